What follows belongs to an exercise in optimizing a design on an open flow for small area, a short achievable clock period and few clock cycles per item; a production flow would make more cautious choices. Where RTL was checked, it was by simulation tests only, not by an equivalence proof against the original. Runs are listed by start time; runs that overlapped did not see each other's results, and the first one shown may already differ from the original design. The series may have gaps, and a smaller design here may also do less where the tests do not look. The RTL of runs 2, 5, 6, 9, 10, 12 and 13 was laid out without a check of its function. Power figures rest on the tool's default switching activity, not on a simulated workload.

## config.mk

```make
export PLATFORM = sky130hd
export DESIGN_NAME = alu_cluster
export DESIGN_NICKNAME = alu_cluster
export VERILOG_FILES = /design/flow/design.v
export SDC_FILE = /design/flow/constraint.sdc
export NUM_CORES = 4
export LEC_CHECK = 0
export CAP_MARGIN = 20
export CORE_MARGIN = 2
export CORE_UTILIZATION = 40
export SETUP_SLACK_MARGIN = 0.3
export SLEW_MARGIN = 20
```

## constraint.sdc

```tcl
create_clock -name core_clock -period 7.0 [get_ports {clk}]
set_input_delay 1.4000 -clock core_clock [delete_from_list [all_inputs] [get_ports {clk}]]
set_output_delay 1.4000 -clock core_clock [all_outputs]
set_load 0.01 [all_outputs]
```

## design.v

```verilog
`default_nettype none
`timescale 1ns/1ps
package rs_pkg;
	typedef enum logic [2:0] {
		OP_ADD = 3'd0,
		OP_SUB = 3'd1,
		OP_SLL = 3'd2,
		OP_SLT = 3'd3,
		OP_XOR = 3'd4,
		OP_SR  = 3'd5,
		OP_OR  = 3'd6,
		OP_AND = 3'd7
	} alu_op_t;
endpackage
`default_nettype wire
`default_nettype none
`timescale 1ns/1ps
module reservation_station (
	input wire logic clk,
	input wire logic rst_n,
	input wire logic enable,
	input wire logic dispatched_in,
	input wire logic [5-1:0] q1_in,
	input wire logic [32-1:0] v1_in,
	input wire logic [5-1:0] q2_in,
	input wire logic [32-1:0] v2_in,
	input wire rs_pkg::alu_op_t alu_op_in,
	input wire logic alu_sign_in,
	input wire logic [5-1:0] reorder_buffer_tag_in,
	input wire logic cdb_active,
	input wire logic [5-1:0] cdb_tag,
	input wire logic [32-1:0] cdb_data,
	output logic [5-1:0] q1_out,
	output logic [32-1:0] v1_out,
	output logic [5-1:0] q2_out,
	output logic [32-1:0] v2_out,
	output rs_pkg::alu_op_t alu_op_out,
	output logic alu_sign_out,
	output logic [5-1:0] reorder_buffer_tag_out,
	output logic busy,
	output logic ready_to_execute
);
	logic dispatched;
	logic snoop_op1;
	logic snoop_op2;
	logic free_self;
	assign snoop_op1 = cdb_active && ((enable ? q1_in : q1_out) == cdb_tag);
	assign snoop_op2 = cdb_active && ((enable ? q2_in : q2_out) == cdb_tag);
	assign free_self = busy && cdb_active && (cdb_tag == reorder_buffer_tag_out);
	assign ready_to_execute = busy && !dispatched && (q1_out == '0) && (q2_out == '0);
	always_ff @(posedge clk or negedge rst_n) begin
		if (!rst_n) begin
			busy <= 1'b0;
			dispatched <= 1'b0;
			q1_out <= '0;
			q2_out <= '0;
			reorder_buffer_tag_out <= '0;
		end else if (free_self) begin
			busy <= 1'b0;
			dispatched <= 1'b0;
			q1_out <= '0;
			q2_out <= '0;
			reorder_buffer_tag_out <= '0;
		end else begin
			if (enable) begin
				busy <= 1'b1;
				reorder_buffer_tag_out <= reorder_buffer_tag_in;
			end
			q1_out <= snoop_op1 ? '0 : (enable ? q1_in : q1_out);
			q2_out <= snoop_op2 ? '0 : (enable ? q2_in : q2_out);
			if (dispatched_in)
				dispatched <= 1'b1;
		end
	end
	always_ff @(posedge clk) begin
		if (snoop_op1)
			v1_out <= cdb_data;
		else if (enable)
			v1_out <= v1_in;
		if (snoop_op2)
			v2_out <= cdb_data;
		else if (enable)
			v2_out <= v2_in;
		if (enable) begin
			alu_op_out <= alu_op_in;
			alu_sign_out <= alu_sign_in;
		end
	end
endmodule
`default_nettype wire
`default_nettype none
`timescale 1ns/1ps
module rs_dispatch_select (
	input wire logic clk,
	input wire logic rst_n,
	input wire logic issue_valid,
	input wire logic [4-1:0] busy,
	input wire logic [4-1:0] ready,
	input wire logic [4-1:0][32-1:0] v1,
	input wire logic [4-1:0][32-1:0] v2,
	input wire logic [4-1:0][2:0] op,
	input wire logic [4-1:0] sign,
	input wire logic [4-1:0][5-1:0] rob_tag,
	output logic [4-1:0] enable,
	output logic [4-1:0] dispatched_pulse,
	output logic full,
	output logic exec_valid,
	output logic [32-1:0] exec_v1,
	output logic [32-1:0] exec_v2,
	output rs_pkg::alu_op_t exec_op,
	output logic exec_op_sign,
	output logic [5-1:0] exec_rob_tag,
	input wire logic exec_accept
);
	localparam int IDX_W = $clog2(4);
	logic [IDX_W-1:0] low_idx;
	logic [IDX_W-1:0] sel_idx;
	logic [IDX_W-1:0] lock_idx;
	logic lock_valid;
	assign full = &busy;
	always_comb begin : alloc
		logic found;
		found = 1'b0;
		enable = '0;
		for (int i = 0; i < 4; i++) begin
			if (!found && !busy[i]) begin
				enable[i] = issue_valid;
				found = 1'b1;
			end
		end
	end
	always_comb begin : pick
		logic found;
		found = 1'b0;
		low_idx = '0;
		for (int i = 0; i < 4; i++) begin
			if (!found && ready[i]) begin
				low_idx = IDX_W'(i);
				found = 1'b1;
			end
		end
	end
	assign sel_idx = (lock_valid && ready[lock_idx]) ? lock_idx : low_idx;
	always_ff @(posedge clk or negedge rst_n) begin
		if (!rst_n)
			lock_valid <= 1'b0;
		else
			lock_valid <= exec_valid && !exec_accept;
	end
	always_ff @(posedge clk)
		lock_idx <= sel_idx;
	assign exec_valid = |ready;
	assign exec_v1 = v1[sel_idx];
	assign exec_v2 = v2[sel_idx];
	assign exec_op = rs_pkg::alu_op_t'(op[sel_idx]);
	assign exec_op_sign = sign[sel_idx];
	assign exec_rob_tag = rob_tag[sel_idx];
	always_comb begin
		dispatched_pulse = '0;
		if (exec_valid && exec_accept)
			dispatched_pulse[sel_idx] = 1'b1;
	end
endmodule
`default_nettype wire
`default_nettype none
`timescale 1ns/1ps
module alu_unit (
	input wire logic clk,
	input wire logic rst_n,
	input wire logic exec_valid,
	input wire logic [32-1:0] exec_v1,
	input wire logic [32-1:0] exec_v2,
	input wire rs_pkg::alu_op_t exec_op,
	input wire logic exec_op_sign,
	input wire logic [5-1:0] exec_rob_tag,
	output logic exec_accept,
	input wire logic ext_cdb_active,
	input wire logic [5-1:0] ext_cdb_tag,
	input wire logic [32-1:0] ext_cdb_data,
	output logic cdb_active,
	output logic [5-1:0] cdb_tag,
	output logic [32-1:0] cdb_data
);
	logic [32-1:0] alu_result;
	logic [5-1:0] shamt;
	logic less_than;
	logic take;
	logic res_sent;
	logic res_valid;
	logic [5-1:0] res_tag;
	logic [32-1:0] res_data;
	assign shamt = exec_v2[5-1:0];
	assign less_than = exec_op_sign ? ($signed(exec_v1) < $signed(exec_v2))
		: (exec_v1 < exec_v2);
	always_comb begin
		case (exec_op)
			rs_pkg::OP_ADD: alu_result = exec_v1 + exec_v2;
			rs_pkg::OP_SUB: alu_result = exec_v1 - exec_v2;
			rs_pkg::OP_SLL: alu_result = exec_v1 << shamt;
			rs_pkg::OP_SLT: alu_result = {{(32-1){1'b0}}, less_than};
			rs_pkg::OP_XOR: alu_result = exec_v1 ^ exec_v2;
			rs_pkg::OP_SR: alu_result = exec_op_sign ? 32'($signed(exec_v1) >>> shamt)
				: (exec_v1 >> shamt);
			rs_pkg::OP_OR: alu_result = exec_v1 | exec_v2;
			rs_pkg::OP_AND: alu_result = exec_v1 & exec_v2;
			default: alu_result = '0;
		endcase
	end
	assign res_sent = res_valid && !ext_cdb_active;
	assign exec_accept = !res_valid || !ext_cdb_active;
	assign take = exec_valid && exec_accept;
	always_ff @(posedge clk or negedge rst_n) begin
		if (!rst_n)
			res_valid <= 1'b0;
		else if (take)
			res_valid <= 1'b1;
		else if (res_sent)
			res_valid <= 1'b0;
	end
	always_ff @(posedge clk) begin
		if (take) begin
			res_tag <= exec_rob_tag;
			res_data <= alu_result;
		end
	end
	assign cdb_active = ext_cdb_active || res_valid;
	assign cdb_tag = ext_cdb_active ? ext_cdb_tag : res_tag;
	assign cdb_data = ext_cdb_active ? ext_cdb_data : res_data;
endmodule
`default_nettype wire
`default_nettype none
`timescale 1ns/1ps
module alu_cluster (
	input wire logic clk,
	input wire logic rst_n,
	input wire logic issue_valid,
	input wire logic [5-1:0] issue_q1,
	input wire logic [32-1:0] issue_v1,
	input wire logic [5-1:0] issue_q2,
	input wire logic [32-1:0] issue_v2,
	input wire rs_pkg::alu_op_t issue_op,
	input wire logic issue_sign,
	input wire logic [5-1:0] issue_rob_tag,
	output logic full,
	input wire logic ext_cdb_active,
	input wire logic [5-1:0] ext_cdb_tag,
	input wire logic [32-1:0] ext_cdb_data,
	output logic cdb_active,
	output logic [5-1:0] cdb_tag,
	output logic [32-1:0] cdb_data
);
	logic [4-1:0] enable;
	logic [4-1:0] dispatched_pulse;
	logic [4-1:0] busy;
	logic [4-1:0] ready;
	logic [4-1:0] ent_sign;
	logic [4-1:0][32-1:0] ent_v1;
	logic [4-1:0][32-1:0] ent_v2;
	logic [4-1:0][5-1:0] ent_rob_tag;
	logic [4-1:0][2:0] ent_op;
	logic exec_valid;
	logic [32-1:0] exec_v1;
	logic [32-1:0] exec_v2;
	rs_pkg::alu_op_t exec_op;
	logic exec_op_sign;
	logic [5-1:0] exec_rob_tag;
	logic exec_accept;
	for (genvar i = 0; i < 4; i++) begin : g_entry
		reservation_station entry_i (
			.clk                    (clk),
			.rst_n                  (rst_n),
			.enable                 (enable[i]),
			.dispatched_in          (dispatched_pulse[i]),
			.q1_in                  (issue_q1),
			.v1_in                  (issue_v1),
			.q2_in                  (issue_q2),
			.v2_in                  (issue_v2),
			.alu_op_in              (issue_op),
			.alu_sign_in            (issue_sign),
			.reorder_buffer_tag_in  (issue_rob_tag),
			.cdb_active             (cdb_active),
			.cdb_tag                (cdb_tag),
			.cdb_data               (cdb_data),
			.q1_out                 (),
			.v1_out                 (ent_v1[i]),
			.q2_out                 (),
			.v2_out                 (ent_v2[i]),
			.alu_op_out             (ent_op[i]),
			.alu_sign_out           (ent_sign[i]),
			.reorder_buffer_tag_out (ent_rob_tag[i]),
			.busy                   (busy[i]),
			.ready_to_execute       (ready[i])
		);
	end
	rs_dispatch_select select_i (
		.clk              (clk),
		.rst_n            (rst_n),
		.issue_valid      (issue_valid),
		.busy             (busy),
		.ready            (ready),
		.v1               (ent_v1),
		.v2               (ent_v2),
		.op               (ent_op),
		.sign             (ent_sign),
		.rob_tag          (ent_rob_tag),
		.enable           (enable),
		.dispatched_pulse (dispatched_pulse),
		.full             (full),
		.exec_valid       (exec_valid),
		.exec_v1          (exec_v1),
		.exec_v2          (exec_v2),
		.exec_op          (exec_op),
		.exec_op_sign     (exec_op_sign),
		.exec_rob_tag     (exec_rob_tag),
		.exec_accept      (exec_accept)
	);
	alu_unit alu_i (
		.clk            (clk),
		.rst_n          (rst_n),
		.exec_valid     (exec_valid),
		.exec_v1        (exec_v1),
		.exec_v2        (exec_v2),
		.exec_op        (exec_op),
		.exec_op_sign   (exec_op_sign),
		.exec_rob_tag   (exec_rob_tag),
		.exec_accept    (exec_accept),
		.ext_cdb_active (ext_cdb_active),
		.ext_cdb_tag    (ext_cdb_tag),
		.ext_cdb_data   (ext_cdb_data),
		.cdb_active     (cdb_active),
		.cdb_tag        (cdb_tag),
		.cdb_data       (cdb_data)
	);
endmodule
`default_nettype wire
```

## run.sh

```bash
#!/bin/bash
# synth_recipe.tcl (not shown) runs the flow's synth.tcl, then flattens the netlist and writes it again
# the make line also repeats each setting of config.mk as NAME=value (left out here)
make -C /OpenROAD-flow-scripts/flow DESIGN_CONFIG=/design/flow/config.mk WORK_HOME=/design/flow/orfs CLKGATE_MAP_FILE= SYNTH_SCRIPT=/design/flow/synth_recipe.tcl finish
```

==> results of run 1 <==
## through the flow
step	hold slack [ps]	instance area, µm²	std cells	utilization	setup WS [ps]
3_5_place_dp	488.6	29290	3969	0.4462	360.6
6_report	506.9	30940	4052	0.4714	544.5
5_1_grt	526.0	30930	4050	0.4714	318.8
2_1_floorplan	463.5	26460	3036	-	441.7
4_1_cts	500.9	30790	4046	0.4692	312.0
3_3_place_gp	478.2	29270	3968	0.4461	522.3
## metal layers
metal	global-route usage	vias to the layer above
li1	-	11150
met1	0.4656	12190
met2	0.4700	1388
met3	0.05265	200
met4	0.08965	0
met5	0	-
## placed cells by master, fill, tap and decap left out, types with 16 or more instances in the layout
cell type and n:
o21ai_1 21, ha_1 96, buf_4 102, a211oi_1 28, nand3_1 171, nor3_1 29
dfrtp_1 70, a21o_1 16, o22ai_1 30, o21ai_0 232, o211ai_1 34, edfxtp_1 309
xor2_1 23, mux4_2 34, nor2_1 388, mux2i_1 127, clkbuf_16 44, xnor2_1 64
nand4_1 16, nand2_1 367, a31oi_1 20, inv_1 138, and2_1 33, a21oi_1 327
clkdlybuf4s50_1 160
## sequential cells by signal, summed over array words and instances, names as in the netlist, 5 cells and up
name,count
alu_i.res_data,32
alu_i.res_tag,5
g_entry.entry_i.alu_op_out,12
g_entry.entry_i.q1_out,20
g_entry.entry_i.q2_out,20
g_entry.entry_i.reorder_buffer_tag_out,20
g_entry.entry_i.v1_out,128
g_entry.entry_i.v2_out,128
## layout make-up
cell class / instances / share of cell area
clock buffers: 47 / 0.03526
repair buffers: 270 / 0.08108
inverters: 148 / 0.01820
well taps: 864 / 0.03494
diodes: 3 / 0.0002426
flip-flops and latches: 381 / 0.3578
multi-input cells: 2309 / 0.4590
clock inverters: 30 / 0.01343
## repair_timing
item	4_1_cts	5_1_grt
endpoints found under the hold margin	0	0
gates resized for setup	0	17
setup buffers	0	2
setup endpoints to repair	0	8
## worst max-delay path, cell delays in order (launching register included)
cell	delay, ps
dfrtp_1	380
or4b_4	580
nor4_1	300
o22ai_1	160
a211oi_4	280
buf_4	180
inv_6	90
mux4_2	510
ha_1	360
o21ba_2	180
o211ai_1	180
a2111o_1	430
a311o_1	380
a211o_1	370
a211oi_1	320
buf_4	200
a21o_1	130
a31oi_1	110
o221ai_1	260
nor2_1	70
a31oi_1	180
xnor2_1	90
a2111o_1	430
## logic make-up after synthesis
family / Yosys count / share of synthesized area
simple gates: 1098 / 0.1799
fa+ha+maj: 99 / 0.04739
mux: 180 / 0.08602
flops: 381 / 0.4184
compound gates: 845 / 0.1883
xor+xnor: 87 / 0.02880
buf+inv: 346 / 0.05112
## how the worst max path moves through the flow
stage / endpoint / from / depth (start not counted)
finish: alu_i.res_data[29] / g_entry[2].entry_i.dispatched / 22
global route: alu_i.res_data[29] / g_entry[2].entry_i.dispatched / 22
CTS: alu_i.res_data[31] / g_entry[3].entry_i.dispatched / 21
detailed placement: alu_i.res_data[31] / g_entry[3].entry_i.dispatched / 21
global placement: alu_i.res_data[31] / g_entry[3].entry_i.dispatched / 21
floorplan: alu_i.res_data[31] / g_entry[2].entry_i.dispatched / 26
==> impl_metrics.json, run 1 <==
{
  "cts_sinks": 381,
  "vias": 24930,
  "synth_area_per_cell_um2": 8.714,
  "syn_to_final_growth_pct": 16.95,
  "status": "no timing/DRC/antenna violations",
  "maxSlewHeadroom": 0.1987,
  "ys_ff_latch": 381,
  "drt-initial-drc-count": 3329,
  "dp_hpwl_um": 79980,
  "gp_congestion": 1.045,
  "timing.rr.start": "g_entry[2].entry_i.dispatched",
  "final_nets": 3376,
  "final_antenna_net_count": 0,
  "synthDistinctLibCells": 85,
  "ff2ff_setup_slack_ps": 540,
  "fin_tns_setup_ps": 0,
  "finalClockSkew_ps": 27.94,
  "clock.fmax_ghz": 0.1549,
  "root_buffer": "clkbuf_16",
  "cp_max_fo": 18,
  "hold_viol_final": 0,
  "dieArea_mm2": 0.06822,
  "cts_made_buffers": 43,
  "layout-drive-gt1-share": 0.09231,
  "start_util": 0.4031,
  "synth_nets": 3259,
  "regArea_mm2": 0.01107,
  "r2r-end": "alu_i.res_data[29]",
  "fillers": 6320,
  "cp_data_arrival_time_ps": 6770,
  "hold_path_startpoint": "g_entry[2].entry_i.dispatched",
  "finalWirelength_um": 108600,
  "synthArstFlopShare": 0.1837,
  "startpoint_type": "flip-flop",
  "synth_ff_type": "edfxtp_1",
  "synthDominantCellAreaShare": 0.3507,
  "viasPerCell": 6.151,
  "synthesis.area_mm2": 0.02646,
  "cts_hold_buf": 0,
  "ff2ff_path_depth": 22,
  "slew_viol_final": 0,
  "syn_inst": 3036,
  "ios": 163,
  "dr.max_layer_used": "met4",
  "yosysTopAreaCell": "edfxtp_1",
  "setup_viol": 0,
  "cts_tree": "done",
  "crit_type": "reg2reg",
  "synth_commonest_cells": "389 x nor2_1, 367 x nand2_1, 328 x a21oi_1, 309 x edfxtp_1, 232 x o21ai_0",
  "yosysMostFrequentCell": "nor2_1",
  "ys_warn_count": 3,
  "grt.overflow.total": 0,
  "antenna_found_initial": 2,
  "die_w_um": 261.2,
  "rsz0062_at_grt": "false",
  "wl_met3_um": 10940,
  "clkSlewWorstSetupHoldPaths_ps": 60,
  "period_minus_slack_ps": 6455,
  "worstMarginPinSlew_ps": 1168,
  "die-height_um": 261.2,
  "holdCritPathClass": "reg2reg",
  "synth_edf_count": 309,
  "core_mm2": 0.06563,
  "cap_violations": 0,
  "synth_area_leaders": "edfxtp_1 35%, dfrtp_1 6.6%, a21oi_1 6.2%",
  "yosysSeqAreaShare": 0.4184,
  "min_to": "g_entry[2].entry_i.dispatched",
  "dr.pass1.iters": 6,
  "grt_pass1_wl_um": 157900,
  "min_path_cells": 2,
  "h-tree-depth": 2,
  "timing.final.crit_share": 0.9222,
  "grt_max_degree": 71,
  "clk_path_buf_depth": 3,
  "wire_per_inst_um": 26.80,
  "multi_input_area_mm2": 0.01420,
  "cp.required_ps": 7310,
  "io_buffer_count": 162,
  "grt_util_all_layers": 0.3138,
  "wl_met1_um": 47270,
  "clk_latency_ps": 590,
  "met2WireLength_um": 46810,
  "drc": 0,
  "grt_pass1_vias": 23360,
  "crit_path_end_kind": "flip-flop",
  "row_count": 94
}
Testbench counts, summed over its fixed seeds: cycles 4,562, items 3,200.
Power of run 1 is left out: the tool's default activity adds up to more than one toggle a clock period on the data nets, which glitch-free logic cannot reach.
==> run 2: changes to the inputs <==
==> design.v (replaced) <==
`default_nettype none
`timescale 1ns/1ps
package rs_pkg;
	typedef enum logic [2:0] {
		OP_ADD = 3'd0,
		OP_SUB = 3'd1,
		OP_SLL = 3'd2,
		OP_SLT = 3'd3,
		OP_XOR = 3'd4,
		OP_SR  = 3'd5,
		OP_OR  = 3'd6,
		OP_AND = 3'd7
	} alu_op_t;
endpackage
`default_nettype wire
`default_nettype none
`timescale 1ns/1ps
module reservation_station (
	input wire logic clk,
	input wire logic rst_n,
	input wire logic enable,
	input wire logic dispatched,
	input wire logic [5-1:0] q1_in,
	input wire logic [32-1:0] v1_in,
	input wire logic [5-1:0] q2_in,
	input wire logic [32-1:0] v2_in,
	input wire logic [2:0] alu_op_in,
	input wire logic alu_sign_in,
	input wire logic [5-1:0] reorder_buffer_tag_in,
	input wire logic cdb_active,
	input wire logic [5-1:0] cdb_tag,
	input wire logic [32-1:0] cdb_data,
	output logic [5-1:0] q1_out,
	output logic [32-1:0] v1_out,
	output logic [5-1:0] q2_out,
	output logic [32-1:0] v2_out,
	output logic [2:0] alu_op_out,
	output logic alu_sign_out,
	output logic [5-1:0] reorder_buffer_tag_out,
	output logic busy
);
	logic snoop1;
	logic snoop2;
	assign snoop1 = cdb_active && ((enable ? q1_in : q1_out) == cdb_tag);
	assign snoop2 = cdb_active && ((enable ? q2_in : q2_out) == cdb_tag);
	always_ff @(posedge clk or negedge rst_n) begin
		if (!rst_n)
			busy <= 1'b0;
		else if (enable)
			busy <= 1'b1;
		else if (dispatched)
			busy <= 1'b0;
	end
	always_ff @(posedge clk) begin
		if (snoop1) begin
			q1_out <= '0;
			v1_out <= cdb_data;
		end else if (enable) begin
			q1_out <= q1_in;
			v1_out <= v1_in;
		end
		if (snoop2) begin
			q2_out <= '0;
			v2_out <= cdb_data;
		end else if (enable) begin
			q2_out <= q2_in;
			v2_out <= v2_in;
		end
		if (enable) begin
			alu_op_out <= alu_op_in;
			alu_sign_out <= alu_sign_in;
			reorder_buffer_tag_out <= reorder_buffer_tag_in;
		end
	end
endmodule
`default_nettype wire
`default_nettype none
`timescale 1ns/1ps
module rs_dispatch_select (
	input wire logic issue_valid,
	input wire logic busy,
	input wire logic [5-1:0] q1,
	input wire logic [5-1:0] q2,
	input wire logic [32-1:0] v1,
	input wire logic [32-1:0] v2,
	input wire logic res_valid,
	input wire logic [5-1:0] res_tag,
	input wire logic [32-1:0] res_data,
	input wire logic exec_accept,
	output logic enable,
	output logic dispatched,
	output logic full,
	output logic exec_valid,
	output logic [32-1:0] exec_v1,
	output logic [32-1:0] exec_v2
);
	logic byp1;
	logic byp2;
	assign byp1 = res_valid && (q1 == res_tag);
	assign byp2 = res_valid && (q2 == res_tag);
	assign exec_valid = busy && ((q1 == '0) || byp1) && ((q2 == '0) || byp2);
	assign dispatched = exec_valid && exec_accept;
	assign full = busy && !dispatched;
	assign enable = issue_valid && !full;
	assign exec_v1 = byp1 ? res_data : v1;
	assign exec_v2 = byp2 ? res_data : v2;
endmodule
`default_nettype wire
`default_nettype none
`timescale 1ns/1ps
module alu_unit (
	input wire logic [32-1:0] a,
	input wire logic [32-1:0] b,
	input wire logic [2:0] op,
	input wire logic op_sign,
	output logic [32-1:0] result
);
	logic sub;
	logic [32:0] sum;
	logic less_than;
	logic [5-1:0] shamt;
	logic [32-1:0] a_rev;
	logic [32-1:0] sh_in;
	logic fill;
	logic [32-1:0] sh_out;
	logic [32-1:0] sh_out_rev;
	assign sub = !op[2] && op[0];
	assign sum = {1'b0, a} + {1'b0, b ^ {32{sub}}} + {{32{1'b0}}, sub};
	assign less_than = op_sign ? ((a[32-1] ^ b[32-1]) ? a[32-1] : sum[32-1])
		: !sum[32];
	assign shamt = b[5-1:0];
	always_comb
		for (int i = 0; i < 32; i++)
			a_rev[i] = a[32-1-i];
	assign sh_in = op[2] ? a : a_rev;
	assign fill = op[2] && op_sign && a[32-1];
	assign sh_out = 32'($signed({fill, sh_in}) >>> shamt);
	always_comb
		for (int i = 0; i < 32; i++)
			sh_out_rev[i] = sh_out[32-1-i];
	always_comb begin
		case (op)
			3'd0, 3'd1: result = sum[32-1:0];
			3'd2: result = sh_out_rev;
			3'd3: result = {{(32-1){1'b0}}, less_than};
			3'd4: result = a ^ b;
			3'd5: result = sh_out;
			3'd6: result = a | b;
			default: result = a & b;
		endcase
	end
endmodule
`default_nettype wire
`default_nettype none
`timescale 1ns/1ps
module alu_cluster (
	input wire logic clk,
	input wire logic rst_n,
	input wire logic issue_valid,
	input wire logic [5-1:0] issue_q1,
	input wire logic [32-1:0] issue_v1,
	input wire logic [5-1:0] issue_q2,
	input wire logic [32-1:0] issue_v2,
	input wire rs_pkg::alu_op_t issue_op,
	input wire logic issue_sign,
	input wire logic [5-1:0] issue_rob_tag,
	output logic full,
	input wire logic ext_cdb_active,
	input wire logic [5-1:0] ext_cdb_tag,
	input wire logic [32-1:0] ext_cdb_data,
	output logic cdb_active,
	output logic [5-1:0] cdb_tag,
	output logic [32-1:0] cdb_data
);
	logic enable;
	logic dispatched;
	logic busy;
	logic [5-1:0] ent_q1;
	logic [5-1:0] ent_q2;
	logic [32-1:0] ent_v1;
	logic [32-1:0] ent_v2;
	logic [2:0] ent_op;
	logic ent_sign;
	logic [5-1:0] ent_rob_tag;
	logic exec_valid;
	logic exec_accept;
	logic [32-1:0] exec_v1;
	logic [32-1:0] exec_v2;
	logic [32-1:0] alu_result;
	logic res_valid;
	logic [5-1:0] res_tag;
	logic [32-1:0] res_data;
	reservation_station entry_i (
		.clk                    (clk),
		.rst_n                  (rst_n),
		.enable                 (enable),
		.dispatched             (dispatched),
		.q1_in                  (issue_q1),
		.v1_in                  (issue_v1),
		.q2_in                  (issue_q2),
		.v2_in                  (issue_v2),
		.alu_op_in              (issue_op),
		.alu_sign_in            (issue_sign),
		.reorder_buffer_tag_in  (issue_rob_tag),
		.cdb_active             (cdb_active),
		.cdb_tag                (cdb_tag),
		.cdb_data               (cdb_data),
		.q1_out                 (ent_q1),
		.v1_out                 (ent_v1),
		.q2_out                 (ent_q2),
		.v2_out                 (ent_v2),
		.alu_op_out             (ent_op),
		.alu_sign_out           (ent_sign),
		.reorder_buffer_tag_out (ent_rob_tag),
		.busy                   (busy)
	);
	rs_dispatch_select select_i (
		.issue_valid (issue_valid),
		.busy        (busy),
		.q1          (ent_q1),
		.q2          (ent_q2),
		.v1          (ent_v1),
		.v2          (ent_v2),
		.res_valid   (res_valid),
		.res_tag     (res_tag),
		.res_data    (res_data),
		.exec_accept (exec_accept),
		.enable      (enable),
		.dispatched  (dispatched),
		.full        (full),
		.exec_valid  (exec_valid),
		.exec_v1     (exec_v1),
		.exec_v2     (exec_v2)
	);
	alu_unit alu_i (
		.a       (exec_v1),
		.b       (exec_v2),
		.op      (ent_op),
		.op_sign (ent_sign),
		.result  (alu_result)
	);
	assign exec_accept = !res_valid || !ext_cdb_active;
	always_ff @(posedge clk or negedge rst_n) begin
		if (!rst_n)
			res_valid <= 1'b0;
		else if (exec_accept)
			res_valid <= exec_valid;
	end
	always_ff @(posedge clk) begin
		if (exec_accept) begin
			res_tag <= ent_rob_tag;
			res_data <= alu_result;
		end
	end
	assign cdb_active = ext_cdb_active || res_valid;
	assign cdb_tag = ext_cdb_active ? ext_cdb_tag : res_tag;
	assign cdb_data = ext_cdb_active ? ext_cdb_data : res_data;
endmodule
`default_nettype wire
==> run 2 against run 1 <==
  * Cell area down 45%
  * Global-route usage grew 3.0 points
  * Clock skew down 14 ps
  * Critical path depth is 4 lower
  * Non-clock buffer count down 57
  * First-iteration DRC count is 38% lower
  * Maximum frequency up 13%
  * Via count decreased by 41%
==> impl_metrics.json, run 2 <==
{
  "synth_area_per_cell_um2": 8.697,
  "final_cell_mix": "161 x clkdlybuf4s50_1, 142 x a21oi_1, 125 x nand2_1",
  "worstMarginPinSlew_ps": 1312,
  "syn_to_final_growth_pct": 19.02,
  "clock.fmax_ghz": 0.1756,
  "synthAdderAreaFrac": 0.08412,
  "yosysTopAreaCell": "edfxtp_1",
  "placed_cells": 2210,
  "synth_compound_area_frac": 0.2442,
  "hold_viol_final": 0,
  "synthSimpleGateAreaFrac": 0.1323,
  "ys_warn_count": 3,
  "synth_comb_area_leader": "compound AO/OA/AOI/OAI gates",
  "yosysMostFrequentCell": "a21oi_1",
  "crit_type": "reg2reg",
  "worstPathCellList": "xnor2_1 -> and4_1 -> nand3_1 -> o211ai_1 -> a21boi_0 -> fa_1 -> a21o_1 -> a21oi_1 -> o31ai_1 -> o211a_1 -> nor3b_1 -> o41ai_1 -> buf_4 -> o22ai_1 -> a31oi_1 -> xnor2_1 -> a22oi_1 -> o21ai_0",
  "finalClockSkew_ps": 14.10,
  "layout-drive-gt1-share": 0.1173,
  "ys_ff_latch": 122,
  "setup_viol": 0,
  "synth_area_leaders": "edfxtp_1 23%, ha_1 8.3%, mux2i_1 5.9%",
  "dp_hpwl_um": 50170,
  "critPathSlowestCell": "and4_1",
  "syn_inst": 1652,
  "cts_hold_buf": 0,
  "holdCritPathClass": "reg2reg",
  "cap_violations": 0,
  "slew_viol_final": 0,
  "cts_tree": "done",
  "status": "no timing/DRC/antenna violations",
  "cts_made_buffers": 17,
  "yosysSeqAreaShare": 0.2473,
  "clk_path_buf_depth": 2,
  "cts_sinks": 122,
  "start_util": 0.4049,
  "crit_buf_inv": 1,
  "startpoint_type": "flip-flop",
  "row_count": 69,
  "clkSlewWorstSetupHoldPaths_ps": 60,
  "grt_pass1_wl_um": 95910,
  "crit_path_end_kind": "flip-flop",
  "synthDistinctLibCells": 91,
  "cp.required_ps": 7170,
  "ir_drop_mv": 0.2220,
  "drc": 0,
  "synth_commonest_cells": "142 x a21oi_1, 126 x nand2_1, 110 x edfxtp_1, 110 x nor2_1, 96 x o21ai_0",
  "cp_max_fo": 15,
  "postCtsSetupBuffers": 0,
  "synth_edf_count": 110,
  "cellLeakagePower_nw": 6.798,
  "grt_max_degree": 45,
  "io_buffer_count": 162,
  "drt-initial-drc-count": 2050,
  "grt.overflow.total": 0,
  "die_w_um": 193.5,
  "timing.final.crit_share": 0.8134,
  "core_mm2": 0.03548,
  "vias": 14830,
  "critPathMostFrequentCell": "xnor2_1",
  "ios": 163,
  "yosys-mux-area-fraction": 0.1859,
  "p_per_area_mw_per_mm2": 283.6,
  "wire_per_inst_um": 29.40,
  "synthDominantCellAreaShare": 0.2299,
  "grt_util_all_layers": 0.3441,
  "cts_resized": 0,
  "synthXorXnorAreaFrac": 0.04572,
  "synth_ff_type": "edfxtp_1",
  "instances_no_fill": 2244,
  "synthArstFlopShare": 0.01639,
  "dieArea_mm2": 0.03745,
  "die-height_um": 193.5,
  "cp_data_arrival_time_ps": 5860,
  "rsz0062_at_grt": "false",
  "final_antenna_net_count": 0,
  "final_nets": 1988,
  "antenna_found_initial": 1,
  "h-tree-depth": 4,
  "final_common_cell": "clkdlybuf4s50_1",
  "reg_top3": "entry_i.v1_out (32), entry_i.v2_out (32), res_data (32)",
  "clk_latency_ps": 450,
  "finalWirelength_um": 65970,
  "viasPerCell": 6.607,
  "synth_nets": 1872,
  "slowest_delay_ps": 720,
  "period_minus_slack_ps": 5694,
  "crit_family": "compound AO/OA/AOI/OAI gates",
  "grt_pass1_vias": 14260,
  "fin_tns_setup_ps": 0,
  "synthesis.area_mm2": 0.01437,
  "gp_congestion": 1.071,
  "root_buffer": "clkbuf_16",
  "dr.pass1.iters": 8,
  "maxSlewHeadroom": 0.1026
}
## run 2: changes by cell type after synthesis, sizes merged, moves of 19 or more
cell	previous run	this run
inv	147	97
mux2i	131	85
a21o	16	35
o21ai	259	99
a21oi	329	143
nand3	175	43
clkbuf	147	75
edfxtp	309	110
and2	33	12
nor2	389	113
mux2	13	104
dfrtp	70	2
nand2	369	127
## run 2: path summary, 6_finish.rpt
check                                             startpoint      endpoint  slack (ps)  cells past startpoint
setup / recovery                                  res_tag[0]  res_data[30]        1310                     18
hold / removal             entry_i.reorder_buffer_tag_out[3]    res_tag[3]         420                      0
setup reg to reg                                  res_tag[0]  res_data[30]        1310                     18
hold reg to reg            entry_i.reorder_buffer_tag_out[3]    res_tag[3]         420                      0
max in group asynchronous                              rst_n  entry_i.busy        5760                      1
min in group asynchronous                              rst_n     res_valid        1120                      1
## run 2: cells by family after synthesis
group / after synthesis
muxes: 213
AOI/OAI and AO/OA: 533
buffers and inverters: 215
xor gates and xnor gates: 75
and+or+nand+nor: 398
DFF: 122
adders and majority gates: 96
## run 2: per-layer routing
layer  vias to the layer above  global-route usage  part of all wire
li1                       6490                   -                 -
met1                      7158              0.4595              0.41
met2                       993              0.5052              0.42
met3                       186              0.1037              0.11
met4                         0              0.1671             0.051
met5                         -                   0                 0
## run 2: cell type report
type	instances	area (µm²)
antenna	2	5.005
clock buffer	29	584.3
clock inverter	3	22.52
fill	3430	18380
inverter	99	371.6
multi-input combinational	1315	9987
sequential	122	3553
tap	461	576.8
timing repair buffer	213	1999
## run 2: metrics by stage
step	utilization	setup slack, ps	area, µm²	hold WS, ps	total power, mW
floorplan	-	1518	14370	400.3	2.819
global placement	0.4644	1628	16480	404.8	3.837
detailed placement	0.4644	1516	16480	404.5	3.829
CTS	0.4815	1478	17090	418.6	4.762
global route	0.4818	958.8	17100	422.7	5.057
finish	0.4819	1306	17100	417.8	4.849
## run 2: report_power, final
part	total, mW	leakage [nW]	internal, mW	switching [mW]
Clock	0.916	0.299	0.565	0.351
Combinational	2.67	5.33	1.01	1.66
Sequential	1.26	1.17	1.02	0.243
==> run 3: changes to the inputs <==
--- a/design.v
+++ b/design.v
@@ -81,29 +81,16 @@
 	input wire logic busy,
 	input wire logic [5-1:0] q1,
 	input wire logic [5-1:0] q2,
-	input wire logic [32-1:0] v1,
-	input wire logic [32-1:0] v2,
-	input wire logic res_valid,
-	input wire logic [5-1:0] res_tag,
-	input wire logic [32-1:0] res_data,
 	input wire logic exec_accept,
 	output logic enable,
 	output logic dispatched,
 	output logic full,
-	output logic exec_valid,
-	output logic [32-1:0] exec_v1,
-	output logic [32-1:0] exec_v2
-);
-	logic byp1;
-	logic byp2;
-	assign byp1 = res_valid && (q1 == res_tag);
-	assign byp2 = res_valid && (q2 == res_tag);
-	assign exec_valid = busy && ((q1 == '0) || byp1) && ((q2 == '0) || byp2);
+	output logic exec_valid
+);
+	assign exec_valid = busy && (q1 == '0) && (q2 == '0);
 	assign dispatched = exec_valid && exec_accept;
 	assign full = busy && !dispatched;
 	assign enable = issue_valid && !full;
-	assign exec_v1 = byp1 ? res_data : v1;
-	assign exec_v2 = byp2 ? res_data : v2;
 endmodule
 `default_nettype wire
 `default_nettype none
@@ -115,39 +102,71 @@
 	input wire logic op_sign,
 	output logic [32-1:0] result
 );
+	localparam int W = 32;
 	logic sub;
-	logic [32:0] sum;
+	logic use_p;
+	logic use_g;
+	logic use_c;
+	logic use_sll;
+	logic use_sr;
+	logic use_slt;
+	logic [W-1:0] bx;
+	logic [W-1:0] g0;
+	logic [W-1:0] p0;
+	logic [W-1:0] gl [0:5];
+	logic [W-1:0] pl [0:5];
+	logic [W-1:0] carry;
+	logic cout;
+	logic msb_sum;
 	logic less_than;
 	logic [5-1:0] shamt;
-	logic [32-1:0] a_rev;
-	logic [32-1:0] sh_in;
+	logic [W-1:0] a_rev;
+	logic [W-1:0] sh_in;
 	logic fill;
-	logic [32-1:0] sh_out;
-	logic [32-1:0] sh_out_rev;
+	logic [W-1:0] sh_out;
+	logic [W-1:0] sh_out_rev;
 	assign sub = !op[2] && op[0];
-	assign sum = {1'b0, a} + {1'b0, b ^ {32{sub}}} + {{32{1'b0}}, sub};
-	assign less_than = op_sign ? ((a[32-1] ^ b[32-1]) ? a[32-1] : sum[32-1])
-		: !sum[32];
+	assign use_c = !op[2] && !op[1];
+	assign use_p = (op == 3'd0) || (op == 3'd1) || (op == 3'd4) || (op == 3'd6);
+	assign use_g = op[2] && op[1];
+	assign use_sll = (op == 3'd2);
+	assign use_sr = (op == 3'd5);
+	assign use_slt = (op == 3'd3);
+	assign bx = b ^ {W{sub}};
+	assign g0 = a & bx;
+	assign p0 = a ^ bx;
+	always_comb begin
+		gl[0] = g0;
+		pl[0] = p0;
+		gl[0][0] = g0[0] | (p0[0] & sub);
+		for (int l = 0; l < 5; l++) begin
+			gl[l+1] = gl[l];
+			pl[l+1] = pl[l];
+			for (int i = 0; i < W; i++)
+				if (((i >> l) & 1) == 1) begin
+					gl[l+1][i] = gl[l][i] | (pl[l][i] & gl[l][((i >> l) << l) - 1]);
+					pl[l+1][i] = pl[l][i] & pl[l][((i >> l) << l) - 1];
+				end
+		end
+	end
+	assign carry = {gl[5][W-2:0], sub};
+	assign cout = gl[5][W-1];
+	assign msb_sum = p0[W-1] ^ carry[W-1];
+	assign less_than = op_sign ? ((a[W-1] ^ b[W-1]) ? a[W-1] : msb_sum) : !cout;
 	assign shamt = b[5-1:0];
 	always_comb
-		for (int i = 0; i < 32; i++)
-			a_rev[i] = a[32-1-i];
-	assign sh_in = op[2] ? a : a_rev;
-	assign fill = op[2] && op_sign && a[32-1];
-	assign sh_out = 32'($signed({fill, sh_in}) >>> shamt);
+		for (int i = 0; i < W; i++)
+			a_rev[i] = a[W-1-i];
+	assign sh_in = op[0] ? a : a_rev;
+	assign fill = op[0] && op_sign && a[W-1];
+	assign sh_out = W'($signed({fill, sh_in}) >>> shamt);
 	always_comb
-		for (int i = 0; i < 32; i++)
-			sh_out_rev[i] = sh_out[32-1-i];
+		for (int i = 0; i < W; i++)
+			sh_out_rev[i] = sh_out[W-1-i];
 	always_comb begin
-		case (op)
-			3'd0, 3'd1: result = sum[32-1:0];
-			3'd2: result = sh_out_rev;
-			3'd3: result = {{(32-1){1'b0}}, less_than};
-			3'd4: result = a ^ b;
-			3'd5: result = sh_out;
-			3'd6: result = a | b;
-			default: result = a & b;
-		endcase
+		result = ((p0 & {W{use_p}}) ^ (g0 & {W{use_g}}) ^ (carry & {W{use_c}}))
+			| (sh_out & {W{use_sr}}) | (sh_out_rev & {W{use_sll}});
+		result[0] = result[0] | (less_than && use_slt);
 	end
 endmodule
 `default_nettype wire
@@ -184,8 +203,6 @@
 	logic [5-1:0] ent_rob_tag;
 	logic exec_valid;
 	logic exec_accept;
-	logic [32-1:0] exec_v1;
-	logic [32-1:0] exec_v2;
 	logic [32-1:0] alu_result;
 	logic res_valid;
 	logic [5-1:0] res_tag;
@@ -219,22 +236,15 @@
 		.busy        (busy),
 		.q1          (ent_q1),
 		.q2          (ent_q2),
-		.v1          (ent_v1),
-		.v2          (ent_v2),
-		.res_valid   (res_valid),
-		.res_tag     (res_tag),
-		.res_data    (res_data),
 		.exec_accept (exec_accept),
 		.enable      (enable),
 		.dispatched  (dispatched),
 		.full        (full),
-		.exec_valid  (exec_valid),
-		.exec_v1     (exec_v1),
-		.exec_v2     (exec_v2)
+		.exec_valid  (exec_valid)
 	);
 	alu_unit alu_i (
-		.a       (exec_v1),
-		.b       (exec_v2),
+		.a       (ent_v1),
+		.b       (ent_v2),
 		.op      (ent_op),
 		.op_sign (ent_sign),
 		.result  (alu_result)
==> flow/run.sh (new file) <==
#!/bin/bash
# Standard ORFS layout, with plain buffers on the ports instead of the delay cells
# buffer_ports picks by default. Every tool's output goes to a log in this folder.
set -euo pipefail
export BUFFER_PORTS_ARGS="-buffer_cell sky130_fd_sc_hd__buf_1"
bash standard.sh finish > make_finish.log 2>&1
==> standard.sh (new file) <==
#!/bin/bash
# synth_recipe.tcl (not shown) runs the flow's synth.tcl, then flattens the netlist and writes it again
# the make line also repeats each setting of config.mk as NAME=value (left out here)
make -C /OpenROAD-flow-scripts/flow DESIGN_CONFIG=/design/flow/config.mk WORK_HOME=/design/flow/orfs CLKGATE_MAP_FILE= SYNTH_SCRIPT=/design/flow/synth_recipe.tcl "${@:-finish}"
--- a/config.mk
+++ b/config.mk
@@ -5,8 +5,9 @@
 export SDC_FILE = /design/flow/constraint.sdc
 export NUM_CORES = 4
 export LEC_CHECK = 0
+export ABC_AREA = 1
 export CAP_MARGIN = 20
 export CORE_MARGIN = 2
-export CORE_UTILIZATION = 40
-export SETUP_SLACK_MARGIN = 0.3
+export CORE_UTILIZATION = 45
+export SETUP_SLACK_MARGIN = 3.6
 export SLEW_MARGIN = 20
removed: run.sh
==> run 3 against run 2 <==
  * Cell area decreased by 20%
  * Via count decreased by 20%
  * Cell count decreased by 11%
  * Largest cell class unchanged
  * Utilization increased by 12 points
  * Combinational power decreased by 13%
  * First-iteration DRC count decreased by 24%
==> impl_metrics.json, run 3 <==
{
  "dr.pass1.iters": 6,
  "vias": 11870,
  "io_buffer_count": 162,
  "clkSlewWorstSetupHoldPaths_ps": 60,
  "wl_met1_um": 17420,
  "gp_congestion": 0.9854,
  "finalClockSkew_ps": 16.23,
  "cts_tree": "done",
  "grt.overflow.total": 0,
  "finalWirelength_um": 42270,
  "grt_pass1_wl_um": 59500,
  "synth_area_leaders": "edfxtp_1 32%, nand2_1 19%, nand3_1 9.7%",
  "ys_warn_count": 5,
  "placed_cells": 1877,
  "period_minus_slack_ps": 3543,
  "drt-initial-drc-count": 1563,
  "cellLeakagePower_nw": 5.878,
  "wire_per_inst_um": 21.20,
  "synth_commonest_cells": "535 x nand2_1, 203 x nand3_1, 110 x edfxtp_1, 84 x inv_1, 77 x o21ai_0",
  "cts_hold_buf": 0,
  "cts_made_buffers": 17,
  "synthArstFlopShare": 0.01639,
  "ios": 163,
  "dr.max_layer_used": "met4",
  "viasPerCell": 5.951,
  "die_w_um": 156.5,
  "ys_ff_latch": 122,
  "synth_comb_area_leader": "simple AND/OR/NAND/NOR gates",
  "synthesis.area_mm2": 0.01047,
  "layout-drive-gt1-share": 0.1779,
  "syn_inst": 1507,
  "clock.fmax_ghz": 0.2823,
  "wl_met3_um": 4530,
  "instances_no_fill": 1994,
  "crit_path_end_kind": "output port",
  "synth_edf_count": 110,
  "yosysSeqAreaShare": 0.3395,
  "fin_tns_setup_ps": 0,
  "h-tree-depth": 4,
  "p_per_area_mw_per_mm2": 326.1,
  "timing.final.crit_share": 0.5061,
  "final_cell_mix": "477 x nand2_1, 201 x nand3_1, 122 x buf_1",
  "grt_pass1_vias": 10510,
  "met2WireLength_um": 18980,
  "row_count": 55,
  "synthXorXnorAreaFrac": 0.06611,
  "crit_type": "in2out",
  "ir_drop_mv": 0.2198,
  "dp_hpwl_um": 26470,
  "min_path_cells": 0,
  "status": "no timing/DRC/antenna violations",
  "drc": 0,
  "final_common_cell": "nand2_1",
  "start_util": 0.4609,
  "synthDistinctLibCells": 39,
  "cp.required_ps": 5600,
  "synth_area_per_cell_um2": 6.945,
  "reg_top3": "entry_i.v1_out (32), entry_i.v2_out (32), res_data (32)",
  "synthAdderAreaFrac": 0.03825,
  "syn_to_final_growth_pct": 30.44,
  "setup_viol": 0,
  "startpoint_type": "input port",
  "rsz0062_at_grt": "true",
  "maxSlewHeadroom": 0.3065,
  "slew_viol_final": 0,
  "worstMarginPinSlew_ps": 1038,
  "synth_nets": 1663,
  "clk_path_buf_depth": 2,
  "holdCritPathClass": "reg2reg",
  "yosysMostFrequentCell": "nand2_1",
  "diodes": 0,
  "ff2ff_path_depth": 16,
  "ff2ff_setup_slack_ps": 3770,
  "fillers": 2063,
  "core_mm2": 0.02271,
  "cp_max_fo": 7,
  "antenna_found_initial": 0,
  "synthSimpleGateAreaFrac": 0.3774,
  "yosysTopAreaCell": "edfxtp_1",
  "hold_viol_final": 0,
  "synthDominantCellAreaShare": 0.3156,
  "cts_sinks": 122,
  "final_antenna_net_count": 0,
  "grt_util_all_layers": 0.3210,
  "clk_latency_ps": 430,
  "die-height_um": 156.5,
  "grt_max_degree": 52,
  "synth_ff_type": "edfxtp_1",
  "yosys-mux-area-fraction": 0,
  "root_buffer": "clkbuf_16",
  "cap_violations": 0,
  "final_nets": 1852,
  "dieArea_mm2": 0.02449,
  "synth_compound_area_frac": 0.1057,
  "cp_data_arrival_time_ps": 2140
}
-- run 3: cell types whose count changed after synthesis, moves of 33 or more --
cell and change:
a211oi_1 -37, a21o_1 -33, a21oi_1 -120, ha_1 -63, mux2_2 -46, mux2i_1 -85
nand2_1 +409, nand3_1 +162, nand4_1 +63, nor2_1 -70, nor3_1 -38, o211ai_1 +39
-- run 3: layout make-up --
| type | instances | area [µm²] | share of cell area |
|---|---|---|---|
| Timing Repair Buffer | 257 | 2041 | 0.1495 |
| Clock buffer | 21 | 460.4 | 0.03373 |
| Tap cell | 285 | 356.6 | 0.02612 |
| Sequential cell | 122 | 3553 | 0.2603 |
| Inverter | 94 | 395.4 | 0.02896 |
| Multi-Input combinational cell | 1199 | 6658 | 0.4877 |
| Clock inverter | 11 | 158.9 | 0.01164 |
| Timing Repair inverter | 5 | 28.78 | 0.002108 |
-- run 3: cell families (layout without fill, tap and decap cells) --
logic type / count (synthesis) / in the layout
XOR/XNOR: 79 / 79
flip-flops: 122 / 122
buffers and inverters: 191 / 388
AND/OR/NAND/NOR: 900 / 905
adder cells (fa/ha/maj): 32 / 32
AO/OA/AOI/OAI: 183 / 183
-- run 3: layer usage --
layer  track usage  vias up
li1              -     5540
met1        0.4547     5534
met5             0        -
met3       0.05289       88
met4       0.09786        0
met2        0.5037      705
-- run 3: worst paths after layout --
check,startpoint,endpoint
setup reg to reg,entry_i.alu_op_out[2],res_data[24]
max in group asynchronous,rst_n,res_valid
min in group asynchronous,rst_n,entry_i.busy
hold / removal,entry_i.reorder_buffer_tag_out[1],res_tag[1]
setup / recovery,ext_cdb_active,cdb_data[13]
hold reg to reg,entry_i.reorder_buffer_tag_out[1],res_tag[1]
-- run 3: worst max-delay path: stages --
cell,delay [ps]
clkbuf_16,170
inv_16,100
buf_12,130
nand2_1,90
nand2_2,110
buf_2,130
-- run 3: metrics by stage --
step | utilization | hold WS (ps) | power (mW) | setup slack (ps) | area, µm²
after floorplan | - | 400.3 | 2.400 | 3591 | 10530
after global placement | 0.4953 | 401.4 | 2.913 | 2430 | 11250
after detailed placement | 0.4953 | 406.3 | 2.917 | 2347 | 11250
after CTS | 0.5734 | 420.3 | 4.119 | 3461 | 13020
after global routing | 0.6012 | 423.1 | 4.658 | 3440 | 13650
final | 0.6012 | 419.0 | 4.452 | 3457 | 13650
-- run 3: timing repair --
item,4_1_cts,5_1_grt
pin swaps,16,16
setup buffers,40,18
endpoints found under the setup margin,208,163
cloned,16,11
resized for setup,170,67
-- run 3: where the power goes --
part | switching [mW] | total, mW | internal (mW) | leakage (nW)
registers | 0.124 | 1.18 | 1.06 | 1.18
logic | 1.48 | 2.33 | 0.844 | 4.40
clock network | 0.359 | 0.944 | 0.585 | 0.299
Testbench counts for the RTL of run 3, summed over its fixed seeds: cycles 5,241, items 3,200.
==> run 4: changes to the inputs <==
--- a/config.mk
+++ b/config.mk
@@ -9,5 +9,5 @@
 export CAP_MARGIN = 20
 export CORE_MARGIN = 2
 export CORE_UTILIZATION = 45
-export SETUP_SLACK_MARGIN = 3.6
+export SETUP_SLACK_MARGIN = 3.2
 export SLEW_MARGIN = 20
==> run 4 against run 3 <==
  * Critical path type unchanged
  * Highest routed layer unchanged
  * Flip-flop and latch count did not move
  * Largest power group unchanged
  * Largest cell class unchanged
  * Wire length fell by 15%
  * First-iteration DRC count fell by 31%
  * Non-clock buffer count fell by 67
  * Worst hold slack improved by 2.9 ps
  * Clock-buffer cell count rose by 1
  * Utilization fell by 7.3 points
==> impl_metrics.json, run 4 <==
{
  "globalRouteMet3Util": 0.04874,
  "cp_data_arrival_time_ps": 2420,
  "ios": 163,
  "root_buffer": "clkbuf_16",
  "finalClockSkew_ps": 8.679,
  "synthDistinctLibCells": 39,
  "grt.overflow.total": 0,
  "antenna_found_initial": 0,
  "power_frac_seq": 0.294,
  "synthesis.area_mm2": 0.01047,
  "ir_drop_mv": 0.2145,
  "power_mw": 3.943,
  "globalRouteMet2Util": 0.4498,
  "final_antenna_net_count": 0,
  "dr.pass1.iters": 7,
  "maxSlewHeadroom": 0.4082,
  "yosysTopAreaCell": "edfxtp_1",
  "wire_per_inst_um": 18.79,
  "cap_violations": 0,
  "syn_to_final_growth_pct": 14.66,
  "final_common_cell": "nand2_1",
  "final_nets": 1775,
  "cts_made_buffers": 17,
  "crit_path_end_kind": "output port",
  "finalWirelength_um": 36020,
  "synthArstFlopShare": 0.01639,
  "clock.fmax_ghz": 0.2620,
  "startpoint_type": "input port",
  "gp_congestion": 0.9447,
  "busiest_layer": "met2",
  "yosysSeqAreaShare": 0.3395,
  "die-height_um": 156.5,
  "synth_area_per_cell_um2": 6.945,
  "synth_commonest_cells": "535 x nand2_1, 203 x nand3_1, 110 x edfxtp_1, 84 x inv_1, 77 x o21ai_0",
  "ys_ff_latch": 122,
  "status": "no timing/DRC/antenna violations",
  "clk_latency_ps": 430,
  "fillers": 2332,
  "cts_hold_buf": 0,
  "h-tree-depth": 4,
  "p_int_mw": 2.224,
  "cellLeakagePower_nw": 5.103,
  "cp_max_fo": 37,
  "row_count": 55,
  "use_met1": 0.4255,
  "rsz0062_at_grt": "true",
  "cts_tree": "done",
  "min_path_cells": 0,
  "p_switching_mw": 1.720,
  "vias": 10880,
  "dieArea_mm2": 0.02449,
  "grt_max_degree": 52,
  "core_mm2": 0.02271,
  "worstMarginPinSlew_ps": 886.7,
  "fin_tns_setup_ps": 0,
  "diodes": 0,
  "ff2ff_path_depth": 18,
  "layout-drive-gt1-share": 0.07230,
  "hold_viol_final": 0,
  "syn_inst": 1507,
  "pre_cts_ws_ps": 1691,
  "io_buffer_count": 162,
  "die_w_um": 156.5,
  "period_minus_slack_ps": 3817,
  "dp_hpwl_um": 26280,
  "synth_nets": 1663,
  "ys_warn_count": 5,
  "viasPerCell": 5.673,
  "synthDominantCellAreaShare": 0.3156,
  "timing.final.crit_share": 0.5453,
  "grt_pass1_vias": 9821,
  "start_util": 0.4609,
  "crit_type": "in2out",
  "synth_ff_type": "edfxtp_1",
  "p_clk_frac": 0.244,
  "clk_path_buf_depth": 2,
  "drt-initial-drc-count": 1084,
  "power_frac_comb": 0.462,
  "setup_viol": 0,
  "holdCritPathClass": "reg2reg",
  "reg_top3": "entry_i.v1_out (32), entry_i.v2_out (32), res_data (32)",
  "synth_edf_count": 110,
  "grt_util_all_layers": 0.2962,
  "p_per_area_mw_per_mm2": 328.6,
  "synth_area_leaders": "edfxtp_1 32%, nand2_1 19%, nand3_1 9.7%",
  "slew_viol_final": 0,
  "yosysMostFrequentCell": "nand2_1",
  "clkSlewWorstSetupHoldPaths_ps": 60,
  "setup_slack_ps": 3183,
  "cts_sinks": 122,
  "drc": 0,
  "cp.required_ps": 5600,
  "sw_frac_of_total": 0.4361,
  "final_cell_mix": "531 x nand2_1, 201 x nand3_1, 161 x buf_1",
  "grt_pass1_wl_um": 55060
}
run 4: power groups by stage:
stage | combinational, mW | sequential (mW) | clock (mW)
5_1_grt | 2.02 | 1.17 | 0.998
3_5_place_dp | 1.76 | 1.17 | 0
6_report | 1.82 | 1.16 | 0.963
3_3_place_gp | 1.75 | 1.17 | 0
2_1_floorplan | 1.27 | 1.12 | 0
4_1_cts | 1.78 | 1.16 | 0.968
run 4: metrics by stage:
| step | hold WS, ps | cell area (µm²) | instances | utilization |
|---|---|---|---|---|
| 4_1_cts | 420.2 | 11950 | 1914 | 0.5262 |
| 6_report | 421.9 | 12000 | 1917 | 0.5284 |
| 5_1_grt | 431.0 | 12000 | 1917 | 0.5284 |
| 3_5_place_dp | 406.1 | 11240 | 1880 | 0.4949 |
| 2_1_floorplan | 400.3 | 10490 | 1507 | - |
| 3_3_place_gp | 403.3 | 11240 | 1880 | 0.4949 |
run 4: cells by family (layout without fill, tap and decap cells):
logic type	after synthesis	in the layout	synth area share
AO/OA/AOI/OAI	183	183	0.1057
XOR/XNOR	79	79	0.06611
adder cells (fa/ha/maj)	32	32	0.03825
buffers and inverters	191	316	0.07304
flip-flops	122	122	0.3395
AND/OR/NAND/NOR	900	900	0.3774
run 4: worst paths after layout:
check / from / end / slack [ps]
max in group asynchronous: rst_n / res_valid / 6130
setup / recovery: ext_cdb_active / cdb_tag[2] / 3180
hold / removal: entry_i.reorder_buffer_tag_out[3] / res_tag[3] / 420
hold reg to reg: entry_i.reorder_buffer_tag_out[3] / res_tag[3] / 420
min in group asynchronous: rst_n / entry_i.busy / 750
setup reg to reg: entry_i.v2_out[1] / res_data[22] / 3430
run 4: cell type report:
class | instances | area [µm²] | area share
clock buffer | 22 | 464.2 | 0.03868
tap | 285 | 356.6 | 0.02972
inverter | 94 | 367.9 | 0.03065
clock inverter | 10 | 166.4 | 0.01387
multi-input combinational | 1194 | 6227 | 0.5189
sequential | 122 | 3553 | 0.2961
timing repair buffer | 190 | 864.6 | 0.07205
run 4: per-layer routing:
layer  part of all wire  up-vias
met5                  0        -
li1                   -     5368
met3              0.078       51
met2               0.44      419
met4              0.028        0
met1               0.46     5038
run 4: repair_timing:
| action | 4_1_cts | 5_1_grt |
|---|---|---|
| gates cloned | 1 | 0 |
| hold endpoints to repair | 0 | 0 |
| setup buffers | 1 | 2 |
| resized for setup | 11 | 9 |
| endpoints found under the setup margin | 177 | 143 |
| pin swaps | 0 | 1 |
run 4: critical path: stages:
cell       delay (ps)
clkbuf_16         200
inv_12            110
or2_2             280
o21ai_1           200
inv_1              70
buf_1             130
==> run 5: changes to the inputs <==
--- a/design.v
+++ b/design.v
@@ -27,8 +27,10 @@
 	input wire logic [2:0] alu_op_in,
 	input wire logic alu_sign_in,
 	input wire logic [5-1:0] reorder_buffer_tag_in,
-	input wire logic cdb_active,
-	input wire logic [5-1:0] cdb_tag,
+	input wire logic ext_active,
+	input wire logic [5-1:0] ext_tag,
+	input wire logic res_valid,
+	input wire logic [5-1:0] res_tag,
 	input wire logic [32-1:0] cdb_data,
 	output logic [5-1:0] q1_out,
 	output logic [32-1:0] v1_out,
@@ -41,8 +43,12 @@
 );
 	logic snoop1;
 	logic snoop2;
-	assign snoop1 = cdb_active && ((enable ? q1_in : q1_out) == cdb_tag);
-	assign snoop2 = cdb_active && ((enable ? q2_in : q2_out) == cdb_tag);
+	logic [5-1:0] q1_cmp;
+	logic [5-1:0] q2_cmp;
+	assign q1_cmp = enable ? q1_in : q1_out;
+	assign q2_cmp = enable ? q2_in : q2_out;
+	assign snoop1 = ext_active ? (q1_cmp == ext_tag) : (res_valid && (q1_cmp == res_tag));
+	assign snoop2 = ext_active ? (q2_cmp == ext_tag) : (res_valid && (q2_cmp == res_tag));
 	always_ff @(posedge clk or negedge rst_n) begin
 		if (!rst_n)
 			busy <= 1'b0;
@@ -103,7 +109,7 @@
 	output logic [32-1:0] result
 );
 	localparam int W = 32;
-	logic sub;
+	logic inv_b;
 	logic use_p;
 	logic use_g;
 	logic use_c;
@@ -125,20 +131,20 @@
 	logic fill;
 	logic [W-1:0] sh_out;
 	logic [W-1:0] sh_out_rev;
-	assign sub = !op[2] && op[0];
+	assign inv_b = op[0];
 	assign use_c = !op[2] && !op[1];
-	assign use_p = (op == 3'd0) || (op == 3'd1) || (op == 3'd4) || (op == 3'd6);
-	assign use_g = op[2] && op[1];
-	assign use_sll = (op == 3'd2);
-	assign use_sr = (op == 3'd5);
-	assign use_slt = (op == 3'd3);
-	assign bx = b ^ {W{sub}};
+	assign use_p = (op == 3'b000) || (op == 3'b001) || (op == 3'b010) || (op == 3'b100);
+	assign use_g = op[2] && !op[0];
+	assign use_sr = (op == 3'b011);
+	assign use_sll = (op == 3'b101);
+	assign use_slt = (op == 3'b111);
+	assign bx = b ^ {W{inv_b}};
 	assign g0 = a & bx;
 	assign p0 = a ^ bx;
 	always_comb begin
 		gl[0] = g0;
 		pl[0] = p0;
-		gl[0][0] = g0[0] | (p0[0] & sub);
+		gl[0][0] = g0[0] | (p0[0] & inv_b);
 		for (int l = 0; l < 5; l++) begin
 			gl[l+1] = gl[l];
 			pl[l+1] = pl[l];
@@ -149,7 +155,7 @@
 				end
 		end
 	end
-	assign carry = {gl[5][W-2:0], sub};
+	assign carry = {gl[5][W-2:0], inv_b};
 	assign cout = gl[5][W-1];
 	assign msb_sum = p0[W-1] ^ carry[W-1];
 	assign less_than = op_sign ? ((a[W-1] ^ b[W-1]) ? a[W-1] : msb_sum) : !cout;
@@ -157,8 +163,8 @@
 	always_comb
 		for (int i = 0; i < W; i++)
 			a_rev[i] = a[W-1-i];
-	assign sh_in = op[0] ? a : a_rev;
-	assign fill = op[0] && op_sign && a[W-1];
+	assign sh_in = op[2] ? a_rev : a;
+	assign fill = !op[2] && op_sign && a[W-1];
 	assign sh_out = W'($signed({fill, sh_in}) >>> shamt);
 	always_comb
 		for (int i = 0; i < W; i++)
@@ -207,6 +213,19 @@
 	logic res_valid;
 	logic [5-1:0] res_tag;
 	logic [32-1:0] res_data;
+	logic [2:0] issue_op_enc;
+	always_comb begin
+		case (issue_op)
+			rs_pkg::OP_ADD: issue_op_enc = 3'b000;
+			rs_pkg::OP_SUB: issue_op_enc = 3'b001;
+			rs_pkg::OP_SLL: issue_op_enc = 3'b101;
+			rs_pkg::OP_SLT: issue_op_enc = 3'b111;
+			rs_pkg::OP_XOR: issue_op_enc = 3'b010;
+			rs_pkg::OP_SR:  issue_op_enc = 3'b011;
+			rs_pkg::OP_OR:  issue_op_enc = 3'b100;
+			default:        issue_op_enc = 3'b110;
+		endcase
+	end
 	reservation_station entry_i (
 		.clk                    (clk),
 		.rst_n                  (rst_n),
@@ -216,11 +235,13 @@
 		.v1_in                  (issue_v1),
 		.q2_in                  (issue_q2),
 		.v2_in                  (issue_v2),
-		.alu_op_in              (issue_op),
+		.alu_op_in              (issue_op_enc),
 		.alu_sign_in            (issue_sign),
 		.reorder_buffer_tag_in  (issue_rob_tag),
-		.cdb_active             (cdb_active),
-		.cdb_tag                (cdb_tag),
+		.ext_active             (ext_cdb_active),
+		.ext_tag                (ext_cdb_tag),
+		.res_valid              (res_valid),
+		.res_tag                (res_tag),
 		.cdb_data               (cdb_data),
 		.q1_out                 (ent_q1),
 		.v1_out                 (ent_v1),
--- a/config.mk
+++ b/config.mk
@@ -9,5 +9,6 @@
 export CAP_MARGIN = 20
 export CORE_MARGIN = 2
 export CORE_UTILIZATION = 45
+export CTS_BUF_LIST = sky130_fd_sc_hd__clkbuf_8
 export SETUP_SLACK_MARGIN = 3.2
 export SLEW_MARGIN = 20
==> run 5 against run 4 <==
  * Largest power group unchanged
  * Critical endpoint is now cdb_data[9]
  * Global-route usage rose by 3.5 points
  * Utilization is 0.54 points higher
  * Wire length rose by 19%
==> impl_metrics.json, run 5 <==
{
  "status": "no timing/DRC/antenna violations",
  "cellLeakagePower_nw": 5.600,
  "gp_congestion": 0.9344,
  "hold_viol_final": 0,
  "holdCritPathClass": "reg2reg",
  "diodes": 0,
  "worstMarginPinSlew_ps": 1061,
  "synth_nets": 1764,
  "final_antenna_net_count": 0,
  "syn_inst": 1608,
  "timing.final.crit_share": 0.5402,
  "ys_ff_latch": 122,
  "setup_slack_ps": 3219,
  "fillers": 2466,
  "grt_pass1_wl_um": 63770,
  "viasPerCell": 5.706,
  "cp.required_ps": 5600,
  "worstPathCellList": "clkbuf_8 -> buf_12 -> inv_8 -> clkbuf_16 -> nand2_1 -> nand2_1 -> buf_1",
  "core_mm2": 0.02361,
  "root_buffer": "clkbuf_8",
  "maxSlewHeadroom": 0.2909,
  "dr.pass1.iters": 7,
  "cp_max_fo": 5,
  "synthArstFlopShare": 0.01639,
  "vias": 11850,
  "rsz0062_at_grt": "false",
  "synth_edf_count": 110,
  "yosysMostFrequentCell": "nand2_1",
  "slowest_delay_ps": 180,
  "row_count": 56,
  "reg_top3": "entry_i.v1_out (32), entry_i.v2_out (32), res_data (32)",
  "cts_made_buffers": 17,
  "fin_tns_setup_ps": 0,
  "wire_per_inst_um": 20.68,
  "antenna_found_initial": 1,
  "synth_commonest_cells": "556 x nand2_1, 353 x nand3_1, 110 x edfxtp_1, 108 x inv_1, 78 x o21ai_0",
  "cts_tree": "done",
  "synth_ff_type": "edfxtp_1",
  "ir_drop_mv": 0.1283,
  "critPathMostFrequentCell": "nand2_1",
  "drc": 0,
  "drt-initial-drc-count": 1324,
  "grt_max_degree": 57,
  "pre_cts_ws_ps": 2007,
  "crit_buf_inv": 5,
  "synthesis.area_mm2": 0.01086,
  "crit_family": "buffers and inverters",
  "critPathSlowestCell": "clkbuf_16",
  "clkSlewWorstSetupHoldPaths_ps": 90,
  "final_cell_mix": "550 x nand2_1, 351 x nand3_1, 148 x buf_1",
  "grt.overflow.total": 0,
  "start_util": 0.4598,
  "finalClockSkew_ps": 19.48,
  "period_minus_slack_ps": 3781,
  "crit_path_end_kind": "output port",
  "dieArea_mm2": 0.02539,
  "clk_path_buf_depth": 2,
  "synthDistinctLibCells": 44,
  "cap_violations": 0,
  "fin_util": 0.5338,
  "final_nets": 1901,
  "crit_type": "in2out",
  "layout-drive-gt1-share": 0.09101,
  "synth_area_leaders": "edfxtp_1 30%, nand2_1 19%, nand3_1 16%",
  "dp_hpwl_um": 28010,
  "synth_area_per_cell_um2": 6.752,
  "startpoint_type": "input port",
  "finalWirelength_um": 42960,
  "clock.fmax_ghz": 0.2645,
  "die-height_um": 159.3,
  "power_mw": 3.255,
  "slew_viol_final": 0,
  "cp_data_arrival_time_ps": 2380,
  "grt_pass1_vias": 10700,
  "yosysSeqAreaShare": 0.3273,
  "hold_ws_ps": 427.7,
  "io_buffer_count": 162,
  "die_w_um": 159.3,
  "ff2ff_setup_slack_ps": 3500,
  "setup_viol": 0,
  "ios": 163,
  "p_per_area_mw_per_mm2": 258.2,
  "clk_latency_ps": 460,
  "yosysTopAreaCell": "edfxtp_1",
  "final_common_cell": "nand2_1",
  "grt_util_all_layers": 0.3307,
  "ys_warn_count": 5,
  "syn_to_final_growth_pct": 16.09,
  "cts_sinks": 122,
  "cts_hold_buf": 0,
  "synthDominantCellAreaShare": 0.3042,
  "h-tree-depth": 4
}
[run 5: stage by stage]
stage / cells / area, µm²
after floorplan: 1608 / 10880
final: 2077 / 12600
after detailed placement: 2010 / 11530
after global placement: 2010 / 11530
after CTS: 2075 / 12500
after global routing: 2077 / 12600
[run 5: layout make-up]
class | instances | area, µm² | share of cell area
multi-input combinational | 1291 | 6668 | 0.5290
clock inverter | 15 | 150.1 | 0.01191
inverter | 112 | 427.9 | 0.03395
clock buffer | 17 | 234.0 | 0.01856
sequential | 122 | 3553 | 0.2819
timing repair buffer | 201 | 1172 | 0.09301
tap | 319 | 399.1 | 0.03167
[run 5: where the power goes]
part,switching (mW),internal [mW]
sequential,0.104,1.01
combinational,1.02,0.481
clock,0.372,0.266
[run 5: cell families (layout without fill, tap and decap cells)]
family / count (synthesis) / count (layout) / synth area share
AOI/OAI and AO/OA: 130 / 130 / 0.06384
xor gates and xnor gates: 74 / 74 / 0.05969
adders and majority gates: 32 / 32 / 0.03687
buffers and inverters: 204 / 345 / 0.08147
DFF: 122 / 122 / 0.3273
muxes: 1 / 1 / 0.0009219
and+or+nand+nor: 1045 / 1054 / 0.4299
[run 5: path summary, 6_finish.rpt]
check                                                  startpoint            to  cells after the start
worst min register to register  entry_i.reorder_buffer_tag_out[4]    res_tag[4]                      0
min in group asynchronous                                   rst_n     res_valid                      1
worst min-delay path            entry_i.reorder_buffer_tag_out[4]    res_tag[4]                      0
worst max-delay path                               ext_cdb_active   cdb_data[9]                      7
worst max register to register                  entry_i.v2_out[3]  res_data[29]                     12
max in group asynchronous                                   rst_n  entry_i.busy                      1
[run 5: timing repair]
action | 4_1_cts | 5_1_grt
cloned | 12 | 2
setup endpoints to repair | 173 | 60
setup buffers | 21 | 0
pin swaps | 11 | 0
gates resized for setup | 27 | 22
[run 5: per-layer routing]
metal,global-route usage,share of wire
met5,0,0
met4,0.1120,0.037
met3,0.05861,0.094
met2,0.5208,0.44
met1,0.4603,0.43
==> run 6: changes to the inputs <==
--- a/config.mk
+++ b/config.mk
@@ -10,5 +10,5 @@
 export CORE_MARGIN = 2
 export CORE_UTILIZATION = 45
 export CTS_BUF_LIST = sky130_fd_sc_hd__clkbuf_8
-export SETUP_SLACK_MARGIN = 3.2
+export SETUP_SLACK_MARGIN = 3.5
 export SLEW_MARGIN = 20
==> run 6 against run 5 <==
  * Still clean on timing, DRC and antenna
  * Via count rose by 2.8%
  * Flip-flop and latch count did not move
  * Maximum frequency rose by 6.5%
  * Clock power fell by 2%
  * Sequential power barely moved
  * Combinational power rose by 9%
  * Critical endpoint is now cdb_data[17]
==> impl_metrics.json, run 6 <==
{
  "status": "no timing/DRC/antenna violations",
  "io_buffer_count": 162,
  "clk_latency_ps": 460,
  "dieArea_mm2": 0.02539,
  "cp_data_arrival_time_ps": 2150,
  "antenna_found_initial": 0,
  "reg_top3": "entry_i.v1_out (32), entry_i.v2_out (32), res_data (32)",
  "cp.required_ps": 5600,
  "synthDominantCellAreaShare": 0.3042,
  "start_util": 0.4598,
  "setup_viol": 0,
  "r2r-end": "res_data[29]",
  "wire_per_inst_um": 20.89,
  "vias": 12190,
  "final_common_cell": "nand2_1",
  "min_to": "res_tag[2]",
  "viasPerCell": 5.784,
  "fin_tns_setup_ps": 0,
  "ff2ff_path_depth": 13,
  "cts_made_buffers": 17,
  "placed_cells": 2010,
  "dr.pass1.iters": 6,
  "yosysTopAreaCell": "edfxtp_1",
  "hold_viol_final": 0,
  "ys_warn_count": 5,
  "grt_max_degree": 57,
  "synth_area_leaders": "edfxtp_1 30%, nand2_1 19%, nand3_1 16%",
  "gp_congestion": 0.9527,
  "power_mw": 3.419,
  "clkSlewWorstSetupHoldPaths_ps": 80,
  "finalWirelength_um": 44010,
  "final_antenna_net_count": 0,
  "diodes": 0,
  "slowest_delay_ps": 210,
  "cap_violations": 0,
  "grt_pass1_wl_um": 62840,
  "die_w_um": 159.3,
  "clock.fmax_ghz": 0.2817,
  "synthArstFlopShare": 0.01639,
  "synth_nets": 1764,
  "worstPathCellList": "clkbuf_16 -> clkinv_16 -> clkbuf_16 -> nand2_4 -> nand2_4 -> buf_6",
  "syn_inst": 1608,
  "clk_path_buf_depth": 2,
  "maxSlewHeadroom": 0.2799,
  "crit_type": "in2out",
  "yosysMostFrequentCell": "nand2_1",
  "core_mm2": 0.02361,
  "timing.final.crit_share": 0.5071,
  "dp_hpwl_um": 27750,
  "root_buffer": "clkbuf_8",
  "holdCritPathClass": "reg2reg",
  "synthDistinctLibCells": 44,
  "synth_ff_type": "edfxtp_1",
  "ios": 163,
  "ys_ff_latch": 122,
  "cts_hold_buf": 0,
  "ir_drop_mv": 0.1494,
  "finalClockSkew_ps": 19.46,
  "crit_path_end_kind": "output port",
  "cts_sinks": 122,
  "grt_util_all_layers": 0.3251,
  "cellLeakagePower_nw": 5.967,
  "cts_tree": "done",
  "critPathSlowestCell": "clkbuf_16",
  "worstMarginPinSlew_ps": 1078,
  "p_per_area_mw_per_mm2": 256.4,
  "synth_commonest_cells": "556 x nand2_1, 353 x nand3_1, 110 x edfxtp_1, 108 x inv_1, 78 x o21ai_0",
  "syn_to_final_growth_pct": 22.84,
  "timing.rr.start": "entry_i.alu_op_out[0]",
  "hold_path_startpoint": "entry_i.reorder_buffer_tag_out[2]",
  "startpoint_type": "input port",
  "drt-initial-drc-count": 1431,
  "min_path_cells": 0,
  "slew_viol_final": 0,
  "grt.overflow.total": 0,
  "cp_max_fo": 8,
  "synthesis.area_mm2": 0.01086,
  "synth_edf_count": 110,
  "rsz0062_at_grt": "true",
  "die-height_um": 159.3,
  "ff2ff_setup_slack_ps": 3570,
  "row_count": 56,
  "instances_no_fill": 2107,
  "final_nets": 1931,
  "drc": 0,
  "synth_area_per_cell_um2": 6.752,
  "final_cell_mix": "508 x nand2_1, 351 x nand3_1, 127 x buf_1",
  "period_minus_slack_ps": 3550,
  "layout-drive-gt1-share": 0.1437,
  "grt_pass1_vias": 11020,
  "yosysSeqAreaShare": 0.3273,
  "h-tree-depth": 4
}
==> run 6: cell count changes in the layout (fill, tap and decap cells not counted), sizes merged <==
| cell | delta |
|---|---|
| clkinvlp | +4 |
| inv | -4 |
| buf | +30 |
| bufinv | +1 |
| bufbuf | -2 |
| clkbuf | -2 |
| clkdlybuf4s15 | +1 |
| clkinv | +1 |
| nand2 | +1 |
==> run 6: power by group <==
part | leakage (nW) | switching [mW] | internal, mW | total, mW
combinational | 4.60 | 1.06 | 0.585 | 1.64
clock | 0.188 | 0.339 | 0.287 | 0.625
sequential | 1.18 | 0.131 | 1.02 | 1.15
==> run 6: per-stage QoR <==
| stage | hold WS, ps | area [µm²] | utilization | setup WS [ps] |
|---|---|---|---|---|
| floorplan | 400.3 | 10920 | - | 3496 |
| global placement | 402.2 | 11560 | 0.4898 | 2290 |
| detailed placement | 405.4 | 11560 | 0.4898 | 2222 |
| CTS | 423.5 | 12630 | 0.5348 | 3479 |
| global route | 426.5 | 13340 | 0.5649 | 3407 |
| finish | 424.6 | 13340 | 0.5649 | 3450 |
==> run 6: logic make-up after synthesis <==
family	count (synthesis)	synth area share
muxes	1	0.0009219
xor gates and xnor gates	74	0.05969
AOI/OAI and AO/OA	130	0.06384
adders and majority gates	32	0.03687
and+or+nand+nor	1045	0.4299
DFF	122	0.3273
buffers and inverters	204	0.08147
==> run 6: critical path: cells and delay by family <==
kind          cells  cell delay, ps
simple gates      2             130
buf+inv           4             610
==> run 6: final cells by class <==
class                   count  area, µm²
flip-flops and latches    122       3553
multi-input cells        1292       6943
clock buffers              17      234.0
well taps                 319      399.1
fillers                  2359      10270
repair inverters            2      23.77
clock inverters            15      141.4
repair buffers            228       1590
inverters                 112      452.9
==> run 6: per-layer routing <==
metal | global-route usage | vias up | routed length (µm)
met3 | 0.05809 | 111 | 3997
met5 | 0 | - | 0
met1 | 0.4503 | 5734 | 18420
li1 | - | 5712 | -
met2 | 0.5099 | 630 | 19690
met4 | 0.1194 | 0 | 1897
==> run 6: how the worst max path moves through the flow <==
| stage | startpoint | to | slack (ps) | depth (start not counted) |
|---|---|---|---|---|
| 2_1_floorplan | ext_cdb_active | cdb_data[10] | 3500 | 5 |
| 3_3_place_gp | ext_cdb_active | entry_i.v2_out[15] | 2290 | 12 |
| 3_5_place_dp | ext_cdb_active | entry_i.v2_out[15] | 2220 | 12 |
| 4_1_cts | ext_cdb_active | cdb_data[18] | 3480 | 6 |
| 5_1_grt | entry_i.alu_op_out[0] | res_data[29] | 3410 | 13 |
| 6_report | ext_cdb_active | cdb_data[17] | 3450 | 6 |
==> run 6: timing repair <==
action / in CTS / in global routing
setup buffers: 29 / 17
gates cloned: 12 / 7
resized for setup: 61 / 128
setup endpoints to repair: 177 / 95
pin swaps: 11 / 14
hold endpoints to repair: 0 / 0
==> run 7: changes to the inputs <==
--- a/design.v
+++ b/design.v
@@ -27,10 +27,8 @@
 	input wire logic [2:0] alu_op_in,
 	input wire logic alu_sign_in,
 	input wire logic [5-1:0] reorder_buffer_tag_in,
-	input wire logic ext_active,
-	input wire logic [5-1:0] ext_tag,
-	input wire logic res_valid,
-	input wire logic [5-1:0] res_tag,
+	input wire logic cdb_active,
+	input wire logic [5-1:0] cdb_tag,
 	input wire logic [32-1:0] cdb_data,
 	output logic [5-1:0] q1_out,
 	output logic [32-1:0] v1_out,
@@ -43,12 +41,8 @@
 );
 	logic snoop1;
 	logic snoop2;
-	logic [5-1:0] q1_cmp;
-	logic [5-1:0] q2_cmp;
-	assign q1_cmp = enable ? q1_in : q1_out;
-	assign q2_cmp = enable ? q2_in : q2_out;
-	assign snoop1 = ext_active ? (q1_cmp == ext_tag) : (res_valid && (q1_cmp == res_tag));
-	assign snoop2 = ext_active ? (q2_cmp == ext_tag) : (res_valid && (q2_cmp == res_tag));
+	assign snoop1 = cdb_active && ((enable ? q1_in : q1_out) == cdb_tag);
+	assign snoop2 = cdb_active && ((enable ? q2_in : q2_out) == cdb_tag);
 	always_ff @(posedge clk or negedge rst_n) begin
 		if (!rst_n)
 			busy <= 1'b0;
@@ -238,10 +232,8 @@
 		.alu_op_in              (issue_op_enc),
 		.alu_sign_in            (issue_sign),
 		.reorder_buffer_tag_in  (issue_rob_tag),
-		.ext_active             (ext_cdb_active),
-		.ext_tag                (ext_cdb_tag),
-		.res_valid              (res_valid),
-		.res_tag                (res_tag),
+		.cdb_active             (cdb_active),
+		.cdb_tag                (cdb_tag),
 		.cdb_data               (cdb_data),
 		.q1_out                 (ent_q1),
 		.v1_out                 (ent_v1),
--- a/config.mk
+++ b/config.mk
@@ -10,5 +10,5 @@
 export CORE_MARGIN = 2
 export CORE_UTILIZATION = 45
 export CTS_BUF_LIST = sky130_fd_sc_hd__clkbuf_8
-export SETUP_SLACK_MARGIN = 3.5
+export SETUP_SLACK_MARGIN = 3.2
 export SLEW_MARGIN = 20
==> run 7 against run 6 <==
  * Synthesized cell count decreased by 3.5%
  * Still clean on timing, DRC and antenna
  * Worst setup slack got worse by 250 ps
  * Utilization decreased by 4.8 points
  * Combinational power increased by about 40%
  * Highest routed layer unchanged
==> impl_metrics.json, run 7 <==
{
  "drt-initial-drc-count": 1285,
  "crit_type": "in2out",
  "ir_drop_mv": 0.2102,
  "drc": 0,
  "synthesis.area_mm2": 0.01052,
  "timing.rr.start": "entry_i.v2_out[3]",
  "ys_warn_count": 5,
  "ys_ff_latch": 122,
  "ios": 163,
  "synth_area_per_cell_um2": 6.783,
  "worstMarginPinSlew_ps": 1100,
  "min_to": "res_tag[0]",
  "fillers": 2381,
  "dr.pass1.iters": 5,
  "synth_nets": 1707,
  "hold_viol_final": 0,
  "final_cell_mix": "564 x nand2_1, 267 x nand3_1, 161 x buf_1",
  "ff2ff_path_depth": 15,
  "diodes": 0,
  "grt_max_degree": 49,
  "globalRouteMet2Util": 0.4580,
  "die-height_um": 156.9,
  "yosysMostFrequentCell": "nand2_1",
  "cap_violations": 0,
  "vias": 11210,
  "period_minus_slack_ps": 3805,
  "slowest_delay_ps": 290,
  "syn_inst": 1551,
  "dieArea_mm2": 0.02462,
  "final_nets": 1812,
  "grt_util_all_layers": 0.2995,
  "wire_per_inst_um": 18.85,
  "grt_pass1_wl_um": 55910,
  "maxSlewHeadroom": 0.2665,
  "clock.fmax_ghz": 0.2628,
  "holdCritPathClass": "reg2reg",
  "die_w_um": 156.9,
  "root_buffer": "clkbuf_8",
  "p_per_area_mw_per_mm2": 356.6,
  "final_common_cell": "nand2_1",
  "synth_commonest_cells": "567 x nand2_1, 269 x nand3_1, 110 x edfxtp_1, 81 x inv_1, 77 x nand4_1",
  "layout-drive-gt1-share": 0.06591,
  "startpoint_type": "input port",
  "cts_hold_buf": 0,
  "clk_latency_ps": 470,
  "fin_tns_setup_ps": 0,
  "yosysTopAreaCell": "edfxtp_1",
  "r2r-end": "res_data[26]",
  "setup_viol": 0,
  "io_buffer_count": 162,
  "use_met1": 0.4414,
  "start_util": 0.4619,
  "synthDominantCellAreaShare": 0.3140,
  "clk_path_buf_depth": 2,
  "globalRouteMet3Util": 0.04075,
  "synthDistinctLibCells": 42,
  "cts_tree": "done",
  "cp_data_arrival_time_ps": 2400,
  "cellLeakagePower_nw": 5.184,
  "cts_made_buffers": 17,
  "timing.final.crit_share": 0.5435,
  "gp_congestion": 1.025,
  "rsz0062_at_grt": "true",
  "clkSlewWorstSetupHoldPaths_ps": 90,
  "status": "no timing/DRC/antenna violations",
  "h-tree-depth": 4,
  "busiest_layer": "met2",
  "crit_path_end_kind": "output port",
  "worstPathCellList": "clkbuf_16 -> inv_12 -> or2_2 -> o21ai_1 -> inv_1 -> buf_1",
  "synth_ff_type": "edfxtp_1",
  "core_mm2": 0.02278,
  "dp_hpwl_um": 26830,
  "synth_edf_count": 110,
  "slew_viol_final": 0,
  "cts_sinks": 122,
  "hold_path_startpoint": "entry_i.reorder_buffer_tag_out[0]",
  "cp.required_ps": 5600,
  "grt_pass1_vias": 9964,
  "viasPerCell": 5.653,
  "finalWirelength_um": 37370,
  "row_count": 55,
  "reg_top3": "entry_i.v1_out (32), entry_i.v2_out (32), res_data (32)",
  "cp_max_fo": 37,
  "ff2ff_setup_slack_ps": 3530,
  "final_antenna_net_count": 0,
  "grt.overflow.total": 0,
  "syn_to_final_growth_pct": 11.87,
  "min_path_cells": 0,
  "critPathSlowestCell": "or2_2",
  "synthArstFlopShare": 0.01639,
  "antenna_found_initial": 0,
  "synth_area_leaders": "edfxtp_1 31%, nand2_1 20%, nand3_1 13%",
  "hold_ws_ps": 430.9,
  "yosysSeqAreaShare": 0.3378,
  "finalClockSkew_ps": 18.16
}
==> run 7: cell types whose count changed after synthesis, moves of 8 or more <==
cell,before,now
nand2_1,556,567
inv_2,2,14
nand3_2,8,0
nor2_1,60,45
clkbuf_1,41,55
nand3_1,353,269
nand4_1,16,77
inv_1,108,81
==> run 7: how the worst max path moves through the flow <==
stage                              start            endpoint  slack, ps  cells past startpoint
after floorplan           ext_cdb_active   entry_i.v2_out[0]       3250                     13
after global placement    ext_cdb_active  entry_i.v2_out[15]       1780                     12
after detailed placement  ext_cdb_active  entry_i.v2_out[15]       1710                     12
after CTS                 ext_cdb_active          cdb_tag[0]       3150                      6
after global routing      ext_cdb_active          cdb_tag[2]       3140                      6
final                     ext_cdb_active          cdb_tag[2]       3200                      6
==> run 7: kinds of logic (layout without fill, tap and decap cells) <==
group | after synthesis | in the layout | share of synthesized area
AO/OA/AOI/OAI | 127 | 127 | 0.06553
adder cells (fa/ha/maj) | 32 | 32 | 0.03806
multiplexers | 1 | 1 | 0.0009515
buffers and inverters | 196 | 313 | 0.07719
XOR/XNOR | 77 | 77 | 0.06411
flip-flops | 122 | 122 | 0.3378
AND/OR/NAND/NOR | 996 | 997 | 0.4164
==> run 7: per-layer routing <==
layer	share of wire	vias to the layer above
met5	0	-
met3	0.082	53
li1	-	5441
met2	0.44	522
met1	0.45	5189
met4	0.023	0
==> run 7: repair_timing <==
item | CTS | global route
resized for setup | 9 | 5
pin swaps | 0 | 1
cloned | 1 | 2
setup endpoints to repair | 177 | 72
setup buffers | 1 | 0
==> run 7: through the flow <==
stage | power, mW | util | setup WS [ps] | std cells | cell area [µm²]
after floorplan | 2.809 | - | 3248 | 1551 | 10530
after global placement | 3.470 | 0.4942 | 1781 | 1946 | 11260
after detailed placement | 3.474 | 0.4942 | 1712 | 1946 | 11260
after CTS | 4.158 | 0.5151 | 3152 | 1980 | 11730
after global routing | 4.504 | 0.5167 | 3142 | 1982 | 11770
final | 4.197 | 0.5167 | 3195 | 1982 | 11770
==> run 7: final cells by class <==
type / count / area [µm²] / share of cell area
Inverter: 97 / 376.6 / 0.03200
Sequential cell: 122 / 3553 / 0.3019
Clock buffer: 18 / 247.7 / 0.02105
Clock inverter: 14 / 161.4 / 0.01371
Tap cell: 313 / 391.6 / 0.03328
Multi-Input combinational cell: 1234 / 6233 / 0.5297
Timing Repair Buffer: 184 / 804.5 / 0.06836
==> run 7: worst max-delay path: cells and delay by family <==
family / cells / cell delay (ps)
AOI/OAI and AO/OA: 1 / 160
and+or+nand+nor: 1 / 290
buffers and inverters: 4 / 520
==> run 7: power breakdown <==
part	total, mW	internal, mW	switching (mW)
registers	1.23	1.09	0.142
logic	2.30	0.700	1.60
clock network	0.669	0.334	0.336
total	4.20	2.12	2.08
Testbench counts for the RTL of run 7, summed over its fixed seeds: cycles 5,241, items 3,200.
==> run 8: changes to the inputs <==
--- a/config.mk
+++ b/config.mk
@@ -10,5 +10,5 @@
 export CORE_MARGIN = 2
 export CORE_UTILIZATION = 45
 export CTS_BUF_LIST = sky130_fd_sc_hd__clkbuf_8
-export SETUP_SLACK_MARGIN = 3.2
+export SETUP_SLACK_MARGIN = 3.5
 export SLEW_MARGIN = 20
==> run 8 against run 7 <==
  * Critical path depth up 1
  * Clock-buffer cell count is 1 lower
  * Wire length rose by 9.9%
  * Global-route usage increased by 3.6 points
  * Register-to-register slack gained 200 ps
  * Critical path type unchanged
  * Via count increased by 3.1%
  * Power increased by 4.7%
  * Utilization increased by 3.3 points
  * Critical endpoint unchanged
==> impl_metrics.json, run 8 <==
{
  "synthDistinctLibCells": 42,
  "grt_pass1_wl_um": 61840,
  "final_common_cell": "nand2_1",
  "vias": 11560,
  "setup_slack_ps": 3359,
  "fin_tns_setup_ps": 0,
  "root_buffer": "clkbuf_8",
  "gp_congestion": 0.9848,
  "synthesis.area_mm2": 0.01052,
  "fillers": 2291,
  "viasPerCell": 5.698,
  "min_to": "res_tag[0]",
  "grt_pass1_vias": 10530,
  "h-tree-depth": 4,
  "synth_area_per_cell_um2": 6.783,
  "crit_buf_inv": 5,
  "dieArea_mm2": 0.02462,
  "placed_cells": 1948,
  "grt_util_all_layers": 0.3352,
  "ios": 163,
  "row_count": 55,
  "hold_path_startpoint": "entry_i.reorder_buffer_tag_out[0]",
  "cp.required_ps": 5600,
  "ys_ff_latch": 122,
  "period_minus_slack_ps": 3641,
  "reg_top3": "entry_i.v1_out (32), entry_i.v2_out (32), res_data (32)",
  "die_w_um": 156.9,
  "dr.pass1.iters": 6,
  "crit_path_end_kind": "output port",
  "clkSlewWorstSetupHoldPaths_ps": 80,
  "hold_viol_final": 0,
  "cts_made_buffers": 17,
  "rsz0062_at_grt": "true",
  "die-height_um": 156.9,
  "dp_hpwl_um": 28150,
  "synthArstFlopShare": 0.01639,
  "cp_data_arrival_time_ps": 2240,
  "critPathSlowestCell": "or2_4",
  "status": "no timing/DRC/antenna violations",
  "timing.final.crit_share": 0.5201,
  "cellLeakagePower_nw": 5.577,
  "worstMarginPinSlew_ps": 1072,
  "finalClockSkew_ps": 16.80,
  "grt.overflow.total": 0,
  "final_cell_mix": "528 x nand2_1, 267 x nand3_1, 125 x buf_1",
  "layout-drive-gt1-share": 0.1376,
  "clk_path_buf_depth": 2,
  "synth_area_leaders": "edfxtp_1 31%, nand2_1 20%, nand3_1 13%",
  "globalRouteMet3Util": 0.06993,
  "use_met1": 0.4776,
  "clock.fmax_ghz": 0.2747,
  "cts_sinks": 122,
  "crit_family": "buffers and inverters",
  "yosysMostFrequentCell": "nand2_1",
  "yosysTopAreaCell": "edfxtp_1",
  "synth_edf_count": 110,
  "synth_ff_type": "edfxtp_1",
  "ir_drop_mv": 0.1617,
  "pre_cts_ws_ps": 1719,
  "drt-initial-drc-count": 1109,
  "syn_inst": 1551,
  "synthDominantCellAreaShare": 0.3140,
  "instances_no_fill": 2028,
  "finalWirelength_um": 41080,
  "final_antenna_net_count": 0,
  "synth_nets": 1707,
  "cap_violations": 0,
  "wire_per_inst_um": 20.26,
  "ff2ff_setup_slack_ps": 3730,
  "antenna_found_initial": 0,
  "grt_max_degree": 50,
  "diodes": 0,
  "maxSlewHeadroom": 0.2839,
  "start_util": 0.4619,
  "ff2ff_path_depth": 15,
  "r2r-end": "res_data[18]",
  "crit_type": "in2out",
  "p_per_area_mw_per_mm2": 350.9,
  "setup_viol": 0,
  "min_path_cells": 0,
  "io_buffer_count": 162,
  "cp_max_fo": 7,
  "clk_latency_ps": 450,
  "slew_viol_final": 0,
  "core_mm2": 0.02278,
  "syn_to_final_growth_pct": 19.05,
  "timing.rr.start": "entry_i.alu_op_out[0]",
  "multi_input_area_mm2": 0.006484,
  "drc": 0,
  "globalRouteMet2Util": 0.5069,
  "startpoint_type": "input port",
  "final_nets": 1858,
  "slowest_delay_ps": 230,
  "cts_tree": "done",
  "yosysSeqAreaShare": 0.3378,
  "regArea_mm2": 0.003553,
  "worstPathCellList": "clkbuf_16 -> inv_16 -> buf_12 -> or2_4 -> o21ai_4 -> inv_2 -> buf_6",
  "synth_commonest_cells": "567 x nand2_1, 269 x nand3_1, 110 x edfxtp_1, 81 x inv_1, 77 x nand4_1",
  "ys_warn_count": 5,
  "holdCritPathClass": "reg2reg",
  "busiest_layer": "met2"
}
-- run 8: cell counts after synthesis --
Identical to the previous run, type by type.
-- run 8: cell type report --
cell class	instances	share of cell area
timing repair inverter	1	0.001299
tap	313	0.03127
clock buffer	17	0.01868
multi-input combinational	1237	0.5177
sequential	122	0.2837
inverter	97	0.03057
clock inverter	15	0.01099
timing repair buffer	226	0.1058
-- run 8: worst max-delay path by stage --
stage	from	end	slack [ps]	depth (start not counted)
2_1_floorplan	ext_cdb_active	cdb_data[10]	3470	4
3_3_place_gp	ext_cdb_active	entry_i.v2_out[12]	1850	13
6_report	ext_cdb_active	cdb_tag[2]	3360	7
5_1_grt	ext_cdb_active	cdb_tag[2]	3330	7
4_1_cts	ext_cdb_active	cdb_tag[2]	3380	7
3_5_place_dp	ext_cdb_active	entry_i.v2_out[12]	1720	13
-- run 8: power by group --
| group | internal (mW) | switching [mW] |
|---|---|---|
| combinational | 0.816 | 1.72 |
| clock | 0.286 | 0.346 |
| sequential | 1.09 | 0.137 |
| total | 2.19 | 2.21 |
-- run 8: cell families after synthesis --
group,after synthesis,share of synthesized area
DFF,122,0.3378
AOI/OAI and AO/OA,127,0.06553
xor gates and xnor gates,77,0.06411
and+or+nand+nor,996,0.4164
adders and majority gates,32,0.03806
buffers and inverters,196,0.07719
muxes,1,0.0009515
-- run 8: per-stage QoR --
step / util / area [µm²] / power, mW / hold WS, ps
2_1_floorplan: - / 10550 / 2.811 / 400.3
3_3_place_gp: 0.4962 / 11300 / 3.484 / 406.4
3_5_place_dp: 0.4962 / 11300 / 3.500 / 405.1
4_1_cts: 0.5432 / 12370 / 4.301 / 430.7
5_1_grt: 0.5498 / 12520 / 4.696 / 434.6
6_report: 0.5498 / 12520 / 4.395 / 427.1
-- run 8: timing repair --
item,in CTS,in global routing
gates resized for setup,124,19
hold buffers,0,0
endpoints found under the setup margin,177,116
gates cloned,4,1
setup buffers,34,9
pin swaps,15,8
-- run 8: per-layer routing --
| layer | share of wire | up-vias |
|---|---|---|
| li1 | - | 5537 |
| met1 | 0.44 | 5375 |
| met2 | 0.44 | 587 |
| met3 | 0.093 | 56 |
| met4 | 0.030 | 0 |
| met5 | 0 | - |
==> run 9: changes to the inputs <==
--- a/design.v
+++ b/design.v
@@ -113,8 +113,6 @@
 	logic [W-1:0] bx;
 	logic [W-1:0] g0;
 	logic [W-1:0] p0;
-	logic [W-1:0] gl [0:5];
-	logic [W-1:0] pl [0:5];
 	logic [W-1:0] carry;
 	logic cout;
 	logic msb_sum;
@@ -135,22 +133,41 @@
 	assign bx = b ^ {W{inv_b}};
 	assign g0 = a & bx;
 	assign p0 = a ^ bx;
+	logic [7:0] gg [0:3];
+	logic [7:0] gp [0:3];
 	always_comb begin
-		gl[0] = g0;
-		pl[0] = p0;
-		gl[0][0] = g0[0] | (p0[0] & inv_b);
-		for (int l = 0; l < 5; l++) begin
-			gl[l+1] = gl[l];
-			pl[l+1] = pl[l];
-			for (int i = 0; i < W; i++)
-				if (((i >> l) & 1) == 1) begin
-					gl[l+1][i] = gl[l][i] | (pl[l][i] & gl[l][((i >> l) << l) - 1]);
-					pl[l+1][i] = pl[l][i] & pl[l][((i >> l) << l) - 1];
+		for (int k = 0; k < 8; k++) begin
+			logic g;
+			logic p;
+			g = g0[4*k];
+			p = p0[4*k];
+			for (int j = 1; j < 4; j++) begin
+				g = g0[4*k+j] | (p0[4*k+j] & g);
+				p = p0[4*k+j] & p;
+			end
+			gg[0][k] = g;
+			gp[0][k] = p;
+		end
+		gg[0][0] = gg[0][0] | (gp[0][0] & inv_b);
+		for (int l = 0; l < 3; l++) begin
+			gg[l+1] = gg[l];
+			gp[l+1] = gp[l];
+			for (int k = 0; k < 8; k++)
+				if (((k >> l) & 1) == 1) begin
+					gg[l+1][k] = gg[l][k] | (gp[l][k] & gg[l][((k >> l) << l) - 1]);
+					gp[l+1][k] = gp[l][k] & gp[l][((k >> l) << l) - 1];
 				end
 		end
-	end
-	assign carry = {gl[5][W-2:0], inv_b};
-	assign cout = gl[5][W-1];
+		for (int k = 0; k < 8; k++) begin
+			logic c;
+			c = (k == 0) ? inv_b : gg[3][k-1];
+			for (int j = 0; j < 4; j++) begin
+				carry[4*k+j] = c;
+				c = g0[4*k+j] | (p0[4*k+j] & c);
+			end
+		end
+	end
+	assign cout = gg[3][7];
 	assign msb_sum = p0[W-1] ^ carry[W-1];
 	assign less_than = op_sign ? ((a[W-1] ^ b[W-1]) ? a[W-1] : msb_sum) : !cout;
 	assign shamt = b[5-1:0];
--- a/config.mk
+++ b/config.mk
@@ -10,5 +10,5 @@
 export CORE_MARGIN = 2
 export CORE_UTILIZATION = 45
 export CTS_BUF_LIST = sky130_fd_sc_hd__clkbuf_8
-export SETUP_SLACK_MARGIN = 3.5
+export SETUP_SLACK_MARGIN = 3.2
 export SLEW_MARGIN = 20
==> run 9 against run 8 <==
  * Wire length down 22%
  * Worst setup slack worse by 160 ps
  * Worst hold slack worse by 0.50 ps
  * Combinational power down 41%
  * Area after synthesis down 3.7%
  * Non-clock buffer count down 39
  * Critical endpoint unchanged
  * Sequential power down 6%
  * Register-to-register slack worse by 260 ps
  * Still clean
  * First-iteration DRC count down 14%
  * Clock power up 15%
  * Power down 23%
  * Flip-flop and latch count unchanged
  * Critical path type unchanged
==> impl_metrics.json, run 9 <==
{
  "dr.pass1.iters": 5,
  "clkSlewWorstSetupHoldPaths_ps": 90,
  "reg_top3": "entry_i.v1_out (32), entry_i.v2_out (32), res_data (32)",
  "power_frac_seq": 0.341,
  "syn_to_final_growth_pct": 13.78,
  "placed_cells": 1785,
  "final_antenna_net_count": 0,
  "yosysMostFrequentCell": "nand2_1",
  "slew_viol_final": 0,
  "grt.overflow.total": 0,
  "synthXorXnorAreaFrac": 0.07178,
  "final_cell_mix": "519 x nand2_1, 160 x buf_1, 148 x o21ai_0",
  "final_common_cell": "nand2_1",
  "cts_hold_buf": 0,
  "synth_nets": 1565,
  "finalWirelength_um": 32170,
  "fin_util": 0.5247,
  "pre_cts_ws_ps": 1759,
  "cellLeakagePower_nw": 5.058,
  "synthesis.area_mm2": 0.01013,
  "viasPerCell": 5.352,
  "startpoint_type": "input port",
  "critPathSlowestCell": "buf_4",
  "power_frac_comb": 0.443,
  "period_minus_slack_ps": 3804,
  "slowest_delay_ps": 230,
  "antenna_found_initial": 0,
  "sw_frac_of_total": 0.4224,
  "synthArstFlopShare": 0.01639,
  "syn_inst": 1409,
  "clk_path_buf_depth": 2,
  "cts_sinks": 122,
  "synthSimpleGateAreaFrac": 0.2676,
  "die_w_um": 154.0,
  "vias": 9799,
  "grt_util_all_layers": 0.2691,
  "layout-drive-gt1-share": 0.09478,
  "drc": 0,
  "ff2ff_setup_slack_ps": 3470,
  "yosysSeqAreaShare": 0.3509,
  "finalClockSkew_ps": 14.26,
  "timing.final.crit_share": 0.5434,
  "synth_ff_type": "edfxtp_1",
  "cts_tree": "done",
  "drt-initial-drc-count": 953,
  "wire_per_inst_um": 17.57,
  "start_util": 0.4612,
  "maxSlewHeadroom": 0.3891,
  "synth_commonest_cells": "523 x nand2_1, 150 x o21ai_0, 115 x inv_1, 110 x edfxtp_1, 75 x xor2_1",
  "status": "no timing/DRC/antenna violations",
  "die-height_um": 154.0,
  "fin_tns_setup_ps": 0,
  "p_per_area_mw_per_mm2": 292.9,
  "critPathMostFrequentCell": "nand2_1",
  "synth_area_leaders": "edfxtp_1 33%, nand2_1 19%, o21ai_0 7.4%",
  "grt_max_degree": 70,
  "root_buffer": "clkbuf_8",
  "dp_hpwl_um": 22810,
  "synth_comb_area_leader": "simple AND/OR/NAND/NOR gates",
  "cap_violations": 0,
  "yosys-mux-area-fraction": 0.01285,
  "grt_pass1_wl_um": 49270,
  "use_met1": 0.3970,
  "holdCritPathClass": "reg2reg",
  "multi_input_area_mm2": 0.005814,
  "synthAdderAreaFrac": 0.03954,
  "cts_made_buffers": 17,
  "synth_area_per_cell_um2": 7.188,
  "yosysTopAreaCell": "edfxtp_1",
  "fillers": 2234,
  "gp_congestion": 0.9404,
  "diodes": 0,
  "globalRouteMet3Util": 0.03551,
  "crit_path_end_kind": "output port",
  "worstMarginPinSlew_ps": 915.4,
  "regArea_mm2": 0.003553,
  "cp.required_ps": 5600,
  "h-tree-depth": 4,
  "setup_slack_ps": 3196,
  "ys_warn_count": 5,
  "synth_compound_area_frac": 0.1712,
  "synthDistinctLibCells": 48,
  "p_clk_frac": 0.216,
  "synth_edf_count": 110,
  "setup_viol": 0,
  "dieArea_mm2": 0.02372,
  "ios": 163,
  "final_nets": 1694,
  "globalRouteMet2Util": 0.4200,
  "instances_no_fill": 1831,
  "worstPathCellList": "clkbuf_8 -> buf_12 -> buf_4 -> nand2_1 -> nand2_1 -> buf_1",
  "power_mw": 3.375,
  "p_int_mw": 1.949,
  "grt_pass1_vias": 8966,
  "p_switching_mw": 1.426,
  "io_buffer_count": 162,
  "crit_type": "in2out",
  "busiest_layer": "met2",
  "row_count": 54,
  "clk_latency_ps": 470,
  "core_mm2": 0.02196,
  "ys_ff_latch": 122,
  "synthDominantCellAreaShare": 0.3262,
  "ir_drop_mv": 0.1705,
  "hold_viol_final": 0,
  "rsz0062_at_grt": "true",
  "cp_max_fo": 7,
  "clock.fmax_ghz": 0.2629,
  "cp_data_arrival_time_ps": 2400
}
[run 9: changes by cell type in the layout (fill, tap and decap cells not counted), sizes merged, moves of 5 or more]
cell / before / now
nand3: 269 / 33
o21ai: 79 / 222
nand4: 77 / 5
buf: 223 / 183
nand2: 573 / 540
inv: 101 / 120
xor2: 58 / 75
mux2i: 1 / 13
nor2: 49 / 60
xnor2: 19 / 8
o22ai: 1 / 7
a21oi: 28 / 23
clkinv: 9 / 4
or2: 22 / 17
[run 9: final cells by class]
cell class	instances	area share
Tap cell	280	0.03041
Multi-Input combinational cell	1091	0.5046
Clock inverter	13	0.01651
Timing Repair Buffer	187	0.07677
Inverter	119	0.04061
Sequential cell	122	0.3084
Clock buffer	19	0.02270
[run 9: repair_timing]
action / 4_1_cts / 5_1_grt
pin swaps: 2 / 2
gates cloned: 4 / 0
endpoints found under the setup margin: 176 / 135
resized for setup: 16 / 13
setup buffers: 5 / 5
[run 9: path summary, 6_finish.rpt]
check,from,cells after the start,to
setup / recovery,ext_cdb_active,6,cdb_tag[2]
max in group asynchronous,rst_n,1,entry_i.busy
setup reg to reg,entry_i.alu_op_out[2],13,res_data[5]
hold / removal,entry_i.reorder_buffer_tag_out[4],0,res_tag[4]
hold reg to reg,entry_i.reorder_buffer_tag_out[4],0,res_tag[4]
min in group asynchronous,rst_n,1,res_valid
[run 9: worst max-delay path, delay by kind of cell]
family                 cells  cell delay (ps)
buffers and inverters      4              700
AND/OR/NAND/NOR            2              310
[run 9: cells by family (layout without fill, tap and decap cells)]
kind of cell | after synthesis | count (layout)
mux | 13 | 13
compound gates | 295 | 295
flops | 122 | 122
fa+ha+maj | 32 | 32
buf+inv | 198 | 338
xor+xnor | 83 | 83
simple gates | 666 | 668
[run 9: per-layer routing]
metal / part of all wire / routed length (µm)
met2: 0.45 / 14420
met3: 0.066 / 2123
met4: 0.012 / 400
met5: 0 / 0
met1: 0.47 / 15230
[run 9: power groups by stage]
stage,Clock (mW),Sequential (mW),Combinational [mW]
after floorplan,0,1.11,1.06
after global placement,0,1.16,1.40
after detailed placement,0,1.16,1.41
after CTS,0.732,1.15,1.45
after global routing,0.761,1.17,1.67
final,0.729,1.15,1.50
[run 9: metrics by stage]
step | instance area (µm²) | hold WS [ps]
3_3_place_gp | 10790 | 401.5
2_1_floorplan | 10140 | 400.3
6_report | 11520 | 426.6
4_1_cts | 11430 | 425.5
3_5_place_dp | 10790 | 404.5
5_1_grt | 11520 | 422.2
==> run 10: changes to the inputs <==
--- a/config.mk
+++ b/config.mk
@@ -8,7 +8,7 @@
 export ABC_AREA = 1
 export CAP_MARGIN = 20
 export CORE_MARGIN = 2
-export CORE_UTILIZATION = 45
+export CORE_UTILIZATION = 55
 export CTS_BUF_LIST = sky130_fd_sc_hd__clkbuf_8
-export SETUP_SLACK_MARGIN = 3.2
+export SETUP_SLACK_MARGIN = 3.5
 export SLEW_MARGIN = 20
==> run 10 against run 9 <==
  * Area after synthesis stayed put
  * Still clean on timing, DRC and antenna
  * Critical path type unchanged
  * Worst setup slack better by 160 ps
  * Worst hold slack worse by 2.0 ps
  * Largest cell class unchanged
  * Highest routed layer unchanged
  * Synthesized cell count stayed put
==> impl_metrics.json, run 10 <==
{
  "drt-initial-drc-count": 1320,
  "wire_per_inst_um": 20.94,
  "grt_pass1_vias": 9703,
  "synth_ff_type": "edfxtp_1",
  "slew_viol_final": 0,
  "ios": 163,
  "cellLeakagePower_nw": 5.690,
  "cts_sinks": 122,
  "status": "no timing/DRC/antenna violations",
  "synthDistinctLibCells": 48,
  "timing.final.crit_share": 0.5213,
  "layout-drive-gt1-share": 0.1724,
  "start_util": 0.5618,
  "wl_met1_um": 15840,
  "finalClockSkew_ps": 20.36,
  "cts_made_buffers": 17,
  "cts_hold_buf": 0,
  "critPathSlowestCell": "or2_4",
  "finalWirelength_um": 38940,
  "cp.required_ps": 5600,
  "p_per_area_mw_per_mm2": 291.2,
  "hold_ws_ps": 424.6,
  "yosysTopAreaCell": "edfxtp_1",
  "dr.max_layer_used": "met4",
  "diodes": 0,
  "syn_to_final_growth_pct": 24.85,
  "cap_violations": 0,
  "dr.pass1.iters": 7,
  "h-tree-depth": 4,
  "met2WireLength_um": 16950,
  "crit_type": "in2out",
  "setup_viol": 0,
  "die_w_um": 139.7,
  "clk_latency_ps": 470,
  "yosysSeqAreaShare": 0.3509,
  "gp_congestion": 0.9713,
  "final_nets": 1773,
  "holdCritPathClass": "reg2reg",
  "ff2ff_setup_slack_ps": 3590,
  "crit_path_end_kind": "output port",
  "core_mm2": 0.01802,
  "post-route-cell-area_mm2": 0.01264,
  "period_minus_slack_ps": 3649,
  "grt.overflow.total": 0,
  "synthDominantCellAreaShare": 0.3262,
  "synth_area_per_cell_um2": 7.188,
  "dp_hpwl_um": 21880,
  "fillers": 1529,
  "vias": 10960,
  "drc": 0,
  "final_antenna_net_count": 0,
  "cp_data_arrival_time_ps": 2250,
  "worstPathCellList": "clkbuf_16 -> buf_16 -> inv_16 -> or2_4 -> o21ai_4 -> inv_2 -> buf_6",
  "synth_nets": 1565,
  "antenna_found_initial": 0,
  "syn_inst": 1409,
  "placed_cells": 1733,
  "synth_commonest_cells": "523 x nand2_1, 150 x o21ai_0, 115 x inv_1, 110 x edfxtp_1, 75 x xor2_1",
  "row_count": 49,
  "wl_met3_um": 4435,
  "clk_path_buf_depth": 2,
  "synth_edf_count": 110,
  "clkSlewWorstSetupHoldPaths_ps": 80,
  "synthesis.area_mm2": 0.01013,
  "synthArstFlopShare": 0.01639,
  "final_common_cell": "nand2_1",
  "placed_area_mm2": 0.01075,
  "viasPerCell": 5.896,
  "startpoint_type": "input port",
  "ir_drop_mv": 0.2555,
  "cts_tree": "done",
  "ys_warn_count": 5,
  "io_buffer_count": 162,
  "grt_pass1_wl_um": 53480,
  "cp_max_fo": 9,
  "fin_tns_setup_ps": 0,
  "ys_ff_latch": 122,
  "fin_util": 0.7014,
  "slowest_delay_ps": 240,
  "grt_max_degree": 70,
  "reg_top3": "entry_i.v1_out (32), entry_i.v2_out (32), res_data (32)",
  "clock.fmax_ghz": 0.2741,
  "die-height_um": 139.7,
  "synth_area_leaders": "edfxtp_1 33%, nand2_1 19%, o21ai_0 7.4%",
  "grt_util_all_layers": 0.3550,
  "worstMarginPinSlew_ps": 920.2,
  "rsz0062_at_grt": "true",
  "hold_viol_final": 0,
  "instances_no_fill": 1859,
  "yosysMostFrequentCell": "nand2_1",
  "maxSlewHeadroom": 0.3859,
  "final_cell_mix": "498 x nand2_1, 145 x o21ai_0, 130 x buf_1",
  "dieArea_mm2": 0.01951,
  "root_buffer": "clkbuf_8"
}
[run 10: cell counts after synthesis]
No cell type changed its count.
[run 10: timing repair]
action / in CTS / in global routing
cloned: 9 / 12
endpoints found under the setup margin: 199 / 140
pin swaps: 9 / 12
setup buffers: 47 / 26
resized for setup: 67 / 70
[run 10: final timing paths]
check,startpoint,endpoint,cells after the start
setup / recovery,ext_cdb_active,cdb_tag[4],7
hold / removal,entry_i.reorder_buffer_tag_out[4],res_tag[4],0
setup reg to reg,entry_i.alu_op_out[0],res_data[23],20
hold reg to reg,entry_i.reorder_buffer_tag_out[4],res_tag[4],0
max in group asynchronous,rst_n,res_valid,1
min in group asynchronous,rst_n,entry_i.busy,1
[run 10: layout make-up]
type / instances / area (µm²) / area share
multi-input cells: 1095 / 5993 / 0.4740
flip-flops and latches: 122 / 3553 / 0.2810
repair buffers: 259 / 1854 / 0.1467
inverters: 119 / 480.5 / 0.03800
well taps: 229 / 286.5 / 0.02266
clock buffers: 17 / 234.0 / 0.01851
clock inverters: 15 / 183.9 / 0.01455
repair inverters: 3 / 57.56 / 0.004552
[run 10: worst max-delay path: cells and delay by family]
family	cells	cell delay [ps]
AOI/OAI and AO/OA	1	70
buffers and inverters	5	510
and+or+nand+nor	1	240
[run 10: cell families after synthesis]
group	share of synthesized area
buffers and inverters	0.08611
multiplexers	0.01285
adder cells (fa/ha/maj)	0.03954
XOR/XNOR	0.07178
AO/OA/AOI/OAI	0.1712
AND/OR/NAND/NOR	0.2676
flip-flops	0.3509
[run 10: stage by stage]
| step | total power, mW | setup WS [ps] |
|---|---|---|
| 5_1_grt | 3.859 | 3336 |
| 3_3_place_gp | 2.553 | 2089 |
| 4_1_cts | 3.439 | 3369 |
| 3_5_place_dp | 2.564 | 2009 |
| 6_report | 3.681 | 3351 |
| 2_1_floorplan | 2.176 | 3478 |
[run 10: metal layers]
metal / vias to the layer above / GRT usage
met5: - / 0
met1: 5002 / 0.5111
li1: 5068 / -
met3: 142 / 0.06263
met2: 749 / 0.5489
met4: 0 / 0.1058
[run 10: report_power, final]
group | internal, mW | switching [mW]
registers | 1.05 | 0.108
logic | 0.649 | 1.17
clock network | 0.382 | 0.324
total | 2.08 | 1.60
==> run 11: changes to the inputs <==
--- a/design.v
+++ b/design.v
@@ -113,6 +113,8 @@
 	logic [W-1:0] bx;
 	logic [W-1:0] g0;
 	logic [W-1:0] p0;
+	logic [W-1:0] gl [0:5];
+	logic [W-1:0] pl [0:5];
 	logic [W-1:0] carry;
 	logic cout;
 	logic msb_sum;
@@ -133,41 +135,22 @@
 	assign bx = b ^ {W{inv_b}};
 	assign g0 = a & bx;
 	assign p0 = a ^ bx;
-	logic [7:0] gg [0:3];
-	logic [7:0] gp [0:3];
 	always_comb begin
-		for (int k = 0; k < 8; k++) begin
-			logic g;
-			logic p;
-			g = g0[4*k];
-			p = p0[4*k];
-			for (int j = 1; j < 4; j++) begin
-				g = g0[4*k+j] | (p0[4*k+j] & g);
-				p = p0[4*k+j] & p;
-			end
-			gg[0][k] = g;
-			gp[0][k] = p;
-		end
-		gg[0][0] = gg[0][0] | (gp[0][0] & inv_b);
-		for (int l = 0; l < 3; l++) begin
-			gg[l+1] = gg[l];
-			gp[l+1] = gp[l];
-			for (int k = 0; k < 8; k++)
-				if (((k >> l) & 1) == 1) begin
-					gg[l+1][k] = gg[l][k] | (gp[l][k] & gg[l][((k >> l) << l) - 1]);
-					gp[l+1][k] = gp[l][k] & gp[l][((k >> l) << l) - 1];
+		gl[0] = g0;
+		pl[0] = p0;
+		gl[0][0] = g0[0] | (p0[0] & inv_b);
+		for (int l = 0; l < 5; l++) begin
+			gl[l+1] = gl[l];
+			pl[l+1] = pl[l];
+			for (int i = 0; i < W; i++)
+				if (((i >> l) & 1) == 1) begin
+					gl[l+1][i] = gl[l][i] | (pl[l][i] & gl[l][((i >> l) << l) - 1]);
+					pl[l+1][i] = pl[l][i] & pl[l][((i >> l) << l) - 1];
 				end
 		end
-		for (int k = 0; k < 8; k++) begin
-			logic c;
-			c = (k == 0) ? inv_b : gg[3][k-1];
-			for (int j = 0; j < 4; j++) begin
-				carry[4*k+j] = c;
-				c = g0[4*k+j] | (p0[4*k+j] & c);
-			end
-		end
-	end
-	assign cout = gg[3][7];
+	end
+	assign carry = {gl[5][W-2:0], inv_b};
+	assign cout = gl[5][W-1];
 	assign msb_sum = p0[W-1] ^ carry[W-1];
 	assign less_than = op_sign ? ((a[W-1] ^ b[W-1]) ? a[W-1] : msb_sum) : !cout;
 	assign shamt = b[5-1:0];
==> run 11 against run 10 <==
  * Critical path depth shrank 1
  * Still clean on timing, DRC and antenna
  * Via count grew 6.6%
  * Worst hold slack gained 1.5 ps
  * Sequential power grew 7%
  * Highest routed layer unchanged
  * Maximum frequency grew 1.9%
  * Global-route usage grew 2.6 points
  * Area after synthesis grew 3.9%
  * Synthesized cell count grew 10%
  * Cell area shrank 5.3%
  * First-iteration DRC count grew 19%
  * Combinational power grew 33%
==> impl_metrics.json, run 11 <==
{
  "rsz0062_at_grt": "true",
  "synth_edf_count": 110,
  "crit_type": "in2out",
  "finalClockSkew_ps": 22.75,
  "crit_path_end_kind": "output port",
  "post-route-cell-area_mm2": 0.01198,
  "p_per_area_mw_per_mm2": 354.0,
  "synth_nets": 1707,
  "viasPerCell": 6.074,
  "fin_tns_setup_ps": 0,
  "yosysTopAreaCell": "edfxtp_1",
  "drc": 0,
  "cellLeakagePower_nw": 5.359,
  "core_mm2": 0.01877,
  "worstMarginPinSlew_ps": 1073,
  "setup_slack_ps": 3417,
  "ios": 163,
  "critPathSlowestCell": "or2_4",
  "grt_max_degree": 40,
  "final_antenna_net_count": 0,
  "syn_inst": 1551,
  "slew_viol_final": 0,
  "crit_buf_inv": 4,
  "synth_area_per_cell_um2": 6.783,
  "clock.fmax_ghz": 0.2791,
  "clk_path_buf_depth": 2,
  "ff2ff_setup_slack_ps": 3720,
  "root_buffer": "clkbuf_8",
  "synthesis.area_mm2": 0.01052,
  "synth_commonest_cells": "567 x nand2_1, 269 x nand3_1, 110 x edfxtp_1, 81 x inv_1, 77 x nand4_1",
  "timing.final.crit_share": 0.5118,
  "hold_viol_final": 0,
  "syn_to_final_growth_pct": 13.87,
  "cts_sinks": 122,
  "ys_warn_count": 5,
  "io_buffer_count": 162,
  "diodes": 0,
  "die-height_um": 142.3,
  "wire_per_inst_um": 20.51,
  "ff2ff_path_depth": 15,
  "dp_hpwl_um": 27040,
  "reg_top3": "entry_i.v1_out (32), entry_i.v2_out (32), res_data (32)",
  "slowest_delay_ps": 250,
  "yosysSeqAreaShare": 0.3378,
  "startpoint_type": "input port",
  "synth_area_leaders": "edfxtp_1 31%, nand2_1 20%, nand3_1 13%",
  "cp_max_fo": 37,
  "synth_ff_type": "edfxtp_1",
  "cts_hold_buf": 0,
  "dieArea_mm2": 0.02025,
  "grt_pass1_vias": 10280,
  "final_nets": 1833,
  "ys_ff_latch": 122,
  "cap_violations": 0,
  "clkSlewWorstSetupHoldPaths_ps": 90,
  "gp_congestion": 1.029,
  "antenna_found_initial": 0,
  "grt_pass1_wl_um": 58170,
  "placed_area_mm2": 0.01118,
  "die_w_um": 142.3,
  "pre_cts_ws_ps": 2065,
  "ir_drop_mv": 0.3319,
  "cp_data_arrival_time_ps": 2180,
  "r2r-end": "res_data[29]",
  "final_cell_mix": "556 x nand2_1, 267 x nand3_1, 134 x buf_1",
  "cts_made_buffers": 17,
  "timing.rr.start": "entry_i.alu_op_out[0]",
  "cp.required_ps": 5600,
  "vias": 11690,
  "layout-drive-gt1-share": 0.1030,
  "setup_viol": 0,
  "row_count": 50,
  "synthDistinctLibCells": 42,
  "grt.overflow.total": 0,
  "holdCritPathClass": "reg2reg",
  "fin_util": 0.6383,
  "min_path_cells": 0,
  "h-tree-depth": 4,
  "grt_util_all_layers": 0.3812,
  "period_minus_slack_ps": 3583,
  "status": "no timing/DRC/antenna violations",
  "hold_path_startpoint": "entry_i.reorder_buffer_tag_out[4]",
  "drt-initial-drc-count": 1570,
  "synthDominantCellAreaShare": 0.3140,
  "start_util": 0.5605,
  "min_to": "res_tag[4]",
  "dr.pass1.iters": 6,
  "synthArstFlopShare": 0.01639,
  "worstPathCellList": "clkbuf_16 -> inv_16 -> or2_4 -> o21ai_4 -> inv_2 -> buf_2",
  "finalWirelength_um": 39470,
  "yosysMostFrequentCell": "nand2_1",
  "cts_tree": "done",
  "clk_latency_ps": 470,
  "crit_family": "buffers and inverters",
  "final_common_cell": "nand2_1",
  "maxSlewHeadroom": 0.2827
}
-- run 11: cell types whose count changed after synthesis, moves of 13 or more --
| cell | before | now |
|---|---|---|
| clkbuf_1 | 38 | 55 |
| inv_1 | 115 | 81 |
| inv_2 | 1 | 14 |
| nand2_1 | 523 | 567 |
| nand2_2 | 15 | 2 |
| nand3_1 | 30 | 269 |
| nand4_1 | 5 | 77 |
| o21ai_0 | 150 | 75 |
| o21ai_1 | 38 | 4 |
| o21ai_2 | 34 | 0 |
| xor2_1 | 75 | 58 |
-- run 11: final cells by class --
class / instances / area, µm²
clock buffers: 17 / 234.0
clock inverters: 15 / 116.4
fillers: 1697 / 6789
inverters: 97 / 382.9
multi-input cells: 1236 / 6385
flip-flops and latches: 122 / 3553
well taps: 234 / 292.8
repair buffers: 203 / 1015
-- run 11: worst max path at each step --
stage / startpoint / end / slack [ps] / cells after the start
final: ext_cdb_active / cdb_tag[0] / 3420 / 6
after global routing: ext_cdb_active / cdb_tag[0] / 3400 / 6
after CTS: ext_cdb_active / cdb_tag[2] / 3230 / 6
after detailed placement: ext_cdb_active / cdb_tag[2] / 2060 / 6
after global placement: ext_cdb_active / cdb_tag[2] / 2160 / 6
after floorplan: ext_cdb_active / cdb_data[10] / 3470 / 4
-- run 11: repair_timing --
| action | CTS | global route |
|---|---|---|
| endpoints found under the setup margin | 202 | 140 |
| endpoints found under the hold margin | 0 | 0 |
| setup buffers | 9 | 11 |
| gates resized for setup | 32 | 43 |
| gates cloned | 4 | 1 |
| pin swaps | 2 | 3 |
-- run 11: cell families after synthesis --
family / after synthesis / share of synthesized area
buf+inv: 196 / 0.07719
fa+ha+maj: 32 / 0.03806
mux: 1 / 0.0009515
simple gates: 996 / 0.4164
compound gates: 127 / 0.06553
xor+xnor: 77 / 0.06411
flops: 122 / 0.3378
-- run 11: per-stage QoR --
stage               std cells  total power [mW]  hold slack [ps]
floorplan                1551             2.811            400.3
global placement         1867             3.464            401.7
detailed placement       1867             3.484            404.5
CTS                      1912             4.121            425.6
global route             1924             4.491            432.7
finish                   1924             4.241            426.1
-- run 11: power breakdown --
group | internal, mW | total (mW) | leakage, nW | switching, mW
Clock | 0.250 | 0.593 | 0.169 | 0.343
Sequential | 1.09 | 1.23 | 1.18 | 0.138
Combinational | 0.742 | 2.42 | 4.01 | 1.68
Total | 2.08 | 4.24 | 5.36 | 2.16
-- run 11: metal layers --
layer | up-vias | share of wire | global-route usage | wire [µm]
met5 | - | 0 | 0 | 0
met1 | 5352 | 0.41 | 0.5542 | 16170
li1 | 5483 | - | - | -
met3 | 103 | 0.12 | 0.07503 | 4715
met4 | 0 | 0.036 | 0.1417 | 1424
met2 | 748 | 0.43 | 0.5639 | 17150
Testbench counts for the RTL of run 11, summed over its fixed seeds: cycles 5,241, items 3,200.
==> run 12: changes to the inputs <==
--- a/design.v
+++ b/design.v
@@ -113,8 +113,6 @@
 	logic [W-1:0] bx;
 	logic [W-1:0] g0;
 	logic [W-1:0] p0;
-	logic [W-1:0] gl [0:5];
-	logic [W-1:0] pl [0:5];
 	logic [W-1:0] carry;
 	logic cout;
 	logic msb_sum;
@@ -135,22 +133,41 @@
 	assign bx = b ^ {W{inv_b}};
 	assign g0 = a & bx;
 	assign p0 = a ^ bx;
+	logic [7:0] gg [0:3];
+	logic [7:0] gp [0:3];
 	always_comb begin
-		gl[0] = g0;
-		pl[0] = p0;
-		gl[0][0] = g0[0] | (p0[0] & inv_b);
-		for (int l = 0; l < 5; l++) begin
-			gl[l+1] = gl[l];
-			pl[l+1] = pl[l];
-			for (int i = 0; i < W; i++)
-				if (((i >> l) & 1) == 1) begin
-					gl[l+1][i] = gl[l][i] | (pl[l][i] & gl[l][((i >> l) << l) - 1]);
-					pl[l+1][i] = pl[l][i] & pl[l][((i >> l) << l) - 1];
+		for (int k = 0; k < 8; k++) begin
+			logic g;
+			logic p;
+			g = g0[4*k];
+			p = p0[4*k];
+			for (int j = 1; j < 4; j++) begin
+				g = g0[4*k+j] | (p0[4*k+j] & g);
+				p = p0[4*k+j] & p;
+			end
+			gg[0][k] = g;
+			gp[0][k] = p;
+		end
+		gg[0][0] = gg[0][0] | (gp[0][0] & inv_b);
+		for (int l = 0; l < 3; l++) begin
+			gg[l+1] = gg[l];
+			gp[l+1] = gp[l];
+			for (int k = 0; k < 8; k++)
+				if (((k >> l) & 1) == 1) begin
+					gg[l+1][k] = gg[l][k] | (gp[l][k] & gg[l][((k >> l) << l) - 1]);
+					gp[l+1][k] = gp[l][k] & gp[l][((k >> l) << l) - 1];
 				end
 		end
-	end
-	assign carry = {gl[5][W-2:0], inv_b};
-	assign cout = gl[5][W-1];
+		for (int k = 0; k < 8; k++) begin
+			logic c;
+			c = (k == 0) ? inv_b : gg[3][k-1];
+			for (int j = 0; j < 4; j++) begin
+				carry[4*k+j] = c;
+				c = g0[4*k+j] | (p0[4*k+j] & c);
+			end
+		end
+	end
+	assign cout = gg[3][7];
 	assign msb_sum = p0[W-1] ^ carry[W-1];
 	assign less_than = op_sign ? ((a[W-1] ^ b[W-1]) ? a[W-1] : msb_sum) : !cout;
 	assign shamt = b[5-1:0];
@@ -164,7 +181,7 @@
 		for (int i = 0; i < W; i++)
 			sh_out_rev[i] = sh_out[W-1-i];
 	always_comb begin
-		result = ((p0 & {W{use_p}}) ^ (g0 & {W{use_g}}) ^ (carry & {W{use_c}}))
+		result = ((p0 & {W{use_p}}) ^ ((g0 & {W{use_g}}) | (carry & {W{use_c}})))
 			| (sh_out & {W{use_sr}}) | (sh_out_rev & {W{use_sll}});
 		result[0] = result[0] | (less_than && use_slt);
 	end
--- a/config.mk
+++ b/config.mk
@@ -10,5 +10,7 @@
 export CORE_MARGIN = 2
 export CORE_UTILIZATION = 55
 export CTS_BUF_LIST = sky130_fd_sc_hd__clkbuf_8
+export CTS_CLUSTER_DIAMETER = 60
+export CTS_CLUSTER_SIZE = 30
 export SETUP_SLACK_MARGIN = 3.5
 export SLEW_MARGIN = 20
==> run 12 against run 11 <==
  * Largest cell class unchanged
  * First-iteration DRC count shrank 37%
  * Sequential share of layout area grew 0.64 points
  * Worst setup slack gained 52 ps
  * Die area shrank 4.9%
  * Critical path type unchanged
  * Highest routed layer unchanged
  * Non-clock buffer count grew 9
  * Critical endpoint unchanged
==> impl_metrics.json, run 12 <==
{
  "maxSlewHeadroom": 0.2494,
  "start_util": 0.5581,
  "pre_cts_ws_ps": 1696,
  "cp.required_ps": 5600,
  "io_buffer_count": 162,
  "finalClockSkew_ps": 22.18,
  "slew_viol_final": 0,
  "clock.fmax_ghz": 0.2833,
  "grt_pass1_wl_um": 50780,
  "synthDominantCellAreaShare": 0.3306,
  "ys_ff_latch": 122,
  "final_nets": 1701,
  "drt-initial-drc-count": 989,
  "cts_made_buffers": 17,
  "hold_viol_final": 0,
  "ff2ff_path_depth": 20,
  "r2r-end": "res_data[31]",
  "final_antenna_net_count": 0,
  "holdCritPathClass": "reg2reg",
  "min_path_cells": 0,
  "synth_edf_count": 110,
  "cap_violations": 0,
  "synthArstFlopShare": 0.01639,
  "min_to": "res_tag[4]",
  "p_per_area_mw_per_mm2": 348.3,
  "fin_tns_setup_ps": 0,
  "crit_path_end_kind": "output port",
  "core_mm2": 0.01790,
  "cts_hold_buf": 0,
  "reg_top3": "entry_i.v1_out (32), entry_i.v2_out (32), res_data (32)",
  "clkSlewWorstSetupHoldPaths_ps": 80,
  "die-height_um": 138.8,
  "clk_path_buf_depth": 2,
  "final_common_cell": "nand2_1",
  "drc": 0,
  "synth_commonest_cells": "519 x nand2_1, 145 x o21ai_0, 114 x inv_1, 110 x edfxtp_1, 58 x nor2_1",
  "vias": 10140,
  "startpoint_type": "input port",
  "setup_slack_ps": 3470,
  "grt_util_all_layers": 0.3395,
  "cts_tree": "done",
  "viasPerCell": 5.674,
  "synthDistinctLibCells": 44,
  "timing.rr.start": "entry_i.alu_op_out[0]",
  "crit_type": "in2out",
  "grt.overflow.total": 0,
  "h-tree-depth": 4,
  "ff2ff_setup_slack_ps": 3720,
  "layout-drive-gt1-share": 0.1540,
  "synth_area_per_cell_um2": 7.215,
  "cp_data_arrival_time_ps": 2130,
  "fillers": 1641,
  "synth_nets": 1541,
  "antenna_found_initial": 0,
  "synth_area_leaders": "edfxtp_1 33%, nand2_1 19%, o21ai_0 7.3%",
  "clk_latency_ps": 460,
  "hold_path_startpoint": "entry_i.reorder_buffer_tag_out[4]",
  "syn_inst": 1385,
  "yosysTopAreaCell": "edfxtp_1",
  "yosysMostFrequentCell": "nand2_1",
  "rsz0062_at_grt": "true",
  "syn_to_final_growth_pct": 17.35,
  "synthesis.area_mm2": 0.009992,
  "yosysSeqAreaShare": 0.3556,
  "timing.final.crit_share": 0.5043,
  "dp_hpwl_um": 22280,
  "grt_max_degree": 49,
  "grt_pass1_vias": 9214,
  "setup_viol": 0,
  "gp_congestion": 0.9600,
  "final_cell_mix": "497 x nand2_1, 141 x o21ai_0, 124 x buf_1",
  "finalWirelength_um": 33110,
  "synth_ff_type": "edfxtp_1",
  "ys_warn_count": 5,
  "wire_per_inst_um": 18.53,
  "row_count": 49,
  "dr.pass1.iters": 7,
  "status": "no timing/DRC/antenna violations",
  "ir_drop_mv": 0.2505,
  "worstMarginPinSlew_ps": 1125,
  "cp_max_fo": 7,
  "cts_sinks": 122,
  "diodes": 0,
  "ios": 163,
  "die_w_um": 138.8,
  "period_minus_slack_ps": 3530,
  "cellLeakagePower_nw": 5.305,
  "root_buffer": "clkbuf_8",
  "dieArea_mm2": 0.01926
}
-- run 12: changes by cell type after synthesis, moves of 12 or more --
cell,delta
clkbuf_1,-13
buf_2,-15
xnor2_1,-12
nor2_1,+13
o21ai_0,+70
o21ai_2,+52
inv_1,+33
nand4_1,-67
a22oi_1,+16
o21ai_1,+13
nand2_1,-48
mux2i_1,+15
nand3_1,-232
-- run 12: cell families after synthesis --
| logic type | count (synthesis) | share of synthesized area |
|---|---|---|
| xor+xnor | 55 | 0.04896 |
| buf+inv | 201 | 0.08840 |
| flops | 122 | 0.3556 |
| fa+ha+maj | 32 | 0.04007 |
| mux | 16 | 0.01603 |
| simple gates | 658 | 0.2666 |
| compound gates | 301 | 0.1843 |
-- run 12: layer usage --
metal,vias up,GRT usage,routed length (µm)
met5,-,0,0
met2,489,0.5069,14200
met3,75,0.08115,3196
met1,4665,0.4916,14690
met4,0,0.1037,1025
li1,4910,-,-
-- run 12: power by group --
group / total (mW) / leakage (nW) / switching [mW] / internal (mW)
clock network: 0.646 / 0.185 / 0.320 / 0.326
registers: 1.23 / 1.18 / 0.127 / 1.10
logic: 2.21 / 3.94 / 1.47 / 0.732
total: 4.08 / 5.30 / 1.92 / 2.16
-- run 12: how the worst max path moves through the flow --
| stage | slack (ps) | start | depth (start not counted) | end |
|---|---|---|---|---|
| CTS | 3450 | ext_cdb_active | 6 | cdb_tag[3] |
| global placement | 1870 | ext_cdb_active | 14 | entry_i.v1_out[14] |
| floorplan | 3460 | ext_cdb_active | 4 | cdb_data[10] |
| detailed placement | 1700 | ext_cdb_active | 14 | entry_i.v1_out[27] |
| finish | 3470 | ext_cdb_active | 6 | cdb_tag[0] |
| global route | 3460 | ext_cdb_active | 6 | cdb_tag[0] |
-- run 12: layout make-up --
cell class / count / area, µm² / area share
multi-input combinational: 1066 / 5788 / 0.4936
sequential: 122 / 3553 / 0.3030
timing repair buffer: 212 / 1170 / 0.09977
inverter: 124 / 495.5 / 0.04225
tap: 229 / 286.5 / 0.02443
clock buffer: 18 / 247.7 / 0.02113
clock inverter: 14 / 148.9 / 0.01270
timing repair inverter: 2 / 36.28 / 0.003094
-- run 12: critical path, cell delays in order --
cell and delay, ps:
clkbuf_16 170, inv_16 50, or2_4 240, o21ai_4 70, inv_2 70, buf_6 120
-- run 12: what timing repair did --
| action | 4_1_cts | 5_1_grt |
|---|---|---|
| resized for setup | 52 | 77 |
| setup buffers | 24 | 14 |
| endpoints found under the setup margin | 200 | 173 |
| gates cloned | 8 | 0 |
| pin swaps | 4 | 5 |
-- run 12: metrics by stage --
step / util / instances / cell area [µm²] / hold WS (ps) / power [mW]
after floorplan: - / 1385 / 10020 / 400.3 / 2.656
after global placement: 0.5909 / 1709 / 10580 / 405.7 / 3.179
after detailed placement: 0.5909 / 1709 / 10580 / 407.1 / 3.192
after CTS: 0.6395 / 1773 / 11450 / 428.4 / 3.949
after global routing: 0.6550 / 1787 / 11730 / 433.1 / 4.362
final: 0.6550 / 1787 / 11730 / 424.5 / 4.084
==> run 13: changes to the inputs <==
--- a/config.mk
+++ b/config.mk
@@ -10,7 +10,5 @@
 export CORE_MARGIN = 2
 export CORE_UTILIZATION = 55
 export CTS_BUF_LIST = sky130_fd_sc_hd__clkbuf_8
-export CTS_CLUSTER_DIAMETER = 60
-export CTS_CLUSTER_SIZE = 30
-export SETUP_SLACK_MARGIN = 3.5
+export SETUP_SLACK_MARGIN = 3.35
 export SLEW_MARGIN = 20
==> run 13 against run 12 <==
  * Cell area down 3.3%
  * Sequential power about the same
  * Utilization fell by 2.1 points
  * Die area is the same
  * Worst setup slack worse by 94 ps
  * Largest power group unchanged
==> impl_metrics.json, run 13 <==
{
  "status": "no timing/DRC/antenna violations",
  "antenna_found_initial": 0,
  "io_buffer_count": 162,
  "cts_tree": "done",
  "clk_path_buf_depth": 2,
  "cts_hold_buf": 0,
  "dp_hpwl_um": 22270,
  "startpoint_type": "input port",
  "fin_tns_setup_ps": 0,
  "synth_edf_count": 110,
  "p_per_area_mw_per_mm2": 356.6,
  "clk_latency_ps": 460,
  "ys_ff_latch": 122,
  "clkSlewWorstSetupHoldPaths_ps": 80,
  "clock.fmax_ghz": 0.2759,
  "setup_viol": 0,
  "final_cell_mix": "516 x nand2_1, 160 x buf_1, 143 x o21ai_0",
  "drt-initial-drc-count": 1117,
  "grt_max_degree": 49,
  "final_antenna_net_count": 0,
  "synthesis.area_mm2": 0.009992,
  "gp_congestion": 1.020,
  "worstMarginPinSlew_ps": 949.7,
  "wire_per_inst_um": 18.01,
  "yosysSeqAreaShare": 0.3556,
  "synth_area_leaders": "edfxtp_1 33%, nand2_1 19%, o21ai_0 7.3%",
  "synth_nets": 1541,
  "grt.overflow.total": 0,
  "power_frac_seq": 0.305,
  "ir_drop_mv": 0.2525,
  "grt_pass1_vias": 8981,
  "grt_util_all_layers": 0.3248,
  "setup_slack_ps": 3376,
  "synthDistinctLibCells": 44,
  "crit_path_end_kind": "output port",
  "finalClockSkew_ps": 14.75,
  "hold_ws_ps": 424.4,
  "row_count": 49,
  "dieArea_mm2": 0.01926,
  "cp_data_arrival_time_ps": 2220,
  "layout-drive-gt1-share": 0.1006,
  "maxSlewHeadroom": 0.3662,
  "p_switching_mw": 1.885,
  "viasPerCell": 5.632,
  "syn_to_final_growth_pct": 13.52,
  "start_util": 0.5581,
  "vias": 9912,
  "cap_violations": 0,
  "cp_max_fo": 20,
  "wl_met3_um": 2845,
  "met2WireLength_um": 13630,
  "synthDominantCellAreaShare": 0.3306,
  "post-route-cell-area_mm2": 0.01134,
  "core_mm2": 0.01790,
  "grt_pass1_wl_um": 48740,
  "period_minus_slack_ps": 3624,
  "holdCritPathClass": "reg2reg",
  "diodes": 0,
  "power_frac_comb": 0.518,
  "cp.required_ps": 5600,
  "ios": 163,
  "cts_sinks": 122,
  "p_int_mw": 2.160,
  "slew_viol_final": 0,
  "h-tree-depth": 4,
  "dr.max_layer_used": "met4",
  "sw_frac_of_total": 0.4659,
  "cts_made_buffers": 17,
  "rsz0062_at_grt": "true",
  "syn_inst": 1385,
  "reg_top3": "entry_i.v1_out (32), entry_i.v2_out (32), res_data (32)",
  "synth_area_per_cell_um2": 7.215,
  "wl_met1_um": 14680,
  "ys_warn_count": 5,
  "drc": 0,
  "placed_area_mm2": 0.01058,
  "root_buffer": "clkbuf_8",
  "dr.pass1.iters": 5,
  "synth_commonest_cells": "519 x nand2_1, 145 x o21ai_0, 114 x inv_1, 110 x edfxtp_1, 58 x nor2_1",
  "fillers": 1693,
  "finalWirelength_um": 31700,
  "timing.final.crit_share": 0.5177,
  "pre_cts_ws_ps": 1549,
  "die-height_um": 138.8,
  "yosysMostFrequentCell": "nand2_1",
  "final_common_cell": "nand2_1",
  "crit_type": "in2out",
  "final_nets": 1674,
  "hold_viol_final": 0,
  "synth_ff_type": "edfxtp_1",
  "p_clk_frac": 0.177,
  "synthArstFlopShare": 0.01639,
  "cellLeakagePower_nw": 5.048,
  "power_mw": 4.045,
  "die_w_um": 138.8,
  "yosysTopAreaCell": "edfxtp_1"
}
[run 13: cell counts after synthesis]
No cell type changed its count.
[run 13: cells by family after synthesis]
family	after synthesis	synth area share
xor gates and xnor gates	55	0.04896
and+or+nand+nor	658	0.2666
muxes	16	0.01603
adders and majority gates	32	0.04007
DFF	122	0.3556
AOI/OAI and AO/OA	301	0.1843
buffers and inverters	201	0.08840
[run 13: power by group through the flow]
stage	logic, mW	registers, mW	clock network, mW
after floorplan	1.47	1.18	0
after global placement	1.93	1.25	0
after detailed placement	1.94	1.25	0
after CTS	2.02	1.24	0.716
after global routing	2.34	1.25	0.741
final	2.10	1.23	0.715
[run 13: worst paths after layout]
check | to | slack, ps | startpoint | cells after the start
min in group asynchronous | res_valid | 710 | rst_n | 1
max in group asynchronous | entry_i.busy | 6160 | rst_n | 1
hold / removal | res_tag[4] | 420 | entry_i.reorder_buffer_tag_out[4] | 0
hold reg to reg | res_tag[4] | 420 | entry_i.reorder_buffer_tag_out[4] | 0
setup / recovery | full | 3380 | ext_cdb_active | 6
setup reg to reg | res_data[31] | 3610 | entry_i.v2_out[1] | 22
[run 13: worst max-delay path, cell delays in order]
cell and delay [ps]:
clkbuf_16 150, nand2_8 170, inv_1 110, o21ai_4 200, inv_1 60, buf_1 120
[run 13: layer usage]
layer	track usage	vias to the layer above
li1	-	4869
met1	0.4971	4567
met2	0.4799	437
met3	0.05283	39
met4	0.08347	0
met5	0	-
[run 13: per-stage QoR]
| step | util | instances |
|---|---|---|
| detailed placement | 0.5909 | 1710 |
| global placement | 0.5909 | 1710 |
| finish | 0.6336 | 1760 |
| global route | 0.6336 | 1760 |
| floorplan | - | 1385 |
| CTS | 0.6271 | 1753 |
[run 13: layout make-up]
class                           count  area [µm²]  area share
Clock buffer                       17       234.0     0.02063
Clock inverter                     15       201.4     0.01776
Inverter                          124       490.5     0.04324
Multi-Input combinational cell   1065        5708      0.5032
Sequential cell                   122        3553      0.3133
Tap cell                          229       286.5     0.02526
Timing Repair Buffer              188       869.6     0.07666
[run 13: repair_timing]
item,CTS,global route
pin swaps,3,1
gates cloned,5,0
setup endpoints to repair,179,101
setup buffers,6,7
resized for setup,23,13
==> run 14: changes to the inputs <==
--- a/design.v
+++ b/design.v
@@ -90,7 +90,7 @@
 	assign exec_valid = busy && (q1 == '0) && (q2 == '0);
 	assign dispatched = exec_valid && exec_accept;
 	assign full = busy && !dispatched;
-	assign enable = issue_valid && !full;
+	assign enable = issue_valid;
 endmodule
 `default_nettype wire
 `default_nettype none
--- a/config.mk
+++ b/config.mk
@@ -10,5 +10,7 @@
 export CORE_MARGIN = 2
 export CORE_UTILIZATION = 55
 export CTS_BUF_LIST = sky130_fd_sc_hd__clkbuf_8
-export SETUP_SLACK_MARGIN = 3.35
+export CTS_CLUSTER_DIAMETER = 60
+export CTS_CLUSTER_SIZE = 30
+export SETUP_SLACK_MARGIN = 3.5
 export SLEW_MARGIN = 20
==> run 14 against run 13 <==
  * Critical path depth increased by 1
  * Utilization increased by 1.9 points
  * Clock-buffer cell count unchanged
  * Combinational power decreased by 54%
  * Flip-flop and latch count unchanged
  * Worst setup slack improved by 81 ps
  * Largest cell class unchanged
==> impl_metrics.json, run 14 <==
{
  "crit_type": "in2out",
  "final_nets": 1699,
  "die_w_um": 137.4,
  "syn_inst": 1402,
  "cp.depth": 7,
  "setup_slack_ps": 3456,
  "critPathMostFrequentCell": "inv_1",
  "synthDominantCellAreaShare": 0.3373,
  "worstMarginPinSlew_ps": 927.3,
  "yosysSeqAreaShare": 0.3628,
  "r2r-end": "res_data[9]",
  "grt_pass1_wl_um": 47920,
  "h-tree-depth": 4,
  "p_per_area_mw_per_mm2": 229.7,
  "synth_ff_type": "edfxtp_1",
  "grt_pass1_vias": 8812,
  "synth_area_leaders": "edfxtp_1 34%, nand2_1 24%, o21ai_0 6.2%",
  "start_util": 0.5643,
  "finalClockSkew_ps": 18.89,
  "startpoint_type": "input port",
  "ys_ff_latch": 122,
  "grt_max_degree": 53,
  "synthDistinctLibCells": 49,
  "yosysTopAreaCell": "edfxtp_1",
  "crit_path_end_kind": "output port",
  "crit_start": "ext_cdb_active",
  "clkSlewWorstSetupHoldPaths_ps": 90,
  "synth_commonest_cells": "619 x nand2_1, 121 x o21ai_0, 110 x edfxtp_1, 88 x inv_1, 50 x nor2_1",
  "fin_tns_setup_ps": 0,
  "synth_edf_count": 110,
  "drc": 0,
  "ff2ff_path_depth": 9,
  "core_mm2": 0.01736,
  "cts_tree": "done",
  "worstPathCellList": "clkbuf_16 -> buf_12 -> nand2_8 -> inv_1 -> o21ai_2 -> inv_1 -> buf_1",
  "min_path_cells": 0,
  "cap_violations": 0,
  "pre_cts_ws_ps": 1785,
  "slew_viol_final": 0,
  "hold_viol_final": 0,
  "instances_no_fill": 1781,
  "clk_path_buf_depth": 2,
  "antenna_found_initial": 0,
  "die-height_um": 137.4,
  "synthesis.area_mm2": 0.009794,
  "cts_made_buffers": 17,
  "row_count": 48,
  "layout-drive-gt1-share": 0.09961,
  "cts_sinks": 122,
  "status": "no timing/DRC/antenna violations",
  "io_buffer_count": 162,
  "cellLeakagePower_nw": 5.199,
  "yosysMostFrequentCell": "nand2_1",
  "crit_path_end": "full",
  "timing.rr.start": "entry_i.alu_op_out[2]",
  "holdCritPathClass": "reg2reg",
  "gp_congestion": 1.004,
  "ys_warn_count": 5,
  "wire_per_inst_um": 18.30,
  "synth_area_per_cell_um2": 6.986,
  "dieArea_mm2": 0.01889,
  "viasPerCell": 5.590,
  "syn_to_final_growth_pct": 15.61,
  "grt_util_all_layers": 0.3402,
  "ir_drop_mv": 0.1395,
  "clk_latency_ps": 480,
  "final_cell_mix": "601 x nand2_1, 135 x buf_1, 120 x o21ai_0",
  "cp_max_fo": 6,
  "synth_nets": 1558,
  "period_minus_slack_ps": 3544,
  "placed_cells": 1723,
  "maxSlewHeadroom": 0.3811,
  "dp_hpwl_um": 22580,
  "post-route-cell-area_mm2": 0.01132,
  "critPathSlowestCell": "clkbuf_16",
  "final_common_cell": "nand2_1",
  "synthArstFlopShare": 0.01639,
  "grt.overflow.total": 0,
  "diodes": 0,
  "crit_buf_inv": 5,
  "cp_data_arrival_time_ps": 2140,
  "timing.final.crit_share": 0.5062,
  "dr.pass1.iters": 7,
  "reg_top3": "entry_i.v1_out (32), entry_i.v2_out (32), res_data (32)",
  "final_antenna_net_count": 0,
  "finalWirelength_um": 32590,
  "cp.required_ps": 5600,
  "rsz0062_at_grt": "true",
  "ff2ff_setup_slack_ps": 3720,
  "crit_family": "buffers and inverters",
  "fillers": 1624,
  "placed_area_mm2": 0.01043,
  "clock.fmax_ghz": 0.2822,
  "drt-initial-drc-count": 1055,
  "vias": 9955,
  "root_buffer": "clkbuf_8",
  "ios": 163,
  "slowest_delay_ps": 160,
  "setup_viol": 0
}
==> run 14: how the worst min path moves through the flow <==
| stage | slack, ps | endpoint | from |
|---|---|---|---|
| 2_1_floorplan | 400 | res_tag[0] | entry_i.reorder_buffer_tag_out[0] |
| 3_3_place_gp | 400 | res_tag[1] | entry_i.reorder_buffer_tag_out[1] |
| 3_5_place_dp | 410 | res_tag[1] | entry_i.reorder_buffer_tag_out[1] |
| 4_1_cts | 430 | res_tag[1] | entry_i.reorder_buffer_tag_out[1] |
| 5_1_grt | 440 | res_tag[2] | entry_i.reorder_buffer_tag_out[2] |
| 6_report | 430 | res_tag[1] | entry_i.reorder_buffer_tag_out[1] |
==> run 14: repair_timing <==
| item | in CTS | in global routing |
|---|---|---|
| resized for setup | 43 | 41 |
| pin swaps | 2 | 5 |
| hold buffers | 0 | 0 |
| setup buffers | 9 | 11 |
| cloned | 4 | 2 |
| endpoints found under the setup margin | 177 | 183 |
==> run 14: metal layers <==
layer	share of wire	global-route usage
met3	0.099	0.06770
met4	0.025	0.1271
met1	0.44	0.4866
met5	0	0
met2	0.44	0.5083
==> run 14: cell type report <==
cell class / count / area, µm² / area share
Tap cell: 225 / 281.5 / 0.02486
Multi-Input combinational cell: 1107 / 5689 / 0.5024
Clock inverter: 15 / 150.1 / 0.01326
Sequential cell: 122 / 3553 / 0.3138
Inverter: 99 / 405.4 / 0.03580
Clock buffer: 17 / 234.0 / 0.02066
Timing Repair inverter: 1 / 11.26 / 0.0009945
Timing Repair Buffer: 195 / 998.5 / 0.08818
==> run 14: report_power, final <==
group	internal, mW	switching, mW	leakage, nW
clock network	0.294	0.349	0.199
logic	0.336	0.636	3.77
registers	0.932	0.0549	1.23
==> run 14: worst reg2reg max path, cell delays in order (launching register included) <==
cell and delay (ps):
edfxtp_1 330, buf_4 450, inv_2 340, nand2_1 150
o21a_1 400, clkinvlp_4 690, nand2_1 250, xor2_1 120
a21oi_1 140, nand2_1 140
==> run 14: through the flow <==
stage	total power [mW]	util	hold slack, ps
2_1_floorplan	1.620	-	400.3
3_3_place_gp	1.885	0.6009	402.8
3_5_place_dp	1.893	0.6009	405.6
4_1_cts	2.553	0.6375	428.1
5_1_grt	2.742	0.6524	438.7
6_report	2.601	0.6524	426.5
==> run 14: cells by family after synthesis <==
group	count (synthesis)	synth area share
flip-flops	122	0.3628
AND/OR/NAND/NOR	753	0.3080
multiplexers	21	0.02146
XOR/XNOR	54	0.04829
AO/OA/AOI/OAI	244	0.1432
adder cells (fa/ha/maj)	32	0.04088
buffers and inverters	176	0.07537
Testbench counts for the RTL of run 14, summed over its fixed seeds: cycles 5,241, items 3,200.
==> run 15: changes to the inputs <==
==> flow/run.sh (replaced) <==
#!/bin/bash
# Standard ORFS layout, with plain buffers on the ports instead of the delay cells
# buffer_ports picks by default, and a clock tree without dummy balancing loads.
# Every tool's output goes to a log in this folder.
set -euo pipefail
export BUFFER_PORTS_ARGS="-buffer_cell sky130_fd_sc_hd__buf_1"
export CTS_ARGS="-sink_clustering_enable -repair_clock_nets -buf_list sky130_fd_sc_hd__clkbuf_8 -dont_use_dummy_load"
bash standard.sh finish > make_finish.log 2>&1
--- a/config.mk
+++ b/config.mk
@@ -10,7 +10,5 @@
 export CORE_MARGIN = 2
 export CORE_UTILIZATION = 55
 export CTS_BUF_LIST = sky130_fd_sc_hd__clkbuf_8
-export CTS_CLUSTER_DIAMETER = 60
-export CTS_CLUSTER_SIZE = 30
-export SETUP_SLACK_MARGIN = 3.5
+export SETUP_SLACK_MARGIN = 3.6
 export SLEW_MARGIN = 20
==> run 15 against run 14 <==
  * Clock skew increased by 25 ps
  * Global-route usage increased by 0.83 points
  * Combinational power increased by about 10%
  * Worst hold slack about the same
  * Utilization increased by 2.6 points
  * Power decreased by 2.3%
  * Maximum frequency increased by 0.60%
  * Cell area increased by 4.0%
  * Register-to-register slack improved by 70 ps
  * Largest cell class unchanged
==> impl_metrics.json, run 15 <==
{
  "dr.pass1.iters": 5,
  "synth_ff_type": "edfxtp_1",
  "syn_inst": 1402,
  "setup_viol": 0,
  "ys_warn_count": 5,
  "setup_slack_ps": 3478,
  "gp_congestion": 1.004,
  "start_util": 0.5643,
  "synth_edf_count": 110,
  "wire_per_inst_um": 18.69,
  "synth_area_per_cell_um2": 6.986,
  "placed_cells": 1723,
  "synthesis.area_mm2": 0.009794,
  "final_antenna_net_count": 0,
  "cap_violations": 0,
  "dieArea_mm2": 0.01889,
  "yosysMostFrequentCell": "nand2_1",
  "cts_made_buffers": 17,
  "root_buffer": "clkbuf_8",
  "clk_latency_ps": 470,
  "die_w_um": 137.4,
  "cp.required_ps": 5600,
  "cp_max_fo": 5,
  "drc": 0,
  "yosysTopAreaCell": "edfxtp_1",
  "period_minus_slack_ps": 3522,
  "startpoint_type": "input port",
  "grt_pass1_wl_um": 48930,
  "vias": 10090,
  "grt.overflow.total": 0,
  "clk_path_buf_depth": 2,
  "synth_area_leaders": "edfxtp_1 34%, nand2_1 24%, o21ai_0 6.2%",
  "crit_type": "in2out",
  "diodes": 0,
  "h-tree-depth": 4,
  "ys_ff_latch": 122,
  "pre_cts_ws_ps": 1785,
  "cellLeakagePower_nw": 5.415,
  "dp_hpwl_um": 22580,
  "grt_max_degree": 53,
  "synthArstFlopShare": 0.01639,
  "finalWirelength_um": 33550,
  "io_buffer_count": 162,
  "reg_top3": "entry_i.v1_out (32), entry_i.v2_out (32), res_data (32)",
  "synth_nets": 1558,
  "viasPerCell": 5.619,
  "synthDominantCellAreaShare": 0.3373,
  "slew_viol_final": 0,
  "cts_hold_buf": 0,
  "hold_viol_final": 0,
  "syn_to_final_growth_pct": 20.26,
  "ir_drop_mv": 0.1299,
  "clkSlewWorstSetupHoldPaths_ps": 90,
  "worstMarginPinSlew_ps": 905.3,
  "final_common_cell": "nand2_1",
  "clock.fmax_ghz": 0.2839,
  "fin_tns_setup_ps": 0,
  "status": "no timing/DRC/antenna violations",
  "layout-drive-gt1-share": 0.1433,
  "row_count": 48,
  "finalClockSkew_ps": 43.83,
  "cts_tree": "done",
  "crit_path_end_kind": "output port",
  "grt_util_all_layers": 0.3485,
  "antenna_found_initial": 0,
  "final_cell_mix": "562 x nand2_1, 122 x buf_1, 120 x o21ai_0",
  "timing.final.crit_share": 0.5032,
  "instances_no_fill": 1795,
  "core_mm2": 0.01736,
  "holdCritPathClass": "reg2reg",
  "synth_commonest_cells": "619 x nand2_1, 121 x o21ai_0, 110 x edfxtp_1, 88 x inv_1, 50 x nor2_1",
  "rsz0062_at_grt": "true",
  "grt_pass1_vias": 8961,
  "cp_data_arrival_time_ps": 2120,
  "maxSlewHeadroom": 0.3958,
  "synthDistinctLibCells": 49,
  "final_nets": 1728,
  "yosysSeqAreaShare": 0.3628,
  "drt-initial-drc-count": 1088,
  "p_per_area_mw_per_mm2": 215.8,
  "die-height_um": 137.4,
  "power_mw": 2.541,
  "ios": 163,
  "cts_sinks": 122
}
[run 15: final cells by class]
cell class	instances	area [µm²]
multi-input combinational	1107	5868
timing repair inverter	3	62.56
inverter	99	405.4
clock buffer	17	234.0
timing repair buffer	222	1374
tap	225	281.5
sequential	122	3553
fill	1537	5578
[run 15: final timing paths]
path                       cells after the start            to                         startpoint  slack (ps)
max                                            7          full                     ext_cdb_active        3480
min                                            0    res_tag[1]  entry_i.reorder_buffer_tag_out[1]         430
max reg2reg                                   10  res_data[10]                  entry_i.v2_out[0]        3790
min reg2reg                                    0    res_tag[1]  entry_i.reorder_buffer_tag_out[1]         430
max in group asynchronous                      1     res_valid                              rst_n        6160
min in group asynchronous                      1  entry_i.busy                              rst_n         720
[run 15: power by group]
group	switching [mW]	internal [mW]	leakage, nW	total, mW
logic	0.666	0.407	4.06	1.07
registers	0.0672	0.935	1.23	1.00
clock network	0.254	0.213	0.122	0.466
total	0.987	1.55	5.41	2.54
[run 15: logic make-up after synthesis]
group	Yosys count	synth area share
compound gates	244	0.1432
xor+xnor	54	0.04829
fa+ha+maj	32	0.04088
buf+inv	176	0.07537
flops	122	0.3628
mux	21	0.02146
simple gates	753	0.3080
[run 15: worst max-delay path, stage by stage]
cell and delay [ps]:
clkbuf_16 160, buf_8 130, nand2_8 70, inv_4 40, o21ai_4 140, inv_1 50, buf_2 130
[run 15: what timing repair did]
item	CTS	global route
setup buffers	27	19
endpoints found under the setup margin	183	192
pin swaps	16	15
resized for setup	83	109
gates cloned	6	3
[run 15: through the flow]
stage | hold slack, ps | area [µm²] | utilization
finish | 426.4 | 11780 | 0.6786
detailed placement | 405.6 | 10430 | 0.6009
global route | 438.1 | 11780 | 0.6786
CTS | 428.7 | 11250 | 0.6481
global placement | 402.8 | 10430 | 0.6009
floorplan | 400.3 | 9807 | -
[run 15: layer usage]
metal	track usage	vias to the layer above	routed length [µm]
met4	0.1415	0	1355
met3	0.05960	73	2985
met5	0	-	0
met2	0.5213	488	14520
met1	0.4995	4591	14690
li1	-	4934	-
==> run 16: changes to the inputs <==
--- a/config.mk
+++ b/config.mk
@@ -10,5 +10,5 @@
 export CORE_MARGIN = 2
 export CORE_UTILIZATION = 55
 export CTS_BUF_LIST = sky130_fd_sc_hd__clkbuf_8
-export SETUP_SLACK_MARGIN = 3.6
+export SETUP_SLACK_MARGIN = 3.35
 export SLEW_MARGIN = 20
==> run 16 against run 15 <==
  * Clock power about the same
  * Flip-flop and latch count unchanged
  * Area after synthesis unchanged
  * Power down 6.1%
  * Still clean on timing, DRC and antenna
  * Sequential share of layout area up 2.7 points
  * Register-to-register slack worse by 300 ps
  * Non-clock buffer count down 43
  * Critical path depth down 1
  * Global-route usage down 0.91 points
  * Sequential power about the same
==> impl_metrics.json, run 16 <==
{
  "status": "no timing/DRC/antenna violations",
  "power_frac_seq": 0.417,
  "synth_area_per_cell_um2": 6.986,
  "antenna_found_initial": 0,
  "drt-initial-drc-count": 1058,
  "grt.overflow.total": 0,
  "power_mw": 2.385,
  "dp_hpwl_um": 23040,
  "synth_ff_type": "edfxtp_1",
  "slew_viol_final": 0,
  "drc": 0,
  "viasPerCell": 5.623,
  "power_frac_comb": 0.388,
  "wire_per_inst_um": 18.21,
  "die-height_um": 137.4,
  "yosysSeqAreaShare": 0.3628,
  "ys_warn_count": 5,
  "cap_violations": 0,
  "cts_hold_buf": 0,
  "timing.final.crit_share": 0.5172,
  "cts_made_buffers": 17,
  "p_switching_mw": 0.9308,
  "syn_inst": 1402,
  "layout-drive-gt1-share": 0.05191,
  "p_clk_frac": 0.195,
  "cp_max_fo": 37,
  "grt_util_all_layers": 0.3394,
  "diodes": 0,
  "cts_tree": "done",
  "dr.pass1.iters": 6,
  "rsz0062_at_grt": "true",
  "fin_tns_setup_ps": 0,
  "final_cell_mix": "617 x nand2_1, 159 x buf_1, 120 x o21ai_0",
  "ir_drop_mv": 0.1226,
  "setup_viol": 0,
  "grt_pass1_wl_um": 47610,
  "synth_edf_count": 110,
  "clk_path_buf_depth": 2,
  "io_buffer_count": 162,
  "fin_util": 0.6233,
  "synth_area_leaders": "edfxtp_1 34%, nand2_1 24%, o21ai_0 6.2%",
  "start_util": 0.5643,
  "crit_path_end_kind": "output port",
  "crit_type": "in2out",
  "synth_nets": 1558,
  "cp_data_arrival_time_ps": 2220,
  "gp_congestion": 1.000,
  "core_mm2": 0.01736,
  "hold_viol_final": 0,
  "cp.required_ps": 5600,
  "hold_ws_ps": 418.4,
  "synthArstFlopShare": 0.01639,
  "grt_max_degree": 53,
  "synth_commonest_cells": "619 x nand2_1, 121 x o21ai_0, 110 x edfxtp_1, 88 x inv_1, 50 x nor2_1",
  "clk_latency_ps": 460,
  "final_antenna_net_count": 0,
  "syn_to_final_growth_pct": 10.46,
  "h-tree-depth": 4,
  "ios": 163,
  "yosysMostFrequentCell": "nand2_1",
  "clock.fmax_ghz": 0.2762,
  "sw_frac_of_total": 0.3903,
  "reg_top3": "entry_i.v1_out (32), entry_i.v2_out (32), res_data (32)",
  "synthDistinctLibCells": 49,
  "cts_sinks": 122,
  "synthDominantCellAreaShare": 0.3373,
  "startpoint_type": "input port",
  "vias": 9824,
  "cellLeakagePower_nw": 4.919,
  "finalClockSkew_ps": 45.28,
  "clkSlewWorstSetupHoldPaths_ps": 60,
  "root_buffer": "clkbuf_8",
  "row_count": 48,
  "final_nets": 1680,
  "p_per_area_mw_per_mm2": 220.5,
  "die_w_um": 137.4,
  "final_common_cell": "nand2_1",
  "synthesis.area_mm2": 0.009794,
  "p_int_mw": 1.454,
  "period_minus_slack_ps": 3620,
  "ys_ff_latch": 122,
  "finalWirelength_um": 31810,
  "dieArea_mm2": 0.01889,
  "maxSlewHeadroom": 0.3048,
  "holdCritPathClass": "reg2reg",
  "yosysTopAreaCell": "edfxtp_1",
  "grt_pass1_vias": 8575,
  "worstMarginPinSlew_ps": 1042
}
-- run 16: cell counts after synthesis --
Identical to the previous run, type by type.
-- run 16: per-stage QoR --
stage | cell area, µm² | instances | worst slack [ps]
final | 10820 | 1747 | 3380
after global routing | 10820 | 1747 | 3306
after CTS | 10760 | 1746 | 3353
after detailed placement | 10430 | 1723 | 1796
after global placement | 10430 | 1723 | 1867
after floorplan | 9804 | 1402 | 3358
-- run 16: logic make-up after synthesis --
logic type / synth area share
and+or+nand+nor: 0.3080
AOI/OAI and AO/OA: 0.1432
buffers and inverters: 0.07537
DFF: 0.3628
xor gates and xnor gates: 0.04829
adders and majority gates: 0.04088
muxes: 0.02146
-- run 16: final cells by class --
| cell class | count | area, µm² |
|---|---|---|
| fillers | 1643 | 6538 |
| multi-input cells | 1105 | 5582 |
| flip-flops and latches | 122 | 3553 |
| repair buffers | 179 | 775.7 |
| inverters | 99 | 392.9 |
| well taps | 225 | 281.5 |
| clock buffers | 17 | 234.0 |
-- run 16: repair_timing --
action                     in CTS  in global routing
pin swaps                       1                  0
cloned                          3                  0
setup endpoints to repair     184                 76
setup buffers                   3                  1
resized for setup               8                 15
-- run 16: critical path, stage by stage --
cell	delay, ps
clkbuf_16	140
inv_12	80
or2_2	310
o21ai_4	80
inv_2	60
clkbuf_2	140
-- run 16: power by group through the flow --
stage / Sequential, mW / Clock (mW) / Combinational (mW)
6_report: 0.995 / 0.465 / 0.926
5_1_grt: 1.01 / 0.494 / 1.02
4_1_cts: 0.994 / 0.467 / 0.902
3_5_place_dp: 1.01 / 0 / 0.886
3_3_place_gp: 1.01 / 0 / 0.884
2_1_floorplan: 0.977 / 0 / 0.643
-- run 16: final timing paths --
path | from | cells past startpoint | slack, ps | endpoint
setup / recovery | ext_cdb_active | 6 | 3380 | cdb_tag[1]
hold / removal | entry_i.reorder_buffer_tag_out[0] | 0 | 420 | res_tag[0]
setup reg to reg | entry_i.alu_op_out[2] | 7 | 3490 | res_data[2]
hold reg to reg | entry_i.reorder_buffer_tag_out[0] | 0 | 420 | res_tag[0]
max in group asynchronous | rst_n | 1 | 6150 | res_valid
min in group asynchronous | rst_n | 1 | 730 | entry_i.busy
-- run 16: layer usage --
metal / part of all wire / routed length (µm) / GRT usage
met5: 0 / 0 / 0
met4: 0.019 / 616 / 0.08648
met3: 0.099 / 3143 / 0.08205
met2: 0.43 / 13810 / 0.5077
met1: 0.45 / 14240 / 0.4925
==> run 17: changes to the inputs <==
--- a/config.mk
+++ b/config.mk
@@ -8,7 +8,7 @@
 export ABC_AREA = 1
 export CAP_MARGIN = 20
 export CORE_MARGIN = 2
-export CORE_UTILIZATION = 55
+export CORE_UTILIZATION = 50
 export CTS_BUF_LIST = sky130_fd_sc_hd__clkbuf_8
 export SETUP_SLACK_MARGIN = 3.35
 export SLEW_MARGIN = 20
==> run 17 against run 16 <==
  * Worst hold slack better by 16 ps
  * First-iteration DRC count down 8.8%
  * Sequential share of layout area down 0.37 points
  * Critical path type unchanged
  * Via count down 2.1%
  * Flip-flop and latch count unchanged
  * Utilization down 5.7 points
==> impl_metrics.json, run 17 <==
{
  "p_per_area_mw_per_mm2": 218.2,
  "root_buffer": "clkbuf_8",
  "core_mm2": 0.01933,
  "rsz0062_at_grt": "true",
  "wire_per_inst_um": 17.55,
  "synth_ff_type": "edfxtp_1",
  "grt_max_degree": 44,
  "grt_pass1_vias": 8433,
  "yosysSeqAreaShare": 0.3628,
  "yosysMostFrequentCell": "nand2_1",
  "finalClockSkew_ps": 36.99,
  "cts_sinks": 122,
  "reg_top3": "entry_i.v1_out (32), entry_i.v2_out (32), res_data (32)",
  "clkSlewWorstSetupHoldPaths_ps": 80,
  "io_buffer_count": 162,
  "status": "no timing/DRC/antenna violations",
  "synth_area_leaders": "edfxtp_1 34%, nand2_1 24%, o21ai_0 6.2%",
  "vias": 9620,
  "ys_ff_latch": 122,
  "slew_viol_final": 0,
  "crit_path_end_kind": "output port",
  "h-tree-depth": 4,
  "yosysTopAreaCell": "edfxtp_1",
  "hold_ws_ps": 434.1,
  "syn_to_final_growth_pct": 11.71,
  "grt.overflow.total": 0,
  "diodes": 0,
  "cp_data_arrival_time_ps": 2220,
  "dp_hpwl_um": 22900,
  "fillers": 1984,
  "layout-drive-gt1-share": 0.05374,
  "row_count": 51,
  "start_util": 0.5066,
  "maxSlewHeadroom": 0.3859,
  "crit_type": "in2out",
  "die-height_um": 144.0,
  "startpoint_type": "input port",
  "clk_path_buf_depth": 2,
  "period_minus_slack_ps": 3618,
  "grt_util_all_layers": 0.3042,
  "ios": 163,
  "antenna_found_initial": 0,
  "dr.pass1.iters": 6,
  "setup_viol": 0,
  "holdCritPathClass": "reg2reg",
  "viasPerCell": 5.371,
  "timing.final.crit_share": 0.5168,
  "die_w_um": 144.0,
  "final_antenna_net_count": 0,
  "synth_nets": 1558,
  "ys_warn_count": 5,
  "hold_viol_final": 0,
  "gp_congestion": 0.9542,
  "worstMarginPinSlew_ps": 920.1,
  "final_cell_mix": "617 x nand2_1, 159 x buf_1, 120 x o21ai_0",
  "synthArstFlopShare": 0.01639,
  "clk_latency_ps": 460,
  "syn_inst": 1402,
  "grt_pass1_wl_um": 46860,
  "finalWirelength_um": 31430,
  "drt-initial-drc-count": 965,
  "synthDistinctLibCells": 49,
  "final_nets": 1684,
  "ir_drop_mv": 0.1242,
  "synth_edf_count": 110,
  "cts_made_buffers": 17,
  "cap_violations": 0,
  "synth_area_per_cell_um2": 6.986,
  "cellLeakagePower_nw": 4.964,
  "fin_tns_setup_ps": 0,
  "final_common_cell": "nand2_1",
  "clock.fmax_ghz": 0.2764,
  "cts_tree": "done",
  "synthDominantCellAreaShare": 0.3373,
  "drc": 0,
  "cp.required_ps": 5600,
  "dieArea_mm2": 0.02072,
  "cp_max_fo": 37,
  "synth_commonest_cells": "619 x nand2_1, 121 x o21ai_0, 110 x edfxtp_1, 88 x inv_1, 50 x nor2_1",
  "synthesis.area_mm2": 0.009794
}
[run 17: metrics by stage]
step	cells	utilization	area [µm²]	total power, mW	worst slack (ps)
floorplan	1402	-	9804	1.620	3358
global placement	1766	0.5430	10500	1.900	2778
detailed placement	1766	0.5430	10500	1.899	2750
CTS	1786	0.5618	10860	2.378	3320
global route	1791	0.5659	10940	2.532	3342
finish	1791	0.5659	10940	2.388	3382
[run 17: path summary, 6_finish.rpt]
| check | startpoint | endpoint | slack, ps | cells after the start |
|---|---|---|---|---|
| max | ext_cdb_active | cdb_tag[3] | 3380 | 6 |
| min | entry_i.reorder_buffer_tag_out[1] | res_tag[1] | 430 | 0 |
| max reg2reg | entry_i.alu_op_out[0] | res_data[31] | 3650 | 21 |
| min reg2reg | entry_i.reorder_buffer_tag_out[1] | res_tag[1] | 430 | 0 |
| max in group asynchronous | rst_n | res_valid | 6160 | 1 |
| min in group asynchronous | rst_n | entry_i.busy | 710 | 1 |
[run 17: cell families (layout without fill, tap and decap cells)]
family / Yosys count / in the layout / synth area share
AO/OA/AOI/OAI: 244 / 244 / 0.1432
AND/OR/NAND/NOR: 753 / 755 / 0.3080
buffers and inverters: 176 / 298 / 0.07537
flip-flops: 122 / 122 / 0.3628
multiplexers: 21 / 21 / 0.02146
adder cells (fa/ha/maj): 32 / 32 / 0.04088
XOR/XNOR: 54 / 54 / 0.04829
[run 17: critical path: stages]
cell and delay, ps:
clkbuf_16 150, inv_16 70, or2_2 300, o21ai_4 90, inv_1 70, buf_1 130
[run 17: what timing repair did]
| item | in CTS | in global routing |
|---|---|---|
| resized for setup | 17 | 12 |
| pin swaps | 1 | 0 |
| hold buffers | 0 | 0 |
| hold endpoints to repair | 0 | 0 |
| cloned | 3 | 0 |
| setup endpoints to repair | 76 | 123 |
| setup buffers | 0 | 5 |
[run 17: layout make-up]
type | count | area [µm²] | area share
clock buffer | 17 | 234.0 | 0.02138
inverter | 99 | 391.6 | 0.03579
multi-input combinational | 1106 | 5600 | 0.5118
sequential | 122 | 3553 | 0.3248
tap | 265 | 331.6 | 0.03030
timing repair buffer | 182 | 830.8 | 0.07593
[run 17: routing by layer]
| layer | vias up | part of all wire | global-route usage |
|---|---|---|---|
| li1 | 4844 | - | - |
| met1 | 4378 | 0.48 | 0.4621 |
| met2 | 366 | 0.43 | 0.4456 |
| met3 | 32 | 0.071 | 0.04565 |
| met4 | 0 | 0.019 | 0.08978 |
| met5 | - | 0 | 0 |
[run 17: power breakdown]
part	switching, mW	internal [mW]	total, mW
Clock	0.253	0.212	0.465
Combinational	0.620	0.313	0.932
Sequential	0.0570	0.933	0.990
Total	0.929	1.46	2.39
==> run 18: changes to the inputs <==
--- a/config.mk
+++ b/config.mk
@@ -8,7 +8,7 @@
 export ABC_AREA = 1
 export CAP_MARGIN = 20
 export CORE_MARGIN = 2
-export CORE_UTILIZATION = 50
+export CORE_UTILIZATION = 55
 export CTS_BUF_LIST = sky130_fd_sc_hd__clkbuf_8
-export SETUP_SLACK_MARGIN = 3.35
+export SETUP_SLACK_MARGIN = 3.25
 export SLEW_MARGIN = 20
==> run 18 against run 17 <==
  * Register-to-register slack lost 210 ps
  * Critical path type unchanged
  * Sequential share of layout area grew 0.57 points
  * Flip-flop and latch count stayed put
  * Via count rose by 0.70%
  * Largest power group unchanged
  * Combinational power down 1%
  * Synthesized cell count unchanged
  * Sequential power barely moved
  * Area after synthesis unchanged
  * First-iteration DRC count shrank 5.0%
==> impl_metrics.json, run 18 <==
{
  "status": "no timing/DRC/antenna violations",
  "grt.overflow.total": 0,
  "finalClockSkew_ps": 39.89,
  "post-route-cell-area_mm2": 0.01075,
  "instances_no_fill": 1745,
  "clk_path_buf_depth": 2,
  "cp.required_ps": 5600,
  "final_cell_mix": "618 x nand2_1, 160 x buf_1, 120 x o21ai_0",
  "core_mm2": 0.01736,
  "dr.pass1.iters": 6,
  "cts_tree": "done",
  "synthArstFlopShare": 0.01639,
  "clk_latency_ps": 460,
  "clock.fmax_ghz": 0.2665,
  "synthDominantCellAreaShare": 0.3373,
  "reg_top3": "entry_i.v1_out (32), entry_i.v2_out (32), res_data (32)",
  "yosysMostFrequentCell": "nand2_1",
  "synth_area_leaders": "edfxtp_1 34%, nand2_1 24%, o21ai_0 6.2%",
  "synth_edf_count": 110,
  "die_w_um": 137.4,
  "start_util": 0.5643,
  "holdCritPathClass": "reg2reg",
  "startpoint_type": "input port",
  "grt_pass1_wl_um": 46440,
  "dp_hpwl_um": 22560,
  "final_common_cell": "nand2_1",
  "final_nets": 1678,
  "yosysSeqAreaShare": 0.3628,
  "syn_inst": 1402,
  "drt-initial-drc-count": 917,
  "io_buffer_count": 162,
  "ios": 163,
  "timing.rr.start": "entry_i.alu_op_out[0]",
  "dieArea_mm2": 0.01889,
  "ys_warn_count": 5,
  "synth_ff_type": "edfxtp_1",
  "worstMarginPinSlew_ps": 1022,
  "cap_violations": 0,
  "cp_data_arrival_time_ps": 2350,
  "synth_nets": 1558,
  "fin_tns_setup_ps": 0,
  "grt_util_all_layers": 0.3274,
  "cts_hold_buf": 0,
  "yosysTopAreaCell": "edfxtp_1",
  "drc": 0,
  "syn_to_final_growth_pct": 9.773,
  "slew_viol_final": 0,
  "synthesis.area_mm2": 0.009794,
  "setup_viol": 0,
  "cts_sinks": 122,
  "final_antenna_net_count": 0,
  "row_count": 48,
  "die-height_um": 137.4,
  "hold_viol_final": 0,
  "ff2ff_path_depth": 23,
  "ff2ff_setup_slack_ps": 3440,
  "cellLeakagePower_nw": 4.893,
  "ir_drop_mv": 0.1186,
  "placed_cells": 1726,
  "min_path_cells": 0,
  "cp_max_fo": 40,
  "grt_pass1_vias": 8672,
  "min_to": "res_tag[1]",
  "wire_per_inst_um": 17.37,
  "fillers": 1695,
  "fin_util": 0.6194,
  "rsz0062_at_grt": "true",
  "antenna_found_initial": 0,
  "crit_start": "ext_cdb_active",
  "viasPerCell": 5.551,
  "hold_path_startpoint": "entry_i.reorder_buffer_tag_out[1]",
  "hold_ws_ps": 426.6,
  "placed_area_mm2": 0.01045,
  "period_minus_slack_ps": 3753,
  "vias": 9687,
  "synth_commonest_cells": "619 x nand2_1, 121 x o21ai_0, 110 x edfxtp_1, 88 x inv_1, 50 x nor2_1",
  "synth_area_per_cell_um2": 6.986,
  "crit_type": "in2out",
  "finalWirelength_um": 30310,
  "root_buffer": "clkbuf_8",
  "crit_path_end_kind": "output port",
  "timing.final.crit_share": 0.5362,
  "grt_max_degree": 53,
  "layout-drive-gt1-share": 0.04737,
  "diodes": 0,
  "h-tree-depth": 4,
  "gp_congestion": 0.9969,
  "clkSlewWorstSetupHoldPaths_ps": 90,
  "synthDistinctLibCells": 49,
  "cts_made_buffers": 17,
  "r2r-end": "res_data[31]",
  "postCtsSetupBuffers": 0,
  "maxSlewHeadroom": 0.3145,
  "ys_ff_latch": 122,
  "p_per_area_mw_per_mm2": 220.6
}
[run 18: cell counts after synthesis]
No cell type changed its count.
[run 18: repair_timing]
action,CTS,global route
pin swaps,1,1
setup endpoints to repair,137,59
hold endpoints to repair,0,0
resized for setup,8,4
gates cloned,0,1
[run 18: logic make-up (layout without fill, tap and decap cells)]
group                    after synthesis  count (layout)  synth area share
multiplexers                          21              21           0.02146
adder cells (fa/ha/maj)               32              32           0.04088
AND/OR/NAND/NOR                      753             754            0.3080
buffers and inverters                176             293           0.07537
AO/OA/AOI/OAI                        244             244            0.1432
flip-flops                           122             122            0.3628
XOR/XNOR                              54              54           0.04829
[run 18: cell type report]
type | count | area, µm² | share of cell area
Multi-Input combinational cell | 1105 | 5560 | 0.5172
Sequential cell | 122 | 3553 | 0.3305
Timing Repair Buffer | 177 | 743.2 | 0.06913
Inverter | 99 | 379.1 | 0.03526
Tap cell | 225 | 281.5 | 0.02618
Clock buffer | 17 | 234.0 | 0.02176
[run 18: where the power goes]
part	internal [mW]	total (mW)	switching [mW]	leakage [nW]
registers	0.933	0.991	0.0576	1.23
logic	0.306	0.920	0.614	3.54
clock network	0.213	0.461	0.248	0.122
[run 18: through the flow]
stage / setup WS [ps] / power, mW
2_1_floorplan: 3345 / 1.620
3_3_place_gp: 2566 / 1.891
3_5_place_dp: 2447 / 1.895
4_1_cts: 3075 / 2.356
5_1_grt: 3152 / 2.525
6_report: 3247 / 2.372
[run 18: how the worst max path moves through the flow]
stage / to / slack [ps] / cells after the start
after floorplan: entry_i.v2_out[0] / 3340 / 9
after global placement: entry_i.q2_out[1] / 2570 / 9
after detailed placement: entry_i.q2_out[1] / 2450 / 9
after CTS: full / 3070 / 7
after global routing: full / 3150 / 7
final: full / 3250 / 7
[run 18: critical path, stage by stage]
cell and delay, ps:
clkbuf_2 140, buf_12 250, nand2_8 180, inv_1 90, o21ai_1 80, inv_1 60
buf_1 140
[run 18: routing by layer]
layer  vias up  global-route usage  routed length (µm)
met5         -                   0                   0
met4         0             0.08591                 605
met3        45             0.06255                2567
met2       435              0.4829               13010
met1      4378              0.4907               14120
li1       4829                   -                   -
==> run 19: changes to the inputs <==
--- a/config.mk
+++ b/config.mk
@@ -10,5 +10,6 @@
 export CORE_MARGIN = 2
 export CORE_UTILIZATION = 55
 export CTS_BUF_LIST = sky130_fd_sc_hd__clkbuf_8
-export SETUP_SLACK_MARGIN = 3.25
+export PLACE_DENSITY = 0.7
+export SETUP_SLACK_MARGIN = 3.35
 export SLEW_MARGIN = 20
==> run 19 against run 18 <==
  * Clock skew is 5.3 ps lower
  * Largest power group unchanged
  * Global-route usage is 1.2 points higher
  * Worst hold slack worse by 0.81 ps
  * Utilization is 2.7 points higher
  * Still clean
  * Synthesized cell count stayed put
  * Non-clock buffer count is 24 higher
  * Via count is 2.8% higher
  * First-iteration DRC count is 21% higher
  * Critical path depth stayed put
  * Clock-buffer cell count stayed put
  * Clock power is 1% lower
  * Sequential power hardly changed
  * Critical endpoint is now cdb_tag[4]
==> impl_metrics.json, run 19 <==
{
  "status": "no timing/DRC/antenna violations",
  "placed_area_mm2": 0.01045,
  "cts_tree": "done",
  "grt.overflow.total": 0,
  "power_mw": 2.432,
  "cap_violations": 0,
  "synthArstFlopShare": 0.01639,
  "setup_viol": 0,
  "crit_type": "in2out",
  "holdCritPathClass": "reg2reg",
  "clkSlewWorstSetupHoldPaths_ps": 80,
  "final_nets": 1704,
  "final_antenna_net_count": 0,
  "maxSlewHeadroom": 0.4056,
  "post-route-cell-area_mm2": 0.01122,
  "hold_ws_ps": 425.8,
  "regArea_mm2": 0.003553,
  "dp_hpwl_um": 23050,
  "placed_cells": 1727,
  "row_count": 48,
  "setup_slack_ps": 3316,
  "instances_no_fill": 1771,
  "cellLeakagePower_nw": 5.171,
  "wire_per_inst_um": 18.24,
  "finalWirelength_um": 32310,
  "period_minus_slack_ps": 3684,
  "critPathSlowestCell": "or2_1",
  "ios": 163,
  "cts_sinks": 122,
  "ys_ff_latch": 122,
  "die-height_um": 137.4,
  "viasPerCell": 5.622,
  "die_w_um": 137.4,
  "hold_path_startpoint": "entry_i.reorder_buffer_tag_out[2]",
  "grt_util_all_layers": 0.3392,
  "synth_commonest_cells": "619 x nand2_1, 121 x o21ai_0, 110 x edfxtp_1, 88 x inv_1, 50 x nor2_1",
  "timing.final.crit_share": 0.5263,
  "slowest_delay_ps": 240,
  "gp_congestion": 1.013,
  "slew_viol_final": 0,
  "fin_tns_setup_ps": 0,
  "reg_top3": "entry_i.v1_out (32), entry_i.v2_out (32), res_data (32)",
  "fillers": 1632,
  "synth_area_per_cell_um2": 6.986,
  "syn_inst": 1402,
  "antenna_found_initial": 0,
  "synth_area_leaders": "edfxtp_1 34%, nand2_1 24%, o21ai_0 6.2%",
  "cts_made_buffers": 17,
  "ys_warn_count": 5,
  "multi_input_area_mm2": 0.005649,
  "diodes": 0,
  "core_mm2": 0.01736,
  "yosysMostFrequentCell": "nand2_1",
  "synth_nets": 1558,
  "synthDominantCellAreaShare": 0.3373,
  "timing.rr.start": "entry_i.alu_op_out[0]",
  "synth_edf_count": 110,
  "start_util": 0.5643,
  "worstPathCellList": "clkbuf_16 -> buf_16 -> inv_16 -> or2_1 -> o21ai_4 -> inv_2 -> clkbuf_2",
  "h-tree-depth": 4,
  "startpoint_type": "input port",
  "drc": 0,
  "min_to": "res_tag[2]",
  "yosysTopAreaCell": "edfxtp_1",
  "dr.pass1.iters": 6,
  "clock.fmax_ghz": 0.2714,
  "yosysSeqAreaShare": 0.3628,
  "dieArea_mm2": 0.01889,
  "final_common_cell": "nand2_1",
  "io_buffer_count": 162,
  "p_per_area_mw_per_mm2": 216.8,
  "rsz0062_at_grt": "true",
  "layout-drive-gt1-share": 0.09185,
  "grt_pass1_vias": 8814,
  "drt-initial-drc-count": 1109,
  "cp.required_ps": 5600,
  "final_cell_mix": "600 x nand2_1, 138 x buf_1, 120 x o21ai_0",
  "ff2ff_setup_slack_ps": 3730,
  "finalClockSkew_ps": 34.64,
  "hold_viol_final": 0,
  "cp_data_arrival_time_ps": 2280,
  "cp_max_fo": 6,
  "vias": 9957,
  "clk_path_buf_depth": 2,
  "root_buffer": "clkbuf_8",
  "synthDistinctLibCells": 49,
  "syn_to_final_growth_pct": 14.54,
  "ir_drop_mv": 0.1332,
  "r2r-end": "res_data[31]",
  "fin_util": 0.6463,
  "pre_cts_ws_ps": 1995,
  "crit_path_end_kind": "output port",
  "synthesis.area_mm2": 0.009794,
  "grt_pass1_wl_um": 47600,
  "synth_ff_type": "edfxtp_1",
  "min_path_cells": 0,
  "worstMarginPinSlew_ps": 890.6,
  "clk_latency_ps": 450,
  "ff2ff_path_depth": 24,
  "grt_max_degree": 53
}
-- run 19: worst max path at each step --
stage                        start                 end  cells after the start
detailed placement  ext_cdb_active  entry_i.v2_out[13]                      9
floorplan           ext_cdb_active                full                      5
finish              ext_cdb_active          cdb_tag[4]                      7
CTS                 ext_cdb_active                full                      7
global placement    ext_cdb_active  entry_i.v2_out[11]                      9
global route        ext_cdb_active          cdb_tag[4]                      7
-- run 19: timing repair --
action                     CTS  global route
pin swaps                    4             4
hold buffers                 0             0
setup endpoints to repair  171            42
setup buffers               13             9
cloned                       4             1
resized for setup           42            34
-- run 19: critical path: cells and delay by family --
| kind | cells | cell delay (ps) |
|---|---|---|
| AOI/OAI and AO/OA | 1 | 80 |
| buffers and inverters | 5 | 540 |
| and+or+nand+nor | 1 | 240 |
-- run 19: final cells by class --
class | instances | area share
Inverter | 99 | 0.03491
Multi-Input combinational cell | 1106 | 0.5036
Clock buffer | 17 | 0.02086
Sequential cell | 122 | 0.3168
Timing Repair Buffer | 201 | 0.09781
Tap cell | 225 | 0.02509
Timing Repair inverter | 1 | 0.001004
-- run 19: kinds of logic after synthesis --
kind of cell | Yosys count | synth area share
compound gates | 244 | 0.1432
buf+inv | 176 | 0.07537
mux | 21 | 0.02146
flops | 122 | 0.3628
xor+xnor | 54 | 0.04829
fa+ha+maj | 32 | 0.04088
simple gates | 753 | 0.3080
-- run 19: metal layers --
| metal | track usage | wire length (µm) | vias to the layer above |
|---|---|---|---|
| met1 | 0.4757 | 13870 | 4540 |
| met3 | 0.09713 | 3477 | 45 |
| met4 | 0.1002 | 772 | 0 |
| li1 | - | - | 4898 |
| met2 | 0.5091 | 14190 | 474 |
| met5 | 0 | 0 | - |
-- run 19: where the power goes --
part	internal (mW)	switching, mW	total, mW
Sequential	0.933	0.0563	0.989
Clock	0.212	0.243	0.456
Combinational	0.348	0.640	0.987
Total	1.49	0.939	2.43
==> run 20: changes to the inputs <==
--- a/config.mk
+++ b/config.mk
@@ -10,6 +10,5 @@
 export CORE_MARGIN = 2
 export CORE_UTILIZATION = 55
 export CTS_BUF_LIST = sky130_fd_sc_hd__clkbuf_8
-export PLACE_DENSITY = 0.7
-export SETUP_SLACK_MARGIN = 3.35
+export SETUP_SLACK_MARGIN = 3.42
 export SLEW_MARGIN = 20
==> run 20 against run 19 <==
  * Worst setup slack better by 67 ps
  * Critical endpoint is now cdb_tag[1]
  * First-iteration DRC count up 1.9%
  * Maximum frequency up 1.9%
  * Sequential power up 0.4%
==> impl_metrics.json, run 20 <==
{
  "diodes": 0,
  "core_mm2": 0.01736,
  "fillers": 1635,
  "ys_warn_count": 5,
  "final_cell_mix": "617 x nand2_1, 159 x buf_1, 120 x o21ai_0",
  "finalWirelength_um": 32110,
  "synth_area_per_cell_um2": 6.986,
  "yosysSeqAreaShare": 0.3628,
  "clock.fmax_ghz": 0.2765,
  "synth_edf_count": 110,
  "drc": 0,
  "cap_violations": 0,
  "grt_pass1_vias": 8573,
  "dr.pass1.iters": 6,
  "synth_ff_type": "edfxtp_1",
  "yosysTopAreaCell": "edfxtp_1",
  "cellLeakagePower_nw": 4.923,
  "dieArea_mm2": 0.01889,
  "row_count": 48,
  "dp_hpwl_um": 23040,
  "worstMarginPinSlew_ps": 786.5,
  "synthDistinctLibCells": 49,
  "synthDominantCellAreaShare": 0.3373,
  "rsz0062_at_grt": "true",
  "fin_tns_setup_ps": 0,
  "placed_area_mm2": 0.01043,
  "grt_max_degree": 53,
  "post-route-cell-area_mm2": 0.01087,
  "syn_inst": 1402,
  "ys_ff_latch": 122,
  "grt_pass1_wl_um": 47610,
  "grt_util_all_layers": 0.3394,
  "hold_ws_ps": 417.7,
  "critPathSlowestCell": "or2_2",
  "crit_family": "buffers and inverters",
  "antenna_found_initial": 0,
  "grt.overflow.total": 0,
  "cp.required_ps": 5600,
  "synth_nets": 1558,
  "finalClockSkew_ps": 39.57,
  "viasPerCell": 5.622,
  "gp_congestion": 1.000,
  "holdCritPathClass": "reg2reg",
  "globalRouteMet3Util": 0.08205,
  "cts_sinks": 122,
  "cp_max_fo": 37,
  "hold_viol_final": 0,
  "cts_made_buffers": 17,
  "status": "no timing/DRC/antenna violations",
  "regArea_mm2": 0.003553,
  "cts_tree": "done",
  "maxSlewHeadroom": 0.4749,
  "layout-drive-gt1-share": 0.05570,
  "die_w_um": 137.4,
  "synth_area_leaders": "edfxtp_1 34%, nand2_1 24%, o21ai_0 6.2%",
  "final_antenna_net_count": 0,
  "period_minus_slack_ps": 3617,
  "slew_viol_final": 0,
  "clkSlewWorstSetupHoldPaths_ps": 60,
  "setup_viol": 0,
  "final_nets": 1684,
  "synthesis.area_mm2": 0.009794,
  "slowest_delay_ps": 310,
  "crit_type": "in2out",
  "start_util": 0.5643,
  "reg_top3": "entry_i.v1_out (32), entry_i.v2_out (32), res_data (32)",
  "use_met1": 0.4925,
  "ir_drop_mv": 0.1229,
  "busiest_layer": "met2",
  "die-height_um": 137.4,
  "vias": 9844,
  "multi_input_area_mm2": 0.005587,
  "cts_hold_buf": 0,
  "clk_path_buf_depth": 2,
  "drt-initial-drc-count": 1130,
  "crit_path_end_kind": "output port",
  "crit_buf_inv": 4,
  "ios": 163,
  "synthArstFlopShare": 0.01639,
  "startpoint_type": "input port",
  "worstPathCellList": "clkbuf_16 -> inv_12 -> or2_2 -> o21ai_4 -> inv_2 -> clkbuf_2",
  "syn_to_final_growth_pct": 10.97,
  "globalRouteMet2Util": 0.5077,
  "p_per_area_mw_per_mm2": 219.9,
  "wire_per_inst_um": 18.34,
  "timing.final.crit_share": 0.5166,
  "h-tree-depth": 4,
  "synth_commonest_cells": "619 x nand2_1, 121 x o21ai_0, 110 x edfxtp_1, 88 x inv_1, 50 x nor2_1",
  "io_buffer_count": 162,
  "clk_latency_ps": 460,
  "root_buffer": "clkbuf_8",
  "yosysMostFrequentCell": "nand2_1",
  "final_common_cell": "nand2_1",
  "cp_data_arrival_time_ps": 2220
}
[run 20: cell counts after synthesis]
No cell type changed its count.
[run 20: layer usage]
layer / vias up / part of all wire
li1: 4848 / -
met1: 4465 / 0.44
met2: 498 / 0.44
met3: 33 / 0.10
met4: 0 / 0.018
met5: - / 0
[run 20: logic make-up after synthesis]
kind of cell,count (synthesis),synth area share
adders and majority gates,32,0.04088
muxes,21,0.02146
and+or+nand+nor,753,0.3080
DFF,122,0.3628
buffers and inverters,176,0.07537
AOI/OAI and AO/OA,244,0.1432
xor gates and xnor gates,54,0.04829
[run 20: layout make-up]
type / instances / area share
Inverter: 99 / 0.03684
Timing Repair inverter: 2 / 0.001151
Sequential cell: 122 / 0.3269
Multi-Input combinational cell: 1105 / 0.5140
Timing Repair Buffer: 181 / 0.07367
Clock buffer: 17 / 0.02153
Tap cell: 225 / 0.02590
[run 20: power breakdown]
part	internal, mW	switching, mW
combinational	0.310	0.624
clock	0.213	0.250
sequential	0.933	0.0596
[run 20: worst register-to-register path, stage by stage (launching register included)]
cell and delay [ps]:
edfxtp_1 340, buf_6 380, xor2_1 360, ha_1 350
nand2_1 80, nand2_1 40, nand2_1 50, nand2_1 50
nand2_1 80, nand2_1 60, a21oi_1 220, nand2_4 110
nand2_1 70, nand2_1 80, nand2_1 120, nand2_1 80
nand2_1 60, nand2_1 70, nand2_1 80, nand2_1 70
nand2_1 70, o21ai_0 80, o21ai_1 100, nand3b_1 110
[run 20: final timing paths]
check / startpoint / endpoint / slack, ps / cells after the start
worst min-delay path: entry_i.reorder_buffer_tag_out[0] / res_tag[0] / 420 / 0
worst min register to register: entry_i.reorder_buffer_tag_out[0] / res_tag[0] / 420 / 0
worst max register to register: entry_i.alu_op_out[0] / res_data[31] / 3640 / 23
worst max-delay path: ext_cdb_active / cdb_tag[1] / 3380 / 6
min in group asynchronous: rst_n / entry_i.busy / 730 / 1
max in group asynchronous: rst_n / res_valid / 6150 / 1
[run 20: what timing repair did]
item / 4_1_cts / 5_1_grt
pin swaps: 1 / 1
setup endpoints to repair: 194 / 80
setup buffers: 3 / 3
cloned: 3 / 2
resized for setup: 12 / 15
[run 20: through the flow]
stage               setup slack, ps  std cells  utilization  power, mW
CTS                            3353       1746       0.6212      2.364
detailed placement             1796       1723       0.6007      1.897
finish                         3383       1751       0.6262      2.390
floorplan                      3358       1402            -      1.620
global placement               1867       1723       0.6007      1.891
global route                   3353       1751       0.6262      2.529
==> run 21: changes to the inputs <==
==> flow/run.sh (replaced) <==
#!/bin/bash
# Standard ORFS layout, with plain buffers on the ports instead of the delay cells
# buffer_ports picks by default, and a clock tree without dummy balancing loads.
# Every tool's output goes to a log in this folder.
set -euo pipefail
export BUFFER_PORTS_ARGS="-buffer_cell sky130_fd_sc_hd__buf_1"
export CTS_ARGS='-sink_clustering_enable -repair_clock_nets -buf_list {sky130_fd_sc_hd__clkbuf_4 sky130_fd_sc_hd__clkbuf_8} -dont_use_dummy_load'
bash standard.sh finish > make_finish.log 2>&1
--- a/config.mk
+++ b/config.mk
@@ -9,6 +9,5 @@
 export CAP_MARGIN = 20
 export CORE_MARGIN = 2
 export CORE_UTILIZATION = 55
-export CTS_BUF_LIST = sky130_fd_sc_hd__clkbuf_8
-export SETUP_SLACK_MARGIN = 3.42
+export SETUP_SLACK_MARGIN = 3.35
 export SLEW_MARGIN = 20
==> run 21 against run 20 <==
  * Non-clock buffer count is 2 lower
  * Clock power hardly changed
  * Sequential share of layout area is 0.15 points higher
  * Area after synthesis stayed put
  * Critical path type unchanged
  * Power is 0.19% lower
  * Worst hold slack better by 0.65 ps
  * Still clean on timing, DRC and antenna
  * Utilization is 0.29 points lower
  * Maximum frequency is 0.11% lower
==> impl_metrics.json, run 21 <==
{
  "placed_cells": 1723,
  "drt-initial-drc-count": 1058,
  "layout-drive-gt1-share": 0.05191,
  "maxSlewHeadroom": 0.3048,
  "synthArstFlopShare": 0.01639,
  "slew_viol_final": 0,
  "grt_max_degree": 53,
  "crit_start": "ext_cdb_active",
  "ys_warn_count": 5,
  "finalWirelength_um": 31810,
  "start_util": 0.5643,
  "viasPerCell": 5.623,
  "worstPathCellList": "clkbuf_16 -> inv_12 -> or2_2 -> o21ai_4 -> inv_2 -> clkbuf_2",
  "cts_hold_buf": 0,
  "cap_violations": 0,
  "grt.overflow.total": 0,
  "crit_family": "buffers and inverters",
  "drc": 0,
  "final_cell_mix": "617 x nand2_1, 159 x buf_1, 120 x o21ai_0",
  "yosysSeqAreaShare": 0.3628,
  "p_per_area_mw_per_mm2": 220.5,
  "setup_viol": 0,
  "synthDominantCellAreaShare": 0.3373,
  "clkSlewWorstSetupHoldPaths_ps": 60,
  "setup_slack_ps": 3380,
  "cp_data_arrival_time_ps": 2220,
  "reg_top3": "entry_i.v1_out (32), entry_i.v2_out (32), res_data (32)",
  "regArea_mm2": 0.003553,
  "cp_max_fo": 37,
  "holdCritPathClass": "reg2reg",
  "io_buffer_count": 162,
  "cts_sinks": 122,
  "yosysTopAreaCell": "edfxtp_1",
  "period_minus_slack_ps": 3620,
  "globalRouteMet2Util": 0.5077,
  "row_count": 48,
  "wire_per_inst_um": 18.21,
  "final_nets": 1680,
  "dr.pass1.iters": 6,
  "busiest_layer": "met2",
  "crit_path_end_kind": "output port",
  "synth_commonest_cells": "619 x nand2_1, 121 x o21ai_0, 110 x edfxtp_1, 88 x inv_1, 50 x nor2_1",
  "synth_area_per_cell_um2": 6.986,
  "hold_viol_final": 0,
  "synthDistinctLibCells": 49,
  "rsz0062_at_grt": "true",
  "timing.final.crit_share": 0.5172,
  "power_mw": 2.385,
  "root_buffer": "clkbuf_8",
  "cp.required_ps": 5600,
  "gp_congestion": 1.000,
  "cts_made_buffers": 17,
  "synth_area_leaders": "edfxtp_1 34%, nand2_1 24%, o21ai_0 6.2%",
  "final_common_cell": "nand2_1",
  "hold_path_startpoint": "entry_i.reorder_buffer_tag_out[0]",
  "finalClockSkew_ps": 45.28,
  "clk_latency_ps": 460,
  "globalRouteMet3Util": 0.08205,
  "grt_util_all_layers": 0.3394,
  "crit_type": "in2out",
  "multi_input_area_mm2": 0.005582,
  "cellLeakagePower_nw": 4.919,
  "h-tree-depth": 4,
  "final_antenna_net_count": 0,
  "critPathSlowestCell": "or2_2",
  "diodes": 0,
  "core_mm2": 0.01736,
  "synth_nets": 1558,
  "clk_path_buf_depth": 2,
  "use_met1": 0.4925,
  "cts_tree": "done",
  "crit_buf_inv": 4,
  "ios": 163,
  "die_w_um": 137.4,
  "fillers": 1643,
  "slowest_delay_ps": 310,
  "clock.fmax_ghz": 0.2762,
  "fin_tns_setup_ps": 0,
  "grt_pass1_vias": 8575,
  "syn_inst": 1402,
  "pre_cts_ws_ps": 1796,
  "dp_hpwl_um": 23040,
  "status": "no timing/DRC/antenna violations",
  "ys_ff_latch": 122,
  "worstMarginPinSlew_ps": 1042,
  "timing.rr.start": "entry_i.alu_op_out[2]",
  "syn_to_final_growth_pct": 10.46,
  "synth_edf_count": 110,
  "instances_no_fill": 1747,
  "yosysMostFrequentCell": "nand2_1",
  "synth_ff_type": "edfxtp_1",
  "grt_pass1_wl_um": 47610,
  "ir_drop_mv": 0.1226,
  "dieArea_mm2": 0.01889,
  "die-height_um": 137.4,
  "startpoint_type": "input port",
  "synthesis.area_mm2": 0.009794,
  "antenna_found_initial": 0,
  "vias": 9824
}
-- run 21: final timing paths --
kind | depth (start not counted) | slack [ps] | to
setup / recovery | 6 | 3380 | cdb_tag[1]
hold / removal | 0 | 420 | res_tag[0]
setup reg to reg | 7 | 3490 | res_data[2]
hold reg to reg | 0 | 420 | res_tag[0]
max in group asynchronous | 1 | 6150 | res_valid
min in group asynchronous | 1 | 730 | entry_i.busy
-- run 21: final cells by class --
type                       count  area share
multi-input combinational   1105      0.5159
tap                          225     0.02602
inverter                      99     0.03631
clock buffer                  17     0.02163
sequential                   122      0.3284
timing repair buffer         179     0.07170
-- run 21: metrics by stage --
| stage | cell area, µm² | utilization | hold slack (ps) |
|---|---|---|---|
| 2_1_floorplan | 9804 | - | 400.3 |
| 3_3_place_gp | 10430 | 0.6007 | 402.8 |
| 3_5_place_dp | 10430 | 0.6007 | 405.6 |
| 4_1_cts | 10760 | 0.6201 | 415.8 |
| 5_1_grt | 10820 | 0.6233 | 415.7 |
| 6_report | 10820 | 0.6233 | 418.4 |
-- run 21: what timing repair did --
item,in CTS,in global routing
setup endpoints to repair,184,76
cloned,3,0
setup buffers,3,1
pin swaps,1,0
gates resized for setup,8,15
-- run 21: kinds of logic (layout without fill, tap and decap cells) --
family                   count (synthesis)  in the layout  share of synthesized area
flip-flops                             122            122                     0.3628
XOR/XNOR                                54             54                    0.04829
adder cells (fa/ha/maj)                 32             32                    0.04088
AO/OA/AOI/OAI                          244            244                     0.1432
AND/OR/NAND/NOR                        753            754                     0.3080
multiplexers                            21             21                    0.02146
buffers and inverters                  176            295                    0.07537
-- run 21: metal layers --
metal  wire, µm  part of all wire  vias up
met5          0                 0        -
met4        616             0.019        0
met3       3143             0.099       37
met2      13810              0.43      463
met1      14240              0.45     4482
li1           -                 -     4842
-- run 21: power breakdown --
group	leakage, nW	switching (mW)	total [mW]	internal (mW)
logic	3.57	0.618	0.926	0.308
registers	1.23	0.0617	0.995	0.933
clock network	0.122	0.252	0.465	0.213
==> run 22: changes to the inputs <==
==> flow/run.sh (replaced) <==
#!/bin/bash
# Standard ORFS layout, with plain buffers on the ports instead of the delay cells
# buffer_ports picks by default, and a clock tree without dummy balancing loads.
# Every tool's output goes to a log in this folder.
set -euo pipefail
export BUFFER_PORTS_ARGS="-buffer_cell sky130_fd_sc_hd__buf_1"
export CTS_ARGS="-sink_clustering_enable -repair_clock_nets -buf_list sky130_fd_sc_hd__clkbuf_8 -dont_use_dummy_load"
bash standard.sh finish > make_finish.log 2>&1
--- a/config.mk
+++ b/config.mk
@@ -9,5 +9,7 @@
 export CAP_MARGIN = 20
 export CORE_MARGIN = 2
 export CORE_UTILIZATION = 55
+export CTS_BUF_LIST = sky130_fd_sc_hd__clkbuf_8
 export SETUP_SLACK_MARGIN = 3.35
 export SLEW_MARGIN = 20
+export TNS_END_PERCENT = 20
==> run 22 against run 21 <==
  * Via count fell by 0.67%
  * Combinational power down 0.5%
  * Register-to-register slack lost 80 ps
  * Synthesized cell count is the same
  * Power decreased by 0.19%
  * First-iteration DRC count fell by 2.0%
  * Clock power about the same
  * Still clean
  * Utilization down 0.22 points
  * Die area stayed put
  * Worst hold slack got worse by 2.0 ps
==> impl_metrics.json, run 22 <==
{
  "status": "no timing/DRC/antenna violations",
  "viasPerCell": 5.589,
  "ir_drop_mv": 0.1223,
  "fin_tns_setup_ps": 0,
  "drt-initial-drc-count": 1037,
  "antenna_found_initial": 0,
  "busiest_layer": "met2",
  "row_count": 48,
  "finalClockSkew_ps": 40.19,
  "final_common_cell": "nand2_1",
  "final_antenna_net_count": 0,
  "syn_to_final_growth_pct": 10.07,
  "core_mm2": 0.01736,
  "ys_warn_count": 5,
  "gp_congestion": 1.000,
  "final_nets": 1679,
  "synth_ff_type": "edfxtp_1",
  "cp.required_ps": 5600,
  "cts_sinks": 122,
  "die-height_um": 137.4,
  "timing.final.crit_share": 0.5228,
  "drc": 0,
  "grt.overflow.total": 0,
  "period_minus_slack_ps": 3659,
  "root_buffer": "clkbuf_8",
  "dieArea_mm2": 0.01889,
  "dp_hpwl_um": 23040,
  "synthArstFlopShare": 0.01639,
  "ios": 163,
  "fillers": 1645,
  "h-tree-depth": 4,
  "synth_area_leaders": "edfxtp_1 34%, nand2_1 24%, o21ai_0 6.2%",
  "synthDistinctLibCells": 49,
  "grt_pass1_wl_um": 47610,
  "synth_nets": 1558,
  "clock.fmax_ghz": 0.2733,
  "worstPathCellList": "clkbuf_16 -> inv_12 -> or2_2 -> o21ai_2 -> inv_1 -> buf_1",
  "synthDominantCellAreaShare": 0.3373,
  "slowest_delay_ps": 290,
  "clkSlewWorstSetupHoldPaths_ps": 60,
  "vias": 9758,
  "critPathSlowestCell": "or2_2",
  "placed_cells": 1723,
  "crit_path_end_kind": "output port",
  "die_w_um": 137.4,
  "start_util": 0.5643,
  "rsz0062_at_grt": "true",
  "cap_violations": 0,
  "clk_path_buf_depth": 2,
  "synthesis.area_mm2": 0.009794,
  "synth_area_per_cell_um2": 6.986,
  "cts_made_buffers": 17,
  "syn_inst": 1402,
  "cts_hold_buf": 0,
  "synth_edf_count": 110,
  "worstMarginPinSlew_ps": 1084,
  "power_mw": 2.380,
  "crit_family": "buffers and inverters",
  "layout-drive-gt1-share": 0.04799,
  "cellLeakagePower_nw": 4.904,
  "io_buffer_count": 162,
  "grt_max_degree": 53,
  "p_per_area_mw_per_mm2": 220.8,
  "cts_tree": "done",
  "startpoint_type": "input port",
  "cp_data_arrival_time_ps": 2260,
  "crit_type": "in2out",
  "reg_top3": "entry_i.v1_out (32), entry_i.v2_out (32), res_data (32)",
  "use_met1": 0.4925,
  "ys_ff_latch": 122,
  "diodes": 0,
  "cp_max_fo": 37,
  "grt_util_all_layers": 0.3394,
  "maxSlewHeadroom": 0.2729,
  "yosysMostFrequentCell": "nand2_1",
  "dr.pass1.iters": 8,
  "globalRouteMet3Util": 0.08205,
  "synth_commonest_cells": "619 x nand2_1, 121 x o21ai_0, 110 x edfxtp_1, 88 x inv_1, 50 x nor2_1",
  "hold_viol_final": 0,
  "crit_buf_inv": 4,
  "holdCritPathClass": "reg2reg",
  "yosysTopAreaCell": "edfxtp_1",
  "instances_no_fill": 1746,
  "globalRouteMet2Util": 0.5077,
  "pre_cts_ws_ps": 1796,
  "wire_per_inst_um": 18.11,
  "slew_viol_final": 0,
  "finalWirelength_um": 31610,
  "yosysSeqAreaShare": 0.3628,
  "final_cell_mix": "617 x nand2_1, 161 x buf_1, 121 x o21ai_0",
  "setup_viol": 0,
  "grt_pass1_vias": 8575,
  "setup_slack_ps": 3341,
  "clk_latency_ps": 460
}
==> run 22: kinds of logic (layout without fill, tap and decap cells) <==
family | after synthesis | after routing | synth area share
xor+xnor | 54 | 54 | 0.04829
buf+inv | 176 | 294 | 0.07537
mux | 21 | 21 | 0.02146
compound gates | 244 | 244 | 0.1432
simple gates | 753 | 754 | 0.3080
flops | 122 | 122 | 0.3628
fa+ha+maj | 32 | 32 | 0.04088
==> run 22: area by class of cell <==
class                      instances  area, µm²  share of cell area
clock buffer                      17      234.0             0.02170
inverter                          99      389.1             0.03610
multi-input combinational       1105       5560              0.5158
sequential                       122       3553              0.3296
tap                              225      281.5             0.02611
timing repair buffer             178      762.0             0.07068
==> run 22: worst paths after layout <==
check | start | to | slack (ps) | cells after the start
max in group asynchronous | rst_n | res_valid | 6150 | 1
worst max-delay path | ext_cdb_active | cdb_tag[1] | 3340 | 6
min in group asynchronous | rst_n | entry_i.busy | 730 | 1
worst min register to register | entry_i.reorder_buffer_tag_out[0] | res_tag[0] | 420 | 0
worst min-delay path | entry_i.reorder_buffer_tag_out[0] | res_tag[0] | 420 | 0
worst max register to register | entry_i.alu_op_out[2] | res_data[0] | 3410 | 10
==> run 22: timing repair <==
item	in CTS	in global routing
cloned	3	0
setup buffers	3	0
pin swaps	1	0
setup endpoints to repair	184	76
hold endpoints to repair	0	0
gates resized for setup	8	5
==> run 22: through the flow <==
stage | hold WS (ps) | instance area [µm²] | utilization
floorplan | 400.3 | 9804 | -
global placement | 402.8 | 10430 | 0.6007
detailed placement | 405.6 | 10430 | 0.6007
CTS | 415.8 | 10760 | 0.6201
global route | 415.7 | 10780 | 0.6211
finish | 416.4 | 10780 | 0.6211
==> run 22: layer usage <==
| metal | vias up | share of wire |
|---|---|---|
| met5 | - | 0 |
| met4 | 0 | 0.018 |
| met3 | 32 | 0.10 |
| met2 | 484 | 0.43 |
| met1 | 4401 | 0.45 |
| li1 | 4841 | - |
==> run 22: report_power, final <==
part           total (mW)  switching [mW]  internal, mW
registers           0.995          0.0617         0.933
clock network       0.465           0.252         0.213
logic               0.921           0.615         0.306
total                2.38           0.928          1.45
==> run 23: changes to the inputs <==
--- a/config.mk
+++ b/config.mk
@@ -10,6 +10,6 @@
 export CORE_MARGIN = 2
 export CORE_UTILIZATION = 55
 export CTS_BUF_LIST = sky130_fd_sc_hd__clkbuf_8
+export GPL_ROUTABILITY_DRIVEN = 0
 export SETUP_SLACK_MARGIN = 3.35
 export SLEW_MARGIN = 20
-export TNS_END_PERCENT = 20
==> run 23 against run 22 <==
  * Worst setup slack better by 6.0 ps
  * Via count is 0.10% higher
  * Critical path depth grew 1
  * Cell area up 0.80%
  * Critical path type unchanged
  * Maximum frequency is 0.16% higher
  * Global-route usage decreased by 1.6 points
  * Still clean on timing, DRC and antenna
  * Flip-flop and latch count is the same
  * Clock-buffer cell count unchanged
  * Largest cell class unchanged
  * Clock power decreased by 2%
  * Power fell by 0.18%
==> impl_metrics.json, run 23 <==
{
  "status": "no timing/DRC/antenna violations",
  "ff2ff_path_depth": 23,
  "syn_inst": 1402,
  "synth_edf_count": 110,
  "crit_family": "buffers and inverters",
  "ff2ff_setup_slack_ps": 3680,
  "worstPathCellList": "buf_8 -> buf_12 -> nand2_8 -> inv_1 -> o21ai_1 -> inv_1 -> buf_1",
  "row_count": 48,
  "cts_tree": "done",
  "timing.rr.start": "entry_i.alu_op_out[0]",
  "synthesis.area_mm2": 0.009794,
  "ys_warn_count": 5,
  "synthDominantCellAreaShare": 0.3373,
  "cts_sinks": 122,
  "ir_drop_mv": 0.1196,
  "grt_max_degree": 53,
  "diodes": 0,
  "synth_area_per_cell_um2": 6.986,
  "clock.fmax_ghz": 0.2737,
  "crit_type": "in2out",
  "synth_commonest_cells": "619 x nand2_1, 121 x o21ai_0, 110 x edfxtp_1, 88 x inv_1, 50 x nor2_1",
  "grt.overflow.total": 0,
  "cp_data_arrival_time_ps": 2250,
  "clkSlewWorstSetupHoldPaths_ps": 80,
  "hold_viol_final": 0,
  "drt-initial-drc-count": 1030,
  "wire_per_inst_um": 17.69,
  "io_buffer_count": 162,
  "start_util": 0.5643,
  "drc": 0,
  "core_mm2": 0.01736,
  "syn_to_final_growth_pct": 10.95,
  "yosysSeqAreaShare": 0.3628,
  "maxSlewHeadroom": 0.3811,
  "final_nets": 1683,
  "final_common_cell": "nand2_1",
  "yosysMostFrequentCell": "nand2_1",
  "crit_buf_inv": 5,
  "min_path_cells": 0,
  "r2r-end": "res_data[31]",
  "h-tree-depth": 4,
  "cap_violations": 0,
  "ios": 163,
  "grt_pass1_vias": 8661,
  "critPathMostFrequentCell": "inv_1",
  "yosysTopAreaCell": "edfxtp_1",
  "worstMarginPinSlew_ps": 927.4,
  "critPathSlowestCell": "o21ai_1",
  "placed_area_mm2": 0.01044,
  "antenna_found_initial": 0,
  "cp_max_fo": 21,
  "p_per_area_mw_per_mm2": 218.7,
  "slowest_delay_ps": 180,
  "timing.final.crit_share": 0.5219,
  "clk_path_buf_depth": 2,
  "dr.pass1.iters": 6,
  "fin_tns_setup_ps": 0,
  "die-height_um": 137.4,
  "final_cell_mix": "617 x nand2_1, 161 x buf_1, 120 x o21ai_0",
  "rsz0062_at_grt": "true",
  "setup_viol": 0,
  "dp_hpwl_um": 22010,
  "cts_made_buffers": 17,
  "cp.required_ps": 5600,
  "final_antenna_net_count": 0,
  "viasPerCell": 5.582,
  "reg_top3": "entry_i.v1_out (32), entry_i.v2_out (32), res_data (32)",
  "instances_no_fill": 1750,
  "root_buffer": "clkbuf_8",
  "layout-drive-gt1-share": 0.05180,
  "synthDistinctLibCells": 49,
  "holdCritPathClass": "reg2reg",
  "synth_nets": 1558,
  "crit_path_end_kind": "output port",
  "finalClockSkew_ps": 37.11,
  "synthArstFlopShare": 0.01639,
  "die_w_um": 137.4,
  "min_to": "res_tag[1]",
  "ys_ff_latch": 122,
  "placed_cells": 1725,
  "synth_ff_type": "edfxtp_1",
  "startpoint_type": "input port",
  "cellLeakagePower_nw": 4.930,
  "slew_viol_final": 0,
  "vias": 9768,
  "post-route-cell-area_mm2": 0.01087,
  "grt_pass1_wl_um": 46060,
  "hold_path_startpoint": "entry_i.reorder_buffer_tag_out[1]",
  "dieArea_mm2": 0.01889,
  "synth_area_leaders": "edfxtp_1 34%, nand2_1 24%, o21ai_0 6.2%",
  "period_minus_slack_ps": 3653,
  "cts_hold_buf": 0,
  "clk_latency_ps": 450,
  "finalWirelength_um": 30950,
  "grt_util_all_layers": 0.3237
}
==> run 23: changes by cell type in the layout (fill, tap and decap cells not counted), sizes merged <==
cell | previous run | this run
clkbuf | 20 | 18
nand3 | 35 | 36
clkinvlp | 0 | 1
nand2 | 624 | 625
buf | 175 | 178
==> run 23: cells by family after synthesis <==
group,Yosys count,share of synthesized area
xor gates and xnor gates,54,0.04829
muxes,21,0.02146
buffers and inverters,176,0.07537
AOI/OAI and AO/OA,244,0.1432
DFF,122,0.3628
and+or+nand+nor,753,0.3080
adders and majority gates,32,0.04088
==> run 23: stage by stage <==
step | hold WS, ps | utilization | total power, mW | worst slack (ps)
after floorplan | 400.3 | - | 1.620 | 3358
after global placement | 403.7 | 0.6016 | 1.882 | 2203
after detailed placement | 409.8 | 0.6016 | 1.886 | 2120
after CTS | 429.9 | 0.6194 | 2.354 | 3047
after global routing | 436.6 | 0.6261 | 2.525 | 3273
final | 426.3 | 0.6261 | 2.376 | 3347
==> run 23: worst max path at each step <==
stage                     depth (start not counted)      startpoint                  to
final                                             7  ext_cdb_active                full
after global routing                              7  ext_cdb_active                full
after CTS                                         7  ext_cdb_active                full
after detailed placement                          8  ext_cdb_active  entry_i.v2_out[13]
after global placement                            8  ext_cdb_active  entry_i.v2_out[13]
after floorplan                                   5  ext_cdb_active                full
==> run 23: worst reg2reg max path, stage by stage, from the launching register on <==
cell      delay, ps
edfxtp_1        350
buf_4           360
xor2_1          330
ha_1            340
nand2_1          80
nand2_1          40
nand2_1          50
nand2_1          40
nand2_1          70
nand2_1          50
a21oi_1         220
nand2_4         120
nand2_1          80
nand2_1          80
nand2_1         110
nand2_1          70
nand2_1          60
nand2_1          70
nand2_1          80
nand2_1          70
nand2_1          80
o21ai_0          90
o21ai_1         100
nand3b_1        110
==> run 23: metal layers <==
layer | wire [µm] | GRT usage | vias to the layer above | part of all wire
met5 | 0 | 0 | - | 0
met2 | 13180 | 0.4652 | 500 | 0.43
met3 | 3203 | 0.08389 | 62 | 0.10
met4 | 1012 | 0.1203 | 0 | 0.033
met1 | 13550 | 0.4670 | 4348 | 0.44
li1 | - | - | 4858 | -
==> run 23: cell type report <==
class,count,area [µm²]
fill,1663,6490
multi-input combinational,1107,5617
sequential,122,3553
timing repair buffer,179,777.0
inverter,99,395.4
tap,225,281.5
clock buffer,17,234.0
timing repair inverter,1,8.758
==> run 23: power by group <==
group	switching (mW)	internal, mW
clock network	0.245	0.213
logic	0.619	0.309
registers	0.0567	0.933
==> run 23: repair_timing <==
| action | in CTS | in global routing |
|---|---|---|
| gates resized for setup | 12 | 13 |
| endpoints found under the setup margin | 142 | 101 |
| pin swaps | 2 | 1 |
| cloned | 1 | 4 |
| setup buffers | 1 | 2 |

==> separate check: timing with driven ports <==
Ports are ideal in the flow. The routed layouts listed here were re-timed in OpenROAD. Step 1 sets driving cells, clkbuf_16 on the clock port and buf_2 on the other inputs (assumed; they add their load-dependent delay and slew). Step 2 adds t to the input delays and takes it off the output delays; t is the mean of the earliest and latest rising clock arrival at the registers after step 1. Input paths then give back, and output paths get back, about the clock's delay inside the block. a / b / c = no drivers / after step 1 / after step 2; a / b = the first two.
run	t, ns	setup WS [ns]	hold slack, ns	clock arrival spread, ns
run 1	0.635	0.545 / 0.545 / 0.545	0.507 / 0.507 / 0.507	0.030 / 0.030
run 2	0.497	1.306 / 1.306 / 1.306	0.418 / 0.418 / 0.418	0.015 / 0.015
run 3	0.473	3.457 / 3.366 / 3.100	0.419 / 0.419 / 0.419	0.016 / 0.017
run 4	0.472	3.183 / 3.039 / 2.903	0.422 / 0.422 / 0.422	0.010 / 0.009
run 5	0.502	3.219 / 3.189 / 2.982	0.428 / 0.428 / 0.428	0.021 / 0.020
run 6	0.495	3.450 / 3.341 / 2.995	0.425 / 0.425 / 0.425	0.020 / 0.020
run 7	0.501	3.195 / 2.980 / 2.761	0.431 / 0.431 / 0.431	0.018 / 0.018
run 8	0.490	3.359 / 3.305 / 3.137	0.427 / 0.427 / 0.427	0.017 / 0.017
run 9	0.506	3.196 / 3.160 / 2.813	0.427 / 0.427 / 0.427	0.015 / 0.015
run 10	0.505	3.351 / 3.294 / 2.858	0.425 / 0.425 / 0.425	0.021 / 0.020
run 11	0.496	3.417 / 3.199 / 2.968	0.426 / 0.426 / 0.426	0.023 / 0.023
run 12	0.491	3.470 / 3.287 / 2.958	0.424 / 0.424 / 0.424	0.023 / 0.022
run 13	0.494	3.376 / 3.178 / 2.926	0.424 / 0.424 / 0.424	0.015 / 0.014
run 14	0.508	3.456 / 3.321 / 3.184	0.427 / 0.427 / 0.427	0.019 / 0.019
run 15	0.492	3.478 / 3.275 / 3.154	0.426 / 0.426 / 0.426	0.044 / 0.044
run 16	0.479	3.380 / 3.218 / 3.010	0.418 / 0.418 / 0.418	0.046 / 0.045
run 17	0.488	3.382 / 3.326 / 3.106	0.434 / 0.434 / 0.434	0.037 / 0.037
run 18	0.481	3.247 / 3.225 / 2.991	0.427 / 0.427 / 0.427	0.039 / 0.040
run 19	0.472	3.316 / 3.264 / 3.112	0.426 / 0.426 / 0.426	0.036 / 0.036
run 20	0.477	3.383 / 3.223 / 3.085	0.418 / 0.418 / 0.418	0.040 / 0.039
run 21	0.479	3.380 / 3.218 / 3.010	0.418 / 0.418 / 0.418	0.046 / 0.045
run 22	0.477	3.341 / 3.174 / 3.018	0.416 / 0.416 / 0.416	0.040 / 0.040
run 23	0.475	3.347 / 3.297 / 2.977	0.426 / 0.426 / 0.426	0.037 / 0.037
After both steps setup and hold are still met in every run listed. The setup slack of run 12, which loses most, moves by -0.183 ns with the drivers and by -0.512 ns with both steps.
